This is an optimization exercise on Yosys and OpenROAD, whose aim is small area, a short achievable clock period and few clock cycles per item, not a production implementation. Where RTL was checked, it was by simulation tests only, not by an equivalence proof against the original. Runs are listed by start time; runs that overlapped did not see each other's results, and the first one shown may already differ from the original design. The series may have gaps, and a smaller design here may also do less where the tests do not look. The RTL of runs 5 and 7 was laid out without a check of its function.

### flow/design.v
package stb_pkg;
  localparam int NUM_TIMERS_DEF = 8;
  localparam int NUM_TIMERS_MAX = 16;
  localparam int MAX_REPORTS    = 8;
  localparam int SVC_W          = $clog2(MAX_REPORTS);
  localparam int ACTION_W = 3;
  localparam int INDEX_W  = 4;
  localparam int TICK_W   = 32;
  localparam int STATUS_W = 3;
  typedef enum logic [ACTION_W-1:0] {
    ACT_TICK    = 3'd0,
    ACT_ALLOC   = 3'd1,
    ACT_START   = 3'd2,
    ACT_STOP    = 3'd3,
    ACT_RELEASE = 3'd4,
    ACT_SERVICE = 3'd5,
    ACT_QUERY   = 3'd6
  } action_t;
  typedef enum logic [STATUS_W-1:0] {
    ST_DONE      = 3'd0,
    ST_FULL      = 3'd1,
    ST_BAD_INDEX = 3'd2,
    ST_EXPIRY    = 3'd3,
    ST_NONE      = 3'd4
  } status_t;
  typedef enum logic [2:0] {
    S_IDLE,
    S_DECODE,
    S_SCAN,
    S_RESP,
    S_SERVICE,
    S_EMIT
  } state_t;
  typedef struct packed {
    logic rd_en;
    logic wr_en;
  } ram_ctl_t;
endpackage
module stb_entry_store #(
  parameter int NUM_TIMERS = stb_pkg::NUM_TIMERS_DEF,
  localparam int IDX_W = (NUM_TIMERS > 1) ? $clog2(NUM_TIMERS) : 1
) (
  input  logic                      clk,
  input  logic                      rst,
  input  stb_pkg::ram_ctl_t         ctl,
  input  logic [IDX_W-1:0]          rd_addr,
  input  logic [IDX_W-1:0]          wr_addr,
  input  logic [stb_pkg::TICK_W-1:0] wr_period,
  input  logic [stb_pkg::TICK_W-1:0] wr_deadline,
  output logic [stb_pkg::TICK_W-1:0] rd_period,
  output logic [stb_pkg::TICK_W-1:0] rd_deadline
);
  logic [2*stb_pkg::TICK_W-1:0]  mem [NUM_TIMERS];
  logic [NUM_TIMERS-1:0] written;
  logic [2*stb_pkg::TICK_W-1:0]  rd_data;
  logic                 rd_written;
  always_ff @(posedge clk) begin
    if (rst) begin
      written <= '0;
    end else if (ctl.wr_en) begin
      written[wr_addr] <= 1'b1;
    end
  end
  always_ff @(posedge clk) begin
    if (ctl.wr_en) begin
      mem[wr_addr] <= {wr_period, wr_deadline};
    end
    if (ctl.rd_en) begin
      rd_data    <= mem[rd_addr];
      rd_written <= written[rd_addr];
    end
  end
  assign rd_period   = rd_written ? rd_data[2*stb_pkg::TICK_W-1:stb_pkg::TICK_W] : '0;
  assign rd_deadline = rd_written ? rd_data[stb_pkg::TICK_W-1:0]        : '0;
endmodule
module software_timer_bank #(
  parameter int NUM_TIMERS = stb_pkg::NUM_TIMERS_DEF
) (
  input  logic                          clk,
  input  logic                          rst,
  input  logic                          in_valid,
  output logic                          in_stall,
  input  logic [stb_pkg::ACTION_W-1:0]  action,
  input  logic [stb_pkg::INDEX_W-1:0]   timer_index,
  input  logic [stb_pkg::TICK_W-1:0]    period,
  input  logic                          periodic,
  output logic                          out_valid,
  input  logic                          out_stall,
  output logic [stb_pkg::STATUS_W-1:0]  status,
  output logic [stb_pkg::INDEX_W-1:0]   result_index,
  output logic [stb_pkg::TICK_W-1:0]    elapsed_ticks,
  output logic                          last
);
  localparam int IDX_W = (NUM_TIMERS > 1) ? $clog2(NUM_TIMERS) : 1;
  localparam logic [stb_pkg::INDEX_W:0] SLOT_LIMIT = (stb_pkg::INDEX_W+1)'(NUM_TIMERS);
  stb_pkg::state_t state;
  stb_pkg::state_t state_next;
  stb_pkg::action_t               act_q;
  logic [stb_pkg::INDEX_W-1:0]    idx_q;
  logic [stb_pkg::TICK_W-1:0]     per_q;
  logic                  peri_q;
  logic [stb_pkg::TICK_W-1:0]     tick_count;
  logic [NUM_TIMERS-1:0] in_use, running, auto_reload, expired;
  logic [IDX_W-1:0]      scan_idx;
  logic [stb_pkg::SVC_W-1:0]      svc_cnt;
  logic                  rd_vld;
  logic [IDX_W-1:0]      rd_slot;
  stb_pkg::status_t               res_status;
  logic [stb_pkg::INDEX_W-1:0]    res_index;
  logic [stb_pkg::TICK_W-1:0]     res_elapsed;
  stb_pkg::status_t               out_status;
  logic [stb_pkg::INDEX_W-1:0]    out_index;
  logic [stb_pkg::TICK_W-1:0]     out_elapsed;
  logic                  out_last;
  stb_pkg::ram_ctl_t              ram_ctl;
  logic [IDX_W-1:0]      rd_addr, wr_addr;
  logic [stb_pkg::TICK_W-1:0]     wr_period, wr_deadline;
  logic [stb_pkg::TICK_W-1:0]     rd_period, rd_deadline;
  logic                  out_free;
  logic                  idx_ok;
  logic [IDX_W-1:0]      idx_slot;
  logic                  any_free;
  logic [IDX_W-1:0]      free_slot;
  logic [IDX_W-1:0]      exp_slot;
  logic [NUM_TIMERS-1:0] exp_rest;
  logic                  svc_last;
  logic [stb_pkg::TICK_W-1:0]     reload_sum;
  logic [stb_pkg::TICK_W-1:0]     elapsed_calc;
  logic                  tick_hit;
  stb_entry_store #(.NUM_TIMERS(NUM_TIMERS)) u_store (
    .clk         (clk),
    .rst         (rst),
    .ctl         (ram_ctl),
    .rd_addr     (rd_addr),
    .wr_addr     (wr_addr),
    .wr_period   (wr_period),
    .wr_deadline (wr_deadline),
    .rd_period   (rd_period),
    .rd_deadline (rd_deadline)
  );
  assign out_free = !out_valid || !out_stall;
  assign idx_ok   = ({1'b0, idx_q} < SLOT_LIMIT);
  assign idx_slot = idx_q[IDX_W-1:0];
  always_comb begin
    any_free  = 1'b0;
    free_slot = '0;
    for (int i = NUM_TIMERS - 1; i >= 0; i--) begin
      if (!in_use[i]) begin
        any_free  = 1'b1;
        free_slot = IDX_W'(i);
      end
    end
  end
  always_comb begin
    exp_slot = '0;
    for (int i = NUM_TIMERS - 1; i >= 0; i--) begin
      if (expired[i]) begin
        exp_slot = IDX_W'(i);
      end
    end
    exp_rest = expired & ~(NUM_TIMERS'(1) << exp_slot);
    svc_last = (exp_rest == '0) || (svc_cnt == stb_pkg::SVC_W'(stb_pkg::MAX_REPORTS - 1));
  end
  assign reload_sum   = tick_count + rd_period;
  assign elapsed_calc = (tick_count < rd_deadline) ?
                        (rd_period + tick_count - rd_deadline) : '0;
  assign tick_hit     = rd_vld && (act_q == stb_pkg::ACT_TICK) && running[rd_slot] &&
                        (rd_deadline == tick_count);
  always_comb begin
    state_next = state;
    unique case (state)
      stb_pkg::S_IDLE: begin
        if (in_valid) state_next = stb_pkg::S_DECODE;
      end
      stb_pkg::S_DECODE: begin
        unique case (act_q)
          stb_pkg::ACT_TICK:    state_next = stb_pkg::S_SCAN;
          stb_pkg::ACT_START:   state_next = (idx_ok && in_use[idx_slot]) ? stb_pkg::S_RESP : stb_pkg::S_EMIT;
          stb_pkg::ACT_QUERY:   state_next = idx_ok ? stb_pkg::S_RESP : stb_pkg::S_EMIT;
          stb_pkg::ACT_SERVICE: state_next = (|expired) ? stb_pkg::S_SERVICE : stb_pkg::S_EMIT;
          default:     state_next = stb_pkg::S_EMIT;
        endcase
      end
      stb_pkg::S_SCAN: begin
        if (scan_idx == IDX_W'(NUM_TIMERS - 1)) state_next = stb_pkg::S_RESP;
      end
      stb_pkg::S_RESP: state_next = stb_pkg::S_EMIT;
      stb_pkg::S_SERVICE: begin
        if (out_free && svc_last) state_next = stb_pkg::S_IDLE;
      end
      stb_pkg::S_EMIT: begin
        if (out_free) state_next = stb_pkg::S_IDLE;
      end
      default: state_next = stb_pkg::S_IDLE;
    endcase
  end
  always_comb begin
    in_stall    = (state != stb_pkg::S_IDLE);
    ram_ctl     = '0;
    rd_addr     = '0;
    wr_addr     = rd_slot;
    wr_period   = rd_period;
    wr_deadline = reload_sum;
    unique case (state)
      stb_pkg::S_DECODE: begin
        if (act_q == stb_pkg::ACT_ALLOC && any_free) begin
          ram_ctl.wr_en = 1'b1;
          wr_addr       = free_slot;
          wr_period     = per_q;
          wr_deadline   = '0;
        end else if ((act_q == stb_pkg::ACT_START && idx_ok && in_use[idx_slot]) ||
                     (act_q == stb_pkg::ACT_QUERY && idx_ok)) begin
          ram_ctl.rd_en = 1'b1;
          rd_addr       = idx_slot;
        end
      end
      stb_pkg::S_SCAN: begin
        ram_ctl.rd_en = 1'b1;
        rd_addr       = scan_idx;
      end
      stb_pkg::S_RESP: begin
        if (act_q == stb_pkg::ACT_START) ram_ctl.wr_en = 1'b1;
      end
      default: ;
    endcase
    if (tick_hit && auto_reload[rd_slot]) ram_ctl.wr_en = 1'b1;
  end
  always_ff @(posedge clk) begin
    if (rst) begin
      state       <= stb_pkg::S_IDLE;
      tick_count  <= '0;
      in_use      <= '0;
      running     <= '0;
      auto_reload <= '0;
      expired     <= '0;
      out_valid   <= 1'b0;
      rd_vld      <= 1'b0;
      scan_idx    <= '0;
      svc_cnt     <= '0;
    end else begin
      state  <= state_next;
      rd_vld <= ram_ctl.rd_en;
      if (out_free && (state == stb_pkg::S_SERVICE || state == stb_pkg::S_EMIT)) begin
        out_valid <= 1'b1;
      end else if (!out_stall) begin
        out_valid <= 1'b0;
      end
      unique case (state)
        stb_pkg::S_DECODE: begin
          scan_idx <= '0;
          svc_cnt  <= '0;
          unique case (act_q)
            stb_pkg::ACT_TICK: tick_count <= tick_count + 1'b1;
            stb_pkg::ACT_ALLOC: begin
              if (any_free) begin
                in_use[free_slot]      <= 1'b1;
                running[free_slot]     <= 1'b0;
                expired[free_slot]     <= 1'b0;
                auto_reload[free_slot] <= peri_q;
              end
            end
            stb_pkg::ACT_STOP: begin
              if (idx_ok) running[idx_slot] <= 1'b0;
            end
            stb_pkg::ACT_RELEASE: begin
              if (idx_ok) begin
                in_use[idx_slot]      <= 1'b0;
                running[idx_slot]     <= 1'b0;
                auto_reload[idx_slot] <= 1'b0;
                expired[idx_slot]     <= 1'b0;
              end
            end
            default: ;
          endcase
        end
        stb_pkg::S_SCAN: scan_idx <= scan_idx + 1'b1;
        stb_pkg::S_RESP: begin
          if (act_q == stb_pkg::ACT_START) running[rd_slot] <= 1'b1;
        end
        stb_pkg::S_SERVICE: begin
          if (out_free) begin
            expired[exp_slot] <= 1'b0;
            if (!auto_reload[exp_slot]) running[exp_slot] <= 1'b0;
            svc_cnt           <= svc_cnt + 1'b1;
          end
        end
        default: ;
      endcase
      if (tick_hit) expired[rd_slot] <= 1'b1;
    end
  end
  always_ff @(posedge clk) begin
    if (in_valid && !in_stall) begin
      act_q  <= stb_pkg::action_t'(action);
      idx_q  <= timer_index;
      per_q  <= period;
      peri_q <= periodic;
    end
    rd_slot <= rd_addr;
    unique case (state)
      stb_pkg::S_DECODE: begin
        res_index   <= (act_q == stb_pkg::ACT_ALLOC && any_free) ? stb_pkg::INDEX_W'(free_slot) : '0;
        res_elapsed <= '0;
        unique case (act_q)
          stb_pkg::ACT_ALLOC:   res_status <= any_free ? stb_pkg::ST_DONE : stb_pkg::ST_FULL;
          stb_pkg::ACT_START:   res_status <= (idx_ok && in_use[idx_slot]) ? stb_pkg::ST_DONE : stb_pkg::ST_BAD_INDEX;
          stb_pkg::ACT_STOP,
          stb_pkg::ACT_RELEASE,
          stb_pkg::ACT_QUERY:   res_status <= idx_ok ? stb_pkg::ST_DONE : stb_pkg::ST_BAD_INDEX;
          stb_pkg::ACT_SERVICE: res_status <= stb_pkg::ST_NONE;
          default:     res_status <= stb_pkg::ST_DONE;
        endcase
      end
      stb_pkg::S_RESP: begin
        if (act_q == stb_pkg::ACT_QUERY) res_elapsed <= elapsed_calc;
      end
      stb_pkg::S_SERVICE: begin
        if (out_free) begin
          out_status  <= stb_pkg::ST_EXPIRY;
          out_index   <= stb_pkg::INDEX_W'(exp_slot);
          out_elapsed <= '0;
          out_last    <= svc_last;
        end
      end
      stb_pkg::S_EMIT: begin
        if (out_free) begin
          out_status  <= res_status;
          out_index   <= res_index;
          out_elapsed <= res_elapsed;
          out_last    <= 1'b1;
        end
      end
      default: ;
    endcase
  end
  assign status        = out_status;
  assign result_index  = out_index;
  assign elapsed_ticks = out_elapsed;
  assign last          = out_last;
endmodule
### flow/run.sh
#!/bin/bash
# synth_recipe.tcl (not shown) runs the flow's synth.tcl, then flattens the netlist and writes it again
# the make line also repeats each setting of config.mk as NAME=value (left out here)
make -C /OpenROAD-flow-scripts/flow DESIGN_CONFIG=/design/flow/config.mk WORK_HOME=/design/flow/orfs CLKGATE_MAP_FILE= SYNTH_SCRIPT=/design/flow/synth_recipe.tcl finish
### flow/config.mk
export PLATFORM = sky130hd
export DESIGN_NAME = software_timer_bank
export DESIGN_NICKNAME = software_timer_bank
export VERILOG_FILES = /design/flow/design.v
export SDC_FILE = /design/flow/constraint.sdc
export NUM_CORES = 4
export LEC_CHECK = 0
export CAP_MARGIN = 20
export CORE_MARGIN = 2
export CORE_UTILIZATION = 40
export PLACE_DENSITY = 0.6
export SLEW_MARGIN = 20
### flow/constraint.sdc
create_clock -name core_clock -period 8.0 [get_ports {clk}]
set_input_delay 1.6000 -clock core_clock [delete_from_list [all_inputs] [get_ports {clk}]]
set_output_delay 1.6000 -clock core_clock [all_outputs]
set_load 0.01 [all_outputs]
==> reports/metrics.yaml, run 1 <==
status:
  outcome: "no timing/DRC/antenna violations"
critical_path:
  cp_slowest_stage_delay_ns: 0.62
  crit_family: "compound AO/OA/AOI/OAI gates"
  cp_slowest_cell: "buf_4"
  cpMostUsedCell: "o21ai_0"
  critPathBufInv: 1
  path_max_fanout: 63
  crit_required_ns: 8.39
  crit_arrival_ns: 6.60
  setup.worst_path.start_class: "flip-flop"
  end_kind: "flip-flop"
  crit_chain: "buf_4 > and2_1 > ha_1 > o21ai_0 > o21a_1 > o21bai_1 > a21oi_1 > o21bai_1 > a21oi_1 > xnor2_1 > ha_1 > a21o_1 > a221oi_1 > o21ai_0 > a221oi_1 > o21ai_0 > a41oi_1 > o31a_1 > o31a_1 > a31oi_1 > xnor2_1 > mux2_1"
  setup.worst_path.class: "flip-flop to flip-flop"
die:
  die_h_um: 304
  rows: 110
  pin_count: 86
  start_util: 0.402
  dieArea_mm2: 0.0924
  core-area_mm2: 0.0896
  die_x_um: 304
synthesis:
  avgSynthCellArea_um2: 11.2
  synth_area_mm2: 0.0360
  synth_common_cells: "nand2_1, edfxtp_1, nand3_1"
  synth_cells: 3212
  synth_edf_count: 694
  async_flop_share: 0
  synth_top_area_frac: 0.579
  syn_nets: 3375
  synth_seq_cells: 780
  synthFlopType: "edfxtp_1"
  yosysMostFrequentCell: "nand2_1"
  synthTopCellsByArea: "edfxtp_1, nand2_1, nand3_1"
  ys_types: 85
  yosysWarnings: 2
  ys_seq_area_frac: 0.627
  synth_top_cell_by_area: "edfxtp_1"
timing:
  finalClockSkew_ns: 0.0387
  finalCriticalPeriod_ns: 6.21
  hold_viol: 0
  worst_pin_slew_ns: 1.06
  timing.final.crit_share: 0.776
  rsz0062_at_grt: "false"
  fmax_mhz: 161
  finalSetupTns_ns: 0
  setup_viol: 0
  relSlewSlack: 0.294
  slew_violations: 0
clock_network:
  postCtsSetupBuffers: 0
  post_cts_resized: 0
  hold_buffers: 0
  clk_latency_ns: 0.65
  clock_path_buffers: 3
  cts_buffers: 80
  clock-root-buffer: "clkbuf_16"
  cts_sinks: 780
  cts_max_level: 3
  cts_tree: "built"
  path_clk_slew_ns: 0.06
global_routing:
  grt-ovfl-total: 0
  grt_max_degree: 132
  antenna_found_initial: 0
  grt_busiest_layer: "met2"
  grtUsageMet1: 0.271
  grt_use_met3: 0.0247
  grt_pass1_vias: 23600
  grt_usage: 0.199
  grt_pass1_wl_um: 143000
  met2_usage: 0.333
drt:
  routedWlPerCell_um: 20.7
  via_per_inst: 5.43
  dr_total_vias: 24400
  dr.pass1.iters: 5
  drc: 0
  drtIter0Drc: 2021
  route.antenna.remaining_nets: 0
  wl_um: 93000
placed_design:
  portBuffers: 84
  dpl.hpwl_um: 57300
  gpl.final_weighted_congestion: 0.930
finish:
  fillCellCount: 8087
  area_growth_pct: 13.5
  drive_above_1_share: 0.0714
  nets: 3414
  antenna_cells: 0
job:
  maxCapViolCount: 0
hold_path:
  min_path_type: "flip-flop to flip-flop"
## worst paths after layout
| check | from | end | slack [ns] | cells past startpoint |
|---|---|---|---|---|
| worst max-delay path | u_store.rd_written$_DFFE_PP_ | res_elapsed[31]$_SDFFCE_PP0P_ | 1.79 | 22 |
| worst max register to register | u_store.rd_written$_DFFE_PP_ | res_elapsed[31]$_SDFFCE_PP0P_ | 1.79 | 22 |
| worst min-delay path | u_store.written[5]$_SDFFE_PP0P_ | u_store.written[5]$_SDFFE_PP0P_ | 0.47 | 2 |
| worst min register to register | u_store.written[5]$_SDFFE_PP0P_ | u_store.written[5]$_SDFFE_PP0P_ | 0.47 | 2 |
## stage by stage
stage / setup slack, ns / hold WS, ns / util / instance area, µm² / instances
after floorplan: -0.641 / 0.437 / - / 36000 / 3212
after global placement: 1.98 / 0.447 / 0.426 / 38200 / 4343
after detailed placement: 1.87 / 0.459 / 0.426 / 38200 / 4343
after CTS: 1.87 / 0.471 / 0.456 / 40800 / 4492
after global routing: 1.31 / 0.493 / 0.456 / 40800 / 4494
final: 1.79 / 0.469 / 0.456 / 40800 / 4494
## tightest hold or removal path, delay by kind of cell, from the launching register on
kind | cells | cell delay [ns]
flops | 1 | 0.32
simple gates | 1 | 0.07
compound gates | 1 | 0.04
## placed cells by master, fill, tap and decap left out, drive strengths merged, types with 16 or more instances in the layout
cell / netlist / final
nand2: 733 / 733
edfxtp: 694 / 694
nand3: 358 / 358
nor2: 175 / 175
o21ai: 130 / 130
a21oi: 124 / 124
ha: 117 / 117
clkbuf: 150 / 100
dfxtp: 86 / 86
clkdlybuf4s50: 0 / 83
and2: 73 / 73
and3: 55 / 55
xnor2: 46 / 46
xor2: 44 / 44
inv: 41 / 44
buf: 16 / 40
clkinv: 1 / 37
mux2: 35 / 35
a21o: 32 / 32
nor3: 29 / 29
nand4: 21 / 21
o21a: 19 / 19
nand2b: 17 / 17
nor2b: 16 / 16
## per-layer routing
| metal | part of all wire | vias up |
|---|---|---|
| met4 | 0.023 | 0 |
| li1 | - | 11700 |
| met3 | 0.049 | 121 |
| met1 | 0.45 | 12000 |
| met5 | 0 | - |
| met2 | 0.48 | 660 |
## cell families (layout without fill, tap and decap cells)
family / Yosys count / after routing / synth area share
AOI/OAI and AO/OA: 427 / 427 / 0.0741
xor gates and xnor gates: 96 / 96 / 0.0263
adders and majority gates: 119 / 119 / 0.0418
buffers and inverters: 208 / 314 / 0.0219
DFF: 780 / 780 / 0.627
muxes: 56 / 56 / 0.0192
other: 1 / 1 / 0.000104
and+or+nand+nor: 1525 / 1525 / 0.190
## registers in the layout, summed over array words and instances (netlist names), 3 cells and up
register	cells
u_store.mem	512
u_store.rd_data	64
out_elapsed	32
per_q	32
res_elapsed	32
tick_count	32
auto_reload	8
expired	8
in_use	8
running	8
u_store.written	8
idx_q	4
act_q	3
out_index	3
out_status	3
rd_slot	3
res_index	3
res_status	3
scan_idx	3
state	3
svc_cnt	3
## final cells by class
| class | count | area [µm²] | share of cell area |
|---|---|---|---|
| timing repair buffer | 123 | 1240 | 0.0303 |
| inverter | 42 | 168 | 0.00410 |
| multi-input combinational | 2224 | 12800 | 0.313 |
| sequential | 780 | 22600 | 0.552 |
| tap | 1176 | 1470 | 0.0360 |
| clock inverter | 49 | 495 | 0.0121 |
| clock buffer | 100 | 2150 | 0.0526 |
Testbench counts, summed over its fixed seeds: cycles 76,799, items 12,000.
Power of run 1 is not shown: the default activity estimate is doubtful for this run.
==> run 2: changes to the inputs <==
==> flow/design.v (replaced) <==
package stb_pkg;
  localparam int NUM_TIMERS_DEF = 8;
  localparam int MAX_REPORTS    = 8;
  localparam int ACTION_W = 3;
  localparam int INDEX_W  = 4;
  localparam int TICK_W   = 32;
  localparam int STATUS_W = 3;
  localparam logic [ACTION_W-1:0] ACT_TICK    = 3'd0;
  localparam logic [ACTION_W-1:0] ACT_ALLOC   = 3'd1;
  localparam logic [ACTION_W-1:0] ACT_START   = 3'd2;
  localparam logic [ACTION_W-1:0] ACT_STOP    = 3'd3;
  localparam logic [ACTION_W-1:0] ACT_RELEASE = 3'd4;
  localparam logic [ACTION_W-1:0] ACT_SERVICE = 3'd5;
  localparam logic [ACTION_W-1:0] ACT_QUERY   = 3'd6;
  localparam logic [STATUS_W-1:0] ST_DONE      = 3'd0;
  localparam logic [STATUS_W-1:0] ST_FULL      = 3'd1;
  localparam logic [STATUS_W-1:0] ST_BAD_INDEX = 3'd2;
  localparam logic [STATUS_W-1:0] ST_EXPIRY    = 3'd3;
  localparam logic [STATUS_W-1:0] ST_NONE      = 3'd4;
  localparam logic [1:0] K_PLAIN   = 2'd0;   
  localparam logic [1:0] K_QUERY   = 2'd1;   
  localparam logic [1:0] K_SERVICE = 2'd2;   
endpackage
module stb_entry_store #(
  parameter int N = stb_pkg::NUM_TIMERS_DEF,
  parameter int W = stb_pkg::TICK_W
) (
  input  logic         clk,
  input  logic [N-1:0] per_we,
  input  logic [W-1:0] per_wdata,
  input  logic [N-1:0] dl_we,
  input  logic [W-1:0] dl_wdata,
  input  logic [N-1:0] eng_sel,
  output logic [W-1:0] eng_per,
  input  logic [N-1:0] q_sel,
  output logic [W-1:0] q_per,
  output logic [W-1:0] q_dl,
  input  logic [W-1:0] cmp_val,
  output logic [N-1:0] dl_eq
);
  logic [W-1:0] per_r [N];
  logic [W-1:0] dl_r  [N];
  always_ff @(posedge clk) begin
    for (int i = 0; i < N; i++) begin
      if (per_we[i]) per_r[i] <= per_wdata;
      if (dl_we[i])  dl_r[i]  <= dl_wdata;
    end
  end
  always_comb begin
    eng_per = '0;
    q_per   = '0;
    q_dl    = '0;
    for (int i = 0; i < N; i++) begin
      eng_per = eng_per | (per_r[i] & {W{eng_sel[i]}});
      q_per   = q_per   | (per_r[i] & {W{q_sel[i]}});
      q_dl    = q_dl    | (dl_r[i]  & {W{q_sel[i]}});
      dl_eq[i] = (dl_r[i] == cmp_val);
    end
  end
endmodule
module software_timer_bank #(
  parameter int NUM_TIMERS = stb_pkg::NUM_TIMERS_DEF
) (
  input  logic                          clk,
  input  logic                          rst,
  input  logic                          in_valid,
  output logic                          in_stall,
  input  logic [stb_pkg::ACTION_W-1:0]  action,
  input  logic [stb_pkg::INDEX_W-1:0]   timer_index,
  input  logic [stb_pkg::TICK_W-1:0]    period,
  input  logic                          periodic,
  output logic                          out_valid,
  input  logic                          out_stall,
  output logic [stb_pkg::STATUS_W-1:0]  status,
  output logic [stb_pkg::INDEX_W-1:0]   result_index,
  output logic [stb_pkg::TICK_W-1:0]    elapsed_ticks,
  output logic                          last
);
  localparam int N     = NUM_TIMERS;
  localparam int IDX_W = (N > 1) ? $clog2(N) : 1;
  localparam int W     = stb_pkg::TICK_W;
  localparam int XW    = stb_pkg::INDEX_W;
  localparam int SW    = stb_pkg::STATUS_W;
  logic [W-1:0] tick;
  logic [N-1:0] in_use, running, auto_rl, expired;
  logic [N-1:0] pending;    
  logic [N-1:0] dl_zero;    
  logic [N-1:0] per_one;    
  logic         stall_q;
  logic          c0v, c1v;
  logic [1:0]    c0k, c1k;
  logic [SW-1:0] c0st, c1st;
  logic [XW-1:0] c0ix, c1ix;
  logic [N-1:0]  c0m, c1m;
  logic          c0frz;
  logic [W-1:0]  el_hold;
  logic          ov;
  logic [SW-1:0] ost;
  logic [XW-1:0] oix;
  logic [W-1:0]  oel;
  logic          olast;
  logic [N-1:0] per_we, dl_we, eng_oh, q_oh;
  logic [W-1:0] eng_per, q_per, q_dl, dl_wdata, tick_inc;
  logic [N-1:0] dl_eq;
  stb_entry_store #(.N(N), .W(W)) u_store (
    .clk       (clk),
    .per_we    (per_we),
    .per_wdata (period),
    .dl_we     (dl_we),
    .dl_wdata  (dl_wdata),
    .eng_sel   (eng_oh),
    .eng_per   (eng_per),
    .q_sel     (q_oh),
    .q_per     (q_per),
    .q_dl      (q_dl),
    .cmp_val   (tick_inc),
    .dl_eq     (dl_eq)
  );
  logic acc, idx_ok;
  logic [IDX_W-1:0] isl;
  logic [N-1:0] ix_oh;
  logic a_tick, a_alloc, a_start, a_stop, a_release, a_service;
  assign acc    = in_valid && !stall_q;
  assign idx_ok = ({1'b0, timer_index} < (XW+1)'(N));
  assign isl    = timer_index[IDX_W-1:0];
  assign ix_oh  = idx_ok ? (N'(1) << isl) : '0;
  assign a_tick    = acc && (action == stb_pkg::ACT_TICK);
  assign a_alloc   = acc && (action == stb_pkg::ACT_ALLOC);
  assign a_start   = acc && (action == stb_pkg::ACT_START);
  assign a_stop    = acc && (action == stb_pkg::ACT_STOP);
  assign a_release = acc && (action == stb_pkg::ACT_RELEASE);
  assign a_service = acc && (action == stb_pkg::ACT_SERVICE);
  logic [N-1:0]     free_oh;
  logic [IDX_W-1:0] free_idx;
  logic             any_free;
  always_comb begin
    free_oh  = (~in_use) & (in_use + N'(1));
    any_free = |(~in_use);
    free_idx = '0;
    for (int i = 0; i < N; i++) if (free_oh[i]) free_idx |= IDX_W'(i);
  end
  logic [N-1:0] hit;
  assign eng_oh   = pending & (~pending + N'(1));
  assign dl_we    = eng_oh;
  assign dl_wdata = tick + eng_per;
  assign tick_inc = tick + W'(1);
  assign hit      = running & ((pending & per_one) | (~pending & dl_eq));
  logic [IDX_W-1:0] q_sl;
  logic             q_zero;
  logic [W-1:0]     el_live;
  assign q_sl   = c0ix[IDX_W-1:0];
  assign q_oh   = N'(1) << q_sl;
  assign q_zero = dl_zero[q_sl] || pending[q_sl];
  assign el_live = (!q_zero && (tick < q_dl)) ? (q_per + tick - q_dl) : '0;
  logic [1:0]    nk;
  logic [SW-1:0] nst;
  logic [XW-1:0] nix;
  always_comb begin
    nk  = stb_pkg::K_PLAIN;
    nst = stb_pkg::ST_DONE;
    nix = '0;
    case (action)
      stb_pkg::ACT_ALLOC: begin
        if (any_free) nix = XW'(free_idx);
        else          nst = stb_pkg::ST_FULL;
      end
      stb_pkg::ACT_START: begin
        if (!(idx_ok && in_use[isl])) nst = stb_pkg::ST_BAD_INDEX;
      end
      stb_pkg::ACT_STOP, stb_pkg::ACT_RELEASE: begin
        if (!idx_ok) nst = stb_pkg::ST_BAD_INDEX;
      end
      stb_pkg::ACT_SERVICE: begin
        if (|expired) nk  = stb_pkg::K_SERVICE;
        else          nst = stb_pkg::ST_NONE;
      end
      stb_pkg::ACT_QUERY: begin
        if (idx_ok) begin
          nk  = stb_pkg::K_QUERY;
          nix = timer_index;
        end else begin
          nst = stb_pkg::ST_BAD_INDEX;
        end
      end
      default: ;
    endcase
  end
  logic [N-1:0] alloc_oh, start_oh;
  logic [N-1:0] in_use_n, running_n, auto_n, expired_n, pending_n, dl_zero_n, per_one_n;
  assign alloc_oh = a_alloc ? free_oh : '0;
  assign start_oh = a_start ? (ix_oh & in_use) : '0;
  assign per_we   = alloc_oh;
  always_comb begin
    in_use_n  = in_use;
    running_n = running;
    auto_n    = auto_rl;
    expired_n = expired;
    pending_n = pending & ~eng_oh;
    dl_zero_n = dl_zero & ~eng_oh;
    per_one_n = per_one;
    if (a_tick) begin
      expired_n = expired_n | hit;
      pending_n = pending_n | (hit & auto_rl);
    end
    if (a_service) begin
      running_n = running_n & ~(expired & ~auto_rl);
      expired_n = '0;
    end
    if (a_stop) running_n = running_n & ~ix_oh;
    if (a_release) begin
      in_use_n  = in_use_n  & ~ix_oh;
      running_n = running_n & ~ix_oh;
      auto_n    = auto_n    & ~ix_oh;
      expired_n = expired_n & ~ix_oh;
    end
    running_n = running_n | start_oh;
    pending_n = pending_n | start_oh;
    in_use_n  = in_use_n  | alloc_oh;
    running_n = running_n & ~alloc_oh;
    expired_n = expired_n & ~alloc_oh;
    pending_n = pending_n & ~alloc_oh;
    dl_zero_n = dl_zero_n | alloc_oh;
    auto_n    = (auto_n & ~alloc_oh) | (periodic ? alloc_oh : '0);
    per_one_n = (per_one & ~alloc_oh) | ((period == W'(1)) ? alloc_oh : '0);
  end
  logic          move, c0_pop, svc_last;
  logic [N-1:0]  c0_lsb, c0_rest;
  logic [IDX_W-1:0] c0_lsb_idx;
  logic          c0v_n, c1v_n, new_to_c0, c1_to_c0;
  always_comb begin
    c0_lsb  = c0m & (~c0m + N'(1));
    c0_rest = c0m & ~c0_lsb;
    c0_lsb_idx = '0;
    for (int i = 0; i < N; i++) if (c0_lsb[i]) c0_lsb_idx |= IDX_W'(i);
  end
  assign svc_last  = (c0_rest == '0);
  assign move      = c0v && (!ov || !out_stall);
  assign c0_pop    = move && (c0k != stb_pkg::K_SERVICE || svc_last);
  assign c1_to_c0  = c0_pop && c1v;
  assign new_to_c0 = acc && (!c0v || (c0_pop && !c1v));
  assign c0v_n     = (c0v && !c0_pop) || c1v || acc;
  assign c1v_n     = (c1v && !c0_pop) || (acc && !new_to_c0);
  always_ff @(posedge clk) begin
    if (rst) begin
      tick    <= '0;
      in_use  <= '0;
      running <= '0;
      auto_rl <= '0;
      expired <= '0;
      pending <= '0;
      dl_zero <= '1;
      stall_q <= 1'b0;
      c0v     <= 1'b0;
      c1v     <= 1'b0;
      ov      <= 1'b0;
    end else begin
      if (a_tick) tick <= tick_inc;
      in_use  <= in_use_n;
      running <= running_n;
      auto_rl <= auto_n;
      expired <= expired_n;
      pending <= pending_n;
      dl_zero <= dl_zero_n;
      stall_q <= (c0v_n && c1v_n) || ((pending_n & (pending_n - N'(1))) != '0);
      c0v     <= c0v_n;
      c1v     <= c1v_n;
      if (move)           ov <= 1'b1;
      else if (!out_stall) ov <= 1'b0;
    end
  end
  always_ff @(posedge clk) begin
    per_one <= per_one_n;
    if (move) begin
      unique case (c0k)
        stb_pkg::K_QUERY: begin
          ost   <= stb_pkg::ST_DONE;
          oix   <= '0;
          oel   <= c0frz ? el_hold : el_live;
          olast <= 1'b1;
        end
        stb_pkg::K_SERVICE: begin
          ost   <= stb_pkg::ST_EXPIRY;
          oix   <= XW'(c0_lsb_idx);
          oel   <= '0;
          olast <= svc_last;
        end
        default: begin
          ost   <= c0st;
          oix   <= c0ix;
          oel   <= '0;
          olast <= 1'b1;
        end
      endcase
    end
    if (c0v && c0k == stb_pkg::K_QUERY && !c0frz) el_hold <= el_live;
    if (c1_to_c0) begin
      c0k   <= c1k;
      c0st  <= c1st;
      c0ix  <= c1ix;
      c0m   <= c1m;
      c0frz <= 1'b0;
    end else if (new_to_c0) begin
      c0k   <= nk;
      c0st  <= nst;
      c0ix  <= nix;
      c0m   <= expired;
      c0frz <= 1'b0;
    end else begin
      if (move) c0m <= c0_rest;
      if (acc && c0v && c0k == stb_pkg::K_QUERY) c0frz <= 1'b1;
    end
    if (acc && !new_to_c0) begin
      c1k  <= nk;
      c1st <= nst;
      c1ix <= nix;
      c1m  <= expired;
    end
  end
  assign in_stall      = stall_q;
  assign out_valid     = ov;
  assign status        = ost;
  assign result_index  = oix;
  assign elapsed_ticks = oel;
  assign last          = olast;
endmodule
==> reports/metrics.yaml, run 2 <==
drt:
  dr_total_vias: 34700  # was 24400
  via_per_inst: 6.76  # was 5.43
  drtIter0Drc: 6257  # was 2021
  dr.pass1.iters: 8  # was 5
  wl_um: 177000  # was 93000 µm
  routedWlPerCell_um: 34.5  # was 20.7 µm
  route.antenna.remaining_nets: 0  # unchanged
  drc: 0  # unchanged
clock_network:
  path_clk_slew_ns: 0.06  # about the same
  clock-root-buffer: "clkbuf_16"  # unchanged
  cts_buffers: 82  # was 80
  postCtsSetupBuffers: 0  # unchanged
  cts_sinks: 708  # was 780
  clock_path_buffers: 3  # unchanged
  clk_latency_ns: 0.69  # was 0.65 ns
  cts_tree: "built"  # unchanged
  hold_buffers: 0  # unchanged
  cts_max_level: 3  # unchanged
  post_cts_resized: 0  # unchanged
synthesis:
  avgSynthCellArea_um2: 11.1  # was 11.2 µm²
  synth_cells: 3650  # was 3212
  synth_common_cells: "edfxtp_1, nor2_1, a22oi_1"  # was nand2_1, edfxtp_1, nand3_1
  yosysMostFrequentCell: "edfxtp_1"  # was nand2_1
  ys_seq_area_frac: 0.502  # was 0.627
  ys_types: 105  # was 85
  syn_nets: 3823  # was 3375
  synth_edf_count: 623  # was 694
  synth_top_area_frac: 0.460  # was 0.579
  synthTopCellsByArea: "edfxtp_1, a22oi_1, dfxtp_1"  # was edfxtp_1, nand2_1, nand3_1
  synthFlopType: "edfxtp_1"  # unchanged
  synth_seq_cells: 708  # was 780
  synth_top_cell_by_area: "edfxtp_1"  # unchanged
  synth_area_mm2: 0.0407  # was 0.0360 mm²
  async_flop_share: 0  # unchanged
  yosysWarnings: 4  # was 2
die:
  die_x_um: 323  # was 304 µm
  rows: 116  # was 110
  die_h_um: 323  # was 304 µm
  core-area_mm2: 0.100  # was 0.0896 mm²
  pin_count: 86  # unchanged
  start_util: 0.405  # was 0.402
  dieArea_mm2: 0.104  # was 0.0924 mm²
timing:
  fmax_mhz: 150  # was 161 MHz
  timing.final.crit_share: 0.831  # was 0.776
  relSlewSlack: 0.109  # was 0.294
  hold_viol: 0  # unchanged
  rsz0062_at_grt: "false"  # unchanged
  finalSetupTns_ns: 0  # unchanged
  finalCriticalPeriod_ns: 6.65  # was 6.21 ns
  worst_pin_slew_ns: 1.32  # was 1.06 ns
  slew_violations: 0  # unchanged
  setup_viol: 0  # unchanged
  finalClockSkew_ns: 0.0428  # was 0.0387 ns
finish:
  nets: 3886  # was 3414
  reg_top3: "u_store.dl_r: 256 flops, u_store.per_r: 256 flops"  # was u_store.mem: 512 flops, u_store.rd_data: 64 flops
  area_growth_pct: 13.2  # was 13.5%
  final_common_cell: "edfxtp_1"  # was nand2_1
  drive_above_1_share: 0.100  # was 0.0714
  final_cell_mix: "edfxtp_1, nor2_1, a22oi_1, nand2_1, xnor2_1"  # was nand2_1, edfxtp_1, nand3_1, nor2_1, o21ai_0
critical_path:
  crit_required_ns: 8.41  # was 8.39 ns
  r2r_start: "c0ix[0]$_DFFE_PP_"  # was u_store.rd_written$_DFFE_PP_
  timing.rr.end: "oel[16]$_SDFFCE_PN0P_"  # was res_elapsed[31]$_SDFFCE_PP0P_
  setup.worst_path.class: "flip-flop to flip-flop"  # unchanged
  crit_arrival_ns: 7.05  # was 6.60 ns
  setup.worst_path.start_class: "flip-flop"  # unchanged
  rrSetupSlack_ns: 1.35  # was 1.79 ns
  rr_worst_depth: 20  # was 22
  end_kind: "flip-flop"  # unchanged
  path_max_fanout: 24  # was 63
global_routing:
  grt_use_met3: 0.110  # was 0.0247
  grt_max_degree: 66  # was 132
  grt_pass1_vias: 32200  # was 23600
  grt_usage: 0.336  # was 0.199
  grt-ovfl-total: 0  # unchanged
  grt_busiest_layer: "met2"  # unchanged
  met2_usage: 0.481  # was 0.333
  grt_pass1_wl_um: 248000  # was 143000 µm
  grtUsageMet1: 0.459  # was 0.271
  antenna_found_initial: 16  # was 0
placed_design:
  portBuffers: 84  # unchanged
  dpl.hpwl_um: 130000  # was 57300 µm
  gpl.final_weighted_congestion: 1.12  # was 0.930
status:
  outcome: "no timing/DRC/antenna violations"  # unchanged
hold_path:
  hold_depth: 2  # unchanged
  hold_end: "dl_zero[0]$_SDFF_PP1_"  # was u_store.written[5]$_SDFFE_PP0P_
  min_path_type: "flip-flop to flip-flop"  # unchanged
  worstHoldStart: "dl_zero[0]$_SDFF_PP1_"  # was u_store.written[5]$_SDFFE_PP0P_
job:
  maxCapViolCount: 0  # unchanged
run 2: cell count changes in the layout (fill, tap and decap cells not counted), moves of 42 or more:
| cell | previous run | this run |
|---|---|---|
| a221oi_1 | 5 | 71 |
| a22oi_1 | 13 | 230 |
| buf_4 | 31 | 123 |
| edfxtp_1 | 694 | 623 |
| inv_1 | 40 | 82 |
| nand2_1 | 732 | 202 |
| nand3_1 | 357 | 125 |
| nand4_1 | 21 | 97 |
| nor2_1 | 170 | 238 |
| nor3_1 | 25 | 76 |
| nor4_1 | 6 | 50 |
| xnor2_1 | 46 | 164 |
run 2: kinds of logic after synthesis:
group,count (synthesis),share of synthesized area
and+or+nand+nor,1188,0.159
AOI/OAI and AO/OA,985,0.176
DFF,708,0.502
buffers and inverters,316,0.0315
xor gates and xnor gates,271,0.0719
adders and majority gates,133,0.0466
muxes,48,0.0132
other,1,0.0000922
run 2: routing by layer:
metal  routed length, µm  share of wire  up-vias
met1               69900           0.39    17100
met2               73100           0.41     2649
met4                9850          0.056       10
li1                    -              -    14400
met5                  66        0.00037        -
met3               24300           0.14      505
run 2: cell type report:
| class | instances | area, µm² |
|---|---|---|
| fillers | 9359 | 54400 |
| diodes | 4 | 10.0 |
| inverters | 85 | 319 |
| flip-flops and latches | 708 | 20400 |
| clock buffers | 103 | 2200 |
| clock inverters | 45 | 429 |
| well taps | 1357 | 1700 |
| repair buffers | 210 | 1820 |
| multi-input cells | 2626 | 19200 |
run 2: critical path, cell delays in order (launching register included):
cell      delay [ns]
edfxtp_1        0.66
nor3_4          0.85
buf_12          0.29
a22o_1          0.17
a221oi_1        0.06
and3_1          0.27
ha_1            0.29
inv_1           0.04
ha_1            0.22
fa_1            0.47
a21o_1          0.17
a21oi_1         0.26
o21ai_0         0.27
a21boi_0        0.69
o31ai_1         0.21
a21o_1          0.22
a21oi_1         0.18
xnor2_1         0.32
and2_1          0.30
mux2_2          0.25
and2_1          0.15
run 2: worst max-delay path by stage:
stage	to	from	depth (start not counted)
CTS	oel[25]$_SDFFCE_PN0P_	c0ix[0]$_DFFE_PP_	16
finish	oel[16]$_SDFFCE_PN0P_	c0ix[0]$_DFFE_PP_	20
global route	oel[16]$_SDFFCE_PN0P_	c0ix[0]$_DFFE_PP_	20
global placement	oel[25]$_SDFFCE_PN0P_	c0ix[0]$_DFFE_PP_	16
floorplan	stall_q$_SDFF_PP0_	action[1]	9
detailed placement	oel[25]$_SDFFCE_PN0P_	c0ix[0]$_DFFE_PP_	16
run 2: per-stage QoR:
step	hold WS, ns	setup WS (ns)	cell area, µm²	util	instances
after floorplan	0.430	1.04	40700	-	3650
after global placement	0.449	1.46	43400	0.432	4986
after detailed placement	0.449	1.36	43400	0.432	4986
after CTS	0.463	1.32	46000	0.458	5134
after global routing	0.475	1.14	46100	0.459	5134
final	0.469	1.35	46100	0.459	5138
Testbench counts for the RTL of run 2, summed over its fixed seeds: cycles 12,893, items 12,000.
Power of run 2 is not shown: the default activity estimate is doubtful for this run.
==> run 3: changes to the inputs <==
--- a/flow/design.v
+++ b/flow/design.v
@@ -7,2 +7,3 @@
   localparam int STATUS_W = 3;
+  localparam int LO_W = 5;
   localparam logic [ACTION_W-1:0] ACT_TICK    = 3'd0;
@@ -22,19 +23,71 @@
   localparam logic [1:0] K_SERVICE = 2'd2;   
+  function automatic logic [TICK_W-1:0] pp_add(input logic [TICK_W-1:0] a,
+                                               input logic [TICK_W-1:0] b,
+                                               input logic              cin);
+    logic [TICK_W-1:0] p, g, gp, pp;
+    p  = a ^ b;
+    g  = a & b;
+    gp = g;
+    pp = p;
+    gp[0] = g[0] | (p[0] & cin);
+    for (int d = 1; d < TICK_W; d = d * 2) begin
+      for (int i = TICK_W - 1; i >= d; i = i - 1) begin
+        gp[i] = gp[i] | (pp[i] & gp[i-d]);
+        pp[i] = pp[i] & pp[i-d];
+      end
+    end
+    pp_add = p ^ {gp[TICK_W-2:0], cin};
+  endfunction
+  function automatic logic pp_cout(input logic [TICK_W-1:0] a,
+                                   input logic [TICK_W-1:0] b,
+                                   input logic              cin);
+    logic [TICK_W-1:0] p, g, gp, pp;
+    p  = a ^ b;
+    g  = a & b;
+    gp = g;
+    pp = p;
+    gp[0] = g[0] | (p[0] & cin);
+    for (int d = 1; d < TICK_W; d = d * 2) begin
+      for (int i = TICK_W - 1; i >= d; i = i - 1) begin
+        gp[i] = gp[i] | (pp[i] & gp[i-d]);
+        pp[i] = pp[i] & pp[i-d];
+      end
+    end
+    pp_cout = gp[TICK_W-1];
+  endfunction
+  function automatic logic [TICK_W-1:0] pp_inc(input logic [TICK_W-1:0] a);
+    logic [TICK_W-1:0] c;
+    c = a;
+    for (int d = 1; d < TICK_W; d = d * 2) begin
+      for (int i = TICK_W - 1; i >= d; i = i - 1) c[i] = c[i] & c[i-d];
+    end
+    pp_inc = a ^ {c[TICK_W-2:0], 1'b1};
+  endfunction
+  function automatic logic [NUM_TIMERS_DEF-1:0] low_oh(input logic [NUM_TIMERS_DEF-1:0] v);
+    logic [NUM_TIMERS_DEF-1:0] seen;
+    seen = v;
+    for (int d = 1; d < NUM_TIMERS_DEF; d = d * 2) begin
+      for (int i = NUM_TIMERS_DEF - 1; i >= d; i = i - 1) seen[i] = seen[i] | seen[i-d];
+    end
+    low_oh = v & ~{seen[NUM_TIMERS_DEF-2:0], 1'b0};
+  endfunction
 endpackage
 module stb_entry_store #(
-  parameter int N = stb_pkg::NUM_TIMERS_DEF,
-  parameter int W = stb_pkg::TICK_W
+  parameter int N    = stb_pkg::NUM_TIMERS_DEF,
+  parameter int W    = stb_pkg::TICK_W,
+  parameter int LO_W = stb_pkg::LO_W
 ) (
-  input  logic         clk,
-  input  logic [N-1:0] per_we,
-  input  logic [W-1:0] per_wdata,
-  input  logic [N-1:0] dl_we,
-  input  logic [W-1:0] dl_wdata,
-  input  logic [N-1:0] eng_sel,
-  output logic [W-1:0] eng_per,
-  input  logic [N-1:0] q_sel,
-  output logic [W-1:0] q_per,
-  output logic [W-1:0] q_dl,
-  input  logic [W-1:0] cmp_val,
-  output logic [N-1:0] dl_eq
+  input  logic            clk,
+  input  logic [N-1:0]    per_we,
+  input  logic [W-1:0]    per_wdata,
+  input  logic [N-1:0]    dl_we,
+  input  logic [W-1:0]    dl_wdata,
+  input  logic [N-1:0]    eng_sel,
+  output logic [W-1:0]    eng_per,
+  input  logic [N-1:0]    q_sel,
+  output logic [W-1:0]    q_per,
+  input  logic [N-1:0]    d_sel,
+  output logic [W-1:0]    d_dl,
+  input  logic [LO_W-1:0] cmp_lo,
+  output logic [N-1:0]    lo_eq
 );
@@ -51,3 +104,3 @@
     q_per   = '0;
-    q_dl    = '0;
+    d_dl    = '0;
     for (int i = 0; i < N; i++) begin
@@ -55,4 +108,4 @@
       q_per   = q_per   | (per_r[i] & {W{q_sel[i]}});
-      q_dl    = q_dl    | (dl_r[i]  & {W{q_sel[i]}});
-      dl_eq[i] = (dl_r[i] == cmp_val);
+      d_dl    = d_dl    | (dl_r[i]  & {W{d_sel[i]}});
+      lo_eq[i] = (dl_r[i][LO_W-1:0] == cmp_lo);
     end
@@ -83,2 +136,4 @@
   localparam int SW    = stb_pkg::STATUS_W;
+  localparam int LW    = stb_pkg::LO_W;
+  localparam int HW    = W - LW;
   logic [W-1:0] tick;
@@ -88,2 +143,4 @@
   logic [N-1:0] per_one;    
+  logic [N-1:0] hq, hq1;    
+  logic [N-1:0] scan_need;  
   logic         stall_q;
@@ -95,2 +152,3 @@
   logic          c0frz;
+  logic [N-1:0]  c0q;       
   logic [W-1:0]  el_hold;
@@ -101,5 +159,5 @@
   logic          olast;
-  logic [N-1:0] per_we, dl_we, eng_oh, q_oh;
-  logic [W-1:0] eng_per, q_per, q_dl, dl_wdata, tick_inc;
-  logic [N-1:0] dl_eq;
+  logic [N-1:0] per_we, dl_we, eng_oh, d_oh;
+  logic [W-1:0] eng_per, q_per, d_dl, dl_wdata, tick_inc;
+  logic [N-1:0] lo_eq;
   stb_entry_store #(.N(N), .W(W)) u_store (
@@ -112,7 +170,8 @@
     .eng_per   (eng_per),
-    .q_sel     (q_oh),
+    .q_sel     (c0q),
     .q_per     (q_per),
-    .q_dl      (q_dl),
-    .cmp_val   (tick_inc),
-    .dl_eq     (dl_eq)
+    .d_sel     (d_oh),
+    .d_dl      (d_dl),
+    .cmp_lo    (tick_inc[LW-1:0]),
+    .lo_eq     (lo_eq)
   );
@@ -136,3 +195,3 @@
   always_comb begin
-    free_oh  = (~in_use) & (in_use + N'(1));
+    free_oh  = stb_pkg::low_oh(~in_use);
     any_free = |(~in_use);
@@ -142,14 +201,62 @@
   logic [N-1:0] hit;
-  assign eng_oh   = pending & (~pending + N'(1));
+  logic [N-1:0] eng_q;      
+  assign eng_oh   = eng_q;
   assign dl_we    = eng_oh;
-  assign dl_wdata = tick + eng_per;
-  assign tick_inc = tick + W'(1);
-  assign hit      = running & ((pending & per_one) | (~pending & dl_eq));
-  logic [IDX_W-1:0] q_sl;
+  assign dl_wdata = stb_pkg::pp_add(tick, eng_per, 1'b0);
+  assign tick_inc = stb_pkg::pp_inc(tick);
+  assign hit      = running & ((pending & per_one) | (~pending & lo_eq & hq));
+  logic c_add, c_inc, ph_z, ph_1, ph_2, ph_m1, e0, e1, wrap;
+  logic [LW-1:0] lo_g, lo_p;
+  logic [HW-1:0] ph;
+  always_comb begin
+    lo_g = tick[LW-1:0] & eng_per[LW-1:0];
+    lo_p = tick[LW-1:0] ^ eng_per[LW-1:0];
+    for (int d = 1; d < LW; d = d * 2) begin
+      for (int i = LW - 1; i >= d; i = i - 1) begin
+        lo_g[i] = lo_g[i] | (lo_p[i] & lo_g[i-d]);
+        lo_p[i] = lo_p[i] & lo_p[i-d];
+      end
+    end
+  end
+  assign c_add  = lo_g[LW-1];
+  assign c_inc  = &tick[LW-1:0];
+  assign ph     = eng_per[W-1:LW];
+  assign ph_z   = (ph == HW'(0));
+  assign ph_1   = (ph == HW'(1));
+  assign ph_2   = (ph == HW'(2));
+  assign ph_m1  = &ph;
+  always_comb begin
+    if (c_add == c_inc) begin
+      e0 = ph_z;  e1 = ph_1;
+    end else if (c_add) begin
+      e0 = ph_m1; e1 = ph_z;
+    end else begin
+      e0 = ph_1;  e1 = ph_2;
+    end
+  end
+  assign wrap = &tick_inc[LW-1:0];
+  logic          q_busy, scan_v, scan_hit;
+  logic [N-1:0]  scan_oh;
+  logic [HW-1:0] hi_next1;
+  logic          qb_q;      
+  logic [N-1:0]  dsel_q;    
+  assign q_busy   = qb_q;
+  assign scan_oh  = dsel_q;
+  assign scan_v   = !qb_q && (scan_need != '0);
+  assign d_oh     = dsel_q;
+  logic [W-1:0] tick_nx1;
+  assign tick_nx1 = stb_pkg::pp_inc({tick_inc[W-1:LW], {LW{1'b1}}});
+  assign hi_next1 = tick_nx1[W-1:LW];
+  assign scan_hit = (d_dl[W-1:LW] == hi_next1);
   logic             q_zero;
   logic [W-1:0]     el_live;
-  assign q_sl   = c0ix[IDX_W-1:0];
-  assign q_oh   = N'(1) << q_sl;
-  assign q_zero = dl_zero[q_sl] || pending[q_sl];
-  assign el_live = (!q_zero && (tick < q_dl)) ? (q_per + tick - q_dl) : '0;
+  assign q_zero  = |(c0q & (dl_zero | pending));
+  logic [W-1:0] q_s, q_c, q_ndl;
+  logic         q_lt;
+  assign q_ndl   = ~d_dl;
+  assign q_s     = q_per ^ tick ^ q_ndl;
+  assign q_c     = {(q_per[W-2:0] & tick[W-2:0]) | (q_per[W-2:0] & q_ndl[W-2:0]) |
+                    (tick[W-2:0] & q_ndl[W-2:0]), 1'b1};
+  assign q_lt    = !stb_pkg::pp_cout(tick, q_ndl, 1'b1);
+  assign el_live = (!q_zero && q_lt) ? stb_pkg::pp_add(q_s, q_c, 1'b0) : '0;
   logic [1:0]    nk;
@@ -230,3 +337,3 @@
   always_comb begin
-    c0_lsb  = c0m & (~c0m + N'(1));
+    c0_lsb  = stb_pkg::low_oh(c0m);
     c0_rest = c0m & ~c0_lsb;
@@ -242,2 +349,26 @@
   assign c1v_n     = (c1v && !c0_pop) || (acc && !new_to_c0);
+  logic [1:0]   c0k_n;
+  logic [N-1:0] c0q_n, scan_need_n;
+  logic         c0frz_n, q_busy_n;
+  always_comb begin
+    if (c1_to_c0) begin
+      c0k_n   = c1k;
+      c0q_n   = N'(1) << c1ix[IDX_W-1:0];
+      c0frz_n = 1'b0;
+    end else if (new_to_c0) begin
+      c0k_n   = nk;
+      c0q_n   = N'(1) << isl;
+      c0frz_n = 1'b0;
+    end else begin
+      c0k_n   = c0k;
+      c0q_n   = c0q;
+      c0frz_n = c0frz || (acc && c0v && c0k == stb_pkg::K_QUERY);
+    end
+    q_busy_n = c0v_n && (c0k_n == stb_pkg::K_QUERY) && !c0frz_n;
+    for (int i = 0; i < N; i++) begin
+      if (a_tick && wrap) scan_need_n[i] = 1'b1;
+      else if (eng_oh[i] || (scan_v && scan_oh[i])) scan_need_n[i] = 1'b0;
+      else scan_need_n[i] = scan_need[i];
+    end
+  end
   always_ff @(posedge clk) begin
@@ -251,2 +382,6 @@
       dl_zero <= '1;
+      scan_need <= '0;
+      eng_q   <= '0;
+      qb_q    <= 1'b0;
+      dsel_q  <= '0;
       stall_q <= 1'b0;
@@ -263,3 +398,7 @@
       dl_zero <= dl_zero_n;
-      stall_q <= (c0v_n && c1v_n) || ((pending_n & (pending_n - N'(1))) != '0);
+      scan_need <= scan_need_n;
+      eng_q     <= stb_pkg::low_oh(pending_n);
+      qb_q      <= q_busy_n;
+      dsel_q    <= q_busy_n ? c0q_n : stb_pkg::low_oh(scan_need_n);
+      stall_q <= (c0v_n && c1v_n) || ((pending_n & ~stb_pkg::low_oh(pending_n)) != '0);
       c0v     <= c0v_n;
@@ -272,2 +411,13 @@
     per_one <= per_one_n;
+    for (int i = 0; i < N; i++) begin
+      if (eng_oh[i]) begin
+        hq[i]  <= (a_tick && wrap) ? e1 : e0;
+        hq1[i] <= e1;
+      end else if (scan_v && scan_oh[i]) begin
+        if (a_tick && wrap) hq[i] <= scan_hit;
+        hq1[i] <= scan_hit;
+      end else if (a_tick && wrap) begin
+        hq[i] <= hq1[i];
+      end
+    end
     if (move) begin
@@ -295,4 +445,6 @@
     if (c0v && c0k == stb_pkg::K_QUERY && !c0frz) el_hold <= el_live;
+    c0k   <= c0k_n;
+    c0q   <= c0q_n;
+    c0frz <= c0frz_n;
     if (c1_to_c0) begin
-      c0k   <= c1k;
       c0st  <= c1st;
@@ -300,5 +452,3 @@
       c0m   <= c1m;
-      c0frz <= 1'b0;
     end else if (new_to_c0) begin
-      c0k   <= nk;
       c0st  <= nst;
@@ -306,6 +456,4 @@
       c0m   <= expired;
-      c0frz <= 1'b0;
-    end else begin
-      if (move) c0m <= c0_rest;
-      if (acc && c0v && c0k == stb_pkg::K_QUERY) c0frz <= 1'b1;
+    end else if (move) begin
+      c0m   <= c0_rest;
     end
--- a/flow/config.mk
+++ b/flow/config.mk
@@ -9,4 +9,5 @@
 export CORE_MARGIN = 2
-export CORE_UTILIZATION = 40
-export PLACE_DENSITY = 0.6
+export CORE_UTILIZATION = 60
+export PLACE_DENSITY = 0.7
+export SETUP_SLACK_MARGIN = 5
 export SLEW_MARGIN = 20
==> reports/metrics.yaml, run 3 <==
synthesis:
  ys_types: 102  # was 105
  yosysMostFrequentCell: "edfxtp_1"  # unchanged
  avgSynthCellArea_um2: 11.8  # was 11.1 µm²
  synth_area_mm2: 0.0375  # was 0.0407 mm²
  synth_top_area_frac: 0.511  # was 0.460
  synth_seq_cells: 756  # was 708
  synthTopCellsByArea: "edfxtp_1, a22oi_1, dfxtp_1"  # unchanged
  async_flop_share: 0  # unchanged
  synthFlopType: "edfxtp_1"  # unchanged
  synth_edf_count: 637  # was 623
  ys_seq_area_frac: 0.574  # was 0.502
  syn_nets: 3349  # was 3823
  synth_cells: 3174  # was 3650
  synth_top_cell_by_area: "edfxtp_1"  # unchanged
  yosysWarnings: 4  # unchanged
  synth_common_cells: "edfxtp_1, a22oi_1, nor2_1"  # was edfxtp_1, nor2_1, a22oi_1
timing:
  setup_viol: 0  # unchanged
  rsz0062_at_grt: "true"  # was false
  fmax_mhz: 234  # was 150 MHz
  relSlewSlack: 0.342  # was 0.109
  timing.final.crit_share: 0.535  # was 0.831
  worst_slack_ns: 3.72  # was 1.35 ns
  finalCriticalPeriod_ns: 4.28  # was 6.65 ns
  worst_pin_slew_ns: 0.985  # was 1.32 ns
  slew_violations: 0  # unchanged
  whs_ns: 0.466  # was 0.469 ns
  finalSetupTns_ns: 0  # unchanged
  hold_viol: 0  # unchanged
  finalClockSkew_ns: 0.0302  # was 0.0428 ns
drt:
  dr.pass1.iters: 8  # unchanged
  drtIter0Drc: 4857  # was 6257
  wl_um: 145000  # was 177000 µm
  dr_total_vias: 32300  # was 34700
  via_per_inst: 7.08  # was 6.76
  drc: 0  # unchanged
  routedWlPerCell_um: 31.9  # was 34.5 µm
  route.antenna.remaining_nets: 0  # unchanged
critical_path:
  crit_arrival_ns: 4.67  # was 7.05 ns
  setup.worst_path.class: "flip-flop to flip-flop"  # unchanged
  end_kind: "flip-flop"  # unchanged
  critPathBufInv: 3  # was 2
  rrSetupSlack_ns: 3.72  # was 1.35 ns
  crit_required_ns: 8.40  # was 8.41 ns
  crit_family: "compound AO/OA/AOI/OAI gates"  # unchanged
  r2r_start: "eng_q[1]$_SDFF_PP0_"  # was c0ix[0]$_DFFE_PP_
  startpoint: "eng_q[1]$_SDFF_PP0_"  # was c0ix[0]$_DFFE_PP_
  path_max_fanout: 8  # was 24
  setup.worst_path.start_class: "flip-flop"  # unchanged
  crit_chain: "buf_12 > a22oi_1 > nand4_1 > ha_4 > inv_1 > o21ai_4 > a2111oi_4 > or4b_4 > a2111oi_4 > o21ai_2 > o31ai_4 > o21a_1 > o21a_1 > nor2_2 > xnor2_2 > buf_6"  # was nor3_4 > buf_12 > a22o_1 > a221oi_1 > and3_1 > ha_1 > inv_1 > ha_1 > fa_1 > a21o_1 > a21oi_1 > o21ai_0 > a21boi_0 > o31ai_1 > a21o_1 > a21oi_1 > xnor2_1 > and2_1 > mux2_2 > and2_1
  crit_end: "u_store.dl_r[0][28]$_DFFE_PP_"  # was oel[16]$_SDFFCE_PN0P_
  rr_worst_depth: 16  # was 20
  timing.rr.end: "u_store.dl_r[0][28]$_DFFE_PP_"  # was oel[16]$_SDFFCE_PN0P_
  cp_slowest_cell: "or4b_4"  # was nor3_4
  worst-path-stages: 16  # was 20
  cp_slowest_stage_delay_ns: 0.55  # was 0.85 ns
finish:
  nets: 3837  # was 3886
  reg_top3: "u_store.dl_r: 256 flops, u_store.per_r: 256 flops"  # unchanged
  area_growth_pct: 34.7  # was 13.2%
  final_cell_mix: "edfxtp_1, a22oi_1, buf_4, nand2_1, inv_1"  # was edfxtp_1, nor2_1, a22oi_1, nand2_1, xnor2_1
  antenna_cells: 0  # was 4
  stdcell_area_mm2: 0.0504  # was 0.0461 mm²
  final_common_cell: "edfxtp_1"  # unchanged
  fillCellCount: 3351  # was 9359
  drive_above_1_share: 0.319  # was 0.100
global_routing:
  grt_pass1_wl_um: 204000  # was 248000 µm
  grt_usage: 0.437  # was 0.336
  grt_max_degree: 66  # unchanged
  antenna_found_initial: 4  # was 16
  grt-ovfl-total: 0  # unchanged
  grt_pass1_vias: 31500  # was 32200
clock_network:
  cts_max_level: 3  # unchanged
  cts_tree: "built"  # unchanged
  hold_buffers: 0  # unchanged
  clock_path_buffers: 3  # unchanged
  clock-root-buffer: "clkbuf_16"  # unchanged
  cts_sinks: 756  # was 708
  clk_latency_ns: 0.65  # was 0.69 ns
  cts_buffers: 78  # was 82
  path_clk_slew_ns: 0.06  # about the same
die:
  die_h_um: 254  # was 323 µm
  start_util: 0.607  # was 0.405
  die_x_um: 254  # was 323 µm
  pin_count: 86  # unchanged
  dieArea_mm2: 0.0644  # was 0.104 mm²
  core-area_mm2: 0.0617  # was 0.100 mm²
  rows: 91  # was 116
hold_path:
  min_path_type: "flip-flop to flip-flop"  # unchanged
  worstHoldStart: "dl_zero[7]$_SDFF_PP1_"  # was dl_zero[0]$_SDFF_PP1_
job:
  maxCapViolCount: 0  # unchanged
placed_design:
  place_ws_ns: 2.35  # was 1.36 ns
  dpl.hpwl_um: 77000  # was 130000 µm
  portBuffers: 84  # unchanged
  gpl.final_weighted_congestion: 0.940  # was 1.12
  dpl_cell_area_mm2: 0.0399  # was 0.0434 mm²
status:
  outcome: "no timing/DRC/antenna violations"  # unchanged
==> run 3: cell types whose count changed after synthesis, sizes merged, moves of 46 or more <==
cell	previous run	this run
inv	83	167
a221oi	72	3
and3	68	21
nand3	128	82
nor2	244	181
a22oi	230	388
and2	84	20
==> run 3: timing repair <==
item | 4_1_cts | 5_1_grt
endpoints found under the setup margin | 815 | 371
resized for setup | 633 | 211
cloned | 36 | 4
setup buffers | 329 | 82
pin swaps | 201 | 141
==> run 3: routing by layer <==
metal | GRT usage | part of all wire | vias to the layer above | wire [µm]
met5 | 0.00232 | 0.00036 | - | 53
met4 | 0.316 | 0.090 | 8 | 13100
met3 | 0.125 | 0.14 | 754 | 19800
met2 | 0.661 | 0.44 | 2663 | 64000
met1 | 0.539 | 0.33 | 15600 | 48600
li1 | - | - | 13300 | -
==> run 3: layout make-up <==
type,instances,area [µm²],share of cell area
Sequential cell,756,21700,0.430
Multi-Input combinational cell,2083,18100,0.358
Timing Repair Buffer,573,6500,0.129
Clock buffer,94,2010,0.0399
Tap cell,837,1050,0.0208
Inverter,168,643,0.0127
Clock inverter,52,489,0.00970
Timing Repair inverter,2,12.5,0.000248
==> run 3: worst register-to-register path, cell delays in order (launching register included) <==
cell       delay, ns
dfxtp_4         0.38
buf_12          0.16
a22oi_1         0.22
nand4_1         0.36
ha_4            0.41
inv_1           0.05
o21ai_4         0.17
a2111oi_4       0.12
or4b_4          0.55
a2111oi_4       0.47
o21ai_2         0.15
o31ai_4         0.27
o21a_1          0.23
o21a_1          0.15
nor2_2          0.05
xnor2_2         0.14
buf_6           0.14
==> run 3: how the worst min path moves through the flow <==
stage	slack, ns	cells after the start	end
3_3_place_gp	0.43	2	dl_zero[7]$_SDFF_PP1_
4_1_cts	0.44	2	dl_zero[7]$_SDFF_PP1_
2_1_floorplan	0.42	2	dl_zero[7]$_SDFF_PP1_
3_5_place_dp	0.43	2	dl_zero[7]$_SDFF_PP1_
6_report	0.47	2	dl_zero[7]$_SDFF_PP1_
5_1_grt	0.47	2	dl_zero[7]$_SDFF_PP1_
==> run 3: kinds of logic (layout without fill, tap and decap cells) <==
group                    Yosys count  count (layout)  synth area share
AND/OR/NAND/NOR                  891             895             0.129
AO/OA/AOI/OAI                    839             839             0.158
multiplexers                      39              39            0.0114
flip-flops                       756             756             0.574
adder cells (fa/ha/maj)          134             134            0.0510
buffers and inverters            339             889            0.0351
other                              1               1          0.000100
XOR/XNOR                         175             175            0.0417
==> run 3: metrics by stage <==
step           utilization  instances
2_1_floorplan            -       3174
3_3_place_gp         0.647       3968
3_5_place_dp         0.647       3968
4_1_cts              0.790       4479
5_1_grt              0.817       4565
6_report             0.817       4565
Testbench counts for the RTL of run 3, summed over its fixed seeds: cycles 12,893, items 12,000.
Power of run 3 is not shown: the default activity estimate is doubtful for this run.
==> run 4: changes to the inputs <==
--- a/flow/config.mk
+++ b/flow/config.mk
@@ -9,4 +9,4 @@
 export CORE_MARGIN = 2
-export CORE_UTILIZATION = 60
-export PLACE_DENSITY = 0.7
+export CORE_UTILIZATION = 40
+export PLACE_DENSITY = 0.6
 export SETUP_SLACK_MARGIN = 5
==> reports/metrics.yaml, run 4 <==
clock_network:
  clock-root-buffer: "clkbuf_16"  # unchanged
  cts_max_level: 3  # unchanged
  clk_latency_ns: 0.69  # was 0.65 ns
  cts_tree: "built"  # unchanged
  clock_path_buffers: 3  # unchanged
  cts_buffers: 83  # was 78
  cts_sinks: 756  # unchanged
  path_clk_slew_ns: 0.06  # about the same
global_routing:
  grt_max_degree: 67  # was 66
  grt_pass1_wl_um: 201000  # was 204000 µm
  grt-ovfl-total: 0  # unchanged
  antenna_found_initial: 5  # was 4
  grt_usage: 0.286  # was 0.437
  grt_pass1_vias: 29800  # was 31500
critical_path:
  crit_required_ns: 8.39  # was 8.40 ns
  crit_arrival_ns: 4.59  # was 4.67 ns
  rr_worst_depth: 20  # was 16
  cp_slowest_stage_delay_ns: 0.39  # was 0.55 ns
  timing.rr.end: "u_store.dl_r[1][23]$_DFFE_PP_"  # was u_store.dl_r[0][28]$_DFFE_PP_
  setup.worst_path.start_class: "flip-flop"  # unchanged
  rrSetupSlack_ns: 3.80  # was 3.72 ns
  critPathBufInv: 6  # was 3
  end_kind: "flip-flop"  # unchanged
  cpMostUsedCell: "buf_6"
  crit_chain: "buf_12 > buf_8 > a22oi_2 > nand4_1 > buf_6 > ha_4 > a211o_1 > or3_4 > o32ai_4 > a31oi_2 > a221oi_2 > buf_4 > o21ai_4 > buf_6 > buf_6 > o21a_1 > nor2_4 > o21bai_1 > a21oi_2 > xnor2_4"  # was buf_12 > a22oi_1 > nand4_1 > ha_4 > inv_1 > o21ai_4 > a2111oi_4 > or4b_4 > a2111oi_4 > o21ai_2 > o31ai_4 > o21a_1 > o21a_1 > nor2_2 > xnor2_2 > buf_6
  path_max_fanout: 8  # unchanged
  cp_slowest_cell: "or3_4"  # was or4b_4
  crit_family: "compound AO/OA/AOI/OAI gates"  # unchanged
  setup.worst_path.class: "flip-flop to flip-flop"  # unchanged
  r2r_start: "eng_q[4]$_SDFF_PP0_"  # was eng_q[1]$_SDFF_PP0_
die:
  dieArea_mm2: 0.0961  # was 0.0644 mm²
  die_x_um: 310  # was 254 µm
  rows: 112  # was 91
  die_h_um: 310  # was 254 µm
  pin_count: 86  # unchanged
  start_util: 0.403  # was 0.607
  core-area_mm2: 0.0930  # was 0.0617 mm²
synthesis:
  async_flop_share: 0  # unchanged
  synthFlopType: "edfxtp_1"  # unchanged
  yosysMostFrequentCell: "edfxtp_1"  # unchanged
  ys_seq_area_frac: 0.574  # unchanged
  synthTopCellsByArea: "edfxtp_1, a22oi_1, dfxtp_1"  # unchanged
  yosysWarnings: 4  # unchanged
  synth_common_cells: "edfxtp_1, a22oi_1, nor2_1"  # unchanged
  synth_area_mm2: 0.0375  # unchanged
  synth_seq_cells: 756  # unchanged
  synth_cells: 3174  # unchanged
  synth_top_cell_by_area: "edfxtp_1"  # unchanged
  synth_edf_count: 637  # unchanged
  avgSynthCellArea_um2: 11.8  # unchanged
  syn_nets: 3349  # unchanged
  synth_top_area_frac: 0.511  # unchanged
  ys_types: 102  # unchanged
drt:
  wl_um: 146000  # was 145000 µm
  via_per_inst: 6.28  # was 7.08
  routedWlPerCell_um: 29.2  # was 31.9 µm
  route.layer.met1.wl_um: 55500  # was 48600 µm
  dr_wl_met2_um: 64500  # was 64000 µm
  drc: 0  # unchanged
  top_layer: "met5"  # unchanged
  route.antenna.remaining_nets: 0  # unchanged
  dr.pass1.iters: 6  # was 8
  drtIter0Drc: 4074  # was 4857
  dr_total_vias: 31300  # was 32300
  dr_wl_met3_um: 16200  # was 19800 µm
placed_design:
  dpl.hpwl_um: 79900  # was 77000 µm
  gpl.final_weighted_congestion: 0.968  # was 0.940
  portBuffers: 84  # unchanged
  place_ws_ns: 2.93  # was 2.35 ns
finish:
  fillCellCount: 7637  # was 3351
  area_growth_pct: 36.5  # was 34.7%
  reg_top3: "u_store.dl_r: 256 flops, u_store.per_r: 256 flops"  # unchanged
  nets: 3838  # was 3837
  final_common_cell: "edfxtp_1"  # unchanged
  drive_above_1_share: 0.322  # was 0.319
  final_cell_mix: "edfxtp_1, a22oi_1, buf_4, nand2_1, inv_1"  # unchanged
timing:
  relSlewSlack: 0.341  # was 0.342
  timing.final.crit_share: 0.525  # was 0.535
  hold_viol: 0  # unchanged
  slew_violations: 0  # unchanged
  rsz0062_at_grt: "true"  # unchanged
  finalCriticalPeriod_ns: 4.20  # was 4.28 ns
  worst_slack_ns: 3.80  # was 3.72 ns
  whs_ns: 0.443  # was 0.466 ns
  fmax_mhz: 238  # was 234 MHz
  worst_pin_slew_ns: 0.987  # was 0.985 ns
  finalSetupTns_ns: 0  # unchanged
  finalClockSkew_ns: 0.0432  # was 0.0302 ns
  setup_viol: 0  # unchanged
status:
  outcome: "no timing/DRC/antenna violations"  # unchanged
hold_path:
  hold_end: "dl_zero[7]$_SDFF_PP1_"  # unchanged
  hold_depth: 2  # unchanged
  worstHoldStart: "dl_zero[7]$_SDFF_PP1_"  # unchanged
  min_path_type: "flip-flop to flip-flop"  # unchanged
job:
  maxCapViolCount: 0  # unchanged
[run 4: cell types whose count changed in the layout (fill, tap and decap cells not counted), sizes merged, moves of 2 or more]
cell	before	now
buf	475	468
bufbuf	14	12
clkbuf	100	124
clkinv	37	27
clkinvlp	11	3
diode	0	2
dlygate4sd2	42	44
inv	170	175
nand3	85	87
[run 4: final cells by class]
type | instances | area (µm²) | share of cell area
diodes | 2 | 5.00 | 0.0000979
clock buffers | 116 | 2370 | 0.0464
clock inverters | 40 | 370 | 0.00725
inverters | 168 | 641 | 0.0125
multi-input cells | 2087 | 18300 | 0.357
flip-flops and latches | 756 | 21700 | 0.424
well taps | 1254 | 1570 | 0.0307
repair buffers | 567 | 6210 | 0.122
[run 4: worst register-to-register path, stage by stage, from the launching register on]
cell	delay, ns
dfxtp_4	0.37
buf_12	0.15
buf_8	0.13
a22oi_2	0.18
nand4_1	0.12
buf_6	0.16
ha_4	0.16
a211o_1	0.33
or3_4	0.39
o32ai_4	0.16
a31oi_2	0.08
a221oi_2	0.30
buf_4	0.20
o21ai_4	0.09
buf_6	0.14
buf_6	0.10
o21a_1	0.19
nor2_4	0.15
o21bai_1	0.10
a21oi_2	0.26
xnor2_4	0.15
[run 4: kinds of logic (layout without fill, tap and decap cells)]
family | after synthesis | in the layout | synth area share
XOR/XNOR | 175 | 175 | 0.0417
AND/OR/NAND/NOR | 891 | 898 | 0.129
adder cells (fa/ha/maj) | 134 | 134 | 0.0510
AO/OA/AOI/OAI | 839 | 840 | 0.158
flip-flops | 756 | 756 | 0.574
other | 1 | 3 | 0.000100
buffers and inverters | 339 | 891 | 0.0351
multiplexers | 39 | 39 | 0.0114
[run 4: worst max path at each step]
stage | end | slack, ns | from | depth (start not counted)
floorplan | stall_q$_SDFF_PP0_ | 3.63 | action[1] | 9
global placement | dsel_q[4]$_SDFF_PP0_ | 2.99 | in_valid | 10
detailed placement | stall_q$_SDFF_PP0_ | 2.93 | in_valid | 10
CTS | u_store.dl_r[0][30]$_DFFE_PP_ | 3.87 | eng_q[0]$_SDFF_PP0_ | 14
global route | u_store.dl_r[1][23]$_DFFE_PP_ | 3.73 | eng_q[4]$_SDFF_PP0_ | 20
finish | u_store.dl_r[1][23]$_DFFE_PP_ | 3.80 | eng_q[4]$_SDFF_PP0_ | 20
[run 4: through the flow]
step | utilization | cells | area, µm²
after floorplan | - | 3174 | 39000
after global placement | 0.435 | 4389 | 40500
after global routing | 0.549 | 4989 | 51100
after detailed placement | 0.435 | 4389 | 40500
final | 0.549 | 4990 | 51100
after CTS | 0.524 | 4875 | 48800
[run 4: routing by layer]
metal / GRT usage / vias to the layer above
met5: 0 / -
met4: 0.150 / 6
met3: 0.0700 / 506
met2: 0.443 / 2039
met1: 0.372 / 15500
li1: - / 13300
[run 4: timing repair]
action	in CTS	in global routing
gates resized for setup	586	256
endpoints found under the setup margin	775	431
setup buffers	305	102
gates cloned	25	11
hold buffers	0	0
pin swaps	224	162
hold endpoints to repair	0	0
Power of run 4 is not shown: the default activity estimate is doubtful for this run.
==> run 5: changes to the inputs <==
--- a/flow/design.v
+++ b/flow/design.v
@@ -32,6 +32,8 @@
     gp[0] = g[0] | (p[0] & cin);
-    for (int d = 1; d < TICK_W; d = d * 2) begin
-      for (int i = TICK_W - 1; i >= d; i = i - 1) begin
-        gp[i] = gp[i] | (pp[i] & gp[i-d]);
-        pp[i] = pp[i] & pp[i-d];
+    for (int l = 0; (1 << l) < TICK_W; l = l + 1) begin
+      for (int i = 0; i < TICK_W; i = i + 1) begin
+        if ((i >> l) & 1) begin
+          gp[i] = gp[i] | (pp[i] & gp[((i >> l) << l) - 1]);
+          pp[i] = pp[i] & pp[((i >> l) << l) - 1];
+        end
       end
@@ -146,2 +148,6 @@
   logic         stall_q;
+  logic [N-1:0] eng_oh;     
+  logic [W-1:0] eng_per;
+  logic [W-1:0] qa_per, qa_dl;
+  logic         qa_zero;
   logic          c0v, c1v;
@@ -152,3 +158,2 @@
   logic          c0frz;
-  logic [N-1:0]  c0q;       
   logic [W-1:0]  el_hold;
@@ -159,20 +164,2 @@
   logic          olast;
-  logic [N-1:0] per_we, dl_we, eng_oh, d_oh;
-  logic [W-1:0] eng_per, q_per, d_dl, dl_wdata, tick_inc;
-  logic [N-1:0] lo_eq;
-  stb_entry_store #(.N(N), .W(W)) u_store (
-    .clk       (clk),
-    .per_we    (per_we),
-    .per_wdata (period),
-    .dl_we     (dl_we),
-    .dl_wdata  (dl_wdata),
-    .eng_sel   (eng_oh),
-    .eng_per   (eng_per),
-    .q_sel     (c0q),
-    .q_per     (q_per),
-    .d_sel     (d_oh),
-    .d_dl      (d_dl),
-    .cmp_lo    (tick_inc[LW-1:0]),
-    .lo_eq     (lo_eq)
-  );
   logic acc, idx_ok;
@@ -180,3 +167,3 @@
   logic [N-1:0] ix_oh;
-  logic a_tick, a_alloc, a_start, a_stop, a_release, a_service;
+  logic a_tick, a_alloc, a_start, a_stop, a_release, a_service, a_query;
   assign acc    = in_valid && !stall_q;
@@ -191,2 +178,3 @@
   assign a_service = acc && (action == stb_pkg::ACT_SERVICE);
+  assign a_query   = acc && (action == stb_pkg::ACT_QUERY);
   logic [N-1:0]     free_oh;
@@ -200,6 +188,22 @@
   end
+  logic [N-1:0] per_we, eng_sel_n, d_sel, scan_oh;
+  logic [W-1:0] eng_per_rd, q_per_rd, d_dl, dl_wdata, tick_inc;
+  logic [N-1:0] lo_eq;
+  logic         scan_v;
+  stb_entry_store #(.N(N), .W(W)) u_store (
+    .clk       (clk),
+    .per_we    (per_we),
+    .per_wdata (period),
+    .dl_we     (eng_oh),
+    .dl_wdata  (dl_wdata),
+    .eng_sel   (eng_sel_n),
+    .eng_per   (eng_per_rd),
+    .q_sel     (ix_oh),
+    .q_per     (q_per_rd),
+    .d_sel     (d_sel),
+    .d_dl      (d_dl),
+    .cmp_lo    (tick_inc[LW-1:0]),
+    .lo_eq     (lo_eq)
+  );
   logic [N-1:0] hit;
-  logic [N-1:0] eng_q;      
-  assign eng_oh   = eng_q;
-  assign dl_we    = eng_oh;
   assign dl_wdata = stb_pkg::pp_add(tick, eng_per, 1'b0);
@@ -237,12 +241,8 @@
   assign wrap = &tick_inc[LW-1:0];
-  logic          q_busy, scan_v, scan_hit;
-  logic [N-1:0]  scan_oh;
+  logic          scan_hit;
   logic [HW-1:0] hi_next1;
-  logic          qb_q;      
-  logic [N-1:0]  dsel_q;    
-  assign q_busy   = qb_q;
-  assign scan_oh  = dsel_q;
-  assign scan_v   = !qb_q && (scan_need != '0);
-  assign d_oh     = dsel_q;
-  logic [W-1:0] tick_nx1;
+  logic [W-1:0]  tick_nx1;
+  assign scan_oh  = stb_pkg::low_oh(scan_need);
+  assign scan_v   = !a_query && (scan_need != '0);
+  assign d_sel    = a_query ? ix_oh : scan_oh;
   assign tick_nx1 = stb_pkg::pp_inc({tick_inc[W-1:LW], {LW{1'b1}}});
@@ -250,13 +250,10 @@
   assign scan_hit = (d_dl[W-1:LW] == hi_next1);
-  logic             q_zero;
-  logic [W-1:0]     el_live;
-  assign q_zero  = |(c0q & (dl_zero | pending));
-  logic [W-1:0] q_s, q_c, q_ndl;
+  logic [W-1:0] el_live, q_s, q_c, q_ndl;
   logic         q_lt;
-  assign q_ndl   = ~d_dl;
-  assign q_s     = q_per ^ tick ^ q_ndl;
-  assign q_c     = {(q_per[W-2:0] & tick[W-2:0]) | (q_per[W-2:0] & q_ndl[W-2:0]) |
+  assign q_ndl   = ~qa_dl;
+  assign q_s     = qa_per ^ tick ^ q_ndl;
+  assign q_c     = {(qa_per[W-2:0] & tick[W-2:0]) | (qa_per[W-2:0] & q_ndl[W-2:0]) |
                     (tick[W-2:0] & q_ndl[W-2:0]), 1'b1};
   assign q_lt    = !stb_pkg::pp_cout(tick, q_ndl, 1'b1);
-  assign el_live = (!q_zero && q_lt) ? stb_pkg::pp_add(q_s, q_c, 1'b0) : '0;
+  assign el_live = (!qa_zero && q_lt) ? stb_pkg::pp_add(q_s, q_c, 1'b0) : '0;
   logic [1:0]    nk;
@@ -284,8 +281,4 @@
       stb_pkg::ACT_QUERY: begin
-        if (idx_ok) begin
-          nk  = stb_pkg::K_QUERY;
-          nix = timer_index;
-        end else begin
-          nst = stb_pkg::ST_BAD_INDEX;
-        end
+        if (idx_ok) nk  = stb_pkg::K_QUERY;
+        else        nst = stb_pkg::ST_BAD_INDEX;
       end
@@ -296,2 +289,3 @@
   logic [N-1:0] in_use_n, running_n, auto_n, expired_n, pending_n, dl_zero_n, per_one_n;
+  logic [N-1:0] hq_n, hq1_n, scan_need_n;
   assign alloc_oh = a_alloc ? free_oh : '0;
@@ -331,3 +325,21 @@
     per_one_n = (per_one & ~alloc_oh) | ((period == W'(1)) ? alloc_oh : '0);
+    for (int i = 0; i < N; i++) begin
+      hq_n[i]        = hq[i];
+      hq1_n[i]       = hq1[i];
+      scan_need_n[i] = scan_need[i];
+      if (eng_oh[i]) begin
+        hq_n[i]        = (a_tick && wrap) ? e1 : e0;
+        hq1_n[i]       = e1;
+        scan_need_n[i] = a_tick && wrap;
+      end else if (scan_v && scan_oh[i]) begin
+        hq_n[i]        = (a_tick && wrap) ? scan_hit : hq[i];
+        hq1_n[i]       = scan_hit;
+        scan_need_n[i] = a_tick && wrap;
+      end else if (a_tick && wrap) begin
+        hq_n[i]        = hq1[i];
+        scan_need_n[i] = 1'b1;
+      end
+    end
   end
+  assign eng_sel_n = stb_pkg::low_oh(pending_n);
   logic          move, c0_pop, svc_last;
@@ -349,59 +361,31 @@
   assign c1v_n     = (c1v && !c0_pop) || (acc && !new_to_c0);
-  logic [1:0]   c0k_n;
-  logic [N-1:0] c0q_n, scan_need_n;
-  logic         c0frz_n, q_busy_n;
-  always_comb begin
-    if (c1_to_c0) begin
-      c0k_n   = c1k;
-      c0q_n   = N'(1) << c1ix[IDX_W-1:0];
-      c0frz_n = 1'b0;
-    end else if (new_to_c0) begin
-      c0k_n   = nk;
-      c0q_n   = N'(1) << isl;
-      c0frz_n = 1'b0;
-    end else begin
-      c0k_n   = c0k;
-      c0q_n   = c0q;
-      c0frz_n = c0frz || (acc && c0v && c0k == stb_pkg::K_QUERY);
-    end
-    q_busy_n = c0v_n && (c0k_n == stb_pkg::K_QUERY) && !c0frz_n;
-    for (int i = 0; i < N; i++) begin
-      if (a_tick && wrap) scan_need_n[i] = 1'b1;
-      else if (eng_oh[i] || (scan_v && scan_oh[i])) scan_need_n[i] = 1'b0;
-      else scan_need_n[i] = scan_need[i];
-    end
-  end
   always_ff @(posedge clk) begin
     if (rst) begin
-      tick    <= '0;
-      in_use  <= '0;
-      running <= '0;
-      auto_rl <= '0;
-      expired <= '0;
-      pending <= '0;
-      dl_zero <= '1;
+      tick      <= '0;
+      in_use    <= '0;
+      running   <= '0;
+      auto_rl   <= '0;
+      expired   <= '0;
+      pending   <= '0;
+      dl_zero   <= '1;
       scan_need <= '0;
-      eng_q   <= '0;
-      qb_q    <= 1'b0;
-      dsel_q  <= '0;
-      stall_q <= 1'b0;
-      c0v     <= 1'b0;
-      c1v     <= 1'b0;
-      ov      <= 1'b0;
+      eng_oh    <= '0;
+      stall_q   <= 1'b0;
+      c0v       <= 1'b0;
+      c1v       <= 1'b0;
+      ov        <= 1'b0;
     end else begin
       if (a_tick) tick <= tick_inc;
-      in_use  <= in_use_n;
-      running <= running_n;
-      auto_rl <= auto_n;
-      expired <= expired_n;
-      pending <= pending_n;
-      dl_zero <= dl_zero_n;
+      in_use    <= in_use_n;
+      running   <= running_n;
+      auto_rl   <= auto_n;
+      expired   <= expired_n;
+      pending   <= pending_n;
+      dl_zero   <= dl_zero_n;
       scan_need <= scan_need_n;
-      eng_q     <= stb_pkg::low_oh(pending_n);
-      qb_q      <= q_busy_n;
-      dsel_q    <= q_busy_n ? c0q_n : stb_pkg::low_oh(scan_need_n);
-      stall_q <= (c0v_n && c1v_n) || ((pending_n & ~stb_pkg::low_oh(pending_n)) != '0);
-      c0v     <= c0v_n;
-      c1v     <= c1v_n;
-      if (move)           ov <= 1'b1;
+      eng_oh    <= eng_sel_n;
+      stall_q   <= (c0v_n && c1v_n) || ((pending_n & ~eng_sel_n) != '0);
+      c0v       <= c0v_n;
+      c1v       <= c1v_n;
+      if (move)            ov <= 1'b1;
       else if (!out_stall) ov <= 1'b0;
@@ -411,12 +395,9 @@
     per_one <= per_one_n;
-    for (int i = 0; i < N; i++) begin
-      if (eng_oh[i]) begin
-        hq[i]  <= (a_tick && wrap) ? e1 : e0;
-        hq1[i] <= e1;
-      end else if (scan_v && scan_oh[i]) begin
-        if (a_tick && wrap) hq[i] <= scan_hit;
-        hq1[i] <= scan_hit;
-      end else if (a_tick && wrap) begin
-        hq[i] <= hq1[i];
-      end
+    hq      <= hq_n;
+    hq1     <= hq1_n;
+    eng_per <= eng_per_rd;
+    if (a_query) begin
+      qa_per  <= q_per_rd;
+      qa_dl   <= d_dl;
+      qa_zero <= |(ix_oh & (dl_zero | pending));
     end
@@ -445,6 +426,4 @@
     if (c0v && c0k == stb_pkg::K_QUERY && !c0frz) el_hold <= el_live;
-    c0k   <= c0k_n;
-    c0q   <= c0q_n;
-    c0frz <= c0frz_n;
     if (c1_to_c0) begin
+      c0k   <= c1k;
       c0st  <= c1st;
@@ -452,3 +431,5 @@
       c0m   <= c1m;
+      c0frz <= 1'b0;
     end else if (new_to_c0) begin
+      c0k   <= nk;
       c0st  <= nst;
@@ -456,4 +437,6 @@
       c0m   <= expired;
-    end else if (move) begin
-      c0m   <= c0_rest;
+      c0frz <= 1'b0;
+    end else begin
+      if (move) c0m <= c0_rest;
+      if (acc && c0v && c0k == stb_pkg::K_QUERY) c0frz <= 1'b1;
     end
--- a/flow/config.mk
+++ b/flow/config.mk
@@ -13 +13,2 @@
 export SLEW_MARGIN = 20
+export TNS_END_PERCENT = 0
==> reports/metrics.yaml, run 5 <==
timing:
  hold_viol: 0  # unchanged
  worst_slack_ns: 3.72  # was 3.80 ns
  slew_violations: 0  # unchanged
  finalCriticalPeriod_ns: 4.28  # was 4.20 ns
  fmax_mhz: 233  # was 238 MHz
  relSlewSlack: 0.232  # was 0.341
  setup_viol: 0  # unchanged
  rsz0062_at_grt: "true"  # unchanged
  worst_pin_slew_ns: 1.15  # was 0.987 ns
  finalClockSkew_ns: 0.0372  # was 0.0432 ns
  timing.final.crit_share: 0.535  # was 0.525
  finalSetupTns_ns: 0  # unchanged
synthesis:
  synth_top_cell_by_area: "edfxtp_1"  # unchanged
  ys_types: 96  # was 102
  synth_common_cells: "edfxtp_1, inv_1, nor2_1"  # was edfxtp_1, a22oi_1, nor2_1
  synth_top_area_frac: 0.530  # was 0.511
  synth_cells: 3303  # was 3174
  synth_edf_count: 704  # was 637
  yosysWarnings: 4  # unchanged
  synthTopCellsByArea: "edfxtp_1, dfxtp_1, ha_1"  # was edfxtp_1, a22oi_1, dfxtp_1
  yosysMostFrequentCell: "edfxtp_1"  # unchanged
  ys_seq_area_frac: 0.597  # was 0.574
  synth_seq_cells: 836  # was 756
  syn_nets: 3485  # was 3349
  synthFlopType: "edfxtp_1"  # unchanged
  avgSynthCellArea_um2: 12.1  # was 11.8 µm²
  async_flop_share: 0  # unchanged
  synth_area_mm2: 0.0399  # was 0.0375 mm²
status:
  outcome: "no timing/DRC/antenna violations"  # unchanged
clock_network:
  clock_path_buffers: 3  # unchanged
  cts_max_level: 3  # unchanged
  cts_sinks: 836  # was 756
  clock-root-buffer: "clkbuf_16"  # unchanged
  path_clk_slew_ns: 0.06  # about the same
  hold_buffers: 0  # unchanged
  cts_buffers: 88  # was 83
  cts_tree: "built"  # unchanged
  clk_latency_ns: 0.67  # was 0.69 ns
critical_path:
  crit_required_ns: 8.60  # was 8.39 ns
  setup.worst_path.start_class: "input pin"  # was flip-flop
  crit_arrival_ns: 4.89  # was 4.59 ns
  path_max_fanout: 14  # was 8
  end_kind: "flip-flop"  # unchanged
  setup.worst_path.class: "input pin to flip-flop"  # was flip-flop to flip-flop
finish:
  area_growth_pct: 17.5  # was 36.5%
  nets: 3638  # was 3838
  reg_top3: "u_store.dl_r: 256 flops, u_store.per_r: 256 flops"  # unchanged
  final_common_cell: "edfxtp_1"  # unchanged
  stdcell_area_mm2: 0.0468  # was 0.0511 mm²
  final_cell_mix: "edfxtp_1, inv_1, nor2_1, nand2_1, o21ai_0"  # was edfxtp_1, a22oi_1, buf_4, nand2_1, inv_1
  drive_above_1_share: 0.128  # was 0.322
global_routing:
  grt_pass1_vias: 27900  # was 29800
  grt_pass1_wl_um: 189000  # was 201000 µm
  grt-ovfl-total: 0  # unchanged
  grt_max_degree: 69  # was 67
  grt_usage: 0.252  # was 0.286
  antenna_found_initial: 7  # was 5
placed_design:
  dpl.hpwl_um: 85200  # was 79900 µm
  place_ws_ns: 1.13  # was 2.93 ns
  gpl.final_weighted_congestion: 0.958  # was 0.968
  portBuffers: 84  # unchanged
  dpl_cell_area_mm2: 0.0423  # was 0.0405 mm²
die:
  core-area_mm2: 0.0986  # was 0.0930 mm²
  start_util: 0.404  # was 0.403
  dieArea_mm2: 0.102  # was 0.0961 mm²
  die_x_um: 320  # was 310 µm
  pin_count: 86  # unchanged
  die_h_um: 320  # was 310 µm
  rows: 115  # was 112
drt:
  dr.pass1.iters: 6  # unchanged
  drc: 0  # unchanged
  route.antenna.remaining_nets: 0  # unchanged
  drtIter0Drc: 3743  # was 4074
  routedWlPerCell_um: 27.3  # was 29.2 µm
  wl_um: 132000  # was 146000 µm
  via_per_inst: 6.07  # was 6.28
  dr_total_vias: 29300  # was 31300
job:
  maxCapViolCount: 0  # unchanged
hold_path:
  min_path_type: "flip-flop to flip-flop"  # unchanged
-- run 5: cell types whose count changed after synthesis, moves of 20 or more --
| cell | delta |
|---|---|
| o21ai_0 | +94 |
| a22oi_1 | -256 |
| inv_1 | +51 |
| edfxtp_1 | +67 |
| a221o_1 | +98 |
| nand3_1 | +37 |
| a22o_1 | +49 |
| and4_1 | -20 |
| nand4_1 | -34 |
| a221oi_1 | +24 |
-- run 5: cell type report --
class                   instances  area (µm²)
diodes                          2        5.00
clock buffers                 124        2430
clock inverters                40         439
fillers                      8715       51700
inverters                     219         830
multi-input cells            2087       15400
flip-flops and latches        836       23800
well taps                    1287        1610
repair buffers                224        2270
-- run 5: kinds of logic (layout without fill, tap and decap cells) --
family                     Yosys count  count (layout)  synth area share
xor gates and xnor gates           175             175            0.0403
adders and majority gates          141             141            0.0518
buffers and inverters              387             607            0.0385
DFF                                836             836             0.597
muxes                               34              34           0.00882
AOI/OAI and AO/OA                  806             807             0.143
other                                1               3         0.0000941
and+or+nand+nor                    923             929             0.120
-- run 5: repair_timing --
action | 4_1_cts | 5_1_grt
gates cloned | 10 | 4
pin swaps | 40 | 33
setup endpoints to repair | 915 | 773
hold endpoints to repair | 0 | 0
gates resized for setup | 195 | 58
setup buffers | 58 | 17
-- run 5: routing by layer --
metal | global-route usage | part of all wire
met1 | 0.344 | 0.41
met2 | 0.393 | 0.45
met3 | 0.0396 | 0.091
met4 | 0.118 | 0.050
met5 | 0 | 0.00042
-- run 5: path summary, 6_finish.rpt --
kind | startpoint | slack, ns | cells past startpoint | end
setup / recovery | timer_index[0] | 3.72 | 14 | eng_per[8]$_DFF_P_
hold / removal | dl_zero[0]$_SDFF_PP1_ | 0.45 | 2 | dl_zero[0]$_SDFF_PP1_
setup reg to reg | tick[0]$_SDFFE_PP0P_ | 3.76 | 17 | hq1[5]$_DFFE_PP_
hold reg to reg | dl_zero[0]$_SDFF_PP1_ | 0.45 | 2 | dl_zero[0]$_SDFF_PP1_
-- run 5: worst max-delay path: stages --
cell and delay [ns]:
buf_4 0.18, nor4b_4 0.18, bufbuf_16 0.29, and3_4 0.16, a221o_1 0.30, nor2b_4 0.15
or4_4 0.54, or3_4 0.40, or3_4 0.40, nor2_4 0.14, buf_6 0.13, buf_12 0.11
buf_16 0.14, a221o_1 0.16
-- run 5: metrics by stage --
stage           util  hold slack (ns)  cells
2_1_floorplan      -            0.427   3303
3_3_place_gp   0.429            0.436   4563
3_5_place_dp   0.429            0.444   4563
4_1_cts        0.471            0.454   4795
5_1_grt        0.475            0.470   4817
6_report       0.475            0.453   4819
Power of run 5 is not shown: the default activity estimate is doubtful for this run.
==> run 6: changes to the inputs <==
==> flow/design.v: back to that of run 3 <==
==> reports/metrics.yaml, run 6 <==
status:
  outcome: "no timing/DRC/antenna violations"  # unchanged
global_routing:
  grt_usage: 0.250  # was 0.252
  grt_pass1_wl_um: 178000  # was 189000 µm
  grt_max_degree: 57  # was 69
  grt-ovfl-total: 0  # unchanged
  antenna_found_initial: 1  # was 7
  grt_pass1_vias: 27400  # was 27900
clock_network:
  cts_buffers: 81  # was 88
  path_clk_slew_ns: 0.06  # about the same
  clock-root-buffer: "clkbuf_16"  # unchanged
  clock_path_buffers: 3  # unchanged
  cts_sinks: 756  # was 836
  hold_buffers: 0  # unchanged
  cts_tree: "built"  # unchanged
  clk_latency_ns: 0.64  # was 0.67 ns
  cts_max_level: 3  # unchanged
drt:
  drtIter0Drc: 3334  # was 3743
  wl_um: 121000  # was 132000 µm
  dr.pass1.iters: 6  # unchanged
  route.antenna.remaining_nets: 0  # unchanged
  via_per_inst: 6.06  # was 6.07
  routedWlPerCell_um: 26.1  # was 27.3 µm
  dr_total_vias: 28100  # was 29300
  drc: 0  # unchanged
placed_design:
  dpl.hpwl_um: 77200  # was 85200 µm
  portBuffers: 84  # unchanged
  gpl.final_weighted_congestion: 0.971  # was 0.958
synthesis:
  syn_nets: 3349  # was 3485
  yosysMostFrequentCell: "edfxtp_1"  # unchanged
  ys_types: 102  # was 96
  ys_seq_area_frac: 0.574  # was 0.597
  synth_top_cell_by_area: "edfxtp_1"  # unchanged
  synthFlopType: "edfxtp_1"  # unchanged
  synth_edf_count: 637  # was 704
  synthTopCellsByArea: "edfxtp_1, a22oi_1, dfxtp_1"  # was edfxtp_1, dfxtp_1, ha_1
  async_flop_share: 0  # unchanged
  synth_top_area_frac: 0.511  # was 0.530
  synth_cells: 3174  # was 3303
  synth_common_cells: "edfxtp_1, a22oi_1, nor2_1"  # was edfxtp_1, inv_1, nor2_1
  yosysWarnings: 4  # unchanged
  synth_seq_cells: 756  # was 836
  synth_area_mm2: 0.0375  # was 0.0399 mm²
  avgSynthCellArea_um2: 11.8  # was 12.1 µm²
die:
  start_util: 0.403  # was 0.404
  die_h_um: 310  # was 320 µm
  pin_count: 86  # unchanged
  die_x_um: 310  # was 320 µm
  core-area_mm2: 0.0930  # was 0.0986 mm²
  rows: 112  # was 115
  dieArea_mm2: 0.0961  # was 0.102 mm²
timing:
  worst_pin_slew_ns: 1.11  # was 1.15 ns
  timing.final.crit_share: 0.515  # was 0.535
  finalSetupTns_ns: 0  # unchanged
  setup_viol: 0  # unchanged
  slew_violations: 0  # unchanged
  rsz0062_at_grt: "true"  # unchanged
  relSlewSlack: 0.255  # was 0.232
  finalClockSkew_ns: 0.0301  # was 0.0372 ns
  fmax_mhz: 243  # was 233 MHz
  hold_viol: 0  # unchanged
  finalCriticalPeriod_ns: 4.12  # was 4.28 ns
critical_path:
  end_kind: "flip-flop"  # unchanged
  crit_required_ns: 8.38  # was 8.60 ns
  rrSetupSlack_ns: 3.88  # was 3.76 ns
  crit_arrival_ns: 4.50  # was 4.89 ns
  setup.worst_path.start_class: "flip-flop"  # was input pin
  setup.worst_path.class: "flip-flop to flip-flop"  # was input pin to flip-flop
  path_max_fanout: 9  # was 14
finish:
  reg_top3: "u_store.dl_r: 256 flops, u_store.per_r: 256 flops"  # unchanged
  nets: 3498  # was 3638
  final_common_cell: "edfxtp_1"  # unchanged
  drive_above_1_share: 0.142  # was 0.128
  fillCellCount: 8365  # was 8715
  antenna_cells: 0  # was 2
  final_cell_mix: "edfxtp_1, a22oi_1, nor2_1, nand2_1, inv_1"  # was edfxtp_1, inv_1, nor2_1, nand2_1, o21ai_0
  area_growth_pct: 18.5  # was 17.5%
hold_path:
  min_path_type: "flip-flop to flip-flop"  # unchanged
job:
  maxCapViolCount: 0  # unchanged
[run 6: cell count changes after synthesis, moves of 20 or more]
cell	previous run	this run
a221o_1	100	2
a22o_1	51	2
nand3_1	117	80
a22oi_1	131	387
o21ai_0	175	81
a221oi_1	27	3
edfxtp_1	704	637
inv_1	218	167
and4_1	18	38
nand4_1	78	112
[run 6: stage by stage]
stage / util / area [µm²] / cells / setup slack [ns] / hold WS [ns]
after detailed placement: 0.428 / 39800 / 4392 / 1.98 / 0.441
final: 0.477 / 44400 / 4638 / 3.88 / 0.455
after CTS: 0.476 / 44300 / 4637 / 3.97 / 0.456
after global routing: 0.477 / 44400 / 4638 / 3.73 / 0.483
after global placement: 0.428 / 39800 / 4392 / 2.03 / 0.437
after floorplan: - / 37800 / 3174 / 3.63 / 0.427
[run 6: cell families after synthesis]
family | count (synthesis) | synth area share
AND/OR/NAND/NOR | 891 | 0.129
AO/OA/AOI/OAI | 839 | 0.158
flip-flops | 756 | 0.574
buffers and inverters | 339 | 0.0351
XOR/XNOR | 175 | 0.0417
adder cells (fa/ha/maj) | 134 | 0.0510
multiplexers | 39 | 0.0114
other | 1 | 0.000100
[run 6: final timing paths]
check,startpoint,to,cells past startpoint
hold / removal,dl_zero[3]$_SDFF_PP1_,dl_zero[3]$_SDFF_PP1_,2
setup reg to reg,eng_q[1]$_SDFF_PP0_,u_store.dl_r[6][30]$_DFFE_PP_,14
hold reg to reg,dl_zero[3]$_SDFF_PP1_,dl_zero[3]$_SDFF_PP1_,2
setup / recovery,eng_q[1]$_SDFF_PP0_,u_store.dl_r[6][30]$_DFFE_PP_,14
[run 6: worst max-delay path, cell delays in order (launching register included)]
cell,delay [ns]
dfxtp_4,0.39
buf_12,0.16
buf_12,0.15
a22oi_1,0.17
nand4_1,0.28
ha_1,0.44
o21ai_0,0.12
or4b_4,0.56
a2111oi_4,0.43
o21ai_2,0.16
o31ai_4,0.31
o21a_1,0.22
a41oi_2,0.13
xnor2_2,0.17
buf_4,0.15
[run 6: cell type report]
class                           instances  area (µm²)  share of cell area
Sequential cell                       756       21600               0.486
Tap cell                             1254        1570              0.0353
Multi-Input combinational cell       2079       15500               0.350
Timing Repair Buffer                  237        2520              0.0568
Clock inverter                         36         295             0.00665
Clock buffer                          108        2240              0.0505
Inverter                              168         636              0.0143
[run 6: repair_timing]
item / CTS / global route
resized for setup: 217 / 17
setup endpoints to repair: 761 / 759
pin swaps: 90 / 9
cloned: 5 / 0
setup buffers: 96 / 0
[run 6: routing by layer]
layer  vias up  track usage  routed length (µm)
li1      12500            -                   -
met5         -            0                   0
met2      1377        0.403               55500
met3       254       0.0392                9980
met4         0       0.0880                4120
met1     13900        0.343               51300
Testbench counts for the RTL of run 6, summed over its fixed seeds: cycles 12,893, items 12,000.
Power of run 6 is not shown: the default activity estimate is doubtful for this run.
==> run 7: changes to the inputs <==
--- a/flow/design.v
+++ b/flow/design.v
@@ -7,3 +7,3 @@
   localparam int STATUS_W = 3;
-  localparam int LO_W = 5;
+  localparam int LO_W = 7;
   localparam logic [ACTION_W-1:0] ACT_TICK    = 3'd0;
@@ -32,6 +32,8 @@
     gp[0] = g[0] | (p[0] & cin);
-    for (int d = 1; d < TICK_W; d = d * 2) begin
-      for (int i = TICK_W - 1; i >= d; i = i - 1) begin
-        gp[i] = gp[i] | (pp[i] & gp[i-d]);
-        pp[i] = pp[i] & pp[i-d];
+    for (int l = 0; (1 << l) < TICK_W; l = l + 1) begin
+      for (int i = 0; i < TICK_W; i = i + 1) begin
+        if ((i >> l) & 1) begin
+          gp[i] = gp[i] | (pp[i] & gp[((i >> l) << l) - 1]);
+          pp[i] = pp[i] & pp[((i >> l) << l) - 1];
+        end
       end
@@ -146,2 +148,7 @@
   logic         stall_q;
+  logic [N-1:0] eng_oh;     
+  logic [N-1:0] eng_act;
+  logic [W-1:0] eng_per;
+  logic [W-1:0] qa_per, qa_dl;
+  logic         qa_zero;
   logic          c0v, c1v;
@@ -151,5 +158,3 @@
   logic [N-1:0]  c0m, c1m;
-  logic          c0frz;
-  logic [N-1:0]  c0q;       
-  logic [W-1:0]  el_hold;
+  logic          c0tk;      
   logic          ov;
@@ -159,20 +164,2 @@
   logic          olast;
-  logic [N-1:0] per_we, dl_we, eng_oh, d_oh;
-  logic [W-1:0] eng_per, q_per, d_dl, dl_wdata, tick_inc;
-  logic [N-1:0] lo_eq;
-  stb_entry_store #(.N(N), .W(W)) u_store (
-    .clk       (clk),
-    .per_we    (per_we),
-    .per_wdata (period),
-    .dl_we     (dl_we),
-    .dl_wdata  (dl_wdata),
-    .eng_sel   (eng_oh),
-    .eng_per   (eng_per),
-    .q_sel     (c0q),
-    .q_per     (q_per),
-    .d_sel     (d_oh),
-    .d_dl      (d_dl),
-    .cmp_lo    (tick_inc[LW-1:0]),
-    .lo_eq     (lo_eq)
-  );
   logic acc, idx_ok;
@@ -180,3 +167,3 @@
   logic [N-1:0] ix_oh;
-  logic a_tick, a_alloc, a_start, a_stop, a_release, a_service;
+  logic a_tick, a_alloc, a_start, a_stop, a_release, a_service, a_query;
   assign acc    = in_valid && !stall_q;
@@ -191,2 +178,3 @@
   assign a_service = acc && (action == stb_pkg::ACT_SERVICE);
+  assign a_query   = acc && (action == stb_pkg::ACT_QUERY);
   logic [N-1:0]     free_oh;
@@ -200,6 +188,23 @@
   end
+  logic [N-1:0] per_we, eng_sel_n, d_sel, q_sel, scan_oh, c1_oh;
+  logic         c1_query;
+  logic [W-1:0] eng_per_rd, q_per_rd, d_dl, dl_wdata, tick_inc;
+  logic [N-1:0] lo_eq;
+  logic         scan_v;
+  stb_entry_store #(.N(N), .W(W)) u_store (
+    .clk       (clk),
+    .per_we    (per_we),
+    .per_wdata (period),
+    .dl_we     (eng_act),
+    .dl_wdata  (dl_wdata),
+    .eng_sel   (eng_sel_n),
+    .eng_per   (eng_per_rd),
+    .q_sel     (q_sel),
+    .q_per     (q_per_rd),
+    .d_sel     (d_sel),
+    .d_dl      (d_dl),
+    .cmp_lo    (tick_inc[LW-1:0]),
+    .lo_eq     (lo_eq)
+  );
   logic [N-1:0] hit;
-  logic [N-1:0] eng_q;      
-  assign eng_oh   = eng_q;
-  assign dl_we    = eng_oh;
   assign dl_wdata = stb_pkg::pp_add(tick, eng_per, 1'b0);
@@ -207,2 +212,3 @@
   assign hit      = running & ((pending & per_one) | (~pending & lo_eq & hq));
+  assign eng_act  = eng_oh & pending;
   logic c_add, c_inc, ph_z, ph_1, ph_2, ph_m1, e0, e1, wrap;
@@ -237,12 +243,12 @@
   assign wrap = &tick_inc[LW-1:0];
-  logic          q_busy, scan_v, scan_hit;
-  logic [N-1:0]  scan_oh;
+  logic          scan_hit, wrap_next;
   logic [HW-1:0] hi_next1;
-  logic          qb_q;      
-  logic [N-1:0]  dsel_q;    
-  assign q_busy   = qb_q;
-  assign scan_oh  = dsel_q;
-  assign scan_v   = !qb_q && (scan_need != '0);
-  assign d_oh     = dsel_q;
-  logic [W-1:0] tick_nx1;
+  logic [W-1:0]  tick_nx1;
+  assign scan_oh  = stb_pkg::low_oh(scan_need);
+  assign c1_query = c1v && (c1k == stb_pkg::K_QUERY);
+  assign c1_oh    = N'(1) << c1ix[IDX_W-1:0];
+  assign scan_v   = stall_q && !c1_query && (scan_need != '0);
+  assign q_sel    = stall_q ? c1_oh : ix_oh;
+  assign d_sel    = stall_q ? (c1_query ? c1_oh : scan_oh) : ix_oh;
+  assign wrap_next = &tick_inc[LW-1:1];
   assign tick_nx1 = stb_pkg::pp_inc({tick_inc[W-1:LW], {LW{1'b1}}});
@@ -250,13 +256,10 @@
   assign scan_hit = (d_dl[W-1:LW] == hi_next1);
-  logic             q_zero;
-  logic [W-1:0]     el_live;
-  assign q_zero  = |(c0q & (dl_zero | pending));
-  logic [W-1:0] q_s, q_c, q_ndl;
+  logic [W-1:0] el_live, q_s, q_c, q_ndl;
   logic         q_lt;
-  assign q_ndl   = ~d_dl;
-  assign q_s     = q_per ^ tick ^ q_ndl;
-  assign q_c     = {(q_per[W-2:0] & tick[W-2:0]) | (q_per[W-2:0] & q_ndl[W-2:0]) |
-                    (tick[W-2:0] & q_ndl[W-2:0]), 1'b1};
-  assign q_lt    = !stb_pkg::pp_cout(tick, q_ndl, 1'b1);
-  assign el_live = (!q_zero && q_lt) ? stb_pkg::pp_add(q_s, q_c, 1'b0) : '0;
+  assign q_ndl   = ~qa_dl;
+  assign q_s     = qa_per ^ tick ^ q_ndl;
+  assign q_c     = {(qa_per[W-2:0] & tick[W-2:0]) | (qa_per[W-2:0] & q_ndl[W-2:0]) |
+                    (tick[W-2:0] & q_ndl[W-2:0]), !c0tk};
+  assign q_lt    = !stb_pkg::pp_cout(tick, q_ndl, !c0tk) && !(c0tk && (tick == '0));
+  assign el_live = (!qa_zero && q_lt) ? stb_pkg::pp_add(q_s, q_c, 1'b0) : '0;
   logic [1:0]    nk;
@@ -296,2 +299,3 @@
   logic [N-1:0] in_use_n, running_n, auto_n, expired_n, pending_n, dl_zero_n, per_one_n;
+  logic [N-1:0] hq_n, hq1_n, scan_need_n;
   assign alloc_oh = a_alloc ? free_oh : '0;
@@ -305,3 +309,3 @@
     pending_n = pending & ~eng_oh;
-    dl_zero_n = dl_zero & ~eng_oh;
+    dl_zero_n = dl_zero & ~eng_act;
     per_one_n = per_one;
@@ -331,3 +335,29 @@
     per_one_n = (per_one & ~alloc_oh) | ((period == W'(1)) ? alloc_oh : '0);
+    for (int i = 0; i < N; i++) begin
+      hq_n[i]        = hq[i];
+      hq1_n[i]       = hq1[i];
+      scan_need_n[i] = scan_need[i];
+      if (eng_act[i]) begin
+        hq_n[i]        = (a_tick && wrap) ? e1 : e0;
+        hq1_n[i]       = e1;
+        scan_need_n[i] = 1'b0;
+      end else if (scan_v && scan_oh[i]) begin
+        hq1_n[i]       = scan_hit;
+        scan_need_n[i] = 1'b0;
+      end else if (a_tick && wrap) begin
+        hq_n[i]        = hq1[i];
+      end
+    end
+    if (a_tick && wrap) scan_need_n = running_n & ~pending_n;
   end
+  logic [N-1:0] rest0, reload_oh, reload_set;
+  logic         multi_rest, multi_reload;
+  assign rest0        = pending & ~eng_oh;
+  assign reload_set   = hit & auto_rl;
+  assign reload_oh    = stb_pkg::low_oh(reload_set);
+  assign multi_rest   = (rest0 & ~stb_pkg::low_oh(rest0)) != '0;
+  assign multi_reload = (reload_set & ~reload_oh) != '0;
+  assign eng_sel_n    = (rest0 != '0) ? stb_pkg::low_oh(rest0) :
+                        a_start       ? start_oh :
+                        a_tick        ? reload_oh : '0;
   logic          move, c0_pop, svc_last;
@@ -349,59 +379,34 @@
   assign c1v_n     = (c1v && !c0_pop) || (acc && !new_to_c0);
-  logic [1:0]   c0k_n;
-  logic [N-1:0] c0q_n, scan_need_n;
-  logic         c0frz_n, q_busy_n;
-  always_comb begin
-    if (c1_to_c0) begin
-      c0k_n   = c1k;
-      c0q_n   = N'(1) << c1ix[IDX_W-1:0];
-      c0frz_n = 1'b0;
-    end else if (new_to_c0) begin
-      c0k_n   = nk;
-      c0q_n   = N'(1) << isl;
-      c0frz_n = 1'b0;
-    end else begin
-      c0k_n   = c0k;
-      c0q_n   = c0q;
-      c0frz_n = c0frz || (acc && c0v && c0k == stb_pkg::K_QUERY);
-    end
-    q_busy_n = c0v_n && (c0k_n == stb_pkg::K_QUERY) && !c0frz_n;
-    for (int i = 0; i < N; i++) begin
-      if (a_tick && wrap) scan_need_n[i] = 1'b1;
-      else if (eng_oh[i] || (scan_v && scan_oh[i])) scan_need_n[i] = 1'b0;
-      else scan_need_n[i] = scan_need[i];
-    end
-  end
   always_ff @(posedge clk) begin
     if (rst) begin
-      tick    <= '0;
-      in_use  <= '0;
-      running <= '0;
-      auto_rl <= '0;
-      expired <= '0;
-      pending <= '0;
-      dl_zero <= '1;
+      tick      <= '0;
+      in_use    <= '0;
+      running   <= '0;
+      auto_rl   <= '0;
+      expired   <= '0;
+      pending   <= '0;
+      dl_zero   <= '1;
       scan_need <= '0;
-      eng_q   <= '0;
-      qb_q    <= 1'b0;
-      dsel_q  <= '0;
-      stall_q <= 1'b0;
-      c0v     <= 1'b0;
-      c1v     <= 1'b0;
-      ov      <= 1'b0;
+      eng_oh    <= '0;
+      stall_q   <= 1'b0;
+      c0v       <= 1'b0;
+      c1v       <= 1'b0;
+      ov        <= 1'b0;
     end else begin
       if (a_tick) tick <= tick_inc;
-      in_use  <= in_use_n;
-      running <= running_n;
-      auto_rl <= auto_n;
-      expired <= expired_n;
-      pending <= pending_n;
-      dl_zero <= dl_zero_n;
+      in_use    <= in_use_n;
+      running   <= running_n;
+      auto_rl   <= auto_n;
+      expired   <= expired_n;
+      pending   <= pending_n;
+      dl_zero   <= dl_zero_n;
       scan_need <= scan_need_n;
-      eng_q     <= stb_pkg::low_oh(pending_n);
-      qb_q      <= q_busy_n;
-      dsel_q    <= q_busy_n ? c0q_n : stb_pkg::low_oh(scan_need_n);
-      stall_q <= (c0v_n && c1v_n) || ((pending_n & ~stb_pkg::low_oh(pending_n)) != '0);
-      c0v     <= c0v_n;
-      c1v     <= c1v_n;
-      if (move)           ov <= 1'b1;
+      eng_oh    <= eng_sel_n;
+      stall_q   <= (c0v_n && c1v_n) || multi_rest ||
+                   ((rest0 != '0) && (a_start ? (start_oh != '0) : a_tick && (reload_set != '0))) ||
+                   (a_tick && multi_reload) ||
+                   (wrap_next && (scan_need_n != '0));
+      c0v       <= c0v_n;
+      c1v       <= c1v_n;
+      if (move)            ov <= 1'b1;
       else if (!out_stall) ov <= 1'b0;
@@ -411,12 +416,9 @@
     per_one <= per_one_n;
-    for (int i = 0; i < N; i++) begin
-      if (eng_oh[i]) begin
-        hq[i]  <= (a_tick && wrap) ? e1 : e0;
-        hq1[i] <= e1;
-      end else if (scan_v && scan_oh[i]) begin
-        if (a_tick && wrap) hq[i] <= scan_hit;
-        hq1[i] <= scan_hit;
-      end else if (a_tick && wrap) begin
-        hq[i] <= hq1[i];
-      end
+    hq      <= hq_n;
+    hq1     <= hq1_n;
+    eng_per <= eng_per_rd;
+    if ((a_query && new_to_c0) || (c1_to_c0 && c1_query)) begin
+      qa_per  <= q_per_rd;
+      qa_dl   <= d_dl;
+      qa_zero <= |(q_sel & (dl_zero | pending));
     end
@@ -427,3 +429,3 @@
           oix   <= '0;
-          oel   <= c0frz ? el_hold : el_live;
+          oel   <= el_live;
           olast <= 1'b1;
@@ -444,7 +446,4 @@
     end
-    if (c0v && c0k == stb_pkg::K_QUERY && !c0frz) el_hold <= el_live;
-    c0k   <= c0k_n;
-    c0q   <= c0q_n;
-    c0frz <= c0frz_n;
     if (c1_to_c0) begin
+      c0k   <= c1k;
       c0st  <= c1st;
@@ -452,3 +451,5 @@
       c0m   <= c1m;
+      c0tk  <= 1'b0;
     end else if (new_to_c0) begin
+      c0k   <= nk;
       c0st  <= nst;
@@ -456,4 +457,6 @@
       c0m   <= expired;
-    end else if (move) begin
-      c0m   <= c0_rest;
+      c0tk  <= 1'b0;
+    end else begin
+      if (move) c0m <= c0_rest;
+      if (a_tick) c0tk <= 1'b1;
     end
==> reports/metrics.yaml, run 7 <==
global_routing:
  antenna_found_initial: 7  # was 1
  grt_pass1_wl_um: 200000  # was 178000 µm
  grt_max_degree: 72  # was 57
  grt-ovfl-total: 0  # unchanged
  grt_pass1_vias: 28700  # was 27400
  grt_usage: 0.270  # was 0.250
finish:
  drive_above_1_share: 0.125  # was 0.142
  final_cell_mix: "edfxtp_1, nand2_1, inv_1, nor2_1, a22oi_1"  # was edfxtp_1, a22oi_1, nor2_1, nand2_1, inv_1
  instances_no_fill: 4786  # was 4638
  reg_top3: "u_store.dl_r: 256 flops, u_store.per_r: 256 flops"  # unchanged
  area_growth_pct: 18.0  # was 18.5%
  final_common_cell: "edfxtp_1"  # unchanged
  fillCellCount: 8764  # was 8365
  nets: 3607  # was 3498
  utilization: 0.475  # was 0.477
synthesis:
  ys_types: 105  # was 102
  synth_edf_count: 672  # was 637
  avgSynthCellArea_um2: 12.1  # was 11.8 µm²
  synth_cells: 3277  # was 3174
  yosysMostFrequentCell: "edfxtp_1"  # unchanged
  ys_seq_area_frac: 0.578  # was 0.574
  synthFlopType: "edfxtp_1"  # unchanged
  synth_area_mm2: 0.0395  # was 0.0375 mm²
  synth_top_area_frac: 0.511  # about the same
  syn_nets: 3461  # was 3349
  synth_top_cell_by_area: "edfxtp_1"  # unchanged
  async_flop_share: 0  # unchanged
  synthTopCellsByArea: "edfxtp_1, dfxtp_1, a22oi_1"  # was edfxtp_1, a22oi_1, dfxtp_1
  synth_common_cells: "edfxtp_1, inv_1, nand2_1"  # was edfxtp_1, a22oi_1, nor2_1
  yosysWarnings: 4  # unchanged
  synth_seq_cells: 805  # was 756
critical_path:
  cp_slowest_cell: "dfxtp_1"  # was or4b_4
  crit_chain: "nand3_1 > or4_1 > a2111oi_2 > o21ai_0 > a21oi_2 > inv_1 > nor2_2 > mux2i_1 > mux2i_4 > buf_12 > o41ai_4"  # was buf_12 > buf_12 > a22oi_1 > nand4_1 > ha_1 > o21ai_0 > or4b_4 > a2111oi_4 > o21ai_2 > o31ai_4 > o21a_1 > a41oi_2 > xnor2_2 > buf_4
  rrSetupSlack_ns: 3.58  # was 3.88 ns
  path_max_fanout: 11  # was 9
  setup.worst_path.start_class: "flip-flop"  # unchanged
  critPathBufInv: 2  # was 3
  end_kind: "flip-flop"  # unchanged
  setup.worst_path.class: "flip-flop to flip-flop"  # unchanged
  rr_worst_depth: 11  # was 14
  crit_arrival_ns: 4.89  # was 4.50 ns
  crit_required_ns: 8.47  # was 8.38 ns
  r2r_start: "tick[14]$_SDFFE_PP0P_"  # was eng_q[1]$_SDFF_PP0_
  crit_family: "compound AO/OA/AOI/OAI gates"  # unchanged
  timing.rr.end: "hq1[7]$_DFFE_PP_"  # was u_store.dl_r[6][30]$_DFFE_PP_
  cp_slowest_stage_delay_ns: 0.73  # was 0.56 ns
placed_design:
  dpl.hpwl_um: 91600  # was 77200 µm
  portBuffers: 84  # unchanged
  gpl.final_weighted_congestion: 0.985  # was 0.971
  dp.cells: 4550  # was 4392
timing:
  fmax_mhz: 226  # was 243 MHz
  relSlewSlack: 0.281  # was 0.255
  slew_violations: 0  # unchanged
  hold_viol: 0  # unchanged
  setup_viol: 0  # unchanged
  finalCriticalPeriod_ns: 4.42  # was 4.12 ns
  finalClockSkew_ns: 0.0356  # was 0.0301 ns
  timing.final.crit_share: 0.552  # was 0.515
  rsz0062_at_grt: "true"  # unchanged
  worst_pin_slew_ns: 1.07  # was 1.11 ns
  finalSetupTns_ns: 0  # unchanged
drt:
  wl_um: 140000  # was 121000 µm
  via_per_inst: 6.30  # was 6.06
  dr.pass1.iters: 12  # was 6
  drtIter0Drc: 4738  # was 3334
  drc: 0  # unchanged
  routedWlPerCell_um: 29.2  # was 26.1 µm
  dr_total_vias: 30200  # was 28100
  route.antenna.remaining_nets: 0  # unchanged
clock_network:
  cts_max_level: 3  # unchanged
  path_clk_slew_ns: 0.06  # about the same
  clock_path_buffers: 3  # unchanged
  cts_buffers: 88  # was 81
  clk_latency_ns: 0.68  # was 0.64 ns
  clock-root-buffer: "clkbuf_16"  # unchanged
  cts_sinks: 805  # was 756
  cts_tree: "built"  # unchanged
die:
  die_x_um: 318  # was 310 µm
  rows: 115  # was 112
  start_util: 0.403  # about the same
  core-area_mm2: 0.0981  # was 0.0930 mm²
  pin_count: 86  # unchanged
  dieArea_mm2: 0.101  # was 0.0961 mm²
  die_h_um: 318  # was 310 µm
hold_path:
  hold_depth: 1  # was 2
  min_path_type: "flip-flop to flip-flop"  # unchanged
  hold_end: "dl_zero[6]$_SDFF_PP1_"  # was dl_zero[3]$_SDFF_PP1_
  worstHoldStart: "dl_zero[6]$_SDFF_PP1_"  # was dl_zero[3]$_SDFF_PP1_
status:
  outcome: "no timing/DRC/antenna violations"  # unchanged
job:
  maxCapViolCount: 0  # unchanged
[run 7: through the flow]
step	cell area, µm²	worst slack, ns	hold slack (ns)
3_3_place_gp	42100	1.58	0.438
2_1_floorplan	39700	3.14	0.431
6_report	46600	3.58	0.456
4_1_cts	46300	3.78	0.459
3_5_place_dp	42100	1.52	0.445
5_1_grt	46600	3.60	0.479
[run 7: layout make-up]
| class | instances | area (µm²) | area share |
|---|---|---|---|
| multi-input cells | 2098 | 16200 | 0.347 |
| well taps | 1287 | 1610 | 0.0345 |
| diodes | 1 | 2.50 | 0.0000537 |
| clock buffers | 122 | 2440 | 0.0523 |
| flip-flops and latches | 805 | 22900 | 0.490 |
| repair buffers | 216 | 2250 | 0.0484 |
| inverters | 214 | 803 | 0.0172 |
| clock inverters | 43 | 478 | 0.0103 |
[run 7: worst max path at each step]
stage,endpoint,cells past startpoint,from
floorplan,stall_q$_SDFF_PP0_,11,action[1]
global placement,hq1[7]$_DFFE_PP_,11,timer_index[2]
detailed placement,hq1[5]$_DFFE_PP_,11,timer_index[3]
CTS,hq1[7]$_DFFE_PP_,15,timer_index[0]
global route,hq1[7]$_DFFE_PP_,16,timer_index[0]
finish,hq1[7]$_DFFE_PP_,11,tick[14]$_SDFFE_PP0P_
[run 7: repair_timing]
action	in CTS	in global routing
hold buffers	0	0
endpoints found under the setup margin	880	858
setup buffers	56	7
resized for setup	157	39
hold endpoints to repair	0	0
pin swaps	40	19
cloned	7	0
[run 7: worst register-to-register path, delay by kind of cell (launching register included)]
family,cells,cell delay [ns]
mux,2,0.40
simple gates,3,1.26
compound gates,4,1.59
buf+inv,2,0.26
flops,1,0.73
[run 7: kinds of logic after synthesis]
| family | synth area share |
|---|---|
| other cells | 0.0000949 |
| flops | 0.578 |
| fa+ha+maj | 0.0534 |
| simple gates | 0.127 |
| mux | 0.00839 |
| xor+xnor | 0.0459 |
| compound gates | 0.151 |
| buf+inv | 0.0369 |
[run 7: metal layers]
metal | vias up | global-route usage | part of all wire
met3 | 301 | 0.0660 | 0.12
met5 | - | 0 | 0.00034
met2 | 1971 | 0.402 | 0.43
met4 | 8 | 0.100 | 0.039
li1 | 13000 | - | -
met1 | 14800 | 0.381 | 0.41
Power of run 7 is not shown: the default activity estimate is doubtful for this run.
==> run 8: changes to the inputs <==
--- a/flow/design.v
+++ b/flow/design.v
@@ -148,2 +148,4 @@
   logic         stall_q;
+  logic [LW-1:0] tn_lo;     
+  logic [HW-1:0] hn1;       
   logic [N-1:0] eng_oh;     
@@ -205,3 +207,3 @@
     .d_dl      (d_dl),
-    .cmp_lo    (tick_inc[LW-1:0]),
+    .cmp_lo    (tn_lo),
     .lo_eq     (lo_eq)
@@ -227,3 +229,3 @@
   assign c_add  = lo_g[LW-1];
-  assign c_inc  = &tick[LW-1:0];
+  assign c_inc  = (tn_lo == '0);
   assign ph     = eng_per[W-1:LW];
@@ -242,6 +244,4 @@
   end
-  assign wrap = &tick_inc[LW-1:0];
+  assign wrap = &tn_lo;
   logic          scan_hit, wrap_next;
-  logic [HW-1:0] hi_next1;
-  logic [W-1:0]  tick_nx1;
   assign scan_oh  = stb_pkg::low_oh(scan_need);
@@ -252,6 +252,4 @@
   assign d_sel    = stall_q ? (c1_query ? c1_oh : scan_oh) : ix_oh;
-  assign wrap_next = &tick_inc[LW-1:1];
-  assign tick_nx1 = stb_pkg::pp_inc({tick_inc[W-1:LW], {LW{1'b1}}});
-  assign hi_next1 = tick_nx1[W-1:LW];
-  assign scan_hit = (d_dl[W-1:LW] == hi_next1);
+  assign wrap_next = &tn_lo[LW-1:1];
+  assign scan_hit = (d_dl[W-1:LW] == hn1);
   logic [W-1:0] el_live, q_s, q_c, q_ndl;
@@ -382,2 +380,4 @@
       tick      <= '0;
+      tn_lo     <= LW'(1);
+      hn1       <= HW'(1);
       in_use    <= '0;
@@ -395,3 +395,7 @@
     end else begin
-      if (a_tick) tick <= tick_inc;
+      if (a_tick) begin
+        tick  <= tick_inc;
+        tn_lo <= tn_lo + LW'(1);
+        if (wrap) hn1 <= hn1 + HW'(1);
+      end
       in_use    <= in_use_n;
==> reports/metrics.yaml, run 8 <==
global_routing:
  antenna_found_initial: 4  # was 7
  grt-ovfl-total: 0  # unchanged
  grt_pass1_vias: 25900  # was 28700
  grt_max_degree: 73  # was 72
  grt_usage: 0.238  # was 0.270
  grt_pass1_wl_um: 173000  # was 200000 µm
hold_path:
  min_path_type: "flip-flop to flip-flop"  # unchanged
  worstHoldStart: "dl_zero[7]$_SDFF_PP1_"  # was dl_zero[6]$_SDFF_PP1_
  hold_end: "dl_zero[7]$_SDFF_PP1_"  # was dl_zero[6]$_SDFF_PP1_
  hold_depth: 2  # was 1
drt:
  route.antenna.remaining_nets: 0  # unchanged
  routedWlPerCell_um: 26.4  # was 29.2 µm
  drtIter0Drc: 3844  # was 4738
  wl_um: 119000  # was 140000 µm
  route.layer.met1.wl_um: 48700  # was 56900 µm
  dr_wl_met2_um: 55500  # was 60700 µm
  dr.pass1.iters: 8  # was 12
  drc: 0  # unchanged
  dr_total_vias: 26900  # was 30200
  dr_wl_met3_um: 10500  # was 16700 µm
  top_layer: "met5"  # unchanged
  via_per_inst: 5.97  # was 6.30
finish:
  final_common_cell: "edfxtp_1"  # unchanged
  reg_top3: "u_store.dl_r: 256 flops, u_store.per_r: 256 flops"  # unchanged
  multi_input_area_mm2: 0.0140  # was 0.0162 mm²
  nets: 3344  # was 3607
  drive_above_1_share: 0.113  # was 0.125
  final_cell_mix: "edfxtp_1, inv_1, nor2_1, nand2_1, dfxtp_1"  # was edfxtp_1, nand2_1, inv_1, nor2_1, a22oi_1
  seqCellArea_mm2: 0.0235  # was 0.0229 mm²
  fillCellCount: 8286  # was 8764
  area_growth_pct: 17.0  # was 18.0%
  antenna_cells: 0  # was 1
critical_path:
  crit_arrival_ns: 4.27  # was 4.89 ns
  end_kind: "flip-flop"  # unchanged
  path_max_fanout: 32  # was 11
  crit_required_ns: 8.50  # was 8.47 ns
  rr_worst_depth: 15  # was 11
  rrSetupSlack_ns: 4.26  # was 3.58 ns
  setup.worst_path.class: "input pin to flip-flop"  # was flip-flop to flip-flop
  r2r_start: "tick[2]$_SDFFE_PP0P_"  # was tick[14]$_SDFFE_PP0P_
  timing.rr.end: "oel[30]$_SDFFCE_PN0P_"  # was hq1[7]$_DFFE_PP_
  setup.worst_path.start_class: "input pin"  # was flip-flop
timing:
  hold_viol: 0  # unchanged
  slew_violations: 0  # unchanged
  finalSetupTns_ns: 0  # unchanged
  timing.final.crit_share: 0.471  # was 0.552
  finalCriticalPeriod_ns: 3.76  # was 4.42 ns
  fmax_mhz: 266  # was 226 MHz
  rsz0062_at_grt: "true"  # unchanged
  worst_pin_slew_ns: 1.04  # was 1.07 ns
  finalClockSkew_ns: 0.0444  # was 0.0356 ns
  relSlewSlack: 0.304  # was 0.281
  setup_viol: 0  # unchanged
synthesis:
  synth_edf_count: 672  # unchanged
  async_flop_share: 0  # unchanged
  synth_area_mm2: 0.0382  # was 0.0395 mm²
  synthFlopType: "edfxtp_1"  # unchanged
  synthTopCellsByArea: "edfxtp_1, dfxtp_1, ha_1"  # was edfxtp_1, dfxtp_1, a22oi_1
  ys_seq_area_frac: 0.614  # was 0.578
  avgSynthCellArea_um2: 12.6  # was 12.1 µm²
  synth_top_area_frac: 0.528  # was 0.511
  synth_top_cell_by_area: "edfxtp_1"  # unchanged
  synth_common_cells: "edfxtp_1, inv_1, nor2_1"  # was edfxtp_1, inv_1, nand2_1
  ys_types: 91  # was 105
  yosysMostFrequentCell: "edfxtp_1"  # unchanged
  yosysWarnings: 4  # unchanged
  syn_nets: 3215  # was 3461
  synth_seq_cells: 837  # was 805
  synth_cells: 3030  # was 3277
placed_design:
  dpl.hpwl_um: 75000  # was 91600 µm
  portBuffers: 84  # unchanged
  gpl.final_weighted_congestion: 0.877  # was 0.985
die:
  core-area_mm2: 0.0949  # was 0.0981 mm²
  die_h_um: 313  # was 318 µm
  start_util: 0.403  # about the same
  dieArea_mm2: 0.0981  # was 0.101 mm²
  pin_count: 86  # unchanged
  die_x_um: 313  # was 318 µm
  rows: 113  # was 115
clock_network:
  path_clk_slew_ns: 0.06  # about the same
  clock-root-buffer: "clkbuf_16"  # unchanged
  cts_max_level: 3  # unchanged
  cts_sinks: 837  # was 805
  clk_latency_ns: 0.68  # about the same
  cts_tree: "built"  # unchanged
  cts_buffers: 89  # was 88
  clock_path_buffers: 3  # unchanged
  hold_buffers: 0  # unchanged
status:
  outcome: "no timing/DRC/antenna violations"  # unchanged
job:
  maxCapViolCount: 0  # unchanged
run 8: worst max-delay path, stage by stage:
cell	delay [ns]
buf_2	0.24
nor3b_1	0.37
nand2_1	0.24
o311ai_4	0.13
buf_8	0.34
nand2_1	0.09
nand4_1	0.14
xnor2_1	0.14
nand4_1	0.20
nor3_2	0.26
nand4_2	0.15
buf_12	0.19
o21ai_1	0.14
run 8: layout make-up:
cell class | instances | area share
Sequential cell | 837 | 0.525
Multi-Input combinational cell | 1829 | 0.312
Clock buffer | 119 | 0.0555
Timing Repair Buffer | 166 | 0.0389
Tap cell | 1265 | 0.0354
Inverter | 236 | 0.0199
Clock inverter | 49 | 0.0133
run 8: stage by stage:
step,worst slack [ns],hold slack (ns),util,instances,instance area (µm²)
final,4.24,0.441,0.472,4501,44800
after floorplan,3.30,0.418,-,3030,38300
after CTS,4.31,0.442,0.471,4496,44600
after global placement,2.49,0.430,0.430,4302,40800
after detailed placement,2.30,0.433,0.430,4302,40800
after global routing,4.05,0.455,0.472,4501,44800
run 8: cells by family after synthesis:
group                    Yosys count  share of synthesized area
flip-flops                       837                      0.614
XOR/XNOR                         186                     0.0426
AO/OA/AOI/OAI                    676                      0.136
multiplexers                       9                    0.00262
adder cells (fa/ha/maj)          147                     0.0558
AND/OR/NAND/NOR                  807                      0.111
buffers and inverters            367                     0.0380
other                              1                  0.0000981
run 8: repair_timing:
item / CTS / global route
pin swaps: 27 / 12
cloned: 6 / 1
setup endpoints to repair: 863 / 778
setup buffers: 20 / 4
resized for setup: 156 / 16
run 8: worst max path at each step:
stage / startpoint / endpoint / slack [ns] / cells past startpoint
after floorplan: action[1] / stall_q$_SDFF_PP0_ / 3.30 / 11
after global placement: timer_index[1] / hq1[4]$_DFFE_PP_ / 2.49 / 12
after detailed placement: timer_index[1] / hq1[3]$_DFFE_PP_ / 2.30 / 12
after CTS: tick[0]$_SDFFE_PP0P_ / oel[26]$_SDFFCE_PN0P_ / 4.31 / 17
after global routing: qa_per[0]$_DFFE_PP_ / oel[26]$_SDFFCE_PN0P_ / 4.05 / 17
final: timer_index[2] / hq1[3]$_DFFE_PP_ / 4.24 / 13
run 8: per-layer routing:
metal | global-route usage | up-vias
met5 | 0 | -
met4 | 0.0942 | 4
met3 | 0.0359 | 247
met2 | 0.383 | 1394
met1 | 0.324 | 13300
li1 | - | 11900
Testbench counts for the RTL of run 8, summed over its fixed seeds: cycles 12,918, items 12,000.
Power of run 8 is not shown: the default activity estimate is doubtful for this run.
==> run 9: changes to the inputs <==
--- a/flow/config.mk
+++ b/flow/config.mk
@@ -9,4 +9,7 @@
 export CORE_MARGIN = 2
-export CORE_UTILIZATION = 40
-export PLACE_DENSITY = 0.6
+export CORE_UTILIZATION = 50
+export CTS_BUF_LIST = sky130_fd_sc_hd__clkbuf_8
+export CTS_CLUSTER_DIAMETER = 50
+export CTS_CLUSTER_SIZE = 14
+export PLACE_DENSITY = 0.65
 export SETUP_SLACK_MARGIN = 5
==> reports/metrics.yaml, run 9 <==
timing:
  finalCriticalPeriod_ns: 3.89  # was 3.76 ns
  fmax_mhz: 257  # was 266 MHz
  finalSetupTns_ns: 0  # unchanged
  rsz0062_at_grt: "true"  # unchanged
  setup_viol: 0  # unchanged
  slew_violations: 0  # unchanged
  relSlewSlack: 0.279  # was 0.304
  finalClockSkew_ns: 0.0392  # was 0.0444 ns
  hold_viol: 0  # unchanged
  worst_pin_slew_ns: 1.08  # was 1.04 ns
  timing.final.crit_share: 0.486  # was 0.471
placed_design:
  gpl.final_weighted_congestion: 0.904  # was 0.877
  portBuffers: 84  # unchanged
  dpl.hpwl_um: 73700  # was 75000 µm
global_routing:
  grt_pass1_vias: 27300  # was 25900
  grt-ovfl-total: 0  # unchanged
  grt_max_degree: 85  # was 73
  antenna_found_initial: 8  # was 4
  grt_usage: 0.303  # was 0.238
  grt_pass1_wl_um: 175000  # was 173000 µm
critical_path:
  crit_required_ns: 8.63  # was 8.50 ns
  r2r_start: "tn_lo[4]$_SDFFE_PP0P_"  # was tick[2]$_SDFFE_PP0P_
  end_kind: "flip-flop"  # unchanged
  startpoint: "tn_lo[4]$_SDFFE_PP0P_"  # was timer_index[2]
  setup.worst_path.start_class: "flip-flop"  # was input pin
  crit_arrival_ns: 4.52  # was 4.27 ns
  rr_worst_depth: 10  # was 15
  crit_end: "eng_per[30]$_DFF_P_"  # was hq1[3]$_DFFE_PP_
  rrSetupSlack_ns: 4.11  # was 4.26 ns
  timing.rr.end: "eng_per[30]$_DFF_P_"  # was oel[30]$_SDFFCE_PN0P_
  setup.worst_path.class: "flip-flop to flip-flop"  # was input pin to flip-flop
  path_max_fanout: 32  # unchanged
synthesis:
  synth_seq_cells: 837  # unchanged
  yosysWarnings: 4  # unchanged
  avgSynthCellArea_um2: 12.6  # unchanged
  async_flop_share: 0  # unchanged
  synth_common_cells: "edfxtp_1, inv_1, nor2_1"  # unchanged
  synthFlopType: "edfxtp_1"  # unchanged
  yosysMostFrequentCell: "edfxtp_1"  # unchanged
  synth_top_area_frac: 0.528  # unchanged
  ys_seq_area_frac: 0.614  # unchanged
  syn_nets: 3215  # unchanged
  synth_edf_count: 672  # unchanged
  ys_types: 91  # unchanged
  synth_area_mm2: 0.0382  # unchanged
  synthTopCellsByArea: "edfxtp_1, dfxtp_1, ha_1"  # unchanged
  synth_top_cell_by_area: "edfxtp_1"  # unchanged
  synth_cells: 3030  # unchanged
die:
  dieArea_mm2: 0.0787  # was 0.0981 mm²
  core-area_mm2: 0.0758  # was 0.0949 mm²
  die_x_um: 281  # was 313 µm
  pin_count: 86  # unchanged
  rows: 101  # was 113
  start_util: 0.504  # was 0.403
  die_h_um: 281  # was 313 µm
drt:
  wl_um: 120000  # was 119000 µm
  via_per_inst: 6.52  # was 5.97
  drtIter0Drc: 4111  # was 3844
  route.antenna.remaining_nets: 0  # unchanged
  routedWlPerCell_um: 28.4  # was 26.4 µm
  dr_total_vias: 27500  # was 26900
  drc: 0  # unchanged
  dr.pass1.iters: 12  # was 8
status:
  outcome: "no timing/DRC/antenna violations"  # unchanged
clock_network:
  clk_latency_ns: 0.71  # was 0.68 ns
  hold_buffers: 0  # unchanged
  cts_buffers: 88  # was 89
  cts_sinks: 837  # unchanged
  clock-root-buffer: "clkbuf_8"  # was clkbuf_16
  clock_path_buffers: 3  # unchanged
  cts_tree: "built"  # unchanged
  path_clk_slew_ns: 0.10  # was 0.06 ns
  cts_max_level: 3  # unchanged
finish:
  area_growth_pct: 13.2  # was 17.0%
  nets: 3346  # was 3344
  final_cell_mix: "edfxtp_1, inv_1, nor2_1, nand2_1, dfxtp_1"  # unchanged
  fillCellCount: 6258  # was 8286
  reg_top3: "u_store.dl_r: 256 flops, u_store.per_r: 256 flops"  # unchanged
  final_common_cell: "edfxtp_1"  # unchanged
  drive_above_1_share: 0.109  # was 0.113
job:
  maxCapViolCount: 0  # unchanged
hold_path:
  min_path_type: "flip-flop to flip-flop"  # unchanged
run 9: cell counts after synthesis:
Identical to the previous run, type by type.
run 9: logic make-up after synthesis:
kind of cell             count (synthesis)  share of synthesized area
AO/OA/AOI/OAI                          676                      0.136
XOR/XNOR                               186                     0.0426
adder cells (fa/ha/maj)                147                     0.0558
buffers and inverters                  367                     0.0380
flip-flops                             837                      0.614
multiplexers                             9                    0.00262
other                                    1                  0.0000981
AND/OR/NAND/NOR                        807                      0.111
run 9: final cells by class:
| cell class | count | area (µm²) | area share |
|---|---|---|---|
| Sequential cell | 837 | 23500 | 0.543 |
| Multi-Input combinational cell | 1830 | 13900 | 0.322 |
| Timing Repair Buffer | 166 | 1730 | 0.0399 |
| Clock buffer | 95 | 1310 | 0.0302 |
| Tap cell | 978 | 1220 | 0.0283 |
| Inverter | 236 | 892 | 0.0206 |
| Clock inverter | 67 | 689 | 0.0159 |
| Timing Repair inverter | 2 | 12.5 | 0.000289 |
| Antenna cell | 3 | 7.51 | 0.000173 |
run 9: worst max-delay path, cell delays in order (launching register included):
cell and delay [ns]:
dfxtp_1 0.75, xnor2_1 0.24, nand4_1 0.17, o41ai_1 0.84
nand3_1 0.29, nand3b_1 0.32, nor4_4 0.20, buf_4 0.54
a22oi_1 0.13, and3_1 0.22, o211ai_1 0.08
run 9: worst min-delay path by stage:
stage / start / to / slack (ns) / cells past startpoint
finish: dl_zero[5]$_SDFF_PP1_ / dl_zero[5]$_SDFF_PP1_ / 0.45 / 1
global route: dl_zero[5]$_SDFF_PP1_ / dl_zero[5]$_SDFF_PP1_ / 0.47 / 1
CTS: dl_zero[5]$_SDFF_PP1_ / dl_zero[5]$_SDFF_PP1_ / 0.45 / 1
detailed placement: dl_zero[5]$_SDFF_PP1_ / dl_zero[5]$_SDFF_PP1_ / 0.44 / 1
global placement: dl_zero[1]$_SDFF_PP1_ / dl_zero[1]$_SDFF_PP1_ / 0.44 / 2
floorplan: dl_zero[1]$_SDFF_PP1_ / dl_zero[1]$_SDFF_PP1_ / 0.42 / 2
run 9: per-stage QoR:
stage	instances	hold WS [ns]	area [µm²]	util	setup WS, ns
finish	4214	0.455	43300	0.571	4.11
global placement	4006	0.435	40300	0.531	2.42
floorplan	3030	0.418	38300	-	3.30
detailed placement	4006	0.435	40300	0.531	2.27
CTS	4210	0.455	43200	0.570	4.29
global route	4214	0.473	43300	0.571	4.06
run 9: layer usage:
| layer | up-vias | global-route usage | share of wire |
|---|---|---|---|
| li1 | 11900 | - | - |
| met1 | 13600 | 0.401 | 0.39 |
| met2 | 1660 | 0.495 | 0.47 |
| met3 | 275 | 0.0519 | 0.099 |
| met4 | 4 | 0.123 | 0.039 |
| met5 | - | 0 | 0.00029 |
run 9: repair_timing:
| action | in CTS | in global routing |
|---|---|---|
| setup endpoints to repair | 903 | 808 |
| setup buffers | 31 | 1 |
| cloned | 11 | 0 |
| pin swaps | 25 | 8 |
| resized for setup | 133 | 12 |
Power of run 9 is not shown: the default activity estimate is doubtful for this run.
==> run 10: changes to the inputs <==
--- a/flow/config.mk
+++ b/flow/config.mk
@@ -12,3 +12,3 @@
 export CTS_CLUSTER_DIAMETER = 50
-export CTS_CLUSTER_SIZE = 14
+export CTS_CLUSTER_SIZE = 16
 export PLACE_DENSITY = 0.65
==> reports/metrics.yaml, run 10 <==
status:
  outcome: "no timing/DRC/antenna violations"  # unchanged
finish:
  reg_top3: "u_store.dl_r: 256 flops, u_store.per_r: 256 flops"  # unchanged
  drive_above_1_share: 0.110  # was 0.109
  final_common_cell: "edfxtp_1"  # unchanged
  multi_input_area_mm2: 0.0139  # about the same
  area_growth_pct: 12.9  # was 13.2%
  seqCellArea_mm2: 0.0235  # about the same
  final_cell_mix: "edfxtp_1, inv_1, nor2_1, nand2_1, dfxtp_1"  # unchanged
  fillCellCount: 6224  # was 6258
  nets: 3340  # was 3346
  stdcell_area_mm2: 0.0432  # was 0.0433 mm²
synthesis:
  synthTopCellsByArea: "edfxtp_1, dfxtp_1, ha_1"  # unchanged
  ys_types: 91  # unchanged
  yosysMostFrequentCell: "edfxtp_1"  # unchanged
  synth_top_area_frac: 0.528  # unchanged
  synth_top_cell_by_area: "edfxtp_1"  # unchanged
  synth_edf_count: 672  # unchanged
  ys_seq_area_frac: 0.614  # unchanged
  synth_cells: 3030  # unchanged
  synth_seq_cells: 837  # unchanged
  synth_area_mm2: 0.0382  # unchanged
  yosysWarnings: 4  # unchanged
  synthFlopType: "edfxtp_1"  # unchanged
  synth_common_cells: "edfxtp_1, inv_1, nor2_1"  # unchanged
  async_flop_share: 0  # unchanged
  syn_nets: 3215  # unchanged
  avgSynthCellArea_um2: 12.6  # unchanged
die:
  core-area_mm2: 0.0758  # unchanged
  start_util: 0.504  # unchanged
  die_h_um: 281  # unchanged
  die_x_um: 281  # unchanged
  rows: 101  # unchanged
  dieArea_mm2: 0.0787  # unchanged
  pin_count: 86  # unchanged
placed_design:
  portBuffers: 84  # unchanged
  dpl.hpwl_um: 73700  # unchanged
  place_ws_ns: 2.27  # unchanged
  gpl.final_weighted_congestion: 0.904  # unchanged
  dpl_cell_area_mm2: 0.0403  # unchanged
timing:
  setup_viol: 0  # unchanged
  fmax_mhz: 260  # was 257 MHz
  whs_ns: 0.459  # was 0.455 ns
  timing.final.crit_share: 0.480  # was 0.486
  relSlewSlack: 0.275  # was 0.279
  rsz0062_at_grt: "true"  # unchanged
  slew_violations: 0  # unchanged
  finalCriticalPeriod_ns: 3.84  # was 3.89 ns
  finalSetupTns_ns: 0  # unchanged
  worst_pin_slew_ns: 1.08  # about the same
  hold_viol: 0  # unchanged
  worst_slack_ns: 4.16  # was 4.11 ns
  finalClockSkew_ns: 0.0526  # was 0.0392 ns
critical_path:
  r2r_start: "tn_lo[2]$_SDFFE_PP0P_"  # was tn_lo[4]$_SDFFE_PP0P_
  crit_family: "compound AO/OA/AOI/OAI gates"  # was simple AND/OR/NAND/NOR gates
  setup.worst_path.start_class: "flip-flop"  # unchanged
  crit_arrival_ns: 4.49  # was 4.52 ns
  cp_slowest_cell: "dfxtp_1"  # was o41ai_1
  cp_slowest_stage_delay_ns: 0.82  # was 0.84 ns
  rrSetupSlack_ns: 4.16  # was 4.11 ns
  rr_worst_depth: 10  # unchanged
  crit_required_ns: 8.65  # was 8.63 ns
  startpoint: "tn_lo[2]$_SDFFE_PP0P_"  # was tn_lo[4]$_SDFFE_PP0P_
  end_kind: "flip-flop"  # unchanged
  timing.rr.end: "eng_per[11]$_DFF_P_"  # was eng_per[30]$_DFF_P_
  crit_chain: "xnor2_1 > nand4_1 > o41ai_1 > nand3_1 > o31ai_1 > nand2_1 > o31ai_4 > buf_4 > a22oi_1 > o211ai_1"  # was xnor2_1 > nand4_1 > o41ai_1 > nand3_1 > nand3b_1 > nor4_4 > buf_4 > a22oi_1 > and3_1 > o211ai_1
  setup.worst_path.class: "flip-flop to flip-flop"  # unchanged
  critPathBufInv: 1  # unchanged
  path_max_fanout: 33  # was 32
drt:
  via_per_inst: 6.54  # was 6.52
  wl_um: 120000  # about the same
  routedWlPerCell_um: 28.4  # about the same
  dr_total_vias: 27500  # about the same
  dr.pass1.iters: 9  # was 12
  drtIter0Drc: 4144  # was 4111
  drc: 0  # unchanged
  route.antenna.remaining_nets: 0  # unchanged
clock_network:
  cts_max_level: 3  # unchanged
  path_clk_slew_ns: 0.10  # about the same
  clk_latency_ns: 0.74  # was 0.71 ns
  cts_tree: "built"  # unchanged
  cts_buffers: 84  # was 88
  clock_path_buffers: 3  # unchanged
  clock-root-buffer: "clkbuf_8"  # unchanged
  cts_sinks: 837  # unchanged
hold_path:
  hold_depth: 1  # unchanged
  worstHoldStart: "dl_zero[5]$_SDFF_PP1_"  # unchanged
  min_path_type: "flip-flop to flip-flop"  # unchanged
  hold_end: "dl_zero[5]$_SDFF_PP1_"  # unchanged
global_routing:
  grt_max_degree: 85  # unchanged
  grt_pass1_vias: 27300  # about the same
  antenna_found_initial: 8  # unchanged
  grt-ovfl-total: 0  # unchanged
  grt_pass1_wl_um: 175000  # about the same
  grt_usage: 0.303  # about the same
job:
  maxCapViolCount: 0  # unchanged
==> run 10: metrics by stage <==
| step | std cells | utilization |
|---|---|---|
| after floorplan | 3030 | - |
| after global placement | 4006 | 0.531 |
| after detailed placement | 4006 | 0.531 |
| after CTS | 4203 | 0.569 |
| after global routing | 4206 | 0.569 |
| final | 4207 | 0.569 |
==> run 10: cell families (layout without fill, tap and decap cells) <==
kind of cell,count (synthesis),count (layout),synth area share
mux,9,9,0.00262
flops,837,837,0.614
compound gates,676,676,0.136
fa+ha+maj,147,147,0.0558
buf+inv,367,558,0.0380
xor+xnor,186,186,0.0426
other cells,1,5,0.0000981
simple gates,807,811,0.111
==> run 10: worst max path at each step <==
stage	end	slack [ns]	cells after the start
3_5_place_dp	hq1[0]$_DFFE_PP_	2.27	11
4_1_cts	oel[30]$_SDFFCE_PN0P_	4.29	17
5_1_grt	oel[28]$_SDFFCE_PN0P_	4.07	17
6_report	eng_per[11]$_DFF_P_	4.16	10
3_3_place_gp	hq1[5]$_DFFE_PP_	2.42	11
2_1_floorplan	stall_q$_SDFF_PP0_	3.30	11
==> run 10: area by class of cell <==
cell class                 count  share of cell area
clock buffer                  90              0.0287
sequential                   837               0.544
timing repair inverter         2            0.000290
tap                          978              0.0283
antenna                        4            0.000232
multi-input combinational   1830               0.323
timing repair buffer         164              0.0396
inverter                     236              0.0207
clock inverter                66              0.0153
==> run 10: what timing repair did <==
action / CTS / global route
hold buffers: 0 / 0
gates cloned: 11 / 0
setup buffers: 30 / 0
resized for setup: 130 / 10
setup endpoints to repair: 902 / 797
pin swaps: 27 / 4
==> run 10: routing by layer <==
metal | GRT usage | up-vias | share of wire
met4 | 0.148 | 4 | 0.049
met2 | 0.490 | 1679 | 0.47
met3 | 0.0551 | 354 | 0.098
met1 | 0.395 | 13600 | 0.39
met5 | 0 | - | 0.00023
li1 | - | 11900 | -
==> run 10: worst register-to-register path: stages, from the launching register on <==
cell	delay, ns
dfxtp_1	0.82
xnor2_1	0.23
nand4_1	0.21
o41ai_1	0.71
nand3_1	0.37
o31ai_1	0.38
nand2_1	0.15
o31ai_4	0.08
buf_4	0.52
a22oi_1	0.17
o211ai_1	0.13
Power of run 10 is not shown: the default activity estimate is doubtful for this run.
==> run 11: changes to the inputs <==
--- a/flow/config.mk
+++ b/flow/config.mk
@@ -9,7 +9,7 @@
 export CORE_MARGIN = 2
-export CORE_UTILIZATION = 50
+export CORE_UTILIZATION = 40
 export CTS_BUF_LIST = sky130_fd_sc_hd__clkbuf_8
 export CTS_CLUSTER_DIAMETER = 50
-export CTS_CLUSTER_SIZE = 16
-export PLACE_DENSITY = 0.65
+export CTS_CLUSTER_SIZE = 18
+export PLACE_DENSITY = 0.6
 export SETUP_SLACK_MARGIN = 5
==> reports/metrics.yaml, run 11 <==
die:
  start_util: 0.403  # was 0.504
  die_h_um: 313  # was 281 µm
  die_x_um: 313  # was 281 µm
  pin_count: 86  # unchanged
  rows: 113  # was 101
  dieArea_mm2: 0.0981  # was 0.0787 mm²
  core-area_mm2: 0.0949  # was 0.0758 mm²
critical_path:
  r2r_start: "tn_lo[2]$_SDFFE_PP0P_"  # unchanged
  rr_worst_depth: 11  # was 10
  crit_required_ns: 8.62  # was 8.65 ns
  setup.worst_path.class: "input pin to flip-flop"  # was flip-flop to flip-flop
  end_kind: "flip-flop"  # unchanged
  path_max_fanout: 19  # was 33
  timing.rr.end: "eng_per[27]$_DFF_P_"  # was eng_per[11]$_DFF_P_
  crit_arrival_ns: 4.41  # was 4.49 ns
  setup.worst_path.start_class: "input pin"  # was flip-flop
  rrSetupSlack_ns: 4.26  # was 4.16 ns
synthesis:
  synth_seq_cells: 837  # unchanged
  async_flop_share: 0  # unchanged
  yosysWarnings: 4  # unchanged
  ys_seq_area_frac: 0.614  # unchanged
  syn_nets: 3215  # unchanged
  synth_top_cell_by_area: "edfxtp_1"  # unchanged
  synth_common_cells: "edfxtp_1, inv_1, nor2_1"  # unchanged
  synthTopCellsByArea: "edfxtp_1, dfxtp_1, ha_1"  # unchanged
  ys_types: 91  # unchanged
  synth_area_mm2: 0.0382  # unchanged
  synth_cells: 3030  # unchanged
  avgSynthCellArea_um2: 12.6  # unchanged
  synth_edf_count: 672  # unchanged
  synth_top_area_frac: 0.528  # unchanged
  synthFlopType: "edfxtp_1"  # unchanged
  yosysMostFrequentCell: "edfxtp_1"  # unchanged
finish:
  fillCellCount: 8429  # was 6224
  utilization: 0.461  # was 0.569
  final_cell_mix: "edfxtp_1, inv_1, nor2_1, nand2_1, dfxtp_1"  # unchanged
  area_growth_pct: 14.3  # was 12.9%
  nets: 3340  # unchanged
  drive_above_1_share: 0.114  # was 0.110
  final_common_cell: "edfxtp_1"  # unchanged
  reg_top3: "u_store.dl_r: 256 flops, u_store.per_r: 256 flops"  # unchanged
  seqCellArea_mm2: 0.0235  # about the same
  multi_input_area_mm2: 0.0139  # about the same
  instances_no_fill: 4496  # was 4207
timing:
  setup_viol: 0  # unchanged
  rsz0062_at_grt: "true"  # unchanged
  finalClockSkew_ns: 0.0688  # was 0.0526 ns
  finalCriticalPeriod_ns: 3.79  # was 3.84 ns
  whs_ns: 0.446  # was 0.459 ns
  fmax_mhz: 264  # was 260 MHz
  finalSetupTns_ns: 0  # unchanged
  slew_violations: 0  # unchanged
  hold_viol: 0  # unchanged
  timing.final.crit_share: 0.474  # was 0.480
  worst_pin_slew_ns: 1.09  # was 1.08 ns
  relSlewSlack: 0.269  # was 0.275
drt:
  dr.pass1.iters: 9  # unchanged
  drtIter0Drc: 3624  # was 4144
  route.antenna.remaining_nets: 0  # unchanged
  routedWlPerCell_um: 26.3  # was 28.4 µm
  wl_um: 118000  # was 120000 µm
  drc: 0  # unchanged
  dr_total_vias: 26700  # was 27500
  via_per_inst: 5.94  # was 6.54
clock_network:
  clock-root-buffer: "clkbuf_8"  # unchanged
  cts_sinks: 837  # unchanged
  clk_latency_ns: 0.77  # was 0.74 ns
  cts_max_level: 3  # unchanged
  cts_tree: "built"  # unchanged
  cts_buffers: 89  # was 84
  clock_path_buffers: 3  # unchanged
  path_clk_slew_ns: 0.09  # was 0.10 ns
status:
  outcome: "no timing/DRC/antenna violations"  # unchanged
job:
  maxCapViolCount: 0  # unchanged
hold_path:
  hold_end: "dl_zero[1]$_SDFF_PP1_"  # was dl_zero[5]$_SDFF_PP1_
  worstHoldStart: "dl_zero[1]$_SDFF_PP1_"  # was dl_zero[5]$_SDFF_PP1_
  min_path_type: "flip-flop to flip-flop"  # unchanged
  hold_depth: 2  # was 1
global_routing:
  grt_max_degree: 73  # was 85
  antenna_found_initial: 5  # was 8
  grt_usage: 0.236  # was 0.303
  grt_pass1_wl_um: 172000  # was 175000 µm
  grt-ovfl-total: 0  # unchanged
  grt_pass1_vias: 25900  # was 27300
placed_design:
  portBuffers: 84  # unchanged
  gpl.final_weighted_congestion: 0.877  # was 0.904
  dp.cells: 4302  # was 4006
  dpl.hpwl_um: 75000  # was 73700 µm
-- run 11: cell counts after synthesis --
No cell type changed its count.
-- run 11: worst max-delay path, cell delays in order --
cell	delay, ns
clkdlybuf4s50_1	0.47
nor2b_1	0.16
buf_4	0.20
and2_1	0.25
nand3_1	0.25
o21ai_0	0.19
nand2_1	0.17
nand2_4	0.16
buf_6	0.26
a221o_1	0.31
a221oi_1	0.24
o211ai_1	0.13
-- run 11: cell type report --
class	instances	area share
antenna	1	0.0000573
clock buffer	94	0.0296
clock inverter	72	0.0196
inverter	236	0.0204
multi-input combinational	1829	0.318
sequential	837	0.538
tap	1265	0.0362
timing repair buffer	162	0.0380
-- run 11: cells by family (layout without fill, tap and decap cells) --
family                     after synthesis  in the layout  synth area share
adders and majority gates              147            147            0.0558
DFF                                    837            837             0.614
xor gates and xnor gates               186            186            0.0426
muxes                                    9              9           0.00262
AOI/OAI and AO/OA                      676            676             0.136
other                                    1              2         0.0000981
and+or+nand+nor                        807            810             0.111
buffers and inverters                  367            564            0.0380
-- run 11: how the worst max path moves through the flow --
stage / start / to / slack, ns / cells past startpoint
global route: timer_index[3] / hq1[3]$_DFFE_PP_ / 4.04 / 13
floorplan: action[1] / stall_q$_SDFF_PP0_ / 3.30 / 11
finish: in_valid / eng_per[29]$_DFF_P_ / 4.21 / 12
global placement: timer_index[1] / hq1[4]$_DFFE_PP_ / 2.49 / 12
CTS: tick[0]$_SDFFE_PP0P_ / oel[26]$_SDFFCE_PN0P_ / 4.30 / 17
detailed placement: timer_index[1] / hq1[3]$_DFFE_PP_ / 2.30 / 12
-- run 11: timing repair --
item,4_1_cts,5_1_grt
hold buffers,0,0
setup endpoints to repair,862,708
gates resized for setup,128,12
setup buffers,20,1
gates cloned,6,0
pin swaps,23,5
-- run 11: metal layers --
layer,part of all wire,routed length [µm],vias up,GRT usage
li1,-,-,11900,-
met1,0.41,48800,13200,0.321
met2,0.47,55300,1332,0.382
met3,0.084,9890,249,0.0365
met4,0.037,4350,4,0.0907
met5,0.00019,23,-,0
-- run 11: through the flow --
stage / area [µm²] / worst slack [ns]
after global placement: 40800 / 2.49
after global routing: 43700 / 4.04
after detailed placement: 40800 / 2.30
after CTS: 43700 / 4.30
final: 43700 / 4.21
after floorplan: 38300 / 3.30
Power of run 11 is not shown: the default activity estimate is doubtful for this run.
==> run 12: changes to the inputs <==
--- a/flow/config.mk
+++ b/flow/config.mk
@@ -11,4 +11,4 @@
 export CTS_BUF_LIST = sky130_fd_sc_hd__clkbuf_8
-export CTS_CLUSTER_DIAMETER = 50
-export CTS_CLUSTER_SIZE = 18
+export CTS_CLUSTER_DIAMETER = 45
+export CTS_CLUSTER_SIZE = 20
 export PLACE_DENSITY = 0.6
==> reports/metrics.yaml, run 12 <==
synthesis:
  yosysWarnings: 4  # unchanged
  synth_top_area_frac: 0.528  # unchanged
  synthFlopType: "edfxtp_1"  # unchanged
  synth_cells: 3030  # unchanged
  yosysMostFrequentCell: "edfxtp_1"  # unchanged
  synth_common_cells: "edfxtp_1, inv_1, nor2_1"  # unchanged
  ys_seq_area_frac: 0.614  # unchanged
  synth_area_mm2: 0.0382  # unchanged
  avgSynthCellArea_um2: 12.6  # unchanged
  async_flop_share: 0  # unchanged
  synth_top_cell_by_area: "edfxtp_1"  # unchanged
  synth_seq_cells: 837  # unchanged
  ys_types: 91  # unchanged
  synthTopCellsByArea: "edfxtp_1, dfxtp_1, ha_1"  # unchanged
  synth_edf_count: 672  # unchanged
  syn_nets: 3215  # unchanged
drt:
  drc: 0  # unchanged
  wl_um: 121000  # was 118000 µm
  via_per_inst: 5.98  # was 5.94
  drtIter0Drc: 3880  # was 3624
  dr.pass1.iters: 7  # was 9
  routedWlPerCell_um: 26.7  # was 26.3 µm
  route.antenna.remaining_nets: 0  # unchanged
  dr_total_vias: 27000  # was 26700
die:
  pin_count: 86  # unchanged
  core-area_mm2: 0.0949  # unchanged
  die_x_um: 313  # unchanged
  start_util: 0.403  # unchanged
  rows: 113  # unchanged
  dieArea_mm2: 0.0981  # unchanged
  die_h_um: 313  # unchanged
clock_network:
  clock-root-buffer: "clkbuf_8"  # unchanged
  cts_tree: "built"  # unchanged
  cts_max_level: 3  # unchanged
  hold_buffers: 0  # unchanged
  path_clk_slew_ns: 0.08  # was 0.09 ns
  clock_path_buffers: 3  # unchanged
  cts_buffers: 99  # was 89
  clk_latency_ns: 0.79  # was 0.77 ns
  cts_sinks: 837  # unchanged
job:
  maxCapViolCount: 0  # unchanged
timing:
  relSlewSlack: 0.281  # was 0.269
  rsz0062_at_grt: "true"  # unchanged
  setup_viol: 0  # unchanged
  finalClockSkew_ns: 0.0879  # was 0.0688 ns
  finalSetupTns_ns: 0  # unchanged
  fmax_mhz: 263  # was 264 MHz
  worst_pin_slew_ns: 1.08  # was 1.09 ns
  slew_violations: 0  # unchanged
  timing.final.crit_share: 0.475  # was 0.474
  worst_slack_ns: 4.20  # was 4.21 ns
  finalCriticalPeriod_ns: 3.80  # was 3.79 ns
  hold_viol: 0  # unchanged
status:
  outcome: "no timing/DRC/antenna violations"  # unchanged
placed_design:
  gpl.final_weighted_congestion: 0.877  # unchanged
  dpl_cell_area_mm2: 0.0408  # unchanged
  dpl.hpwl_um: 75000  # unchanged
  dp.cells: 4302  # unchanged
  place_ws_ns: 2.30  # unchanged
  portBuffers: 84  # unchanged
global_routing:
  grt_pass1_wl_um: 174000  # was 172000 µm
  grt_max_degree: 73  # unchanged
  grt_usage: 0.240  # was 0.236
  grt_pass1_vias: 26000  # was 25900
  grt-ovfl-total: 0  # unchanged
  antenna_found_initial: 7  # was 5
critical_path:
  end_kind: "flip-flop"  # unchanged
  path_max_fanout: 33  # was 19
  setup.worst_path.start_class: "flip-flop"  # was input pin
  setup.worst_path.class: "flip-flop to flip-flop"  # was input pin to flip-flop
  crit_required_ns: 8.65  # was 8.62 ns
  crit_arrival_ns: 4.45  # was 4.41 ns
hold_path:
  min_path_type: "flip-flop to flip-flop"  # unchanged
finish:
  stdcell_area_mm2: 0.0440  # was 0.0437 mm²
  area_growth_pct: 15.2  # was 14.3%
  drive_above_1_share: 0.120  # was 0.114
  instances_no_fill: 4520  # was 4496
  nets: 3354  # was 3340
  reg_top3: "u_store.dl_r: 256 flops, u_store.per_r: 256 flops"  # unchanged
  final_common_cell: "edfxtp_1"  # unchanged
  final_cell_mix: "edfxtp_1, inv_1, nor2_1, nand2_1, dfxtp_1"  # unchanged
-- run 12: layout make-up --
| class | count | area (µm²) |
|---|---|---|
| Antenna cell | 1 | 2.50 |
| Clock buffer | 107 | 1470 |
| Clock inverter | 79 | 876 |
| Fill cell | 8371 | 50800 |
| Inverter | 236 | 892 |
| Multi-Input combinational cell | 1829 | 13900 |
| Sequential cell | 837 | 23500 |
| Tap cell | 1265 | 1580 |
| Timing Repair Buffer | 166 | 1770 |
-- run 12: logic make-up after synthesis --
family                     share of synthesized area
other                                      0.0000981
DFF                                            0.614
AOI/OAI and AO/OA                              0.136
buffers and inverters                         0.0380
and+or+nand+nor                                0.111
adders and majority gates                     0.0558
muxes                                        0.00262
xor gates and xnor gates                      0.0426
-- run 12: metal layers --
layer,part of all wire,GRT usage,vias up
met5,0.00033,0,-
met4,0.039,0.0986,6
met3,0.088,0.0361,241
met2,0.47,0.387,1410
met1,0.41,0.326,13400
li1,-,-,12000
-- run 12: timing repair --
item,4_1_cts,5_1_grt
setup endpoints to repair,860,723
pin swaps,26,4
gates resized for setup,153,4
gates cloned,9,0
setup buffers,22,0
-- run 12: critical path, cell delays in order, from the launching register on --
cell and delay, ns:
dfxtp_2 0.61, xnor2_1 0.17, nand3b_1 0.18, o41ai_1 0.92, nand3_1 0.43, nand4_1 0.35, o31ai_1 0.14, nand2_1 0.13
o31ai_4 0.07, buf_4 0.31, a22oi_1 0.24, o211ai_1 0.14
-- run 12: stage by stage --
step | hold WS [ns] | util
after floorplan | 0.418 | -
after global placement | 0.430 | 0.430
after detailed placement | 0.433 | 0.430
after CTS | 0.444 | 0.464
after global routing | 0.456 | 0.464
final | 0.444 | 0.464
-- run 12: final timing paths --
path / from / slack [ns] / end / depth (start not counted)
setup / recovery: tn_lo[2]$_SDFFE_PP0P_ / 4.20 / eng_per[16]$_DFF_P_ / 11
hold / removal: dl_zero[1]$_SDFF_PP1_ / 0.44 / dl_zero[1]$_SDFF_PP1_ / 2
setup reg to reg: tn_lo[2]$_SDFFE_PP0P_ / 4.20 / eng_per[16]$_DFF_P_ / 11
hold reg to reg: dl_zero[1]$_SDFF_PP1_ / 0.44 / dl_zero[1]$_SDFF_PP1_ / 2
Power of run 12 is not shown: the default activity estimate is doubtful for this run.

## static timing again, ports no longer ideal
Ports are ideal in the flow. The routed layouts listed here were re-timed in OpenROAD.
Step 1 sets driving cells, clkbuf_16 on the clock port and buf_2 on the other inputs (assumed; they add their load-dependent delay and slew).
Step 2 times the ports against the registers' clock, not the clock port: input delays grow and output delays shrink by t, the midpoint of the rising clock arrivals with the driver on.
Slacks: no drivers / after step 1 / after step 2; pairs: no drivers / after step 1.
run	t (ns)	slack for setup (ns)	worst hold slack (ns)	clock arrival spread, ns	worst slew at a driven data input, ns
run 1	0.695	1.790 / 1.790 / 1.790	0.469 / 0.469 / 0.469	0.038 / 0.039	0.06
run 2	0.738	1.353 / 1.353 / 1.353	0.469 / 0.469 / 0.469	0.042 / 0.043	0.06
run 3	0.705	3.724 / 3.724 / 3.724	0.466 / 0.466 / 0.466	0.035 / 0.034	0.06
run 4	0.732	3.799 / 3.799 / 3.799	0.443 / 0.443 / 0.443	0.043 / 0.043	0.05
run 5	0.720	3.717 / 3.642 / 2.922	0.453 / 0.453 / 0.453	0.038 / 0.037	0.23
run 6	0.699	3.879 / 3.879 / 3.351	0.455 / 0.455 / 0.455	0.030 / 0.030	0.05
run 7	0.731	3.583 / 3.583 / 2.933	0.456 / 0.456 / 0.456	0.037 / 0.036	0.12
run 8	0.732	4.236 / 4.258 / 3.527	0.441 / 0.441 / 0.441	0.045 / 0.045	0.06
run 9	0.760	4.112 / 4.112 / 3.460	0.455 / 0.455 / 0.455	0.039 / 0.040	0.09
run 10	0.780	4.158 / 4.158 / 3.411	0.459 / 0.459 / 0.459	0.055 / 0.055	0.09
run 11	0.800	4.208 / 4.230 / 3.430	0.446 / 0.446 / 0.446	0.072 / 0.072	0.06
run 12	0.810	4.199 / 4.199 / 3.474	0.444 / 0.444 / 0.444	0.088 / 0.088	0.06
After both steps setup and hold are still met in every run listed. For run 5, which loses most, drivers alone change the setup slack by -0.075 ns; drivers and shift together by -0.795 ns.
